Context: an optimization exercise on an open-source flow, tuned for small area. The choices shown serve that exercise and are no tape-out recipe.
RTL that was checked went through simulation tests only; none was proved equivalent to the original.
The runs stand in the order in which they began. Some may have run side by side, so a run need not build on the results above it, and the first need not be the original design.
Not every run is shown, and edits may drop behaviour that the tests do not exercise.
No functional check of the RTL was part of runs 3 and 4.
No activity file was given, so power comes from the tool's default toggle rates. The clock port is modelled as an ideal driver; clocking choices that lean on that would not hold on a real chip.

===== flow/constraint.sdc =====
create_clock -name core_clock -period 12.5 [get_ports {clk_80m}]
set_input_delay 2.5000 -clock core_clock [delete_from_list [all_inputs] [get_ports {clk_80m}]]
set_output_delay 2.5000 -clock core_clock [all_outputs]
set_load 0.01 [all_outputs]

===== flow/run.sh =====
#!/bin/bash
# synth_recipe.tcl (not shown) runs the flow's synth.tcl, then flattens the netlist and writes it again
# the make line also repeats each setting of config.mk as NAME=value (left out here)
make -C /OpenROAD-flow-scripts/flow DESIGN_CONFIG=/design/flow/config.mk WORK_HOME=/design/flow/orfs CLKGATE_MAP_FILE= SYNTH_SCRIPT=/design/flow/synth_recipe.tcl finish

===== flow/design.v =====
`timescale 1ns/1ps
package sump_pkg;
  localparam int clk_mhz    = 80;                
  localparam int div_w      = $clog2(clk_mhz);
  localparam int decade     = 10;                
  localparam int us_per_ms  = 1000;
  localparam int us_w       = 10;                
  localparam int dec_w      = 4;                 
  localparam int dec_stages = 4;
  localparam int ts_w       = us_w + dec_stages * dec_w;   
  localparam int ram_depth  = 256;
  localparam int ram_addr_w = 8;
  localparam int cnt_w      = ram_addr_w + 1;    
  localparam int word_w     = 32;
  localparam int adc_w      = 12;
  localparam int fsm_w      = 3;
  localparam int fsm_states = 2 ** fsm_w;
  localparam int tx_index_w = 8;
  localparam int op_w = 4;
  typedef enum logic [op_w-1:0] {
    op_nop       = 4'd0,
    op_arm       = 4'd1,
    op_stop      = 4'd2,
    op_src_dig   = 4'd3,
    op_src_ana   = 4'd4,
    op_rd_status = 4'd5,
    op_rd_time   = 4'd6
  } lb_opcode_t;
  typedef enum logic [1:0] {st_idle = 2'd0, st_armed = 2'd1, st_done = 2'd2} cap_state_t;
  typedef enum logic {src_dig = 1'b0, src_ana = 1'b1} src_sel_t;
  typedef enum logic {rdsel_status = 1'b0, rdsel_time = 1'b1} rd_sel_t;
  localparam int dig_fault_bit    = 0;
  localparam int dig_good_bit     = 1;
  localparam int dig_onehot_lsb   = 2;           
  localparam int dig_cadence_bit  = 10;
  localparam int dig_waveform_bit = 11;
  localparam int dig_receive_bit  = 12;
  localparam int dig_index_lsb    = 24;
  localparam int ch_id_w                = 4;
  localparam logic [ch_id_w-1:0] adc_ch_id = 4'd0;
  localparam int ana_id_lsb = 28;
  localparam int ana_a_lsb  = 12;
  localparam int ana_b_lsb  = 0;
  localparam int stat_state_lsb = 0;
  localparam int stat_src_bit   = 2;
  localparam int stat_count_lsb = 8;
endpackage
`timescale 1ns/1ps
import sump_pkg::*;
module time_base (
  input  logic            clk_80m,
  input  logic            arst_n,
  output logic            tick,        
  output logic [ts_w-1:0] timestamp    
);
  logic [div_w-1:0]      div_cnt;
  logic [us_w-1:0]       us_cnt;
  logic [dec_w-1:0]      dec_cnt [dec_stages];   
  logic [dec_stages-1:0] carry;                  
  logic [dec_stages-1:0] wrap;                   
  logic                  us_wrap;
  always_ff @(posedge clk_80m or negedge arst_n) begin
    if (!arst_n) begin
      div_cnt <= '0;
      tick    <= 1'b0;
    end else begin
      tick <= (div_cnt == div_w'(clk_mhz - 1));
      if (div_cnt == div_w'(clk_mhz - 1)) begin
        div_cnt <= '0;
      end else begin
        div_cnt <= div_cnt + 1'b1;
      end
    end
  end
  assign us_wrap = tick && (us_cnt == us_w'(us_per_ms - 1));   
  always_comb begin
    for (int i = 0; i < dec_stages; i++) begin
      wrap[i] = carry[i] && (dec_cnt[i] == dec_w'(decade - 1));
    end
  end
  always_ff @(posedge clk_80m or negedge arst_n) begin
    if (!arst_n) begin
      us_cnt  <= '0;
      carry   <= '0;
      for (int i = 0; i < dec_stages; i++) begin
        dec_cnt[i] <= '0;
      end
    end else begin
      if (tick) begin
        us_cnt <= us_wrap ? '0 : us_cnt + 1'b1;
      end
      carry <= {wrap[dec_stages-2:0], us_wrap};   
      for (int i = 0; i < dec_stages; i++) begin
        if (carry[i]) begin
          dec_cnt[i] <= wrap[i] ? '0 : dec_cnt[i] + 1'b1;
        end
      end
    end
  end
  always_comb begin
    timestamp[us_w-1:0] = us_cnt;
    for (int i = 0; i < dec_stages; i++) begin
      timestamp[us_w + i*dec_w +: dec_w] = dec_cnt[i];
    end
  end
endmodule
`timescale 1ns/1ps
import sump_pkg::*;
module probe_format (
  input  logic                  clk_80m,
  input  logic                  arst_n,
  input  logic                  psu_fault,
  input  logic                  psu_good,
  input  logic [fsm_w-1:0]      psu_fsm,
  input  logic                  tx_cadence,
  input  logic                  tx_waveform,
  input  logic                  tx_receive,
  input  logic [tx_index_w-1:0] tx_index,
  input  logic [adc_w-1:0]      adc_a,
  input  logic [adc_w-1:0]      adc_b,
  input  logic                  src_sel,
  output logic [word_w-1:0]     sample_word
);
  logic [fsm_states-1:0] fsm_onehot;
  logic [word_w-1:0]     dig_word;
  logic [word_w-1:0]     ana_word;
  assign fsm_onehot = fsm_states'(1) << psu_fsm;
  always_comb begin
    dig_word                                  = '0;
    dig_word[dig_fault_bit]                   = psu_fault;
    dig_word[dig_good_bit]                    = psu_good;
    dig_word[dig_onehot_lsb +: fsm_states]    = fsm_onehot;
    dig_word[dig_cadence_bit]                 = tx_cadence;
    dig_word[dig_waveform_bit]                = tx_waveform;
    dig_word[dig_receive_bit]                 = tx_receive;
    dig_word[dig_index_lsb +: tx_index_w]     = tx_index;
  end
  always_comb begin
    ana_word                          = '0;
    ana_word[ana_id_lsb +: ch_id_w]   = adc_ch_id;
    ana_word[ana_a_lsb +: adc_w]      = adc_a;
    ana_word[ana_b_lsb +: adc_w]      = adc_b;
  end
  always_ff @(posedge clk_80m or negedge arst_n) begin
    if (!arst_n) begin
      sample_word <= '0;
    end else begin
      sample_word <= (src_sel == src_ana) ? ana_word : dig_word;
    end
  end
endmodule
`timescale 1ns/1ps
import sump_pkg::*;
module capture_ctrl (
  input  logic                  clk_80m,
  input  logic                  arst_n,
  input  logic                  tick,          
  input  logic [word_w-1:0]     sample_word,
  input  logic                  arm,           
  input  logic                  stop,          
  output logic [1:0]            state,
  output logic [cnt_w-1:0]      wr_count,      
  output logic                  wr_en,
  output logic [ram_addr_w-1:0] wr_addr,
  output logic [word_w-1:0]     wr_data
);
  logic wr_go;   
  assign wr_go = (state == st_armed) && tick && !arm && !stop;
  always_ff @(posedge clk_80m or negedge arst_n) begin
    if (!arst_n) begin
      state    <= st_idle;
      wr_count <= '0;
    end else if (arm) begin
      wr_count <= '0;
      state    <= st_armed;
    end else if (stop) begin
      state <= st_idle;   
    end else if (wr_go) begin
      wr_count <= wr_count + 1'b1;
      if (wr_count == cnt_w'(ram_depth - 1)) begin
        state <= st_done;   
      end
    end
  end
  assign wr_en   = wr_go;
  assign wr_addr = wr_count[ram_addr_w-1:0];   
  assign wr_data = sample_word;
endmodule
`timescale 1ns/1ps
import sump_pkg::*;
module capture_ram (
  input  logic                  clk_80m,
  input  logic                  wr_en,
  input  logic [ram_addr_w-1:0] wr_addr,
  input  logic [word_w-1:0]     wr_data,
  input  logic [ram_addr_w-1:0] rd_addr,
  output logic [word_w-1:0]     rd_data    
);
  logic [word_w-1:0] mem [ram_depth];
  always_ff @(posedge clk_80m) begin
    if (wr_en) begin
      mem[wr_addr] <= wr_data;
    end
  end
  always_ff @(posedge clk_80m) begin
    rd_data <= mem[rd_addr];
  end
endmodule
`timescale 1ns/1ps
import sump_pkg::*;
module lb_regs (
  input  logic                  clk_80m,
  input  logic                  arst_n,
  input  logic                  lb_cs_ctrl,
  input  logic                  lb_cs_data,
  input  logic                  lb_wr,
  input  logic                  lb_rd,
  input  logic [word_w-1:0]     lb_wr_d,
  output logic [word_w-1:0]     lb_rd_d,
  output logic                  lb_rd_rdy,    
  input  logic [ts_w-1:0]       timestamp,
  output logic                  arm,          
  output logic                  stop,         
  output logic                  src_sel,      
  input  logic [1:0]            state,
  input  logic [cnt_w-1:0]      wr_count,
  output logic [ram_addr_w-1:0] rd_addr,
  input  logic [word_w-1:0]     rd_data
);
  logic [op_w-1:0]       opcode;
  logic                  ctrl_wr;
  logic                  ctrl_rd;
  logic                  data_wr;
  logic                  data_rd;
  logic                  rd_sel;       
  logic [ram_addr_w-1:0] rd_ptr;
  logic [word_w-1:0]     status_word;
  logic [word_w-1:0]     ctrl_word;
  logic                  rd_vld_p1;    
  logic                  rd_data_p1;   
  logic [word_w-1:0]     snap_p1;      
  assign ctrl_wr = lb_cs_ctrl && lb_wr;
  assign ctrl_rd = lb_cs_ctrl && lb_rd;
  assign data_wr = lb_cs_data && lb_wr;
  assign data_rd = lb_cs_data && lb_rd;
  assign opcode  = lb_wr_d[op_w-1:0];
  always_ff @(posedge clk_80m or negedge arst_n) begin
    if (!arst_n) begin
      arm     <= 1'b0;
      stop    <= 1'b0;
      src_sel <= src_dig;
      rd_sel  <= rdsel_status;
    end else begin
      arm  <= 1'b0;   
      stop <= 1'b0;
      if (ctrl_wr) begin
        case (opcode)
          op_nop:       ;
          op_arm:       arm     <= 1'b1;
          op_stop:      stop    <= 1'b1;
          op_src_dig:   src_sel <= src_dig;
          op_src_ana:   src_sel <= src_ana;
          op_rd_status: rd_sel  <= rdsel_status;
          op_rd_time:   rd_sel  <= rdsel_time;
          default:      ;   
        endcase
      end
    end
  end
  always_ff @(posedge clk_80m or negedge arst_n) begin
    if (!arst_n) begin
      rd_ptr <= '0;
    end else if (data_wr) begin
      rd_ptr <= lb_wr_d[ram_addr_w-1:0];
    end else if (data_rd) begin
      rd_ptr <= rd_ptr + 1'b1;   
    end
  end
  assign rd_addr = rd_ptr;
  always_comb begin
    status_word                             = '0;
    status_word[stat_state_lsb +: 2]        = state;
    status_word[stat_src_bit]               = src_sel;
    status_word[stat_count_lsb +: cnt_w]    = wr_count;
  end
  assign ctrl_word = (rd_sel == rdsel_time) ? word_w'(timestamp) : status_word;
  always_ff @(posedge clk_80m or negedge arst_n) begin
    if (!arst_n) begin
      rd_vld_p1  <= 1'b0;
      rd_data_p1 <= 1'b0;
      lb_rd_rdy  <= 1'b0;
    end else begin
      rd_vld_p1  <= ctrl_rd || data_rd;
      rd_data_p1 <= data_rd;
      lb_rd_rdy  <= rd_vld_p1;
    end
  end
  always_ff @(posedge clk_80m) begin
    snap_p1 <= ctrl_word;
    lb_rd_d <= rd_data_p1 ? rd_data : snap_p1;   
  end
endmodule
`timescale 1ns/1ps
import sump_pkg::*;
module la_top (
  input  logic                  clk_80m,
  input  logic                  arst_n,
  input  logic                  lb_cs_ctrl,
  input  logic                  lb_cs_data,
  input  logic                  lb_wr,
  input  logic                  lb_rd,
  input  logic [word_w-1:0]     lb_wr_d,
  output logic [word_w-1:0]     lb_rd_d,
  output logic                  lb_rd_rdy,
  input  logic                  psu_fault,
  input  logic                  psu_good,
  input  logic [fsm_w-1:0]      psu_fsm,
  input  logic                  tx_cadence,
  input  logic                  tx_waveform,
  input  logic                  tx_receive,
  input  logic [tx_index_w-1:0] tx_index,
  input  logic [adc_w-1:0]      adc_a,
  input  logic [adc_w-1:0]      adc_b
);
  logic              tick;          
  logic [ts_w-1:0]   timestamp;
  logic [word_w-1:0] sample_word;
  logic                  arm;
  logic                  stop;
  logic                  src_sel;
  logic [1:0]            state;
  logic [cnt_w-1:0]      wr_count;
  logic                  wr_en;
  logic [ram_addr_w-1:0] wr_addr;
  logic [word_w-1:0]     wr_data;
  logic [ram_addr_w-1:0] rd_addr;
  logic [word_w-1:0]     rd_data;
  time_base i_time_base (
    .clk_80m   (clk_80m),
    .arst_n    (arst_n),
    .tick      (tick),
    .timestamp (timestamp)
  );
  probe_format i_probe_format (
    .clk_80m     (clk_80m),
    .arst_n      (arst_n),
    .psu_fault   (psu_fault),
    .psu_good    (psu_good),
    .psu_fsm     (psu_fsm),
    .tx_cadence  (tx_cadence),
    .tx_waveform (tx_waveform),
    .tx_receive  (tx_receive),
    .tx_index    (tx_index),
    .adc_a       (adc_a),
    .adc_b       (adc_b),
    .src_sel     (src_sel),
    .sample_word (sample_word)
  );
  capture_ctrl i_capture_ctrl (
    .clk_80m     (clk_80m),
    .arst_n      (arst_n),
    .tick        (tick),
    .sample_word (sample_word),
    .arm         (arm),
    .stop        (stop),
    .state       (state),
    .wr_count    (wr_count),
    .wr_en       (wr_en),
    .wr_addr     (wr_addr),
    .wr_data     (wr_data)
  );
  capture_ram i_capture_ram (
    .clk_80m (clk_80m),
    .wr_en   (wr_en),
    .wr_addr (wr_addr),
    .wr_data (wr_data),
    .rd_addr (rd_addr),
    .rd_data (rd_data)
  );
  lb_regs i_lb_regs (
    .clk_80m    (clk_80m),
    .arst_n     (arst_n),
    .lb_cs_ctrl (lb_cs_ctrl),
    .lb_cs_data (lb_cs_data),
    .lb_wr      (lb_wr),
    .lb_rd      (lb_rd),
    .lb_wr_d    (lb_wr_d),
    .lb_rd_d    (lb_rd_d),
    .lb_rd_rdy  (lb_rd_rdy),
    .timestamp  (timestamp),
    .arm        (arm),
    .stop       (stop),
    .src_sel    (src_sel),
    .state      (state),
    .wr_count   (wr_count),
    .rd_addr    (rd_addr),
    .rd_data    (rd_data)
  );
endmodule

===== flow/config.mk =====
export PLATFORM = sky130hd
export DESIGN_NAME = la_top
export DESIGN_NICKNAME = la_top
export VERILOG_FILES = /design/flow/design.v
export SDC_FILE = /design/flow/constraint.sdc
export NUM_CORES = 4
export LEC_CHECK = 0
export CAP_MARGIN = 20
export CELL_PAD_IN_SITES_DETAIL_PLACEMENT = 1
export CELL_PAD_IN_SITES_GLOBAL_PLACEMENT = 2
export CORE_MARGIN = 2
export CORE_UTILIZATION = 30
export PLACE_DENSITY = 0.4
export SLEW_MARGIN = 20
export SYNTH_MEMORY_MAX_BITS = 16384

==> results.py, run 1 <==
metrics = {
    "outcome": {
        "status": "timing/DRC/antenna clean",
    },
    "placement": {
        "hpwlAfterDp_um": 711000,
        "portBuffers": 86,
        "place.gp.congestion": 0.754,
    },
    "synth": {
        "yosys_most_used_dff": "edfxtp_1",
        "ys_seq_elements": 8378,
        "synth_top_area_frac": 0.766,
        "syn_area_mm2": 0.321,
        "ys_types": 71,
        "syn_nets": 14863,
        "ys_warn_count": 6,
        "synth_edf_count": 8192,
        "synth_area_leaders": "edfxtp_1 77%, mux4_2 12%, mux2i_1 2.5%",
        "postSynthCellCount": 14769,
        "async_flop_share": 0.0115,
        "synth_seq_area_share": 0.780,
        "syn_area_per_cell_um2": 21.7,
        "synth_area_leader_cell": "edfxtp_1",
    },
    "sta": {
        "slew_headroom": 0.0276,
        "rsz0062_at_grt": "no",
        "slew_viol_final": 0,
        "worst_pin_slew_ns": 1.46,
        "period_share": 0.518,
        "fmax_mhz": 154,
        "period_needed_ns": 6.47,
        "hold_violations": 0,
        "holdWs_ns": 0.340,
        "finClkSkew_ns": 0.0831,
        "tns_ns": 0,
        "setup_viol": 0,
    },
    "critical_path": {
        "critPathCaptureType": "flop",
        "crit_chain": "buf_12, buf_4, buf_4, mux4_2, mux2i_1, o21ai_0, a21oi_1, a32oi_2, mux2_2",
        "worst_ep_required_time_ns": 13.56,
        "cp_slowest_cell": "dfrtp_4",
        "critPathMaxStageDelay_ns": 1.00,
        "crit_cells": 9,
        "rr_worst_depth": 9,
        "cp_top_family": "compound AO/OA/AOI/OAI gates",
        "cp-start-kind": "flop",
        "path_max_fanout": 56,
        "cp_common_cell": "buf_4",
        "crit_type": "flop to flop",
        "critical_path_buf_inv_count": 3,
        "cp.arrival_ns": 7.53,
    },
    "routing": {
        "postRouteAntennaNets": 0,
        "route.detailed.drc": 0,
        "drt_iter0_markers": 17752,
        "wirelength_um": 1220000,
        "firstDrtPassIters": 6,
        "vias_per_cell": 5.26,
        "via_count": 161433,
        "avgRoutedWirePerCell_um": 39.8,
    },
    "cells_and_area": {
        "num-fill-cells": 101993,
        "drive_above_1_share": 0.268,
        "syn2layout_area_growth_pct": 16.6,
        "nNetsFinal": 15817,
    },
    "floorplanning": {
        "ios": 111,
        "fp.dieH_um": 1040,
        "start_util": 0.301,
        "dieWidth_um": 1040,
        "rows": 379,
        "core_area_mm2": 1.07,
        "die_area_mm2": 1.08,
    },
    "clock_network": {
        "htree_levels": 6,
        "cts_tree": "built",
        "cts_resized": 0,
        "cts_sinks": 8378,
        "cts_buffers": 959,
        "clock-root-buffer": "clkbuf_16",
        "clock_latency_ns": 1.18,
        "post_cts_buffers": 0,
        "cts.clk_slew.worst_paths_ns": 0.06,
        "cts_buffer_depth": 5,
        "cts-hold-fix-buffers": 0,
    },
    "pwr": {
        "combPwrFrac": 0.114,
        "p_sw_uw": 17100,
        "intPower_uw": 48900,
        "power_frac_clock": 0.414,
        "p_seq_frac": 0.472,
        "peakVddDrop_uv": 126,
        "p_per_area_mw_per_mm2": 176,
        "switching_share": 0.259,
        "p_leak_uw": 0.123,
    },
    "worst_hold_path": {
        "worstHoldPathCells": 0,
        "min_path_type": "flop to flop",
    },
    "global_routing": {
        "grt_pass1_wl_um": 1610000,
        "grt_use_met1": 0.317,
        "grt_pass1_vias": 170960,
        "grt_remaining_overflow": 0,
        "grt_start_max_net_pins": 169,
        "track_usage": 0.223,
        "met3_usage": 0.0333,
        "antenna_found_initial": 163,
        "top_usage_layer": "met2",
        "grt_util_met2": 0.365,
    },
    "job": {
        "maxCapViolations": 0,
    },
}
-- power by group through the flow --
stage / clock (µW) / sequential [µW] / combinational (µW)
2_1_floorplan: 0 / 31600 / 3840
3_3_place_gp: 0 / 31700 / 7610
3_5_place_dp: 0 / 31700 / 7690
4_1_cts: 28100 / 31100 / 7710
5_1_grt: 29000 / 31100 / 7910
6_report: 27300 / 31100 / 7520
-- layout by cell type, fill, tap and decap left out, types with 25 or more instances in the layout --
cell type,count
and2_1,35
nand4_1,39
a31oi_1,48
o21ai_0,151
mux2i_1,803
dfrtp_4,40
a221oi_1,159
diode_2,89
clkinv_1,246
dfrtp_1,52
mux4_2,1737
a22oi_1,127
mux2_2,96
buf_12,47
o211ai_1,38
clkbuf_16,966
a221o_1,119
dfxtp_1,90
a22o_1,37
edfxtp_1,8192
o221ai_1,25
nand3_1,123
nor2_4,263
a21oi_1,268
a211oi_1,39
o22ai_1,220
buf_4,721
nor2_1,176
clkdlybuf4s50_1,85
clkbuf_1,209
nand2b_1,44
o31ai_1,112
nor4_2,25
clkinv_2,187
bufinv_16,71
nand2_1,361
and3_1,60
-- worst reg2reg max path, cell delays in order (launching register included) --
cell,delay [ns]
dfrtp_4,1.00
buf_12,0.40
buf_4,0.94
buf_4,0.69
mux4_2,0.48
mux2i_1,0.35
o21ai_0,0.17
a21oi_1,0.90
a32oi_2,0.87
mux2_2,0.56
-- cells by family (layout without fill, tap and decap cells) --
logic type / Yosys count / after routing / synth area share
compound gates: 1533 / 1533 / 0.0338
xor+xnor: 18 / 18 / 0.000491
fa+ha+maj: 16 / 16 / 0.000624
buf+inv: 895 / 2657 / 0.0168
flops: 8378 / 8378 / 0.780
mux: 2637 / 2637 / 0.150
other cells: 0 / 89 / 0
simple gates: 1292 / 1292 / 0.0184
-- final cells by class --
cell class | count | area [µm²] | share of cell area
flip-flops and latches | 8378 | 250000 | 0.669
multi-input cells | 5496 | 68400 | 0.183
clock buffers | 1195 | 25200 | 0.0674
well taps | 14097 | 17600 | 0.0471
repair buffers | 871 | 7480 | 0.0200
clock inverters | 574 | 4930 | 0.0132
diodes | 89 | 223 | 0.000595
inverters | 17 | 78.8 | 0.000211
-- per-layer routing --
layer	part of all wire	routed length, µm
met1	0.45	552000
met2	0.47	579000
met3	0.051	62200
met4	0.023	27900
met5	0.000033	40
-- final timing paths --
path | to | from | slack (ns)
min | i_lb_regs.lb_rd_rdy$_DFF_PN0_ | i_lb_regs.rd_vld_p1$_DFF_PN0_ | 0.34
max | i_capture_ram.rd_data[27]$_DFF_P_ | i_lb_regs.rd_ptr[1]$_DFFE_PN0P_ | 6.03
max reg2reg | i_capture_ram.rd_data[27]$_DFF_P_ | i_lb_regs.rd_ptr[1]$_DFFE_PN0P_ | 6.03
max in group asynchronous | i_probe_format.sample_word[12]$_DFF_PN0_ | arst_n | 9.86
min in group asynchronous | i_time_base.div_cnt[6]$_DFF_PN0_ | arst_n | 1.36
min reg2reg | i_lb_regs.lb_rd_rdy$_DFF_PN0_ | i_lb_regs.rd_vld_p1$_DFF_PN0_ | 0.34
-- through the flow --
| step | utilization | total power (µW) | std cells | setup slack, ns | cell area [µm²] |
|---|---|---|---|---|---|
| CTS | 0.351 | 66900 | 30617 | 6.19 | 374000 |
| global placement | 0.322 | 39300 | 28834 | 5.99 | 343000 |
| detailed placement | 0.323 | 39400 | 28848 | 6.22 | 344000 |
| floorplan | - | 35500 | 14769 | 8.53 | 321000 |
| finish | 0.351 | 66000 | 30717 | 6.03 | 374000 |
| global route | 0.351 | 68100 | 30665 | 6.09 | 374000 |
-- synth_stat cells, types with 96 or more instances --
master    count
nand2_1     388
a22oi_1     127
nor2_1      440
a221o_1     119
nand3_1     128
buf_2       174
mux4_2     1737
a221oi_1    160
o21ai_0     155
dfrtp_1      96
mux2i_1     804
o31ai_1     113
buf_6       121
edfxtp_1   8192
o22ai_1     221
clkbuf_1    379
a21oi_1     276
mux2_2       96
-- flip-flops by register name, summed over array words and instances, names as in the netlist, 2 cells and up --
name                        count
i_capture_ram.mem            8192
i_capture_ram.rd_data          32
i_lb_regs.lb_rd_d              32
i_probe_format.sample_word     32
i_lb_regs.snap_p1              26
i_time_base.dec_cnt            16
i_time_base.us_cnt             10
i_capture_ctrl.wr_count         9
i_lb_regs.rd_ptr                8
i_time_base.div_cnt             7
i_time_base.carry               4
i_capture_ctrl.state            2
==> run 2, diff against run 1 <==
--- a/flow/design.v
+++ b/flow/design.v
@@ -44,6 +44,10 @@
   localparam int stat_state_lsb = 0;
   localparam int stat_src_bit   = 2;
   localparam int stat_count_lsb = 8;
+  localparam int cw_w     = 25;
+  localparam int cw_src   = 24;
+  localparam int dfsm_lsb = 2;
+  localparam int didx_lsb = 16;
 endpackage
 `timescale 1ns/1ps
 import sump_pkg::*;
@@ -51,6 +55,7 @@
   input  logic            clk_80m,
   input  logic            arst_n,
   output logic            tick,        
+  output logic            pre_tick,    
   output logic [ts_w-1:0] timestamp    
 );
   logic [div_w-1:0]      div_cnt;
@@ -59,13 +64,14 @@
   logic [dec_stages-1:0] carry;                  
   logic [dec_stages-1:0] wrap;                   
   logic                  us_wrap;
+  assign pre_tick = (div_cnt == div_w'(clk_mhz - 1));
   always_ff @(posedge clk_80m or negedge arst_n) begin
     if (!arst_n) begin
       div_cnt <= '0;
       tick    <= 1'b0;
     end else begin
-      tick <= (div_cnt == div_w'(clk_mhz - 1));
-      if (div_cnt == div_w'(clk_mhz - 1)) begin
+      tick <= pre_tick;
+      if (pre_tick) begin
         div_cnt <= '0;
       end else begin
         div_cnt <= div_cnt + 1'b1;
@@ -108,7 +114,7 @@
 import sump_pkg::*;
 module probe_format (
   input  logic                  clk_80m,
-  input  logic                  arst_n,
+  input  logic                  pre_tick,      
   input  logic                  psu_fault,
   input  logic                  psu_good,
   input  logic [fsm_w-1:0]      psu_fsm,
@@ -119,33 +125,24 @@
   input  logic [adc_w-1:0]      adc_a,
   input  logic [adc_w-1:0]      adc_b,
   input  logic                  src_sel,
-  output logic [word_w-1:0]     sample_word
+  output logic [cw_w-1:0]       sample_cw      
 );
-  logic [fsm_states-1:0] fsm_onehot;
-  logic [word_w-1:0]     dig_word;
-  logic [word_w-1:0]     ana_word;
-  assign fsm_onehot = fsm_states'(1) << psu_fsm;
-  always_comb begin
-    dig_word                                  = '0;
-    dig_word[dig_fault_bit]                   = psu_fault;
-    dig_word[dig_good_bit]                    = psu_good;
-    dig_word[dig_onehot_lsb +: fsm_states]    = fsm_onehot;
-    dig_word[dig_cadence_bit]                 = tx_cadence;
-    dig_word[dig_waveform_bit]                = tx_waveform;
-    dig_word[dig_receive_bit]                 = tx_receive;
-    dig_word[dig_index_lsb +: tx_index_w]     = tx_index;
-  end
+  logic [cw_w-1:0] dig_cw;
+  logic [cw_w-1:0] ana_cw;
   always_comb begin
-    ana_word                          = '0;
-    ana_word[ana_id_lsb +: ch_id_w]   = adc_ch_id;
-    ana_word[ana_a_lsb +: adc_w]      = adc_a;
-    ana_word[ana_b_lsb +: adc_w]      = adc_b;
+    dig_cw                          = '0;
+    dig_cw[dig_fault_bit]           = psu_fault;
+    dig_cw[dig_good_bit]            = psu_good;
+    dig_cw[dfsm_lsb +: fsm_w]       = psu_fsm;
+    dig_cw[dig_cadence_bit]         = tx_cadence;
+    dig_cw[dig_waveform_bit]        = tx_waveform;
+    dig_cw[dig_receive_bit]         = tx_receive;
+    dig_cw[didx_lsb +: tx_index_w]  = tx_index;
   end
-  always_ff @(posedge clk_80m or negedge arst_n) begin
-    if (!arst_n) begin
-      sample_word <= '0;
-    end else begin
-      sample_word <= (src_sel == src_ana) ? ana_word : dig_word;
+  assign ana_cw = {1'b1, adc_a, adc_b};
+  always_ff @(posedge clk_80m) begin
+    if (pre_tick) begin
+      sample_cw <= (src_sel == src_ana) ? ana_cw : dig_cw;
     end
   end
 endmodule
@@ -155,16 +152,18 @@
   input  logic                  clk_80m,
   input  logic                  arst_n,
   input  logic                  tick,          
-  input  logic [word_w-1:0]     sample_word,
   input  logic                  arm,           
   input  logic                  stop,          
+  input  logic [ram_addr_w-1:0] rot,           
   output logic [1:0]            state,
   output logic [cnt_w-1:0]      wr_count,      
-  output logic                  wr_en,
-  output logic [ram_addr_w-1:0] wr_addr,
-  output logic [word_w-1:0]     wr_data
+  output logic                  pend_vld,      
+  output logic [ram_addr_w-1:0] pend_addr,
+  output logic                  ins_en,        
+  output logic [1:0]            ins_row
 );
-  logic wr_go;   
+  logic                  wr_go;   
+  logic [ram_addr_w-1:0] ins_pos;
   assign wr_go = (state == st_armed) && tick && !arm && !stop;
   always_ff @(posedge clk_80m or negedge arst_n) begin
     if (!arst_n) begin
@@ -174,36 +173,51 @@
       wr_count <= '0;
       state    <= st_armed;
     end else if (stop) begin
-      state <= st_idle;   
+      state <= st_idle;
     end else if (wr_go) begin
       wr_count <= wr_count + 1'b1;
       if (wr_count == cnt_w'(ram_depth - 1)) begin
-        state <= st_done;   
+        state <= st_done;
       end
     end
   end
-  assign wr_en   = wr_go;
-  assign wr_addr = wr_count[ram_addr_w-1:0];   
-  assign wr_data = sample_word;
+  assign ins_pos = pend_addr + ~rot;
+  assign ins_en  = pend_vld && (ins_pos[5:0] == 6'd0);
+  assign ins_row = ins_pos[7:6];
+  always_ff @(posedge clk_80m or negedge arst_n) begin
+    if (!arst_n) begin
+      pend_vld  <= 1'b0;
+      pend_addr <= '0;
+    end else if (wr_go) begin
+      pend_vld  <= 1'b1;
+      pend_addr <= wr_count[ram_addr_w-1:0];
+    end else if (ins_en) begin
+      pend_vld  <= 1'b0;
+    end
+  end
 endmodule
 `timescale 1ns/1ps
 import sump_pkg::*;
 module capture_ram (
-  input  logic                  clk_80m,
-  input  logic                  wr_en,
-  input  logic [ram_addr_w-1:0] wr_addr,
-  input  logic [word_w-1:0]     wr_data,
-  input  logic [ram_addr_w-1:0] rd_addr,
-  output logic [word_w-1:0]     rd_data    
+  input  logic                    clk_80m,
+  input  logic                    ins_en,
+  input  logic [1:0]              ins_row,    
+  input  logic [cw_w-1:0]         ins_data,
+  input  logic [ram_addr_w-2:0]   rd_idx,     
+  output logic [cw_w-1:0]         rd_data     
 );
-  logic [word_w-1:0] mem [ram_depth];
+  logic [ram_depth-1:0][cw_w-1:0] ring;
   always_ff @(posedge clk_80m) begin
-    if (wr_en) begin
-      mem[wr_addr] <= wr_data;
+    for (int p = 0; p < ram_depth; p++) begin
+      if (p % 64 == 0 && ins_en && ins_row == 2'(p / 64)) begin
+        ring[p] <= ins_data;
+      end else begin
+        ring[p] <= ring[(p + 1) % ram_depth];
+      end
     end
   end
-  always_ff @(posedge clk_80m) begin
-    rd_data <= mem[rd_addr];
+  always_comb begin
+    rd_data = ring[{rd_idx, 1'b0}];
   end
 endmodule
 `timescale 1ns/1ps
@@ -224,8 +238,12 @@
   output logic                  src_sel,      
   input  logic [1:0]            state,
   input  logic [cnt_w-1:0]      wr_count,
-  output logic [ram_addr_w-1:0] rd_addr,
-  input  logic [word_w-1:0]     rd_data
+  input  logic [ram_addr_w-1:0] rot,          
+  output logic [ram_addr_w-2:0] rd_idx,       
+  input  logic [cw_w-1:0]       rd_data,      
+  input  logic                  pend_vld,
+  input  logic [ram_addr_w-1:0] pend_addr,
+  input  logic [cw_w-1:0]       pend_data
 );
   logic [op_w-1:0]       opcode;
   logic                  ctrl_wr;
@@ -234,11 +252,19 @@
   logic                  data_rd;
   logic                  rd_sel;       
   logic [ram_addr_w-1:0] rd_ptr;
+  logic [ram_addr_w-1:0] rd_pos;       
   logic [word_w-1:0]     status_word;
   logic [word_w-1:0]     ctrl_word;
+  logic                  byp;          
+  logic                  byp_eff;
+  logic [cw_w-1:0]       mem_cw;       
   logic                  rd_vld_p1;    
-  logic                  rd_data_p1;   
-  logic [word_w-1:0]     snap_p1;      
+  logic                  late_p1;      
+  logic                  byp_p1;
+  logic [ts_w-1:0]       hold_p1;      
+  logic                  hold_dig;     
+  logic [ts_w-1:0]       out_v;
+  logic                  out_dig;
   assign ctrl_wr = lb_cs_ctrl && lb_wr;
   assign ctrl_rd = lb_cs_ctrl && lb_rd;
   assign data_wr = lb_cs_data && lb_wr;
@@ -276,7 +302,6 @@
       rd_ptr <= rd_ptr + 1'b1;   
     end
   end
-  assign rd_addr = rd_ptr;
   always_comb begin
     status_word                             = '0;
     status_word[stat_state_lsb +: 2]        = state;
@@ -284,20 +309,48 @@
     status_word[stat_count_lsb +: cnt_w]    = wr_count;
   end
   assign ctrl_word = (rd_sel == rdsel_time) ? word_w'(timestamp) : status_word;
+  assign rd_pos  = rd_ptr - rot;
+  assign rd_idx  = rd_pos[ram_addr_w-1:1];
+  assign byp     = pend_vld && (pend_addr == rd_ptr);
+  assign byp_eff = late_p1 ? byp_p1 : byp;
+  assign mem_cw  = byp_eff ? pend_data : rd_data;
   always_ff @(posedge clk_80m or negedge arst_n) begin
     if (!arst_n) begin
-      rd_vld_p1  <= 1'b0;
-      rd_data_p1 <= 1'b0;
-      lb_rd_rdy  <= 1'b0;
+      rd_vld_p1 <= 1'b0;
+      late_p1   <= 1'b0;
+      byp_p1    <= 1'b0;
+      lb_rd_rdy <= 1'b0;
+    end else begin
+      rd_vld_p1 <= ctrl_rd || data_rd;
+      late_p1   <= data_rd && rd_pos[0];
+      byp_p1    <= byp;
+      lb_rd_rdy <= rd_vld_p1;
+    end
+  end
+  always_ff @(posedge clk_80m) begin
+    if (ctrl_rd) begin
+      hold_p1  <= ctrl_word[ts_w-1:0];
+      hold_dig <= 1'b0;
     end else begin
-      rd_vld_p1  <= ctrl_rd || data_rd;
-      rd_data_p1 <= data_rd;
-      lb_rd_rdy  <= rd_vld_p1;
+      hold_p1  <= ts_w'(mem_cw[cw_src-1:0]);
+      hold_dig <= !mem_cw[cw_src];
     end
   end
+  assign out_v   = late_p1 ? ts_w'(mem_cw[cw_src-1:0]) : hold_p1;
+  assign out_dig = late_p1 ? !mem_cw[cw_src] : hold_dig;
   always_ff @(posedge clk_80m) begin
-    snap_p1 <= ctrl_word;
-    lb_rd_d <= rd_data_p1 ? rd_data : snap_p1;   
+    if (out_dig) begin
+      lb_rd_d                                  <= '0;
+      lb_rd_d[dig_fault_bit]                   <= out_v[dig_fault_bit];
+      lb_rd_d[dig_good_bit]                    <= out_v[dig_good_bit];
+      lb_rd_d[dig_onehot_lsb +: fsm_states]    <= fsm_states'(1) << out_v[dfsm_lsb +: fsm_w];
+      lb_rd_d[dig_cadence_bit]                 <= out_v[dig_cadence_bit];
+      lb_rd_d[dig_waveform_bit]                <= out_v[dig_waveform_bit];
+      lb_rd_d[dig_receive_bit]                 <= out_v[dig_receive_bit];
+      lb_rd_d[dig_index_lsb +: tx_index_w]     <= out_v[didx_lsb +: tx_index_w];
+    end else begin
+      lb_rd_d <= word_w'(out_v);
+    end
   end
 endmodule
 `timescale 1ns/1ps
@@ -322,28 +375,39 @@
   input  logic [adc_w-1:0]      adc_a,
   input  logic [adc_w-1:0]      adc_b
 );
-  logic              tick;          
-  logic [ts_w-1:0]   timestamp;
-  logic [word_w-1:0] sample_word;
+  logic                  tick;          
+  logic                  pre_tick;
+  logic [ts_w-1:0]       timestamp;
+  logic [cw_w-1:0]       sample_cw;
   logic                  arm;
   logic                  stop;
   logic                  src_sel;
   logic [1:0]            state;
   logic [cnt_w-1:0]      wr_count;
-  logic                  wr_en;
-  logic [ram_addr_w-1:0] wr_addr;
-  logic [word_w-1:0]     wr_data;
-  logic [ram_addr_w-1:0] rd_addr;
-  logic [word_w-1:0]     rd_data;
+  logic [ram_addr_w-1:0] rot;
+  logic                  pend_vld;
+  logic [ram_addr_w-1:0] pend_addr;
+  logic                  ins_en;
+  logic [1:0]            ins_row;
+  logic [ram_addr_w-2:0] rd_idx;
+  logic [cw_w-1:0]       rd_data;
+  always_ff @(posedge clk_80m or negedge arst_n) begin
+    if (!arst_n) begin
+      rot <= '0;
+    end else begin
+      rot <= rot + 1'b1;
+    end
+  end
   time_base i_time_base (
     .clk_80m   (clk_80m),
     .arst_n    (arst_n),
     .tick      (tick),
+    .pre_tick  (pre_tick),
     .timestamp (timestamp)
   );
   probe_format i_probe_format (
     .clk_80m     (clk_80m),
-    .arst_n      (arst_n),
+    .pre_tick    (pre_tick),
     .psu_fault   (psu_fault),
     .psu_good    (psu_good),
     .psu_fsm     (psu_fsm),
@@ -354,28 +418,29 @@
     .adc_a       (adc_a),
     .adc_b       (adc_b),
     .src_sel     (src_sel),
-    .sample_word (sample_word)
+    .sample_cw   (sample_cw)
   );
   capture_ctrl i_capture_ctrl (
-    .clk_80m     (clk_80m),
-    .arst_n      (arst_n),
-    .tick        (tick),
-    .sample_word (sample_word),
-    .arm         (arm),
-    .stop        (stop),
-    .state       (state),
-    .wr_count    (wr_count),
-    .wr_en       (wr_en),
-    .wr_addr     (wr_addr),
-    .wr_data     (wr_data)
+    .clk_80m   (clk_80m),
+    .arst_n    (arst_n),
+    .tick      (tick),
+    .arm       (arm),
+    .stop      (stop),
+    .rot       (rot),
+    .state     (state),
+    .wr_count  (wr_count),
+    .pend_vld  (pend_vld),
+    .pend_addr (pend_addr),
+    .ins_en    (ins_en),
+    .ins_row   (ins_row)
   );
   capture_ram i_capture_ram (
-    .clk_80m (clk_80m),
-    .wr_en   (wr_en),
-    .wr_addr (wr_addr),
-    .wr_data (wr_data),
-    .rd_addr (rd_addr),
-    .rd_data (rd_data)
+    .clk_80m  (clk_80m),
+    .ins_en   (ins_en),
+    .ins_row  (ins_row),
+    .ins_data (sample_cw),
+    .rd_idx   (rd_idx),
+    .rd_data  (rd_data)
   );
   lb_regs i_lb_regs (
     .clk_80m    (clk_80m),
@@ -393,7 +458,11 @@
     .src_sel    (src_sel),
     .state      (state),
     .wr_count   (wr_count),
-    .rd_addr    (rd_addr),
-    .rd_data    (rd_data)
+    .rot        (rot),
+    .rd_idx     (rd_idx),
+    .rd_data    (rd_data),
+    .pend_vld   (pend_vld),
+    .pend_addr  (pend_addr),
+    .pend_data  (sample_cw)
   );
 endmodule
==> run 2 against run 1 <==
Cell area is 47% lower; still clean on timing, DRC and antenna; final cell count is 39% lower; critical path depth is 4 higher; largest power group unchanged; count of clock-buffer cells in the layout is 121 lower; highest routed layer unchanged; combinational power is 35% lower.
==> results.py, run 2 <==
metrics = {
    "routing": {
        "postRouteAntennaNets": 0,
        "firstDrtPassIters": 4,
        "vias_per_cell": 4.24,
        "wirelength_um": 428000,
        "route.detailed.drc": 0,
        "avgRoutedWirePerCell_um": 22.8,
        "drt_iter0_markers": 3333,
        "via_count": 79283,
    },
    "placement": {
        "place.gp.congestion": 0.706,
        "portBuffers": 86,
        "hpwlAfterDp_um": 258000,
    },
    "global_routing": {
        "grt_use_met1": 0.212,
        "track_usage": 0.153,
        "top_usage_layer": "met2",
        "grt_pass1_vias": 88571,
        "met3_usage": 0.0236,
        "antenna_found_initial": 55,
        "grt_pass1_wl_um": 624000,
        "grt_start_max_net_pins": 136,
        "grt_util_met2": 0.249,
        "grt_remaining_overflow": 0,
    },
    "pwr": {
        "p_per_area_mw_per_mm2": 237,
        "p_total_uw": 46900,
        "peakVddDrop_uv": 183,
        "p_leak_uw": 0.0756,
    },
    "synth": {
        "syn_nets": 10468,
        "ys_seq_elements": 6566,
        "ys_warn_count": 7,
        "syn_area_mm2": 0.164,
        "synth_area_leader_cell": "dfxtp_1",
        "synth_edf_count": 25,
        "syn_area_per_cell_um2": 15.9,
        "synth_seq_area_share": 0.804,
        "yosysMostFrequentCell": "dfxtp_1",
        "synth_top_area_frac": 0.787,
        "ys_types": 83,
        "synth_area_leaders": "dfxtp_1 79%, mux4_2 8.2%, nand2_1 2.0%",
        "synthTopCellsByCount": "6459 x dfxtp_1, 890 x nand2_1, 598 x mux4_2, 353 x nand3_1, 235 x mux2i_1",
        "postSynthCellCount": 10359,
        "async_flop_share": 0.0125,
        "yosys_most_used_dff": "dfxtp_1",
    },
    "critical_path": {
        "cp.arrival_ns": 7.92,
        "critPathCaptureType": "flop",
        "crit_type": "flop to flop",
        "cp-start-kind": "flop",
        "worst_ep_required_time_ns": 13.40,
        "path_max_fanout": 52,
        "rr_worst_depth": 13,
    },
    "worst_hold_path": {
        "min_path_type": "flop to flop",
        "worstHoldPathCells": 0,
    },
    "cells_and_area": {
        "largest_reg_flops": 6400,
        "final_common_cell": "dfxtp_1",
        "drive_above_1_share": 0.181,
        "largestRegisters": "i_capture_ram.ring (6400), i_lb_regs.lb_rd_d (32), i_lb_regs.hold_p1 (26)",
        "layout_common_cells": "6459 x dfxtp_1, 884 x nand2_1, 730 x clkbuf_16, 598 x mux4_2, 352 x nand3_1",
        "syn2layout_area_growth_pct": 20.3,
        "largest_register": "i_capture_ram.ring",
        "nNetsFinal": 11008,
    },
    "sta": {
        "hold_violations": 0,
        "setup_viol": 0,
        "fmax_mhz": 142,
        "tns_ns": 0,
        "rsz0062_at_grt": "no",
        "finClkSkew_ns": 0.0304,
        "period_needed_ns": 7.02,
        "worst_pin_slew_ns": 1.19,
        "slew_headroom": 0.207,
        "slew_viol_final": 0,
        "period_share": 0.562,
    },
    "outcome": {
        "status": "timing/DRC/antenna clean",
    },
    "clock_network": {
        "cts_buffer_depth": 4,
        "cts-hold-fix-buffers": 0,
        "cts.clk_slew.worst_paths_ns": 0.06,
        "cts_tree": "built",
        "post_cts_buffers": 0,
        "cts_buffers": 695,
        "cts_resized": 0,
        "clock_latency_ns": 1.06,
        "htree_levels": 6,
        "cts_sinks": 6566,
        "clock-root-buffer": "clkbuf_16",
    },
    "floorplanning": {
        "ios": 111,
        "core_area_mm2": 0.545,
        "fp.dieH_um": 744,
        "die_area_mm2": 0.554,
        "start_util": 0.301,
        "dieWidth_um": 744,
        "rows": 271,
    },
    "job": {
        "maxCapViolations": 0,
    },
}
[run 2: cell count changes after synthesis, moves of 114 or more]
cell and delta:
a21oi_1 -189, a221o_1 -114, a221oi_1 -130, clkbuf_1 -239
dfxtp_1 +6369, edfxtp_1 -8167, mux2i_1 -569, mux4_2 -1139
nand2_1 +502, nand3_1 +225, nor2_1 -294, o22ai_1 -162
[run 2: area by class of cell]
| cell class | count | area [µm²] |
|---|---|---|
| Sequential cell | 6566 | 132000 |
| Multi-Input combinational cell | 3364 | 30400 |
| Tap cell | 7234 | 9050 |
| Fill cell | 54446 | 348000 |
| Clock inverter | 193 | 2120 |
| Timing Repair Buffer | 242 | 2290 |
| Antenna cell | 17 | 42.5 |
| Inverter | 30 | 113 |
| Clock buffer | 1074 | 21400 |
[run 2: path summary, 6_finish.rpt]
kind | from | slack [ns] | to
min in group asynchronous | arst_n | 1.45 | i_time_base.us_cnt[1]$_DFFE_PN0P_
setup / recovery | i_lb_regs.rd_ptr[0]$_DFFE_PN0P_ | 5.48 | i_lb_regs.lb_rd_d[5]$_DFF_P_
max in group asynchronous | arst_n | 9.76 | i_lb_regs.src_sel$_DFFE_PN0P_
setup reg to reg | i_lb_regs.rd_ptr[0]$_DFFE_PN0P_ | 5.48 | i_lb_regs.lb_rd_d[5]$_DFF_P_
hold / removal | i_capture_ram.ring[1733]$_DFF_P_ | 0.31 | i_capture_ram.ring[1708]$_DFF_P_
hold reg to reg | i_capture_ram.ring[1733]$_DFF_P_ | 0.31 | i_capture_ram.ring[1708]$_DFF_P_
[run 2: where the power goes]
| part | leakage, µW | internal, µW | switching [µW] | total (µW) |
|---|---|---|---|---|
| clock network | 0.0117 | 12500 | 8270 | 20800 |
| registers | 0.0533 | 21000 | 139 | 21200 |
| logic | 0.0106 | 1370 | 3530 | 4900 |
[run 2: kinds of logic after synthesis]
group,count (synthesis),share of synthesized area
fa+ha+maj,31,0.00245
buf+inv,429,0.0126
flops,6566,0.804
compound gates,623,0.0267
mux,968,0.106
xor+xnor,43,0.00245
simple gates,1699,0.0460
[run 2: metrics by stage]
| step | hold WS, ns | area [µm²] | setup slack, ns | std cells | utilization |
|---|---|---|---|---|---|
| final | 0.309 | 198000 | 5.48 | 18720 | 0.362 |
| after global routing | 0.316 | 198000 | 5.12 | 18705 | 0.362 |
| after CTS | 0.302 | 198000 | 5.30 | 18702 | 0.362 |
| after detailed placement | 0.313 | 174000 | 5.29 | 17435 | 0.319 |
| after global placement | 0.309 | 174000 | 5.30 | 17434 | 0.319 |
| after floorplan | 0.310 | 164000 | 8.44 | 10359 | - |
[run 2: layer usage]
| layer | wire [µm] | vias to the layer above |
|---|---|---|
| met5 | 13 | - |
| met2 | 196000 | 1269 |
| li1 | - | 36817 |
| met1 | 204000 | 40447 |
| met3 | 14900 | 748 |
| met4 | 12500 | 2 |
[run 2: critical path, cell delays in order, from the launching register on]
cell,delay (ns)
dfrtp_1,0.43
inv_1,0.12
ha_1,0.21
fa_4,1.26
buf_12,0.50
buf_4,0.75
nand2_1,0.72
o221a_2,0.51
a31o_2,0.23
o31ai_1,0.52
or2_2,0.25
o21a_1,0.77
or2_1,0.29
o221ai_1,0.14
==> run 3, diff against run 2 <==
--- a/flow/design.v
+++ b/flow/design.v
@@ -216,10 +216,47 @@
       end
     end
   end
-  always_comb begin
-    rd_data = ring[{rd_idx, 1'b0}];
+  logic [ram_depth/2-1:0] rd_hot;
+  assign rd_hot = (ram_depth/2)'(1) << rd_idx;
+  for (genvar b = 0; b < cw_w; b++) begin : g_rd
+    logic [ram_depth/2-1:0] col;
+    for (genvar i = 0; i < ram_depth / 2; i++) begin : g_col
+      assign col[i] = ring[2 * i][b];
+    end
+    rd_slice i_rd_slice (
+      .d   (col),
+      .sel (rd_hot),
+      .y   (rd_data[b])
+    );
   end
 endmodule
+module rd_slice (
+  input  logic [ram_depth/2-1:0] d,
+  input  logic [ram_depth/2-1:0] sel,
+  output logic                   y
+);
+  localparam int n3 = ram_depth / 2 / 3;   
+  logic [n3:0] grp_n;
+  for (genvar g = 0; g < n3; g++) begin : g_aoi
+    rd_aoi3 i_aoi (.d(d[3*g +: 3]), .sel(sel[3*g +: 3]), .y_n(grp_n[g]));
+  end
+  rd_aoi2 i_aoi_last (.d(d[3*n3 +: 2]), .sel(sel[3*n3 +: 2]), .y_n(grp_n[n3]));
+  assign y = ~&grp_n;
+endmodule
+module rd_aoi3 (
+  input  logic [2:0] d,
+  input  logic [2:0] sel,
+  output logic       y_n
+);
+  assign y_n = ~|(d & sel);
+endmodule
+module rd_aoi2 (
+  input  logic [1:0] d,
+  input  logic [1:0] sel,
+  output logic       y_n
+);
+  assign y_n = ~|(d & sel);
+endmodule
 `timescale 1ns/1ps
 import sump_pkg::*;
 module lb_regs (
@@ -265,6 +302,8 @@
   logic                  hold_dig;     
   logic [ts_w-1:0]       out_v;
   logic                  out_dig;
+  logic [ts_w-1:0]       rd_v;         
+  logic                  rd_dig;       
   assign ctrl_wr = lb_cs_ctrl && lb_wr;
   assign ctrl_rd = lb_cs_ctrl && lb_rd;
   assign data_wr = lb_cs_data && lb_wr;
@@ -339,17 +378,21 @@
   assign out_v   = late_p1 ? ts_w'(mem_cw[cw_src-1:0]) : hold_p1;
   assign out_dig = late_p1 ? !mem_cw[cw_src] : hold_dig;
   always_ff @(posedge clk_80m) begin
-    if (out_dig) begin
-      lb_rd_d                                  <= '0;
-      lb_rd_d[dig_fault_bit]                   <= out_v[dig_fault_bit];
-      lb_rd_d[dig_good_bit]                    <= out_v[dig_good_bit];
-      lb_rd_d[dig_onehot_lsb +: fsm_states]    <= fsm_states'(1) << out_v[dfsm_lsb +: fsm_w];
-      lb_rd_d[dig_cadence_bit]                 <= out_v[dig_cadence_bit];
-      lb_rd_d[dig_waveform_bit]                <= out_v[dig_waveform_bit];
-      lb_rd_d[dig_receive_bit]                 <= out_v[dig_receive_bit];
-      lb_rd_d[dig_index_lsb +: tx_index_w]     <= out_v[didx_lsb +: tx_index_w];
+    rd_v   <= out_v;
+    rd_dig <= out_dig;
+  end
+  always_comb begin
+    if (rd_dig) begin
+      lb_rd_d                                  = '0;
+      lb_rd_d[dig_fault_bit]                   = rd_v[dig_fault_bit];
+      lb_rd_d[dig_good_bit]                    = rd_v[dig_good_bit];
+      lb_rd_d[dig_onehot_lsb +: fsm_states]    = fsm_states'(1) << rd_v[dfsm_lsb +: fsm_w];
+      lb_rd_d[dig_cadence_bit]                 = rd_v[dig_cadence_bit];
+      lb_rd_d[dig_waveform_bit]                = rd_v[dig_waveform_bit];
+      lb_rd_d[dig_receive_bit]                 = rd_v[dig_receive_bit];
+      lb_rd_d[dig_index_lsb +: tx_index_w]     = rd_v[didx_lsb +: tx_index_w];
     end else begin
-      lb_rd_d <= word_w'(out_v);
+      lb_rd_d = word_w'(rd_v);
     end
   end
 endmodule
--- a/flow/config.mk
+++ b/flow/config.mk
@@ -9,7 +9,12 @@
 export CELL_PAD_IN_SITES_DETAIL_PLACEMENT = 1
 export CELL_PAD_IN_SITES_GLOBAL_PLACEMENT = 2
 export CORE_MARGIN = 2
-export CORE_UTILIZATION = 30
-export PLACE_DENSITY = 0.4
+export CORE_UTILIZATION = 50
+export CTS_BUF_LIST = sky130_fd_sc_hd__clkbuf_8
+export CTS_CLUSTER_DIAMETER = 60
+export CTS_CLUSTER_SIZE = 16
+export PLACE_DENSITY = 0.6
 export SLEW_MARGIN = 20
+export SYNTH_HIERARCHICAL = 1
 export SYNTH_MEMORY_MAX_BITS = 16384
+export SYNTH_MINIMUM_KEEP_SIZE = 0
==> run 3 against run 2 <==
Combinational power shrank 86%; worst setup slack gained 0.090 ns; via count shrank 3.4%; global-route usage grew 12 points; routed wire length is essentially flat; clock skew grew 0.047 ns; area after synthesis shrank 7.7%; critical path type unchanged.
==> results.py, run 3 <==
metrics = {
    "outcome": {
        "status": "timing/DRC/antenna clean",
    },
    "floorplanning": {
        "rows": 202,
        "die_area_mm2": 0.308,
        "core_area_mm2": 0.302,
        "dieWidth_um": 555,
        "start_util": 0.502,
        "fp.dieH_um": 555,
        "ios": 111,
    },
    "critical_path": {
        "critPathCaptureType": "flop",
        "cp.arrival_ns": 7.94,
        "cp-start-kind": "flop",
        "critPathMaxStageDelay_ns": 1.11,
        "crit_chain": "inv_1, ha_1, inv_1, fa_1, a21o_1, a21oi_1, o21bai_1, a21oi_1, xnor2_2, buf_4, nand4bb_1, nor2_4, buf_4, buf_4, a222oi_1, nand4_1, nor4_2, nand3_1, mux2i_1, o21ai_1",
        "cp_slowest_cell": "nor4_2",
        "cp_common_cell": "buf_4",
        "crit_type": "flop to flop",
        "worst_ep_required_time_ns": 13.51,
        "path_max_fanout": 18,
    },
    "cells_and_area": {
        "largest_register": "i_capture_ram.ring",
        "layout_common_cells": "6454 x dfxtp_1, 1050 x a222oi_1, 481 x clkbuf_8, 269 x buf_4, 256 x nand4_1",
        "fin_area_mm2": 0.167,
        "largest_reg_flops": 6400,
        "largestRegisters": "i_capture_ram.ring (6400), i_lb_regs.hold_p1 (26), i_lb_regs.rd_v (26)",
        "final_common_cell": "dfxtp_1",
        "nNetsFinal": 9801,
        "drive_above_1_share": 0.116,
        "syn2layout_area_growth_pct": 10.2,
    },
    "synth": {
        "synth_area_leaders": "dfxtp_1 85%, a222oi_1 6.9%, dfrtp_1 1.4%",
        "synthTopCellsByCount": "6454 x dfxtp_1, 1050 x a222oi_1, 256 x nand4_1, 132 x nor2_1, 118 x mux2_2",
        "synth_seq_area_share": 0.870,
        "synth_area_leader_cell": "dfxtp_1",
        "yosysMostFrequentCell": "dfxtp_1",
        "synth_top_area_frac": 0.852,
        "async_flop_share": 0.0125,
        "synth_edf_count": 25,
        "syn_nets": 9056,
        "syn_area_mm2": 0.152,
        "ys_types": 79,
        "postSynthCellCount": 8948,
        "ys_warn_count": 13,
        "ys_seq_elements": 6561,
        "syn_area_per_cell_um2": 17.0,
        "yosys_most_used_dff": "dfxtp_1",
    },
    "pwr": {
        "p_leak_uw": 0.0639,
        "peakVddDrop_uv": 130,
        "p_sw_uw": 6810,
        "switching_share": 0.216,
        "p_per_area_mw_per_mm2": 188,
        "intPower_uw": 24700,
        "power_frac_clock": 0.313,
        "p_total_uw": 31500,
        "combPwrFrac": 0.022,
        "p_seq_frac": 0.664,
    },
    "sta": {
        "period_needed_ns": 6.93,
        "finClkSkew_ns": 0.0771,
        "hold_violations": 0,
        "period_share": 0.555,
        "rsz0062_at_grt": "no",
        "slew_headroom": 0.144,
        "tns_ns": 0,
        "fmax_mhz": 144,
        "holdWs_ns": 0.283,
        "slew_viol_final": 0,
        "worst_pin_slew_ns": 1.28,
        "setup_viol": 0,
    },
    "routing": {
        "route.detailed.drc": 0,
        "avgRoutedWirePerCell_um": 31.0,
        "wirelength_um": 427000,
        "vias_per_cell": 5.55,
        "via_count": 76580,
        "postRouteAntennaNets": 0,
        "firstDrtPassIters": 10,
        "drt_iter0_markers": 8734,
    },
    "global_routing": {
        "antenna_found_initial": 48,
        "track_usage": 0.273,
        "grt_pass1_vias": 79724,
        "grt_start_max_net_pins": 55,
        "grt_remaining_overflow": 0,
        "grt_pass1_wl_um": 596000,
    },
    "clock_network": {
        "cts-hold-fix-buffers": 0,
        "clock-root-buffer": "clkbuf_8",
        "htree_levels": 5,
        "cts_tree": "built",
        "post_cts_buffers": 0,
        "cts_resized": 0,
        "cts_buffer_depth": 4,
        "clock_latency_ns": 1.16,
        "cts_sinks": 6561,
        "cts.clk_slew.worst_paths_ns": 0.10,
        "cts_buffers": 460,
    },
    "placement": {
        "hpwlAfterDp_um": 270000,
        "portBuffers": 86,
        "place_area_mm2": 0.160,
        "place.gp.congestion": 0.817,
    },
    "worst_hold_path": {
        "min_path_type": "flop to flop",
    },
    "job": {
        "maxCapViolations": 0,
    },
}
## run 3: final cells by class
class / count / area [µm²]
fillers: 27325 / 135000
flip-flops and latches: 6561 / 132000
multi-input cells: 2272 / 19800
clock buffers: 481 / 6620
well taps: 3978 / 4980
repair buffers: 360 / 2910
clock inverters: 78 / 701
inverters: 38 / 143
diodes: 29 / 72.6
## run 3: through the flow
step                setup slack, ns   util  std cells
finish                         5.57  0.553      13797
global placement               5.35  0.529      13202
detailed placement             5.42  0.529      13208
CTS                            5.39  0.553      13767
global route                   5.34  0.553      13777
floorplan                      7.36      -       8948
## run 3: logic make-up after synthesis
family	Yosys count	synth area share
xor gates and xnor gates	46	0.00275
muxes	183	0.0134
adders and majority gates	30	0.00257
and+or+nand+nor	791	0.0298
AOI/OAI and AO/OA	1222	0.0774
DFF	6561	0.870
buffers and inverters	115	0.00394
## run 3: final timing paths
check	start	to	slack, ns	depth (start not counted)
setup / recovery	i_lb_regs.rd_ptr[0]$_DFFE_PN0P_	i_lb_regs.hold_p1[19]$_DFF_P_	5.57	20
hold / removal	i_capture_ram.ring[4790]$_DFF_P_	i_capture_ram.ring[4765]$_DFF_P_	0.28	0
setup reg to reg	i_lb_regs.rd_ptr[0]$_DFFE_PN0P_	i_lb_regs.hold_p1[19]$_DFF_P_	5.57	20
hold reg to reg	i_capture_ram.ring[4790]$_DFF_P_	i_capture_ram.ring[4765]$_DFF_P_	0.28	0
max in group asynchronous	arst_n	i_lb_regs.late_p1$_DFF_PN0_	9.99	2
min in group asynchronous	arst_n	i_time_base.div_cnt[2]$_DFF_PN0_	1.31	1
## run 3: power by group through the flow
stage / Sequential, µW / Clock [µW] / Combinational (µW)
after floorplan: 21400 / 0 / 286
after global placement: 21400 / 0 / 688
after detailed placement: 21400 / 0 / 699
after CTS: 20900 / 10100 / 700
after global routing: 20900 / 11000 / 729
final: 20900 / 9870 / 709
## run 3: modules after synthesis (local to each module, per instance)
module,area [µm²],cells
probe_format,1070,52
rd_aoi3,10.0,1
la_top,317,24
capture_ctrl,1170,113
lb_regs,3790,422
rd_aoi2,12.5,1
rd_slice,90.1,15
capture_ram,130000,6710
time_base,1870,177
## run 3: worst max-delay path, delay by kind of cell, from the launching register on
kind | cells | cell delay, ns
simple gates | 5 | 2.86
compound gates | 6 | 1.46
buf+inv | 5 | 0.90
fa+ha+maj | 2 | 0.63
flops | 1 | 0.46
mux | 1 | 0.26
xor+xnor | 1 | 0.14
## run 3: metal layers
layer	share of wire	routed length, µm	vias to the layer above	global-route usage
li1	-	-	34128	-
met1	0.43	185000	39643	0.370
met2	0.47	201000	2219	0.448
met3	0.059	25400	580	0.0384
met4	0.038	16100	10	0.0977
met5	0.00015	63	-	0
==> run 4, diff against run 3 <==
--- a/flow/config.mk
+++ b/flow/config.mk
@@ -10,9 +10,9 @@
 export CELL_PAD_IN_SITES_GLOBAL_PLACEMENT = 2
 export CORE_MARGIN = 2
 export CORE_UTILIZATION = 50
-export CTS_BUF_LIST = sky130_fd_sc_hd__clkbuf_8
-export CTS_CLUSTER_DIAMETER = 60
-export CTS_CLUSTER_SIZE = 16
+export CTS_BUF_LIST = sky130_fd_sc_hd__clkbuf_16
+export CTS_CLUSTER_DIAMETER = 80
+export CTS_CLUSTER_SIZE = 24
 export PLACE_DENSITY = 0.6
 export SLEW_MARGIN = 20
 export SYNTH_HIERARCHICAL = 1
==> run 4 against run 3 <==
Hold slack improved by 0.030 ns; still clean; count of clock-buffer cells in the layout decreased by 151; sequential cell count unchanged; critical path type unchanged; die area unchanged; clock power increased by 12%; worst setup slack got worse by 0.019 ns; maximum frequency decreased by 0.28%; largest power group unchanged; sequential share of layout area decreased by 0.61 points; largest cell class unchanged; area after synthesis unchanged; final cell count decreased by 1.5%.
==> results.py, run 4 <==
metrics = {
    "placement": {
        "hpwlAfterDp_um": 270000,
        "place_area_mm2": 0.160,
        "place.gp.congestion": 0.817,
        "portBuffers": 86,
    },
    "cells_and_area": {
        "drive_above_1_share": 0.100,
        "syn2layout_area_growth_pct": 11.1,
        "seq_area_mm2": 0.132,
        "largest_register": "i_capture_ram.ring",
        "fin_util": 0.558,
        "largestRegisters": "i_capture_ram.ring (6400), i_lb_regs.hold_p1 (26), i_lb_regs.rd_v (26)",
        "layout_common_cells": "6454 x dfxtp_1, 1050 x a222oi_1, 330 x clkbuf_16, 269 x buf_4, 256 x nand4_1",
        "largest_reg_flops": 6400,
        "fin_area_mm2": 0.169,
        "multi_input_area_mm2": 0.0198,
        "final_common_cell": "dfxtp_1",
        "nNetsFinal": 9656,
        "num-fill-cells": 27074,
    },
    "synth": {
        "syn_area_per_cell_um2": 17.0,
        "ys_warn_count": 13,
        "synth_area_leaders": "dfxtp_1 85%, a222oi_1 6.9%, dfrtp_1 1.4%",
        "syn_area_mm2": 0.152,
        "yosys_most_used_dff": "dfxtp_1",
        "synth_area_leader_cell": "dfxtp_1",
        "synthTopCellsByCount": "6454 x dfxtp_1, 1050 x a222oi_1, 256 x nand4_1, 132 x nor2_1, 118 x mux2_2",
        "syn_nets": 9056,
        "yosysMostFrequentCell": "dfxtp_1",
        "async_flop_share": 0.0125,
        "postSynthCellCount": 8948,
        "ys_types": 79,
        "synth_edf_count": 25,
        "synth_top_area_frac": 0.852,
        "ys_seq_elements": 6561,
        "synth_seq_area_share": 0.870,
    },
    "clock_network": {
        "cts_resized": 0,
        "htree_levels": 5,
        "clock_latency_ns": 0.94,
        "cts_tree": "built",
        "cts_buffer_depth": 4,
        "cts_sinks": 6561,
        "cts.clk_slew.worst_paths_ns": 0.09,
        "clock-root-buffer": "clkbuf_16",
        "cts_buffers": 315,
        "post_cts_buffers": 0,
        "cts-hold-fix-buffers": 0,
    },
    "sta": {
        "finClkSkew_ns": 0.0431,
        "slew_viol_final": 0,
        "fmax_mhz": 144,
        "worst_pin_slew_ns": 1.28,
        "period_share": 0.556,
        "period_needed_ns": 6.95,
        "tns_ns": 0,
        "slew_headroom": 0.141,
        "setup_viol": 0,
        "rsz0062_at_grt": "no",
        "holdWs_ns": 0.313,
        "hold_violations": 0,
    },
    "floorplanning": {
        "start_util": 0.502,
        "ios": 111,
        "dieWidth_um": 555,
        "core_area_mm2": 0.302,
        "rows": 202,
        "die_area_mm2": 0.308,
        "fp.dieH_um": 555,
    },
    "routing": {
        "via_count": 75952,
        "firstDrtPassIters": 10,
        "vias_per_cell": 5.59,
        "route.detailed.drc": 0,
        "avgRoutedWirePerCell_um": 31.4,
        "drt_iter0_markers": 9163,
        "postRouteAntennaNets": 0,
        "wirelength_um": 428000,
    },
    "critical_path": {
        "cp.arrival_ns": 7.74,
        "startpoint": "i_lb_regs.rd_ptr[0]$_DFFE_PN0P_",
        "path_max_fanout": 25,
        "rr_worst_depth": 19,
        "crit_type": "flop to flop",
        "cp-start-kind": "flop",
        "r2r-start": "i_lb_regs.rd_ptr[0]$_DFFE_PN0P_",
        "reg2reg_slack_ns": 5.55,
        "critPathCaptureType": "flop",
        "reg2reg_to": "i_lb_regs.rd_v[5]$_DFF_P_",
        "cp-endpoint": "i_lb_regs.rd_v[5]$_DFF_P_",
        "worst_ep_required_time_ns": 13.29,
    },
    "pwr": {
        "p_per_area_mw_per_mm2": 194,
        "p_leak_uw": 0.0643,
        "peakVddDrop_uv": 130,
    },
    "job": {
        "maxCapViolations": 0,
    },
    "global_routing": {
        "grt_pass1_wl_um": 595000,
        "grt_pass1_vias": 78905,
        "grt_remaining_overflow": 0,
        "antenna_found_initial": 55,
        "track_usage": 0.273,
        "grt_start_max_net_pins": 55,
    },
    "outcome": {
        "status": "timing/DRC/antenna clean",
    },
    "worst_hold_path": {
        "min_path_type": "flop to flop",
    },
}
-- run 4: cell counts after synthesis --
Identical to the previous run, type by type.
-- run 4: critical path: stages (launching register included) --
cell	delay [ns]
dfrtp_1	0.46
inv_1	0.10
ha_1	0.23
inv_1	0.07
fa_1	0.40
a21o_1	0.18
a21oi_1	0.27
o21bai_1	0.10
a21oi_1	0.24
xnor2_2	0.14
buf_4	0.24
or4b_1	0.68
nor2_4	0.06
buf_4	0.28
a222oi_1	0.65
nand4_1	0.65
nor4_2	1.01
nand3_1	0.57
mux2i_1	0.29
a21oi_1	0.10
-- run 4: stage by stage --
| stage | instances | setup WS [ns] | power (µW) |
|---|---|---|---|
| detailed placement | 13208 | 5.42 | 22100 |
| floorplan | 8948 | 7.36 | 21700 |
| global placement | 13202 | 5.35 | 22100 |
| global route | 13583 | 5.31 | 33700 |
| finish | 13596 | 5.55 | 32700 |
| CTS | 13576 | 5.37 | 32900 |
-- run 4: layout make-up --
class | instances | share of cell area
Sequential cell | 6561 | 0.783
Multi-Input combinational cell | 2272 | 0.118
Clock buffer | 330 | 0.0490
Tap cell | 3978 | 0.0295
Timing Repair Buffer | 360 | 0.0172
Clock inverter | 38 | 0.00227
Inverter | 38 | 0.000846
Antenna cell | 19 | 0.000282
-- run 4: worst min path at each step --
| stage | start | endpoint | slack, ns | cells past startpoint |
|---|---|---|---|---|
| finish | i_capture_ram.ring[5695]$_DFF_P_ | i_capture_ram.ring[5670]$_DFF_P_ | 0.31 | 0 |
| global route | i_capture_ram.ring[633]$_DFF_P_ | i_capture_ram.ring[608]$_DFF_P_ | 0.32 | 0 |
| CTS | i_capture_ram.ring[5381]$_DFF_P_ | i_capture_ram.ring[5356]$_DFF_P_ | 0.31 | 0 |
| detailed placement | i_capture_ram.ring[1546]$_DFF_P_ | i_capture_ram.ring[1521]$_DFF_P_ | 0.31 | 0 |
| global placement | i_capture_ram.ring[2378]$_DFF_P_ | i_capture_ram.ring[2353]$_DFF_P_ | 0.31 | 0 |
| floorplan | i_capture_ram.ring[1025]$_DFF_P_ | i_capture_ram.ring[1000]$_DFF_P_ | 0.31 | 0 |
-- run 4: per-module statistics from Yosys, one instance, submodules excluded --
module | flops+latches | times used | cells inside
time_base | 38 | 1 | 177
probe_format | 25 | 1 | 52
rd_slice | 0 | 25 | 15
lb_regs | 70 | 1 | 422
capture_ctrl | 20 | 1 | 113
la_top | 8 | 1 | 24
rd_aoi3 | 0 | 1050 | 1
rd_aoi2 | 0 | 25 | 1
capture_ram | 6400 | 1 | 6710
-- run 4: report_power, final --
group	internal (µW)	switching (µW)
Clock	4800	6260
Combinational	146	563
Sequential	20900	19.5
-- run 4: cell families after synthesis --
group,Yosys count,synth area share
DFF,6561,0.870
AOI/OAI and AO/OA,1222,0.0774
muxes,183,0.0134
xor gates and xnor gates,46,0.00275
adders and majority gates,30,0.00257
and+or+nand+nor,791,0.0298
buffers and inverters,115,0.00394
-- run 4: per-layer routing --
layer	track usage	up-vias	wire, µm
met5	0	-	91
met4	0.108	14	19700
met3	0.0384	586	25900
met2	0.444	2122	198000
met1	0.369	39372	184000
li1	-	33858	-
==> run 5, diff against run 4 <==
--- a/flow/design.v
+++ b/flow/design.v
@@ -204,6 +204,8 @@
   input  logic [1:0]              ins_row,    
   input  logic [cw_w-1:0]         ins_data,
   input  logic [ram_addr_w-2:0]   rd_idx,     
+  input  logic                    byp,        
+  input  logic [cw_w-1:0]         byp_data,
   output logic [cw_w-1:0]         rd_data     
 );
   logic [ram_depth-1:0][cw_w-1:0] ring;
@@ -216,13 +218,15 @@
       end
     end
   end
-  logic [ram_depth/2-1:0] rd_hot;
-  assign rd_hot = (ram_depth/2)'(1) << rd_idx;
+  localparam int n_in = ram_depth / 2 + 1;   
+  logic [n_in-1:0] rd_hot;
+  assign rd_hot = byp ? {1'b1, (ram_depth/2)'(0)} : n_in'(1) << rd_idx;
   for (genvar b = 0; b < cw_w; b++) begin : g_rd
-    logic [ram_depth/2-1:0] col;
+    logic [n_in-1:0] col;
     for (genvar i = 0; i < ram_depth / 2; i++) begin : g_col
       assign col[i] = ring[2 * i][b];
     end
+    assign col[n_in-1] = byp_data[b];
     rd_slice i_rd_slice (
       .d   (col),
       .sel (rd_hot),
@@ -231,16 +235,15 @@
   end
 endmodule
 module rd_slice (
-  input  logic [ram_depth/2-1:0] d,
-  input  logic [ram_depth/2-1:0] sel,
-  output logic                   y
+  input  logic [ram_depth/2:0] d,
+  input  logic [ram_depth/2:0] sel,
+  output logic                 y
 );
-  localparam int n3 = ram_depth / 2 / 3;   
-  logic [n3:0] grp_n;
+  localparam int n3 = (ram_depth / 2 + 1) / 3;   
+  logic [n3-1:0] grp_n;
   for (genvar g = 0; g < n3; g++) begin : g_aoi
     rd_aoi3 i_aoi (.d(d[3*g +: 3]), .sel(sel[3*g +: 3]), .y_n(grp_n[g]));
   end
-  rd_aoi2 i_aoi_last (.d(d[3*n3 +: 2]), .sel(sel[3*n3 +: 2]), .y_n(grp_n[n3]));
   assign y = ~&grp_n;
 endmodule
 module rd_aoi3 (
@@ -250,13 +253,6 @@
 );
   assign y_n = ~|(d & sel);
 endmodule
-module rd_aoi2 (
-  input  logic [1:0] d,
-  input  logic [1:0] sel,
-  output logic       y_n
-);
-  assign y_n = ~|(d & sel);
-endmodule
 `timescale 1ns/1ps
 import sump_pkg::*;
 module lb_regs (
@@ -277,10 +273,10 @@
   input  logic [cnt_w-1:0]      wr_count,
   input  logic [ram_addr_w-1:0] rot,          
   output logic [ram_addr_w-2:0] rd_idx,       
+  output logic                  rd_byp,       
   input  logic [cw_w-1:0]       rd_data,      
   input  logic                  pend_vld,
-  input  logic [ram_addr_w-1:0] pend_addr,
-  input  logic [cw_w-1:0]       pend_data
+  input  logic [ram_addr_w-1:0] pend_addr
 );
   logic [op_w-1:0]       opcode;
   logic                  ctrl_wr;
@@ -352,7 +348,8 @@
   assign rd_idx  = rd_pos[ram_addr_w-1:1];
   assign byp     = pend_vld && (pend_addr == rd_ptr);
   assign byp_eff = late_p1 ? byp_p1 : byp;
-  assign mem_cw  = byp_eff ? pend_data : rd_data;
+  assign rd_byp  = byp_eff;
+  assign mem_cw  = rd_data;
   always_ff @(posedge clk_80m or negedge arst_n) begin
     if (!arst_n) begin
       rd_vld_p1 <= 1'b0;
@@ -434,6 +431,7 @@
   logic [1:0]            ins_row;
   logic [ram_addr_w-2:0] rd_idx;
   logic [cw_w-1:0]       rd_data;
+  logic                  rd_byp;
   always_ff @(posedge clk_80m or negedge arst_n) begin
     if (!arst_n) begin
       rot <= '0;
@@ -483,6 +481,8 @@
     .ins_row  (ins_row),
     .ins_data (sample_cw),
     .rd_idx   (rd_idx),
+    .byp      (rd_byp),
+    .byp_data (sample_cw),
     .rd_data  (rd_data)
   );
   lb_regs i_lb_regs (
@@ -506,6 +506,6 @@
     .rd_data    (rd_data),
     .pend_vld   (pend_vld),
     .pend_addr  (pend_addr),
-    .pend_data  (sample_cw)
+    .rd_byp     (rd_byp)
   );
 endmodule
--- a/flow/config.mk
+++ b/flow/config.mk
@@ -10,9 +10,9 @@
 export CELL_PAD_IN_SITES_GLOBAL_PLACEMENT = 2
 export CORE_MARGIN = 2
 export CORE_UTILIZATION = 50
-export CTS_BUF_LIST = sky130_fd_sc_hd__clkbuf_16
-export CTS_CLUSTER_DIAMETER = 80
-export CTS_CLUSTER_SIZE = 24
+export CTS_BUF_LIST = sky130_fd_sc_hd__clkbuf_8
+export CTS_CLUSTER_DIAMETER = 60
+export CTS_CLUSTER_SIZE = 16
 export PLACE_DENSITY = 0.6
 export SLEW_MARGIN = 20
 export SYNTH_HIERARCHICAL = 1
==> run 5 against run 4 <==
Cell area decreased by 1.2%; area after synthesis decreased by 0.38%; highest routed layer unchanged; maximum frequency decreased by 2.9%; combinational power decreased by 13%; still clean on timing, DRC and antenna; power decreased by 4.3%; final cell count increased by 0.50%.
==> results.py, run 5 <==
metrics = {
    "outcome": {
        "status": "timing/DRC/antenna clean",
    },
    "global_routing": {
        "antenna_found_initial": 46,
        "grt_remaining_overflow": 0,
        "grt_start_max_net_pins": 47,
        "grt_pass1_vias": 79694,
        "grt_pass1_wl_um": 591000,
        "track_usage": 0.272,
    },
    "pwr": {
        "p_total_uw": 31300,
        "p_seq_frac": 0.668,
        "p_sw_uw": 6700,
        "peakVddDrop_uv": 117,
        "intPower_uw": 24600,
        "switching_share": 0.214,
        "p_per_area_mw_per_mm2": 188,
        "combPwrFrac": 0.020,
        "p_leak_uw": 0.0635,
        "power_frac_clock": 0.312,
    },
    "synth": {
        "postSynthCellCount": 8877,
        "yosysMostFrequentCell": "dfxtp_1",
        "syn_area_per_cell_um2": 17.0,
        "synth_edf_count": 25,
        "synth_top_area_frac": 0.855,
        "ys_types": 74,
        "synth_area_leader_cell": "dfxtp_1",
        "synth_area_leaders": "dfxtp_1 85%, a222oi_1 7.1%, dfrtp_1 1.4%",
        "synth_seq_area_share": 0.873,
        "syn_nets": 8985,
        "syn_area_mm2": 0.151,
        "ys_seq_elements": 6561,
        "synthTopCellsByCount": "6454 x dfxtp_1, 1075 x a222oi_1, 258 x nand4_1, 143 x mux2_2, 101 x nor2_1",
        "ys_warn_count": 13,
        "yosys_most_used_dff": "dfxtp_1",
        "async_flop_share": 0.0125,
    },
    "routing": {
        "drt_iter0_markers": 8759,
        "vias_per_cell": 5.56,
        "firstDrtPassIters": 10,
        "avgRoutedWirePerCell_um": 31.0,
        "wirelength_um": 424000,
        "route.detailed.drc": 0,
        "postRouteAntennaNets": 0,
        "via_count": 75992,
    },
    "cells_and_area": {
        "layout_common_cells": "6454 x dfxtp_1, 1075 x a222oi_1, 471 x clkbuf_8, 258 x nand4_1, 246 x buf_4",
        "num-fill-cells": 27232,
        "largestRegisters": "i_capture_ram.ring (6400), i_lb_regs.hold_p1 (26), i_lb_regs.rd_v (26)",
        "instances_no_fill": 13664,
        "largest_reg_flops": 6400,
        "drive_above_1_share": 0.114,
        "largest_register": "i_capture_ram.ring",
        "syn2layout_area_growth_pct": 10.2,
        "fin_area_mm2": 0.166,
        "fin_util": 0.554,
        "nNetsFinal": 9703,
        "final_common_cell": "dfxtp_1",
    },
    "worst_hold_path": {
        "min_path_type": "flop to flop",
        "worstHoldPathCells": 0,
    },
    "sta": {
        "setup_viol": 0,
        "slew_headroom": 0.0980,
        "worst_pin_slew_ns": 1.35,
        "period_share": 0.573,
        "rsz0062_at_grt": "no",
        "slew_viol_final": 0,
        "finClkSkew_ns": 0.0799,
        "tns_ns": 0,
        "fmax_mhz": 140,
        "period_needed_ns": 7.16,
        "hold_violations": 0,
    },
    "job": {
        "maxCapViolations": 0,
    },
    "clock_network": {
        "cts.clk_slew.worst_paths_ns": 0.10,
        "cts_buffers": 456,
        "cts_resized": 0,
        "clock-root-buffer": "clkbuf_8",
        "clock_latency_ns": 1.16,
        "cts_sinks": 6561,
        "htree_levels": 5,
        "post_cts_buffers": 0,
        "cts_tree": "built",
        "cts-hold-fix-buffers": 0,
        "cts_buffer_depth": 4,
    },
    "floorplanning": {
        "ios": 111,
        "dieWidth_um": 554,
        "core_area_mm2": 0.300,
        "die_area_mm2": 0.307,
        "fp.dieH_um": 554,
        "start_util": 0.503,
        "rows": 201,
    },
    "critical_path": {
        "critPathCaptureType": "flop",
        "rr_worst_depth": 15,
        "path_max_fanout": 46,
        "crit_type": "flop to flop",
        "worst_ep_required_time_ns": 13.55,
        "cp-start-kind": "flop",
        "cp.arrival_ns": 8.21,
    },
    "placement": {
        "dp.cells": 13092,
        "hpwlAfterDp_um": 261000,
        "place.gp.congestion": 0.811,
        "place_area_mm2": 0.159,
        "portBuffers": 86,
    },
}
[run 5: changes by cell type in the layout (fill, tap and decap cells not counted), moves of 26 or more]
cell	change
a21oi_1	-36
nor4_1	-26
clkbuf_16	-330
clkbuf_8	+471
nor2_1	-31
mux2i_1	-38
[run 5: logic make-up (layout without fill, tap and decap cells)]
logic type,after synthesis,in the layout,synth area share
multiplexers,171,171,0.0129
adder cells (fa/ha/maj),30,30,0.00258
other,0,32,0
XOR/XNOR,43,43,0.00249
AND/OR/NAND/NOR,776,776,0.0291
buffers and inverters,116,913,0.00376
flip-flops,6561,6561,0.873
AO/OA/AOI/OAI,1180,1180,0.0757
[run 5: per-stage QoR]
step | hold slack, ns | setup slack, ns
detailed placement | 0.313 | 5.28
global route | 0.284 | 5.20
CTS | 0.279 | 5.27
global placement | 0.310 | 5.46
floorplan | 0.310 | 8.10
finish | 0.280 | 5.34
[run 5: path summary, 6_finish.rpt]
check | from | end | slack (ns)
min | i_capture_ram.ring[4341]$_DFF_P_ | i_capture_ram.ring[4316]$_DFF_P_ | 0.28
max | i_lb_regs.rd_ptr[1]$_DFFE_PN0P_ | i_lb_regs.rd_v[18]$_DFF_P_ | 5.34
max reg2reg | i_lb_regs.rd_ptr[1]$_DFFE_PN0P_ | i_lb_regs.rd_v[18]$_DFF_P_ | 5.34
min in group asynchronous | arst_n | i_lb_regs.rd_vld_p1$_DFF_PN0_ | 1.37
min reg2reg | i_capture_ram.ring[4341]$_DFF_P_ | i_capture_ram.ring[4316]$_DFF_P_ | 0.28
max in group asynchronous | arst_n | i_time_base.dec_cnt[1][3]$_DFFE_PN0P_ | 10.09
[run 5: cell type report]
| type | instances | area, µm² | area share |
|---|---|---|---|
| well taps | 3958 | 4950 | 0.0297 |
| flip-flops and latches | 6561 | 132000 | 0.793 |
| clock inverters | 66 | 648 | 0.00389 |
| diodes | 32 | 80.1 | 0.000481 |
| multi-input cells | 2200 | 19400 | 0.117 |
| inverters | 39 | 146 | 0.000879 |
| repair buffers | 337 | 2730 | 0.0164 |
| clock buffers | 471 | 6480 | 0.0389 |
[run 5: power by group through the flow]
stage	registers, µW	logic [µW]	clock network (µW)
after floorplan	21400	242	0
after global placement	21400	603	0
after detailed placement	21400	613	0
after CTS	20900	614	10000
after global routing	20900	632	10800
final	20900	617	9770
[run 5: per-layer routing]
layer	wire length, µm	GRT usage
met1	183000	0.366
met2	197000	0.440
met3	25400	0.0406
met4	18200	0.110
met5	32	0
[run 5: critical path, cell delays in order (launching register included)]
cell and delay, ns:
dfrtp_1 0.54, ha_1 0.30, nor2b_4 0.13, o211ai_1 0.18, a21boi_1 0.12, o41ai_1 0.38
xnor2_1 0.33, or2_4 0.52, buf_4 0.68, nor3_2 0.06, buf_4 0.34, a222oi_1 0.58
nand4_1 0.61, nor4_2 1.23, nand3_1 0.52, mux2_2 0.42
[run 5: per-module statistics from Yosys (local to each module, per instance)]
| module | cells inside | flip-flops and latches | copies in the design | cell area, µm² |
|---|---|---|---|---|
| probe_format | 52 | 25 | 1 | 1070 |
| rd_slice | 15 | 0 | 25 | 90.1 |
| time_base | 177 | 38 | 1 | 1870 |
| capture_ctrl | 113 | 20 | 1 | 1170 |
| capture_ram | 6701 | 6400 | 1 | 130000 |
| rd_aoi3 | 1 | 0 | 1075 | 10.0 |
| lb_regs | 360 | 70 | 1 | 3340 |
| la_top | 24 | 8 | 1 | 317 |
==> run 6, diff against run 5 <==
--- a/flow/config.mk
+++ b/flow/config.mk
@@ -9,11 +9,11 @@
 export CELL_PAD_IN_SITES_DETAIL_PLACEMENT = 1
 export CELL_PAD_IN_SITES_GLOBAL_PLACEMENT = 2
 export CORE_MARGIN = 2
-export CORE_UTILIZATION = 50
+export CORE_UTILIZATION = 55
 export CTS_BUF_LIST = sky130_fd_sc_hd__clkbuf_8
-export CTS_CLUSTER_DIAMETER = 60
-export CTS_CLUSTER_SIZE = 16
-export PLACE_DENSITY = 0.6
+export CTS_CLUSTER_DIAMETER = 45
+export CTS_CLUSTER_SIZE = 20
+export PLACE_DENSITY = 0.65
 export SLEW_MARGIN = 20
 export SYNTH_HIERARCHICAL = 1
 export SYNTH_MEMORY_MAX_BITS = 16384
==> run 6 against run 5 <==
Still clean on timing, DRC and antenna; cell area up 2.9%; core utilization increased by 7.2 points; combinational power fell by 1%; via count increased by 1.9%; critical path depth is 1 higher; sequential cell count is the same; sequential share of layout area is 2.2 points lower; die area decreased by 9.0%; synthesized cell count is the same; routed wire length fell by 0.57%; clock skew is 0.016 ns lower; worst setup slack improved by 0.080 ns; critical path type unchanged.
==> results.py, run 6 <==
metrics = {
    "synth": {
        "syn_nets": 8985,
        "async_flop_share": 0.0125,
        "synth_top_area_frac": 0.855,
        "yosys_most_used_dff": "dfxtp_1",
        "synth_area_leaders": "dfxtp_1 85%, a222oi_1 7.1%, dfrtp_1 1.4%",
        "synth_edf_count": 25,
        "synth_seq_area_share": 0.873,
        "ys_seq_elements": 6561,
        "ys_types": 74,
        "synth_area_leader_cell": "dfxtp_1",
        "ys_warn_count": 13,
        "postSynthCellCount": 8877,
        "syn_area_per_cell_um2": 17.0,
        "yosysMostFrequentCell": "dfxtp_1",
        "synthTopCellsByCount": "6454 x dfxtp_1, 1075 x a222oi_1, 258 x nand4_1, 143 x mux2_2, 101 x nor2_1",
        "syn_area_mm2": 0.151,
    },
    "sta": {
        "period_share": 0.567,
        "hold_violations": 0,
        "tns_ns": 0,
        "slew_viol_final": 0,
        "fmax_mhz": 141,
        "rsz0062_at_grt": "no",
        "worst_pin_slew_ns": 1.29,
        "finClkSkew_ns": 0.0637,
        "slew_headroom": 0.140,
        "setup_viol": 0,
        "period_needed_ns": 7.08,
    },
    "critical_path": {
        "crit_type": "flop to flop",
        "reg2reg_slack_ns": 5.42,
        "path_max_fanout": 48,
        "reg2reg_to": "i_lb_regs.rd_v[5]$_DFF_P_",
        "rr_worst_depth": 16,
        "r2r-start": "rot[1]$_DFF_PN0_",
        "cp.arrival_ns": 8.13,
        "cp-start-kind": "flop",
        "critPathCaptureType": "flop",
        "worst_ep_required_time_ns": 13.55,
    },
    "clock_network": {
        "cts_resized": 0,
        "clock-root-buffer": "clkbuf_8",
        "cts_buffer_depth": 4,
        "cts.clk_slew.worst_paths_ns": 0.09,
        "cts_sinks": 6561,
        "cts-hold-fix-buffers": 0,
        "clock_latency_ns": 1.20,
        "post_cts_buffers": 0,
        "cts_tree": "built",
        "cts_buffers": 548,
        "htree_levels": 6,
    },
    "floorplanning": {
        "die_area_mm2": 0.279,
        "ios": 111,
        "start_util": 0.553,
        "rows": 192,
        "dieWidth_um": 528,
        "fp.dieH_um": 528,
        "core_area_mm2": 0.273,
    },
    "global_routing": {
        "antenna_found_initial": 50,
        "grt_pass1_wl_um": 588000,
        "grt_pass1_vias": 80560,
        "track_usage": 0.297,
        "grt_start_max_net_pins": 63,
        "grt_remaining_overflow": 0,
    },
    "placement": {
        "hpwlAfterDp_um": 255000,
        "place.gp.congestion": 0.827,
        "portBuffers": 86,
        "dp.cells": 12702,
    },
    "cells_and_area": {
        "nNetsFinal": 9771,
        "layout_common_cells": "6454 x dfxtp_1, 1075 x a222oi_1, 622 x clkbuf_8, 258 x nand4_1, 223 x buf_4",
        "largest_register": "i_capture_ram.ring",
        "largest_reg_flops": 6400,
        "largestRegisters": "i_capture_ram.ring (6400), i_lb_regs.hold_p1 (26), i_lb_regs.rd_v (26)",
        "syn2layout_area_growth_pct": 13.3,
        "instances_no_fill": 13756,
        "final_common_cell": "dfxtp_1",
        "drive_above_1_share": 0.150,
    },
    "pwr": {
        "p_per_area_mw_per_mm2": 202,
        "p_leak_uw": 0.0660,
        "peakVddDrop_uv": 137,
    },
    "routing": {
        "wirelength_um": 421000,
        "drt_iter0_markers": 9461,
        "via_count": 77437,
        "avgRoutedWirePerCell_um": 30.6,
        "route.detailed.drc": 0,
        "vias_per_cell": 5.63,
        "postRouteAntennaNets": 0,
        "firstDrtPassIters": 8,
    },
    "outcome": {
        "status": "timing/DRC/antenna clean",
    },
    "worst_hold_path": {
        "min_path_type": "flop to flop",
        "whs_endpoint": "i_capture_ram.ring[5701]$_DFF_P_",
        "min-delay-start": "i_capture_ram.ring[5726]$_DFF_P_",
        "worstHoldPathCells": 0,
    },
    "job": {
        "maxCapViolations": 0,
    },
}
-- run 6: cell types whose count changed in the layout (fill, tap and decap cells not counted), moves of 28 or more --
cell        change
clkinv_4       +43
clkbuf_8      +151
diode_2        +28
clkinvlp_4     +63
inv_6          +67
bufinv_16      +39
clkinv_2       +47
-- run 6: routing by layer --
layer / track usage / share of wire
met1: 0.406 / 0.43
met5: 0 / 0.00013
met4: 0.124 / 0.041
met2: 0.476 / 0.47
met3: 0.0407 / 0.064
-- run 6: final cells by class --
| cell class | count | area [µm²] |
|---|---|---|
| clock inverters | 372 | 3870 |
| repair buffers | 313 | 2550 |
| well taps | 3589 | 4490 |
| fillers | 23881 | 102000 |
| diodes | 60 | 150 |
| multi-input cells | 2200 | 19500 |
| flip-flops and latches | 6561 | 132000 |
| inverters | 39 | 146 |
| clock buffers | 622 | 8560 |
-- run 6: cells by family after synthesis --
kind of cell | Yosys count | synth area share
compound gates | 1180 | 0.0757
mux | 171 | 0.0129
fa+ha+maj | 30 | 0.00258
xor+xnor | 43 | 0.00249
flops | 6561 | 0.873
simple gates | 776 | 0.0291
buf+inv | 116 | 0.00376
-- run 6: how the worst max path moves through the flow --
stage | start | end | slack [ns] | depth (start not counted)
after floorplan | i_lb_regs.rd_ptr[0]$_DFFE_PN0P_ | i_lb_regs.rd_v[0]$_DFF_P_ | 8.10 | 16
after global placement | rot[1]$_DFF_PN0_ | i_lb_regs.rd_v[2]$_DFF_P_ | 5.39 | 16
after detailed placement | i_lb_regs.rd_ptr[0]$_DFFE_PN0P_ | i_lb_regs.rd_v[22]$_DFF_P_ | 5.48 | 16
after CTS | rot[1]$_DFF_PN0_ | i_lb_regs.rd_v[9]$_DFF_P_ | 5.45 | 16
after global routing | i_lb_regs.rd_ptr[0]$_DFFE_PN0P_ | i_lb_regs.rd_v[22]$_DFF_P_ | 5.36 | 16
final | rot[1]$_DFF_PN0_ | i_lb_regs.rd_v[5]$_DFF_P_ | 5.42 | 16
-- run 6: critical path, cell delays in order, from the launching register on --
cell      delay, ns
dfrtp_1        0.52
inv_1          0.09
ha_1           0.29
nor2b_4        0.14
o211ai_1       0.09
a21boi_1       0.21
o41ai_1        0.10
xnor2_1        0.61
or2_4          0.50
buf_4          0.69
nor3_2         0.12
buf_4          0.30
a222oi_1       0.95
nand4_1        0.29
nor4_2         0.92
nand3_1        0.59
mux2_2         0.47
-- run 6: power breakdown --
part           leakage [µW]  total, µW  internal [µW]  switching, µW
Clock               0.00636      13100           5830           7270
Combinational       0.00632        611            115            496
Sequential           0.0533      20900          20900           11.1
Total                0.0660      34600          26900           7780
-- run 6: Yosys stat by module (local to each module, per instance) --
| module | times used | flip-flops and latches |
|---|---|---|
| capture_ctrl | 1 | 20 |
| probe_format | 1 | 25 |
| rd_aoi3 | 1075 | 0 |
| rd_slice | 25 | 0 |
| la_top | 1 | 8 |
| time_base | 1 | 38 |
| capture_ram | 1 | 6400 |
| lb_regs | 1 | 70 |
-- run 6: per-stage QoR --
stage | total power [µW] | utilization | worst slack [ns] | hold WS [ns] | instance area, µm²
5_1_grt | 35700 | 0.626 | 5.36 | 0.299 | 171000
4_1_cts | 34800 | 0.626 | 5.45 | 0.302 | 171000
3_3_place_gp | 22000 | 0.580 | 5.39 | 0.310 | 159000
3_5_place_dp | 22000 | 0.580 | 5.48 | 0.313 | 159000
2_1_floorplan | 21600 | - | 8.10 | 0.310 | 151000
6_report | 34600 | 0.626 | 5.42 | 0.297 | 171000
==> run 7, diff against run 6 <==
==> flow/config.mk (replaced) <==
export PLATFORM = sky130hd
export DESIGN_NAME = la_top
export DESIGN_NICKNAME = la_top
export VERILOG_FILES = /design/flow/design.v
export SDC_FILE = /design/flow/constraint.sdc
export NUM_CORES = 4
export LEC_CHECK = 0
export CAP_MARGIN = 0
export CELL_PAD_IN_SITES_DETAIL_PLACEMENT = 1
export CELL_PAD_IN_SITES_GLOBAL_PLACEMENT = 2
export CORE_MARGIN = 2
export CORE_UTILIZATION = 40
export CTS_BUF_LIST = sky130_fd_sc_hd__clkbuf_8
export CTS_CLUSTER_DIAMETER = 70
export CTS_CLUSTER_SIZE = 19
export PLACE_DENSITY = 0.5
export SLEW_MARGIN = 0
export SYNTH_HIERARCHICAL = 1
export SYNTH_MEMORY_MAX_BITS = 16384
export SYNTH_MINIMUM_KEEP_SIZE = 0
==> run 7 against run 6 <==
First-iteration DRC count fell by 9.3%; largest cell class unchanged; via count fell by 2.3%; critical endpoint is now i_lb_regs.rd_v[20]$_DFF_P_; cell area decreased by 2.5%; critical path depth up 1; combinational power rose by 2%; sequential share of layout area rose by 2.0 points; hold slack worse by 0.015 ns; maximum frequency increased by 1.4%; highest routed layer unchanged; worst setup slack better by 0.10 ns; final cell count up 6.9%; core utilization decreased by 18 points.
==> results.py, run 7 <==
metrics = {
    "synth": {
        "postSynthCellCount": 8877,
        "synth_top_area_frac": 0.855,
        "synth-compound-area-share": 0.0757,
        "synthTopCellsByCount": "6454 x dfxtp_1, 1075 x a222oi_1, 258 x nand4_1, 143 x mux2_2, 101 x nor2_1",
        "syn_area_mm2": 0.151,
        "syn_area_per_cell_um2": 17.0,
        "syn_nets": 8985,
        "synth_seq_area_share": 0.873,
        "yosys_most_used_dff": "dfxtp_1",
        "synth_area_leaders": "dfxtp_1 85%, a222oi_1 7.1%, dfrtp_1 1.4%",
        "ys_warn_count": 13,
        "async_flop_share": 0.0125,
        "synth_comb_area_leader": "compound AO/OA/AOI/OAI gates",
        "synthAdderAreaFrac": 0.00258,
        "synthMuxAreaShare": 0.0129,
        "ys_types": 74,
        "ys_seq_elements": 6561,
        "yosysMostFrequentCell": "dfxtp_1",
        "synth_area_leader_cell": "dfxtp_1",
        "synthXorXnorAreaFrac": 0.00249,
        "synth_edf_count": 25,
        "synth_simple_gate_area_frac": 0.0291,
    },
    "critical_path": {
        "crit_type": "flop to flop",
        "crit_chain": "inv_1, ha_1, nor2b_4, o211ai_1, a21boi_1, o41ai_1, xnor2_1, or2_4, buf_4, nor3_2, buf_4, buf_4, a222oi_1, nand4_1, nor4_2, nand3_1, mux2_2",
        "cp.arrival_ns": 7.96,
        "critPathMaxStageDelay_ns": 0.93,
        "critPathCaptureType": "flop",
        "path_max_fanout": 33,
        "cp-start-kind": "flop",
        "worst_ep_required_time_ns": 13.48,
        "cp_slowest_cell": "nor4_2",
        "cp_common_cell": "buf_4",
        "rr_worst_depth": 17,
        "r2r-start": "rot[1]$_DFF_PN0_",
        "reg2reg_to": "i_lb_regs.rd_v[20]$_DFF_P_",
        "reg2reg_slack_ns": 5.52,
    },
    "sta": {
        "rsz0062_at_grt": "no",
        "fmax_mhz": 143,
        "hold_violations": 0,
        "finClkSkew_ns": 0.0568,
        "slew_viol_final": 0,
        "period_share": 0.559,
        "period_needed_ns": 6.98,
        "worst_pin_slew_ns": 1.45,
        "slew_headroom": 0.0353,
        "tns_ns": 0,
        "setup_viol": 0,
    },
    "cells_and_area": {
        "nNetsFinal": 9670,
        "final_common_cell": "dfxtp_1",
        "drive_above_1_share": 0.109,
        "largestRegisters": "i_capture_ram.ring (6400), i_lb_regs.hold_p1 (26), i_lb_regs.rd_v (26)",
        "fin_area_mm2": 0.167,
        "layout_common_cells": "6454 x dfxtp_1, 1075 x a222oi_1, 412 x clkbuf_8, 279 x buf_4, 258 x nand4_1",
        "syn2layout_area_growth_pct": 10.5,
        "largest_reg_flops": 6400,
        "instances_no_fill": 14702,
        "fin_util": 0.444,
        "largest_register": "i_capture_ram.ring",
    },
    "routing": {
        "avgRoutedWirePerCell_um": 30.5,
        "route.detailed.drc": 0,
        "via_count": 75684,
        "vias_per_cell": 5.15,
        "postRouteAntennaNets": 0,
        "firstDrtPassIters": 7,
        "wirelength_um": 448000,
        "drt_iter0_markers": 8585,
    },
    "placement": {
        "place.gp.congestion": 0.780,
        "dp.cells": 14157,
        "portBuffers": 86,
        "hpwlAfterDp_um": 279000,
        "place_area_mm2": 0.160,
    },
    "floorplanning": {
        "fp.dieH_um": 619,
        "rows": 225,
        "die_area_mm2": 0.383,
        "dieWidth_um": 619,
        "core_area_mm2": 0.376,
        "ios": 111,
        "start_util": 0.402,
    },
    "clock_network": {
        "clock-root-buffer": "clkbuf_8",
        "cts_buffer_depth": 4,
        "clock_latency_ns": 1.11,
        "htree_levels": 5,
        "post_cts_buffers": 0,
        "cts_resized": 0,
        "cts.clk_slew.worst_paths_ns": 0.11,
        "cts_tree": "built",
        "cts_buffers": 396,
        "cts-hold-fix-buffers": 0,
        "cts_sinks": 6561,
    },
    "worst_hold_path": {
        "min-delay-start": "i_capture_ram.ring[4549]$_DFF_P_",
        "min_path_type": "flop to flop",
        "whs_endpoint": "i_capture_ram.ring[4524]$_DFF_P_",
        "worstHoldPathCells": 0,
    },
    "global_routing": {
        "grt_pass1_wl_um": 616000,
        "grt_pass1_vias": 78670,
        "track_usage": 0.230,
        "grt_remaining_overflow": 0,
        "grt_start_max_net_pins": 61,
        "antenna_found_initial": 59,
    },
    "job": {
        "maxCapViolations": 0,
    },
    "outcome": {
        "status": "timing/DRC/antenna clean",
    },
    "pwr": {
        "peakVddDrop_uv": 109,
        "power_frac_clock": 0.303,
        "p_leak_uw": 0.0631,
        "intPower_uw": 24200,
        "combPwrFrac": 0.020,
        "switching_share": 0.219,
        "p_sw_uw": 6760,
        "p_seq_frac": 0.676,
        "p_per_area_mw_per_mm2": 185,
    },
}
[run 7: cell counts after synthesis]
Identical to the previous run, type by type.
[run 7: logic make-up after synthesis]
family / Yosys count
muxes: 171
buffers and inverters: 116
and+or+nand+nor: 776
adders and majority gates: 30
DFF: 6561
xor gates and xnor gates: 43
AOI/OAI and AO/OA: 1180
[run 7: how the worst max path moves through the flow]
| stage | startpoint | endpoint | slack [ns] |
|---|---|---|---|
| 6_report | rot[1]$_DFF_PN0_ | i_lb_regs.rd_v[20]$_DFF_P_ | 5.52 |
| 3_3_place_gp | rot[1]$_DFF_PN0_ | i_lb_regs.rd_v[20]$_DFF_P_ | 5.34 |
| 5_1_grt | rot[1]$_DFF_PN0_ | i_lb_regs.rd_v[20]$_DFF_P_ | 5.22 |
| 2_1_floorplan | i_lb_regs.rd_ptr[0]$_DFFE_PN0P_ | i_lb_regs.rd_v[0]$_DFF_P_ | 8.10 |
| 4_1_cts | i_lb_regs.rd_ptr[1]$_DFFE_PN0P_ | i_lb_regs.rd_v[20]$_DFF_P_ | 5.25 |
| 3_5_place_dp | rot[1]$_DFF_PN0_ | i_lb_regs.rd_v[20]$_DFF_P_ | 5.28 |
[run 7: layer usage]
metal / routed length, µm / up-vias / GRT usage
met5: 18 / - / 0
met3: 21000 / 550 / 0.0263
met4: 13800 / 4 / 0.0667
li1: - / 33816 / -
met1: 202000 / 39498 / 0.316
met2: 212000 / 1816 / 0.383
[run 7: area by class of cell]
class                           instances  area [µm²]
Clock buffer                          412        5670
Clock inverter                         71         653
Sequential cell                      6561      132000
Multi-Input combinational cell       2200       19100
Antenna cell                           61         153
Inverter                               39         146
Timing Repair Buffer                  364        2950
Tap cell                             4994        6250
Fill cell                           35945      209000
[run 7: power by group through the flow]
stage                     Sequential, µW  Clock (µW)  Combinational, µW
final                              20900        9380                623
after global routing               20900       10500                644
after CTS                          20900        9740                629
after detailed placement           21400           0                627
after global placement             21400           0                619
after floorplan                    21400           0                242
[run 7: per-module statistics from Yosys (local to each module, per instance)]
module | times used | cells | cell area [µm²]
rd_aoi3 | 1075 | 1 | 10.0
rd_slice | 25 | 15 | 90.1
la_top | 1 | 24 | 317
capture_ram | 1 | 6701 | 130000
lb_regs | 1 | 360 | 3340
time_base | 1 | 177 | 1870
capture_ctrl | 1 | 113 | 1170
probe_format | 1 | 52 | 1070
[run 7: critical path: cells and delay by family (launching register included)]
| family | cells | cell delay [ns] |
|---|---|---|
| fa+ha+maj | 1 | 0.29 |
| xor+xnor | 1 | 0.53 |
| mux | 1 | 0.37 |
| simple gates | 6 | 2.90 |
| compound gates | 4 | 0.94 |
| buf+inv | 4 | 1.22 |
| flops | 1 | 0.49 |
[run 7: metrics by stage]
step           total power, µW  hold WS (ns)  worst slack (ns)
4_1_cts                  31300         0.295              5.25
2_1_floorplan            21600         0.310              8.10
3_3_place_gp             22000         0.310              5.34
3_5_place_dp             22000         0.313              5.28
6_report                 30900         0.282              5.52
5_1_grt                  32100         0.312              5.22
==> run 8, diff against run 7 <==
==> flow/config.mk (replaced) <==
export PLATFORM = sky130hd
export DESIGN_NAME = la_top
export DESIGN_NICKNAME = la_top
export VERILOG_FILES = /design/flow/design.v
export SDC_FILE = /design/flow/constraint.sdc
export NUM_CORES = 4
export LEC_CHECK = 0
export CAP_MARGIN = 20
export CELL_PAD_IN_SITES_DETAIL_PLACEMENT = 1
export CELL_PAD_IN_SITES_GLOBAL_PLACEMENT = 2
export CORE_MARGIN = 2
export CORE_UTILIZATION = 50
export CTS_BUF_LIST = sky130_fd_sc_hd__clkbuf_8
export CTS_CLUSTER_DIAMETER = 70
export CTS_CLUSTER_SIZE = 19
export PLACE_DENSITY = 0.6
export SLEW_MARGIN = 20
export SYNTH_HIERARCHICAL = 1
export SYNTH_MEMORY_MAX_BITS = 16384
export SYNTH_MINIMUM_KEEP_SIZE = 0
==> run 8 against run 7 <==
Area after synthesis unchanged; global-route usage rose by 4.1 points; core utilization rose by 11 points; via count down 0.38%; routed wire length fell by 5.9%; sequential share of layout area is 0.86 points higher; first-iteration DRC count increased by 4.1%; synthesized cell count is the same; clock power is 5.0% lower; critical path type unchanged; largest cell class unchanged.
==> results.py, run 8 <==
metrics = {
    "outcome": {
        "status": "timing/DRC/antenna clean",
    },
    "clock_network": {
        "clock-root-buffer": "clkbuf_8",
        "cts_buffer_depth": 4,
        "clock_latency_ns": 1.14,
        "cts_sinks": 6561,
        "post_cts_buffers": 0,
        "cts_resized": 0,
        "htree_levels": 5,
        "cts.clk_slew.worst_paths_ns": 0.11,
        "cts_tree": "built",
        "cts_buffers": 386,
        "cts-hold-fix-buffers": 0,
    },
    "cells_and_area": {
        "num-fill-cells": 27313,
        "multi_input_area_mm2": 0.0194,
        "nNetsFinal": 9633,
        "seq_area_mm2": 0.132,
        "fin_util": 0.550,
        "instances_no_fill": 13576,
        "final_common_cell": "dfxtp_1",
        "largest_reg_flops": 6400,
        "drive_above_1_share": 0.106,
        "largestRegisters": "i_capture_ram.ring (6400), i_lb_regs.hold_p1 (26), i_lb_regs.rd_v (26)",
        "layout_common_cells": "6454 x dfxtp_1, 1075 x a222oi_1, 394 x clkbuf_8, 258 x nand4_1, 246 x buf_4",
        "largest_register": "i_capture_ram.ring",
        "syn2layout_area_growth_pct": 9.27,
    },
    "floorplanning": {
        "ios": 111,
        "dieWidth_um": 554,
        "fp.dieH_um": 554,
        "core_area_mm2": 0.300,
        "die_area_mm2": 0.307,
        "rows": 201,
        "start_util": 0.503,
    },
    "routing": {
        "vias_per_cell": 5.55,
        "wirelength_um": 422000,
        "firstDrtPassIters": 10,
        "via_count": 75395,
        "postRouteAntennaNets": 0,
        "avgRoutedWirePerCell_um": 31.1,
        "route.detailed.drc": 0,
        "drt_iter0_markers": 8940,
    },
    "synth": {
        "ys_types": 74,
        "ys_warn_count": 13,
        "yosysMostFrequentCell": "dfxtp_1",
        "syn_area_per_cell_um2": 17.0,
        "synth_edf_count": 25,
        "syn_area_mm2": 0.151,
        "synth_top_area_frac": 0.855,
        "async_flop_share": 0.0125,
        "synth_area_leader_cell": "dfxtp_1",
        "postSynthCellCount": 8877,
        "syn_nets": 8985,
        "ys_seq_elements": 6561,
        "synth_area_leaders": "dfxtp_1 85%, a222oi_1 7.1%, dfrtp_1 1.4%",
        "synth_seq_area_share": 0.873,
        "yosys_most_used_dff": "dfxtp_1",
        "synthTopCellsByCount": "6454 x dfxtp_1, 1075 x a222oi_1, 258 x nand4_1, 143 x mux2_2, 101 x nor2_1",
    },
    "sta": {
        "period_needed_ns": 7.15,
        "finClkSkew_ns": 0.0858,
        "fmax_mhz": 140,
        "rsz0062_at_grt": "no",
        "hold_violations": 0,
        "slew_viol_final": 0,
        "finalWorstSetupSlack_ns": 5.35,
        "tns_ns": 0,
        "slew_headroom": 0.0902,
        "setup_viol": 0,
        "worst_pin_slew_ns": 1.35,
        "period_share": 0.572,
    },
    "pwr": {
        "peakVddDrop_uv": 107,
        "p_leak_uw": 0.0627,
        "p_per_area_mw_per_mm2": 184,
        "p_total_uw": 30400,
    },
    "critical_path": {
        "cp-start-kind": "flop",
        "cp.arrival_ns": 8.19,
        "worst_ep_required_time_ns": 13.54,
        "crit_type": "flop to flop",
        "crit_chain": "inv_1, ha_1, nor2b_4, o211ai_1, a21boi_1, o41ai_1, xnor2_1, or2_4, buf_4, nor3_2, buf_4, a222oi_1, nand4_1, nor4_2, nand3_1, mux2_2",
        "critPathMaxStageDelay_ns": 1.22,
        "cp_common_cell": "buf_4",
        "cp_slowest_cell": "nor4_2",
        "path_max_fanout": 46,
        "critPathCaptureType": "flop",
    },
    "global_routing": {
        "antenna_found_initial": 44,
        "grt_start_max_net_pins": 47,
        "grt_pass1_vias": 78877,
        "track_usage": 0.270,
        "grt_remaining_overflow": 0,
        "grt_pass1_wl_um": 588000,
    },
    "placement": {
        "pre_cts_ws_ns": 5.28,
        "place.gp.congestion": 0.811,
        "hpwlAfterDp_um": 261000,
        "dp.cells": 13092,
        "portBuffers": 86,
    },
    "worst_hold_path": {
        "min_path_type": "flop to flop",
    },
    "job": {
        "maxCapViolations": 0,
    },
}
run 8: layout make-up:
class,count,area share
inverter,39,0.000886
clock buffer,394,0.0328
tap,3958,0.0300
antenna,51,0.000773
multi-input combinational,2200,0.118
clock inverter,36,0.00191
sequential,6561,0.799
timing repair buffer,337,0.0166
run 8: kinds of logic after synthesis:
| logic type | Yosys count | synth area share |
|---|---|---|
| AO/OA/AOI/OAI | 1180 | 0.0757 |
| XOR/XNOR | 43 | 0.00249 |
| adder cells (fa/ha/maj) | 30 | 0.00258 |
| buffers and inverters | 116 | 0.00376 |
| flip-flops | 6561 | 0.873 |
| multiplexers | 171 | 0.0129 |
| AND/OR/NAND/NOR | 776 | 0.0291 |
run 8: final timing paths:
check	to	from	slack [ns]	depth (start not counted)
setup / recovery	i_lb_regs.rd_v[18]$_DFF_P_	rot[1]$_DFF_PN0_	5.35	16
hold / removal	i_capture_ram.ring[3400]$_DFF_P_	i_capture_ram.ring[3425]$_DFF_P_	0.29	0
setup reg to reg	i_lb_regs.rd_v[18]$_DFF_P_	rot[1]$_DFF_PN0_	5.35	16
hold reg to reg	i_capture_ram.ring[3400]$_DFF_P_	i_capture_ram.ring[3425]$_DFF_P_	0.29	0
max in group asynchronous	i_time_base.dec_cnt[1][2]$_DFFE_PN0P_	arst_n	10.07	2
min in group asynchronous	i_lb_regs.rd_vld_p1$_DFF_PN0_	arst_n	1.38	1
run 8: per-layer routing:
layer / vias to the layer above / wire, µm / track usage / part of all wire
met5: - / 13 / 0 / 0.000031
met4: 2 / 17800 / 0.110 / 0.042
met3: 573 / 26500 / 0.0433 / 0.063
met2: 2082 / 197000 / 0.438 / 0.47
met1: 39072 / 181000 / 0.363 / 0.43
li1: 33666 / - / - / -
run 8: through the flow:
step / area (µm²) / hold WS [ns]
6_report: 165000 / 0.290
5_1_grt: 165000 / 0.292
4_1_cts: 165000 / 0.280
3_5_place_dp: 159000 / 0.313
3_3_place_gp: 159000 / 0.310
2_1_floorplan: 151000 / 0.310
run 8: report_power, final:
group	internal, µW	switching, µW
registers	20900	11.9
clock network	2910	6000
logic	116	499
total	23900	6510
run 8: worst max-delay path: cells and delay by family, from the launching register on:
kind	cells	cell delay [ns]
flops	1	0.50
mux	1	0.42
compound gates	4	1.28
fa+ha+maj	1	0.30
simple gates	6	3.04
buf+inv	3	1.11
xor+xnor	1	0.35
run 8: per-module statistics from Yosys (local to each module, per instance):
module | flops+latches | copies in the design | cell area, µm²
lb_regs | 70 | 1 | 3340
capture_ctrl | 20 | 1 | 1170
rd_slice | 0 | 25 | 90.1
probe_format | 25 | 1 | 1070
capture_ram | 6400 | 1 | 130000
rd_aoi3 | 0 | 1075 | 10.0
time_base | 38 | 1 | 1870
la_top | 8 | 1 | 317
==> run 9, diff against run 8 <==
==> flow/flow/run.sh (new file) <==
#!/bin/bash
# The standard ORFS layout (standard.sh, unchanged synthesis), with two changes:
# ports get a buf_2 buffer instead of the default pick, and CTS adds no dummy loads.
set -euo pipefail
export BUFFER_PORTS_ARGS="-buffer_cell sky130_fd_sc_hd__buf_2"
export CTS_ARGS="-sink_clustering_enable -repair_clock_nets -sink_clustering_size 19 -sink_clustering_max_diameter 70 -buf_list sky130_fd_sc_hd__clkbuf_8 -dont_use_dummy_load"
bash standard.sh > standard.log 2>&1
==> flow/standard.sh (new file) <==
#!/bin/bash
# synth_recipe.tcl (not shown) runs the flow's synth.tcl, then flattens the netlist and writes it again
# the make line also repeats each setting of config.mk as NAME=value (left out here)
make -C /OpenROAD-flow-scripts/flow DESIGN_CONFIG=/design/flow/config.mk WORK_HOME=/design/flow/orfs CLKGATE_MAP_FILE= SYNTH_SCRIPT=/design/flow/synth_recipe.tcl "${@:-finish}"
removed: flow/run.sh
==> run 9 against run 8 <==
Cell area down 0.50%; synthesized cell count unchanged; hold slack worse by 0.014 ns; via count up 0.23%; global-route usage about the same; sequential power about the same; sequential cell count unchanged; area after synthesis unchanged; power down 0.70%; die area unchanged; worst setup slack worse by 0.22 ns; register-to-register slack worse by 0.22 ns.
==> results.py, run 9 <==
metrics = {
    "outcome": {
        "status": "timing/DRC/antenna clean",
    },
    "cells_and_area": {
        "layout_common_cells": "6454 x dfxtp_1, 1075 x a222oi_1, 386 x clkbuf_8, 258 x nand4_1, 250 x buf_4",
        "seq_area_mm2": 0.132,
        "multi_input_area_mm2": 0.0195,
        "largest_reg_flops": 6400,
        "largest_register": "i_capture_ram.ring",
        "nNetsFinal": 9634,
        "syn2layout_area_growth_pct": 8.72,
        "final_common_cell": "dfxtp_1",
        "fin_util": 0.547,
        "num-fill-cells": 27383,
        "largestRegisters": "i_capture_ram.ring (6400), i_lb_regs.hold_p1 (26), i_lb_regs.rd_v (26)",
        "drive_above_1_share": 0.112,
    },
    "synth": {
        "synth_edf_count": 25,
        "synth_seq_area_share": 0.873,
        "postSynthCellCount": 8877,
        "syn_area_mm2": 0.151,
        "yosys_most_used_dff": "dfxtp_1",
        "async_flop_share": 0.0125,
        "syn_nets": 8985,
        "synth_area_leaders": "dfxtp_1 85%, a222oi_1 7.1%, dfrtp_1 1.4%",
        "synthTopCellsByCount": "6454 x dfxtp_1, 1075 x a222oi_1, 258 x nand4_1, 143 x mux2_2, 101 x nor2_1",
        "ys_types": 74,
        "syn_area_per_cell_um2": 17.0,
        "synth_area_leader_cell": "dfxtp_1",
        "synth_top_area_frac": 0.855,
        "ys_seq_elements": 6561,
        "ys_warn_count": 13,
        "yosysMostFrequentCell": "dfxtp_1",
    },
    "critical_path": {
        "cp.arrival_ns": 8.35,
        "cp-start-kind": "flop",
        "crit_chain": "inv_1, ha_1, nor2b_4, o211ai_1, a21boi_1, o41ai_1, xnor2_1, or2_4, buf_4, nor3_2, buf_4, a222oi_1, nand4_1, nor4_2, nand3_1, mux2_2",
        "cp_slowest_cell": "nor4_2",
        "cp_top_family": "simple AND/OR/NAND/NOR gates",
        "worst_ep_required_time_ns": 13.48,
        "startpoint": "rot[1]$_DFF_PN0_",
        "cp_common_cell": "buf_4",
        "path_max_fanout": 50,
        "critPathMaxStageDelay_ns": 1.24,
        "critical_path_buf_inv_count": 3,
        "r2r-start": "rot[1]$_DFF_PN0_",
        "critPathCaptureType": "flop",
        "crit_type": "flop to flop",
    },
    "sta": {
        "setup_viol": 0,
        "period_share": 0.590,
        "slew_headroom": 0.111,
        "worst_pin_slew_ns": 1.32,
        "holdWs_ns": 0.276,
        "hold_violations": 0,
        "finalWorstSetupSlack_ns": 5.13,
        "finClkSkew_ns": 0.109,
        "period_needed_ns": 7.37,
        "slew_viol_final": 0,
        "tns_ns": 0,
        "rsz0062_at_grt": "no",
        "fmax_mhz": 136,
    },
    "global_routing": {
        "antenna_found_initial": 52,
        "grt_pass1_wl_um": 588000,
        "track_usage": 0.270,
        "grt_remaining_overflow": 0,
        "grt_pass1_vias": 78815,
        "grt_start_max_net_pins": 51,
    },
    "clock_network": {
        "cts_resized": 0,
        "cts_buffers": 386,
        "cts_tree": "built",
        "cts-hold-fix-buffers": 0,
        "cts.clk_slew.worst_paths_ns": 0.11,
        "htree_levels": 5,
        "cts_buffer_depth": 4,
        "clock-root-buffer": "clkbuf_8",
        "cts_sinks": 6561,
        "clock_latency_ns": 1.12,
        "post_cts_buffers": 0,
    },
    "routing": {
        "wirelength_um": 423000,
        "postRouteAntennaNets": 0,
        "firstDrtPassIters": 10,
        "vias_per_cell": 5.59,
        "avgRoutedWirePerCell_um": 31.3,
        "route.detailed.drc": 0,
        "drt_iter0_markers": 9432,
        "via_count": 75570,
    },
    "floorplanning": {
        "fp.dieH_um": 554,
        "ios": 111,
        "core_area_mm2": 0.300,
        "die_area_mm2": 0.307,
        "dieWidth_um": 554,
        "rows": 201,
        "start_util": 0.503,
    },
    "pwr": {
        "p_total_uw": 30200,
        "combPwrFrac": 0.020,
        "power_frac_clock": 0.288,
        "p_seq_frac": 0.692,
        "peakVddDrop_uv": 102,
        "switching_share": 0.213,
        "intPower_uw": 23800,
        "p_per_area_mw_per_mm2": 184,
        "p_sw_uw": 6430,
        "p_leak_uw": 0.0626,
    },
    "placement": {
        "portBuffers": 86,
        "pre_cts_ws_ns": 5.26,
        "hpwlAfterDp_um": 261000,
        "place.gp.congestion": 0.815,
    },
    "worst_hold_path": {
        "min_path_type": "flop to flop",
        "min-delay-start": "i_capture_ram.ring[3941]$_DFF_P_",
    },
    "job": {
        "maxCapViolations": 0,
    },
}
[run 9: cell counts after synthesis]
Identical to the previous run, type by type.
[run 9: per-layer routing]
layer,vias to the layer above,routed length (µm),global-route usage
li1,33601,-,-
met4,12,17200,0.104
met2,2160,198000,0.440
met1,39179,184000,0.368
met5,-,83,0
met3,618,23800,0.0341
[run 9: cells by family (layout without fill, tap and decap cells)]
| family | Yosys count | count (layout) | share of synthesized area |
|---|---|---|---|
| compound gates | 1180 | 1180 | 0.0757 |
| xor+xnor | 43 | 43 | 0.00249 |
| fa+ha+maj | 30 | 30 | 0.00258 |
| buf+inv | 116 | 763 | 0.00376 |
| flops | 6561 | 6561 | 0.873 |
| mux | 171 | 171 | 0.0129 |
| other cells | 0 | 43 | 0 |
| simple gates | 776 | 776 | 0.0291 |
[run 9: worst register-to-register path, stage by stage (launching register included)]
cell and delay, ns:
dfrtp_1 0.52, inv_1 0.08, ha_1 0.29, nor2b_4 0.13, o211ai_1 0.18, a21boi_1 0.11
o41ai_1 0.32, xnor2_1 0.36, or2_4 0.48, buf_4 0.74, nor3_2 0.39, buf_4 0.37
a222oi_1 0.58, nand4_1 0.63, nor4_2 1.25, nand3_1 0.47, mux2_2 0.42
[run 9: path summary, 6_finish.rpt]
kind	endpoint	slack [ns]	cells past startpoint
setup reg to reg	i_lb_regs.rd_v[18]$_DFF_P_	5.13	16
hold / removal	i_capture_ram.ring[3916]$_DFF_P_	0.28	0
hold reg to reg	i_capture_ram.ring[3916]$_DFF_P_	0.28	0
max in group asynchronous	i_time_base.us_cnt[5]$_DFFE_PN0P_	10.03	2
setup / recovery	i_lb_regs.rd_v[18]$_DFF_P_	5.13	16
min in group asynchronous	i_lb_regs.rd_vld_p1$_DFF_PN0_	1.42	1
[run 9: modules after synthesis (local to each module, per instance)]
module        cells  area (µm²)
capture_ctrl    113        1170
capture_ram    6701      130000
la_top           24         317
lb_regs         360        3340
probe_format     52        1070
rd_aoi3           1        10.0
rd_slice         15        90.1
time_base       177        1870
[run 9: final cells by class]
| type | count | area share |
|---|---|---|
| Tap cell | 3958 | 0.0301 |
| Multi-Input combinational cell | 2200 | 0.118 |
| Clock buffer | 386 | 0.0323 |
| Timing Repair Buffer | 338 | 0.0141 |
| Sequential cell | 6561 | 0.803 |
| Antenna cell | 43 | 0.000655 |
| Inverter | 39 | 0.000891 |
[run 9: per-stage QoR]
| step | instance area, µm² | cells |
|---|---|---|
| after floorplan | 151000 | 8877 |
| after global placement | 159000 | 13092 |
| after detailed placement | 159000 | 13095 |
| after CTS | 164000 | 13481 |
| after global routing | 164000 | 13503 |
| final | 164000 | 13525 |
[run 9: power by group through the flow]
stage	clock network (µW)	registers, µW	logic (µW)
2_1_floorplan	0	21400	242
3_3_place_gp	0	21400	599
3_5_place_dp	0	21400	610
4_1_cts	8920	20900	611
5_1_grt	9710	20900	628
6_report	8700	20900	613
==> run 10, diff against run 9 <==
--- a/flow/config.mk
+++ b/flow/config.mk
@@ -9,11 +9,11 @@
 export CELL_PAD_IN_SITES_DETAIL_PLACEMENT = 1
 export CELL_PAD_IN_SITES_GLOBAL_PLACEMENT = 2
 export CORE_MARGIN = 2
-export CORE_UTILIZATION = 50
+export CORE_UTILIZATION = 60
 export CTS_BUF_LIST = sky130_fd_sc_hd__clkbuf_8
 export CTS_CLUSTER_DIAMETER = 70
 export CTS_CLUSTER_SIZE = 19
-export PLACE_DENSITY = 0.6
+export PLACE_DENSITY = 0.72
 export SLEW_MARGIN = 20
 export SYNTH_HIERARCHICAL = 1
 export SYNTH_MEMORY_MAX_BITS = 16384
==> run 10 against run 9 <==
Maximum frequency grew 3.0%; hold slack got worse by 0.051 ns; die area down 17%; power is essentially flat; area after synthesis did not move; core utilization rose by 10 points; critical path depth is the same; sequential cell count did not move; final cell count decreased by 4.6%; non-clock buffer count decreased by 35; critical path type unchanged.
==> results.py, run 10 <==
metrics = {
    "outcome": {
        "status": "timing/DRC/antenna clean",
    },
    "routing": {
        "vias_per_cell": 5.91,
        "route.detailed.drc": 0,
        "avgRoutedWirePerCell_um": 31.9,
        "drt_iter0_markers": 9449,
        "postRouteAntennaNets": 0,
        "wirelength_um": 411000,
        "via_count": 76271,
        "firstDrtPassIters": 8,
    },
    "worst_hold_path": {
        "worstHoldPathCells": 0,
        "min-delay-start": "i_capture_ram.ring[3690]$_DFF_P_",
        "whs_endpoint": "i_capture_ram.ring[3665]$_DFF_P_",
        "min_path_type": "flop to flop",
    },
    "cells_and_area": {
        "drive_above_1_share": 0.110,
        "largest_reg_flops": 6400,
        "multi_input_area_mm2": 0.0195,
        "syn2layout_area_growth_pct": 8.19,
        "final_common_cell": "dfxtp_1",
        "instances_no_fill": 12897,
        "layout_common_cells": "6454 x dfxtp_1, 1075 x a222oi_1, 397 x clkbuf_8, 258 x nand4_1, 209 x buf_4",
        "nNetsFinal": 9610,
        "num-fill-cells": 21334,
        "largest_register": "i_capture_ram.ring",
        "largestRegisters": "i_capture_ram.ring (6400), i_lb_regs.hold_p1 (26), i_lb_regs.rd_v (26)",
        "seq_area_mm2": 0.132,
    },
    "placement": {
        "place.gp.congestion": 0.823,
        "dp.cells": 12446,
        "portBuffers": 86,
        "hpwlAfterDp_um": 256000,
    },
    "critical_path": {
        "cp_slowest_cell": "nor4_2",
        "worst_ep_required_time_ns": 13.48,
        "crit_type": "flop to flop",
        "cp_top_family": "simple AND/OR/NAND/NOR gates",
        "path_max_fanout": 25,
        "critPathCaptureType": "flop",
        "crit_chain": "inv_1, ha_1, fa_1, nor2b_1, o21ai_1, nand2b_1, a2111oi_0, nand3b_1, nand4bb_1, nor2_4, buf_4, a222oi_1, nand4_1, nor4_2, nand3_1, mux2_2",
        "rr_worst_depth": 16,
        "critPathMaxStageDelay_ns": 1.07,
        "cp-start-kind": "flop",
        "critical_path_buf_inv_count": 2,
        "reg2reg_to": "i_lb_regs.rd_v[18]$_DFF_P_",
        "cp.arrival_ns": 8.14,
        "reg2reg_slack_ns": 5.34,
        "r2r-start": "i_lb_regs.rd_ptr[0]$_DFFE_PN0P_",
    },
    "synth": {
        "yosysMostFrequentCell": "dfxtp_1",
        "syn_area_per_cell_um2": 17.0,
        "synthTopCellsByCount": "6454 x dfxtp_1, 1075 x a222oi_1, 258 x nand4_1, 143 x mux2_2, 101 x nor2_1",
        "syn_area_mm2": 0.151,
        "postSynthCellCount": 8877,
        "ys_seq_elements": 6561,
        "synth_area_leader_cell": "dfxtp_1",
        "ys_warn_count": 13,
        "syn_nets": 8985,
        "yosys_most_used_dff": "dfxtp_1",
        "synth_edf_count": 25,
        "synth_area_leaders": "dfxtp_1 85%, a222oi_1 7.1%, dfrtp_1 1.4%",
        "ys_types": 74,
        "synth_seq_area_share": 0.873,
        "async_flop_share": 0.0125,
        "synth_top_area_frac": 0.855,
    },
    "clock_network": {
        "cts.clk_slew.worst_paths_ns": 0.12,
        "htree_levels": 5,
        "clock_latency_ns": 1.18,
        "cts_sinks": 6561,
        "clock-root-buffer": "clkbuf_8",
        "post_cts_buffers": 0,
        "cts_tree": "built",
        "cts-hold-fix-buffers": 0,
        "cts_buffer_depth": 4,
        "cts_buffers": 397,
        "cts_resized": 0,
    },
    "sta": {
        "hold_violations": 0,
        "tns_ns": 0,
        "rsz0062_at_grt": "no",
        "slew_viol_final": 0,
        "finClkSkew_ns": 0.142,
        "worst_pin_slew_ns": 1.33,
        "setup_viol": 0,
        "slew_headroom": 0.108,
        "period_needed_ns": 7.16,
        "period_share": 0.573,
        "fmax_mhz": 140,
    },
    "global_routing": {
        "grt_start_max_net_pins": 75,
        "grt_pass1_wl_um": 578000,
        "antenna_found_initial": 39,
        "grt_pass1_vias": 79831,
        "track_usage": 0.316,
        "grt_remaining_overflow": 0,
    },
    "job": {
        "maxCapViolations": 0,
    },
    "floorplanning": {
        "fp.dieH_um": 506,
        "dieWidth_um": 506,
        "ios": 111,
        "die_area_mm2": 0.256,
        "rows": 184,
        "core_area_mm2": 0.251,
        "start_util": 0.602,
    },
    "pwr": {
        "p_leak_uw": 0.0625,
        "peakVddDrop_uv": 128,
        "p_per_area_mw_per_mm2": 185,
    },
}
==> run 10: cell count changes in the layout (fill, tap and decap cells not counted), sizes merged <==
| cell | previous run | this run |
|---|---|---|
| buf | 338 | 300 |
| clkbuf | 386 | 400 |
| diode | 43 | 49 |
==> run 10: worst reg2reg max path, delay by kind of cell, from the launching register on <==
family                   cells  cell delay, ns
AND/OR/NAND/NOR              8            3.84
AO/OA/AOI/OAI                3            1.26
adder cells (fa/ha/maj)      2            0.70
flip-flops                   1            0.46
multiplexers                 1            0.42
buffers and inverters        2            0.41
==> run 10: per-stage QoR <==
step / hold WS (ns) / worst slack (ns) / power, µW / cell area, µm² / util
final: 0.224 / 5.34 / 30300 / 164000 / 0.652
after global routing: 0.234 / 5.47 / 31200 / 163000 / 0.651
after CTS: 0.202 / 5.26 / 30400 / 163000 / 0.651
after detailed placement: 0.313 / 5.29 / 22000 / 158000 / 0.629
after global placement: 0.310 / 5.55 / 22000 / 158000 / 0.629
after floorplan: 0.310 / 8.10 / 21600 / 151000 / -
==> run 10: cells by family (layout without fill, tap and decap cells) <==
| logic type | Yosys count | after routing | share of synthesized area |
|---|---|---|---|
| xor gates and xnor gates | 43 | 43 | 0.00249 |
| adders and majority gates | 30 | 30 | 0.00258 |
| muxes | 171 | 171 | 0.0129 |
| and+or+nand+nor | 776 | 776 | 0.0291 |
| DFF | 6561 | 6561 | 0.873 |
| other | 0 | 49 | 0 |
| buffers and inverters | 116 | 739 | 0.00376 |
| AOI/OAI and AO/OA | 1180 | 1180 | 0.0757 |
==> run 10: cell type report <==
type / instances / share of cell area
Antenna cell: 49 / 0.000750
Clock buffer: 397 / 0.0334
Inverter: 39 / 0.000895
Multi-Input combinational cell: 2200 / 0.119
Sequential cell: 6561 / 0.807
Tap cell: 3348 / 0.0256
Timing Repair Buffer: 303 / 0.0127
==> run 10: per-layer routing <==
| layer | global-route usage | up-vias | share of wire | routed length, µm |
|---|---|---|---|---|
| li1 | - | 33615 | - | - |
| met1 | 0.429 | 39149 | 0.41 | 170000 |
| met2 | 0.504 | 2874 | 0.46 | 191000 |
| met3 | 0.0472 | 631 | 0.073 | 30000 |
| met4 | 0.145 | 2 | 0.051 | 20800 |
| met5 | 0 | - | 0.000049 | 20 |
==> run 10: power by group <==
part / switching [µW] / total, µW / leakage [µW] / internal (µW)
Combinational: 491 / 601 / 0.00636 / 110
Sequential: 12.2 / 20900 / 0.0533 / 20900
Clock: 5860 / 8730 / 0.00285 / 2870
==> run 10: worst max path at each step <==
stage	to	start	cells after the start
floorplan	i_lb_regs.rd_v[0]$_DFF_P_	i_lb_regs.rd_ptr[0]$_DFFE_PN0P_	16
global placement	i_lb_regs.rd_v[4]$_DFF_P_	rot[1]$_DFF_PN0_	15
detailed placement	i_lb_regs.rd_v[21]$_DFF_P_	rot[1]$_DFF_PN0_	15
CTS	i_lb_regs.rd_v[21]$_DFF_P_	rot[1]$_DFF_PN0_	15
global route	i_lb_regs.rd_v[6]$_DFF_P_	i_lb_regs.rd_ptr[0]$_DFFE_PN0P_	16
finish	i_lb_regs.rd_v[18]$_DFF_P_	i_lb_regs.rd_ptr[0]$_DFFE_PN0P_	16
==> run 10: modules after synthesis (local to each module, per instance) <==
| module | cells | times used | cell area [µm²] | flops+latches |
|---|---|---|---|---|
| la_top | 24 | 1 | 317 | 8 |
| capture_ctrl | 113 | 1 | 1170 | 20 |
| rd_slice | 15 | 25 | 90.1 | 0 |
| capture_ram | 6701 | 1 | 130000 | 6400 |
| rd_aoi3 | 1 | 1075 | 10.0 | 0 |
| time_base | 177 | 1 | 1870 | 38 |
| probe_format | 52 | 1 | 1070 | 25 |
| lb_regs | 360 | 1 | 3340 | 70 |
==> run 11, diff against run 10 <==
==> flow/flow/run.sh (replaced) <==
#!/bin/bash
# The standard ORFS layout (standard.sh, unchanged synthesis), with two changes:
# ports get a buf_2 buffer instead of the default pick, and CTS adds no dummy loads.
set -euo pipefail
export BUFFER_PORTS_ARGS="-buffer_cell sky130_fd_sc_hd__buf_2"
export CTS_ARGS="-sink_clustering_enable -repair_clock_nets -sink_clustering_size 34 -sink_clustering_max_diameter 80 -buf_list sky130_fd_sc_hd__clkbuf_16 -dont_use_dummy_load"
bash standard.sh > standard.log 2>&1
==> run 11 against run 10 <==
Count of clock-buffer cells in the layout fell by 183; critical path depth fell by 1; core utilization fell by 0.061 points; combinational power fell by 0.7%; area after synthesis did not move; highest routed layer unchanged; global-route usage barely moved; non-clock buffer count fell by 1; first-iteration DRC count rose by 8.7%; largest cell class unchanged; die area did not move; power rose by 0.33%.
==> results.py, run 11 <==
metrics = {
    "global_routing": {
        "track_usage": 0.316,
        "antenna_found_initial": 46,
        "grt_util_met2": 0.509,
        "top_usage_layer": "met2",
        "grt_remaining_overflow": 0,
        "met3_usage": 0.0440,
        "grt_start_max_net_pins": 75,
        "grt_use_met1": 0.430,
        "grt_pass1_wl_um": 577000,
        "grt_pass1_vias": 78329,
    },
    "cells_and_area": {
        "largestRegisters": "i_capture_ram.ring (6400), i_lb_regs.hold_p1 (26), i_lb_regs.rd_v (26)",
        "num-fill-cells": 21177,
        "seq_area_mm2": 0.132,
        "fin_area_mm2": 0.163,
        "largest_reg_flops": 6400,
        "largest_register": "i_capture_ram.ring",
        "final_common_cell": "dfxtp_1",
        "nNetsFinal": 9426,
        "syn2layout_area_growth_pct": 8.09,
        "instances_no_fill": 12707,
        "multi_input_area_mm2": 0.0195,
        "drive_above_1_share": 0.0921,
        "layout_common_cells": "6454 x dfxtp_1, 1075 x a222oi_1, 258 x nand4_1, 214 x clkbuf_16, 209 x buf_4",
    },
    "synth": {
        "yosys_most_used_dff": "dfxtp_1",
        "synth_area_leader_cell": "dfxtp_1",
        "async_flop_share": 0.0125,
        "ys_seq_elements": 6561,
        "synthTopCellsByCount": "6454 x dfxtp_1, 1075 x a222oi_1, 258 x nand4_1, 143 x mux2_2, 101 x nor2_1",
        "syn_area_mm2": 0.151,
        "ys_warn_count": 13,
        "postSynthCellCount": 8877,
        "ys_types": 74,
        "syn_area_per_cell_um2": 17.0,
        "synth_edf_count": 25,
        "syn_nets": 8985,
        "synth_seq_area_share": 0.873,
        "synth_area_leaders": "dfxtp_1 85%, a222oi_1 7.1%, dfrtp_1 1.4%",
        "yosysMostFrequentCell": "dfxtp_1",
        "synth_top_area_frac": 0.855,
    },
    "critical_path": {
        "cp_slowest_cell": "nor4_2",
        "reg2reg_slack_ns": 5.46,
        "r2r-start": "rot[1]$_DFF_PN0_",
        "crit_chain": "inv_1, ha_1, nor2b_4, o211ai_1, a21boi_1, o41ai_1, xnor2_1, or2_4, nor3_2, buf_4, a222oi_1, nand4_1, nor4_2, nand3_1, mux2_2",
        "critPathCaptureType": "flop",
        "rr_worst_depth": 15,
        "cp.arrival_ns": 7.79,
        "cp-start-kind": "flop",
        "critPathMaxStageDelay_ns": 1.13,
        "reg2reg_to": "i_lb_regs.rd_v[21]$_DFF_P_",
        "worst_ep_required_time_ns": 13.25,
        "crit_type": "flop to flop",
        "path_max_fanout": 36,
    },
    "pwr": {
        "p_leak_uw": 0.0623,
        "peakVddDrop_uv": 156,
        "p_total_uw": 30400,
        "p_per_area_mw_per_mm2": 186,
    },
    "routing": {
        "wirelength_um": 412000,
        "route.detailed.drc": 0,
        "postRouteAntennaNets": 0,
        "via_count": 75423,
        "vias_per_cell": 5.94,
        "avgRoutedWirePerCell_um": 32.4,
        "drt_iter0_markers": 10269,
        "firstDrtPassIters": 10,
    },
    "clock_network": {
        "cts_resized": 0,
        "htree_levels": 4,
        "post_cts_buffers": 0,
        "cts_buffers": 214,
        "cts_sinks": 6561,
        "cts-hold-fix-buffers": 0,
        "cts.clk_slew.worst_paths_ns": 0.12,
        "clock-root-buffer": "clkbuf_16",
        "clock_latency_ns": 0.92,
        "cts_tree": "built",
        "cts_buffer_depth": 3,
    },
    "placement": {
        "hpwlAfterDp_um": 256000,
        "dp.cells": 12446,
        "place_area_mm2": 0.158,
        "portBuffers": 86,
        "place.gp.congestion": 0.823,
    },
    "outcome": {
        "status": "timing/DRC/antenna clean",
    },
    "worst_hold_path": {
        "min-delay-start": "i_capture_ram.ring[5079]$_DFF_P_",
        "worstHoldPathCells": 0,
        "whs_endpoint": "i_capture_ram.ring[5054]$_DFF_P_",
        "min_path_type": "flop to flop",
    },
    "job": {
        "maxCapViolations": 0,
    },
    "floorplanning": {
        "die_area_mm2": 0.256,
        "start_util": 0.602,
        "core_area_mm2": 0.251,
        "fp.dieH_um": 506,
        "ios": 111,
        "dieWidth_um": 506,
        "rows": 184,
    },
    "sta": {
        "worst_pin_slew_ns": 1.33,
        "rsz0062_at_grt": "no",
        "holdWs_ns": 0.289,
        "period_needed_ns": 7.04,
        "hold_violations": 0,
        "slew_viol_final": 0,
        "setup_viol": 0,
        "finClkSkew_ns": 0.0929,
        "fmax_mhz": 142,
        "period_share": 0.563,
        "slew_headroom": 0.111,
        "tns_ns": 0,
    },
}
[run 11: cell types whose count changed in the layout (fill, tap and decap cells not counted), sizes merged]
cell / delta
diode: -6
clkbuf: -183
buf: -1
[run 11: cells by family after synthesis]
logic type / share of synthesized area
xor gates and xnor gates: 0.00249
AOI/OAI and AO/OA: 0.0757
muxes: 0.0129
adders and majority gates: 0.00258
buffers and inverters: 0.00376
and+or+nand+nor: 0.0291
DFF: 0.873
[run 11: layout make-up]
| cell class | instances | area share |
|---|---|---|
| inverters | 39 | 0.000896 |
| flip-flops and latches | 6561 | 0.808 |
| multi-input cells | 2200 | 0.119 |
| diodes | 43 | 0.000659 |
| well taps | 3348 | 0.0256 |
| repair buffers | 302 | 0.0126 |
| clock buffers | 214 | 0.0328 |
[run 11: worst max-delay path by stage]
stage | start | end | slack [ns] | cells past startpoint
5_1_grt | i_lb_regs.rd_ptr[0]$_DFFE_PN0P_ | i_lb_regs.rd_v[6]$_DFF_P_ | 5.44 | 16
6_report | rot[1]$_DFF_PN0_ | i_lb_regs.rd_v[21]$_DFF_P_ | 5.46 | 15
3_5_place_dp | rot[1]$_DFF_PN0_ | i_lb_regs.rd_v[21]$_DFF_P_ | 5.29 | 15
4_1_cts | rot[1]$_DFF_PN0_ | i_lb_regs.rd_v[21]$_DFF_P_ | 5.20 | 15
3_3_place_gp | rot[1]$_DFF_PN0_ | i_lb_regs.rd_v[4]$_DFF_P_ | 5.55 | 15
2_1_floorplan | i_lb_regs.rd_ptr[0]$_DFFE_PN0P_ | i_lb_regs.rd_v[0]$_DFF_P_ | 8.10 | 16
[run 11: per-layer routing]
| layer | wire [µm] | up-vias |
|---|---|---|
| met4 | 19700 | 2 |
| met5 | 13 | - |
| met2 | 193000 | 2605 |
| met3 | 27500 | 533 |
| met1 | 172000 | 39001 |
| li1 | - | 33282 |
[run 11: Yosys stat by module, one instance, submodules excluded]
module        copies in the design  area, µm²
rd_slice                        25       90.1
capture_ram                      1     130000
lb_regs                          1       3340
capture_ctrl                     1       1170
rd_aoi3                       1075       10.0
time_base                        1       1870
probe_format                     1       1070
la_top                           1        317
[run 11: metrics by stage]
stage	worst slack, ns	util
global placement	5.55	0.629
global route	5.44	0.651
finish	5.46	0.651
CTS	5.20	0.650
detailed placement	5.29	0.629
floorplan	8.10	-
[run 11: power breakdown]
| part | switching, µW | internal [µW] |
|---|---|---|
| logic | 488 | 108 |
| registers | 12.3 | 20900 |
| clock network | 5720 | 3100 |
[run 11: critical path, delay by kind of cell (launching register included)]
family / cells / cell delay (ns)
simple gates: 6 / 3.21
compound gates: 4 / 1.69
flops: 1 / 0.53
mux: 1 / 0.40
buf+inv: 2 / 0.38
xor+xnor: 1 / 0.36
fa+ha+maj: 1 / 0.29
==> run 12, diff against run 11 <==
==> flow/flow/run.sh (replaced) <==
#!/bin/bash
# The standard ORFS layout (standard.sh, unchanged synthesis), with two changes:
# ports get a buf_2 buffer instead of the default pick, and CTS adds no dummy loads.
set -euo pipefail
export BUFFER_PORTS_ARGS="-buffer_cell sky130_fd_sc_hd__buf_2"
export CTS_ARGS="-sink_clustering_enable -repair_clock_nets -sink_clustering_size 11 -sink_clustering_max_diameter 45 -buf_list {sky130_fd_sc_hd__clkbuf_4 sky130_fd_sc_hd__clkbuf_8} -dont_use_dummy_load"
bash standard.sh > standard.log 2>&1
==> run 12 against run 11 <==
Clock skew down 0.016 ns; largest power group unchanged; largest cell class unchanged; first-iteration DRC count is 7.0% lower; highest routed layer unchanged; count of clock-buffer cells in the layout is 468 higher; register-to-register slack better by 0.02 ns.
==> results.py, run 12 <==
metrics = {
    "outcome": {
        "status": "timing/DRC/antenna clean",
    },
    "synth": {
        "synth_area_leaders": "dfxtp_1 85%, a222oi_1 7.1%, dfrtp_1 1.4%",
        "ys_warn_count": 13,
        "postSynthCellCount": 8877,
        "synth_area_leader_cell": "dfxtp_1",
        "ys_seq_elements": 6561,
        "synth_top_area_frac": 0.855,
        "synthTopCellsByCount": "6454 x dfxtp_1, 1075 x a222oi_1, 258 x nand4_1, 143 x mux2_2, 101 x nor2_1",
        "synth_edf_count": 25,
        "async_flop_share": 0.0125,
        "syn_area_per_cell_um2": 17.0,
        "yosys_most_used_dff": "dfxtp_1",
        "yosysMostFrequentCell": "dfxtp_1",
        "syn_area_mm2": 0.151,
        "syn_nets": 8985,
        "synth_seq_area_share": 0.873,
        "ys_types": 74,
    },
    "critical_path": {
        "cp-start-kind": "flop",
        "critical_path_buf_inv_count": 2,
        "cp.arrival_ns": 7.96,
        "cp_slowest_cell": "a222oi_1",
        "crit_cells": 16,
        "critPathCaptureType": "flop",
        "worst_ep_required_time_ns": 13.45,
        "path_max_fanout": 25,
        "cp_top_family": "simple AND/OR/NAND/NOR gates",
        "crit_type": "flop to flop",
        "rr_worst_depth": 16,
        "crit_chain": "inv_1, ha_1, fa_1, nor2b_1, o21ai_1, nand2b_1, a2111oi_0, nand3b_1, nand4bb_1, nor2_4, buf_4, a222oi_1, nand4_1, nor4_2, nand3_1, mux2_2",
        "critPathMaxStageDelay_ns": 1.03,
    },
    "cells_and_area": {
        "nNetsFinal": 9897,
        "drive_above_1_share": 0.136,
        "multi_input_area_mm2": 0.0195,
        "seq_area_mm2": 0.132,
        "num-fill-cells": 21220,
        "largestRegisters": "i_capture_ram.ring (6400), i_lb_regs.hold_p1 (26), i_lb_regs.rd_v (26)",
        "fin_util": 0.667,
        "layout_common_cells": "6454 x dfxtp_1, 1075 x a222oi_1, 682 x clkbuf_8, 258 x nand4_1, 209 x buf_4",
        "syn2layout_area_growth_pct": 10.8,
        "instances_no_fill": 13187,
        "largest_register": "i_capture_ram.ring",
        "largest_reg_flops": 6400,
        "final_common_cell": "dfxtp_1",
    },
    "routing": {
        "vias_per_cell": 5.92,
        "drt_iter0_markers": 9546,
        "postRouteAntennaNets": 0,
        "avgRoutedWirePerCell_um": 31.9,
        "wirelength_um": 420000,
        "firstDrtPassIters": 10,
        "via_count": 78068,
        "route.detailed.drc": 0,
    },
    "sta": {
        "period_share": 0.561,
        "worst_pin_slew_ns": 1.33,
        "period_needed_ns": 7.02,
        "slew_headroom": 0.107,
        "finalWorstSetupSlack_ns": 5.48,
        "finClkSkew_ns": 0.0765,
        "tns_ns": 0,
        "fmax_mhz": 143,
        "hold_violations": 0,
        "holdWs_ns": 0.268,
        "slew_viol_final": 0,
        "rsz0062_at_grt": "no",
        "setup_viol": 0,
    },
    "clock_network": {
        "cts.clk_slew.worst_paths_ns": 0.07,
        "cts_buffers": 682,
        "htree_levels": 6,
        "cts_tree": "built",
        "clock-root-buffer": "clkbuf_8",
        "cts_sinks": 6561,
        "cts-hold-fix-buffers": 0,
        "post_cts_buffers": 0,
        "cts_resized": 0,
        "cts_buffer_depth": 4,
        "clock_latency_ns": 1.10,
    },
    "global_routing": {
        "antenna_found_initial": 44,
        "grt_start_max_net_pins": 75,
        "grt_remaining_overflow": 0,
        "grt_pass1_wl_um": 593000,
        "grt_pass1_vias": 83032,
        "track_usage": 0.323,
    },
    "floorplanning": {
        "rows": 184,
        "die_area_mm2": 0.256,
        "fp.dieH_um": 506,
        "dieWidth_um": 506,
        "ios": 111,
        "core_area_mm2": 0.251,
        "start_util": 0.602,
    },
    "worst_hold_path": {
        "min_path_type": "flop to flop",
        "worstHoldPathCells": 0,
    },
    "job": {
        "maxCapViolations": 0,
    },
    "placement": {
        "portBuffers": 86,
        "hpwlAfterDp_um": 256000,
        "dp.cells": 12446,
        "pre_cts_ws_ns": 5.29,
        "place.gp.congestion": 0.823,
    },
    "pwr": {
        "p_per_area_mw_per_mm2": 196,
        "peakVddDrop_uv": 152,
        "p_leak_uw": 0.0645,
    },
}
run 12: cell counts after synthesis:
Identical to the previous run, type by type.
run 12: path summary, 6_finish.rpt:
check,endpoint,slack (ns),start
min in group asynchronous,i_time_base.div_cnt[1]$_DFF_PN0_,1.25,arst_n
max reg2reg,i_lb_regs.rd_v[18]$_DFF_P_,5.48,i_lb_regs.rd_ptr[0]$_DFFE_PN0P_
max in group asynchronous,i_lb_regs.late_p1$_DFF_PN0_,10.28,arst_n
max,i_lb_regs.rd_v[18]$_DFF_P_,5.48,i_lb_regs.rd_ptr[0]$_DFFE_PN0P_
min reg2reg,i_capture_ram.ring[5021]$_DFF_P_,0.27,i_capture_ram.ring[5046]$_DFF_P_
min,i_capture_ram.ring[5021]$_DFF_P_,0.27,i_capture_ram.ring[5046]$_DFF_P_
run 12: through the flow:
stage	total power, µW	area, µm²
after CTS	33000	167000
after detailed placement	22000	158000
final	32800	167000
after global placement	22000	158000
after global routing	33900	167000
after floorplan	21600	151000
run 12: cells by family after synthesis:
group | count (synthesis) | share of synthesized area
DFF | 6561 | 0.873
AOI/OAI and AO/OA | 1180 | 0.0757
and+or+nand+nor | 776 | 0.0291
muxes | 171 | 0.0129
buffers and inverters | 116 | 0.00376
xor gates and xnor gates | 43 | 0.00249
adders and majority gates | 30 | 0.00258
run 12: worst reg2reg max path, stage by stage (launching register included):
cell and delay (ns):
dfrtp_1 0.45, inv_1 0.09, ha_1 0.27, fa_1 0.43
nor2b_1 0.13, o21ai_1 0.07, nand2b_1 0.14, a2111oi_0 0.11
nand3b_1 0.59, nand4bb_1 0.91, nor2_4 0.01, buf_4 0.31
a222oi_1 1.07, nand4_1 0.52, nor4_2 0.94, nand3_1 0.48
mux2_2 0.41
run 12: routing by layer:
| metal | global-route usage | vias up | wire, µm |
|---|---|---|---|
| met4 | 0.150 | 8 | 20200 |
| met2 | 0.516 | 3047 | 197000 |
| li1 | - | 34189 | - |
| met1 | 0.431 | 40095 | 173000 |
| met5 | 0 | - | 61 |
| met3 | 0.0569 | 729 | 30600 |
run 12: cell type report:
| class | count | area share |
|---|---|---|
| diodes | 52 | 0.000777 |
| repair buffers | 305 | 0.0124 |
| clock buffers | 682 | 0.0561 |
| multi-input cells | 2200 | 0.116 |
| well taps | 3348 | 0.0250 |
| inverters | 39 | 0.000874 |
| flip-flops and latches | 6561 | 0.788 |
run 12: power breakdown:
| part | total (µW) | switching [µW] | internal (µW) |
|---|---|---|---|
| sequential | 20900 | 12.6 | 20900 |
| combinational | 599 | 491 | 108 |
| clock | 11300 | 6430 | 4850 |
run 12: per-module statistics from Yosys (local to each module, per instance):
module | copies in the design | cells inside
capture_ram | 1 | 6701
time_base | 1 | 177
rd_slice | 25 | 15
rd_aoi3 | 1075 | 1
capture_ctrl | 1 | 113
probe_format | 1 | 52
lb_regs | 1 | 360
la_top | 1 | 24
==> run 13, diff against run 12 <==
--- a/flow/design.v
+++ b/flow/design.v
@@ -186,13 +186,16 @@
   assign ins_row = ins_pos[7:6];
   always_ff @(posedge clk_80m or negedge arst_n) begin
     if (!arst_n) begin
-      pend_vld  <= 1'b0;
-      pend_addr <= '0;
+      pend_vld <= 1'b0;
     end else if (wr_go) begin
-      pend_vld  <= 1'b1;
-      pend_addr <= wr_count[ram_addr_w-1:0];
+      pend_vld <= 1'b1;
     end else if (ins_en) begin
-      pend_vld  <= 1'b0;
+      pend_vld <= 1'b0;
+    end
+  end
+  always_ff @(posedge clk_80m) begin
+    if (wr_go) begin
+      pend_addr <= wr_count[ram_addr_w-1:0];
     end
   end
 endmodule
@@ -353,17 +356,17 @@
   always_ff @(posedge clk_80m or negedge arst_n) begin
     if (!arst_n) begin
       rd_vld_p1 <= 1'b0;
-      late_p1   <= 1'b0;
-      byp_p1    <= 1'b0;
       lb_rd_rdy <= 1'b0;
     end else begin
       rd_vld_p1 <= ctrl_rd || data_rd;
-      late_p1   <= data_rd && rd_pos[0];
-      byp_p1    <= byp;
       lb_rd_rdy <= rd_vld_p1;
     end
   end
   always_ff @(posedge clk_80m) begin
+    late_p1 <= data_rd && rd_pos[0];
+    byp_p1  <= byp;
+  end
+  always_ff @(posedge clk_80m) begin
     if (ctrl_rd) begin
       hold_p1  <= ctrl_word[ts_w-1:0];
       hold_dig <= 1'b0;
==> flow/flow/run.sh (replaced) <==
#!/bin/bash
# The standard ORFS layout (standard.sh, unchanged synthesis), with two changes:
# ports get a buf_2 buffer instead of the default pick, and CTS adds no dummy loads.
set -euo pipefail
export BUFFER_PORTS_ARGS="-buffer_cell sky130_fd_sc_hd__buf_2"
export CTS_ARGS="-sink_clustering_enable -repair_clock_nets -sink_clustering_size 19 -sink_clustering_max_diameter 70 -buf_list sky130_fd_sc_hd__clkbuf_8 -dont_use_dummy_load"
bash standard.sh > standard.log 2>&1
==> run 13 against run 12 <==
Still clean; maximum frequency shrank 5.8%; area after synthesis is essentially flat; power shrank 7.8%; sequential cell count is the same; critical endpoint unchanged; largest power group unchanged.
==> results.py, run 13 <==
metrics = {
    "outcome": {
        "status": "timing/DRC/antenna clean",
    },
    "routing": {
        "wl_met2_um": 190000,
        "vias_per_cell": 5.91,
        "wl_met3_um": 28200,
        "drt_iter0_markers": 9678,
        "route.detailed.drc": 0,
        "drt-met1-wl_um": 170000,
        "wirelength_um": 412000,
        "postRouteAntennaNets": 0,
        "firstDrtPassIters": 9,
        "avgRoutedWirePerCell_um": 31.9,
        "top_layer": "met5",
        "via_count": 76204,
    },
    "synth": {
        "postSynthCellCount": 8868,
        "syn_nets": 8976,
        "synth_area_leaders": "dfxtp_1 86%, a222oi_1 7.1%, dfrtp_1 1.2%",
        "synth_edf_count": 33,
        "yosysMostFrequentCell": "dfxtp_1",
        "ys_seq_elements": 6561,
        "async_flop_share": 0.0110,
        "synth_top_area_frac": 0.856,
        "ys_warn_count": 13,
        "syn_area_per_cell_um2": 17.0,
        "yosys_most_used_dff": "dfxtp_1",
        "syn_area_mm2": 0.151,
        "synth_seq_area_share": 0.874,
        "synthTopCellsByCount": "6456 x dfxtp_1, 1075 x a222oi_1, 259 x nand4_1, 135 x mux2_2, 99 x nor2_1",
        "ys_types": 74,
        "synth_area_leader_cell": "dfxtp_1",
    },
    "floorplanning": {
        "core_area_mm2": 0.251,
        "rows": 184,
        "die_area_mm2": 0.256,
        "dieWidth_um": 506,
        "start_util": 0.602,
        "ios": 111,
        "fp.dieH_um": 506,
    },
    "sta": {
        "fmax_mhz": 134,
        "finClkSkew_ns": 0.114,
        "setup_viol": 0,
        "period_share": 0.596,
        "hold_violations": 0,
        "rsz0062_at_grt": "no",
        "slew_viol_final": 0,
        "slew_headroom": 0.0825,
        "worst_pin_slew_ns": 1.36,
        "period_needed_ns": 7.45,
        "tns_ns": 0,
    },
    "cells_and_area": {
        "drive_above_1_share": 0.109,
        "largestRegisters": "i_capture_ram.ring (6400), i_lb_regs.hold_p1 (26), i_lb_regs.rd_v (26)",
        "final_common_cell": "dfxtp_1",
        "layout_common_cells": "6456 x dfxtp_1, 1075 x a222oi_1, 396 x clkbuf_8, 259 x nand4_1, 216 x buf_4",
        "syn2layout_area_growth_pct": 8.26,
        "nNetsFinal": 9607,
        "num-fill-cells": 21353,
        "largest_register": "i_capture_ram.ring",
        "fin_util": 0.652,
        "largest_reg_flops": 6400,
    },
    "critical_path": {
        "cp_common_cell": "buf_4",
        "worst_ep_required_time_ns": 13.50,
        "crit_type": "flop to flop",
        "cp-start-kind": "flop",
        "cp.arrival_ns": 8.45,
        "critPathMaxStageDelay_ns": 1.14,
        "critPathCaptureType": "flop",
        "cp_top_family": "simple AND/OR/NAND/NOR gates",
        "cp_slowest_cell": "nor4_2",
        "path_max_fanout": 16,
        "critical_path_buf_inv_count": 3,
        "crit_chain": "inv_1, ha_1, fa_1, nor2b_1, o21ai_1, nand2b_1, a2111oi_0, nand3b_1, nand4bb_1, nor2_4, buf_4, buf_4, a222oi_1, nand4_1, nor4_2, nand3_1, mux2_2",
    },
    "clock_network": {
        "clock_latency_ns": 1.16,
        "cts-hold-fix-buffers": 0,
        "cts_buffers": 396,
        "post_cts_buffers": 0,
        "clock-root-buffer": "clkbuf_8",
        "cts_sinks": 6561,
        "cts_buffer_depth": 4,
        "htree_levels": 5,
        "cts.clk_slew.worst_paths_ns": 0.11,
        "cts_resized": 0,
        "cts_tree": "built",
    },
    "placement": {
        "portBuffers": 86,
        "hpwlAfterDp_um": 256000,
        "place.gp.congestion": 0.827,
    },
    "global_routing": {
        "track_usage": 0.317,
        "grt_pass1_wl_um": 578000,
        "grt_pass1_vias": 79614,
        "grt_start_max_net_pins": 65,
        "grt_remaining_overflow": 0,
        "antenna_found_initial": 44,
    },
    "pwr": {
        "peakVddDrop_uv": 141,
        "p_per_area_mw_per_mm2": 185,
        "p_leak_uw": 0.0623,
    },
    "job": {
        "maxCapViolations": 0,
    },
    "worst_hold_path": {
        "min_path_type": "flop to flop",
    },
}
[run 13: cell types whose count changed after synthesis, moves of 2 or more]
cell      change
a21oi_1       +2
o21ai_0       +2
nor2_1        -2
or3_1         +2
dfrtp_1      -10
mux2_2        -8
edfxtp_1      +8
dfxtp_1       +2
[run 13: per-module statistics from Yosys (local to each module, per instance)]
module	cells inside	times used
capture_ctrl	104	1
capture_ram	6701	1
la_top	24	1
lb_regs	360	1
probe_format	52	1
rd_aoi3	1	1075
rd_slice	15	25
time_base	177	1
[run 13: cell families (layout without fill, tap and decap cells)]
family          after synthesis  in the layout  synth area share
xor+xnor                     41             41           0.00238
simple gates                774            774            0.0291
fa+ha+maj                    30             30           0.00258
other cells                   0             58                 0
flops                      6561           6561             0.874
buf+inv                     115            744           0.00373
mux                         163            163            0.0123
compound gates             1184           1184            0.0758
[run 13: area by class of cell]
class | count | area [µm²] | area share
inverter | 39 | 146 | 0.000895
clock buffer | 396 | 5450 | 0.0333
sequential | 6561 | 132000 | 0.807
timing repair buffer | 309 | 2120 | 0.0130
multi-input combinational | 2192 | 19500 | 0.119
antenna | 58 | 145 | 0.000887
tap | 3348 | 4190 | 0.0256
[run 13: metal layers]
metal / GRT usage / vias up
met5: 0 / -
met4: 0.162 / 6
met3: 0.0480 / 766
met2: 0.501 / 2704
met1: 0.428 / 39156
li1: - / 33572
[run 13: final timing paths]
path	start	endpoint	slack [ns]	cells after the start
worst max-delay path	i_lb_regs.rd_ptr[0]$_DFFE_PN0P_	i_lb_regs.rd_v[18]$_DFF_P_	5.05	17
worst max register to register	i_lb_regs.rd_ptr[0]$_DFFE_PN0P_	i_lb_regs.rd_v[18]$_DFF_P_	5.05	17
worst min register to register	i_capture_ram.ring[6329]$_DFF_P_	i_capture_ram.ring[6304]$_DFF_P_	0.26	0
min in group asynchronous	arst_n	i_time_base.div_cnt[0]$_DFF_PN0_	1.25	1
max in group asynchronous	arst_n	i_time_base.dec_cnt[3][3]$_DFFE_PN0P_	10.11	2
worst min-delay path	i_capture_ram.ring[6329]$_DFF_P_	i_capture_ram.ring[6304]$_DFF_P_	0.26	0
[run 13: report_power, final]
group	switching [µW]	total (µW)	internal (µW)
logic	498	605	107
registers	11.5	20900	20900
clock network	5860	8720	2860
[run 13: per-stage QoR]
step	total power, µW	worst slack (ns)	hold slack, ns	instances	area [µm²]
after global placement	22000	5.48	0.310	12441	158000
after CTS	30400	5.25	0.250	12841	163000
final	30200	5.05	0.264	12903	164000
after floorplan	21600	8.10	0.310	8868	151000
after global routing	31200	5.17	0.259	12867	163000
after detailed placement	22000	5.35	0.313	12445	158000
==> run 14, diff against run 13 <==
==> flow/flow/run.sh (replaced) <==
#!/bin/bash
# The standard ORFS layout (standard.sh, unchanged synthesis), with two changes:
# ports get a buf_2 buffer instead of the default pick, and CTS adds no dummy loads.
set -euo pipefail
export BUFFER_PORTS_ARGS="-buffer_cell sky130_fd_sc_hd__buf_2"
export CTS_ARGS="-sink_clustering_enable -repair_clock_nets -sink_clustering_size 34 -sink_clustering_max_diameter 80 -buf_list sky130_fd_sc_hd__clkbuf_16 -dont_use_dummy_load"
bash standard.sh > standard.log 2>&1
==> run 14 against run 13 <==
Synthesized cell count unchanged; area after synthesis unchanged; clock power rose by 1%; core utilization fell by 0.062 points; power increased by 0.35%; sequential power hardly changed; hold slack worse by 0.0030 ns; non-clock buffer count stayed put; first-iteration DRC count rose by 2.4%; sequential cell count is the same; global-route usage is essentially flat; critical endpoint unchanged.
==> results.py, run 14 <==
metrics = {
    "outcome": {
        "status": "timing/DRC/antenna clean",
    },
    "critical_path": {
        "reg2reg_to": "i_lb_regs.rd_v[18]$_DFF_P_",
        "cp.arrival_ns": 8.15,
        "reg2reg_slack_ns": 5.09,
        "crit_type": "flop to flop",
        "critPathCaptureType": "flop",
        "path_max_fanout": 16,
        "worst_ep_required_time_ns": 13.23,
        "cp-start-kind": "flop",
        "r2r-start": "i_lb_regs.rd_ptr[0]$_DFFE_PN0P_",
        "rr_worst_depth": 17,
    },
    "cells_and_area": {
        "final_common_cell": "dfxtp_1",
        "drive_above_1_share": 0.0920,
        "largest_reg_flops": 6400,
        "layout_common_cells": "6456 x dfxtp_1, 1075 x a222oi_1, 259 x nand4_1, 216 x buf_4, 214 x clkbuf_16",
        "largest_register": "i_capture_ram.ring",
        "syn2layout_area_growth_pct": 8.15,
        "nNetsFinal": 9425,
        "instances_no_fill": 12693,
        "largestRegisters": "i_capture_ram.ring (6400), i_lb_regs.hold_p1 (26), i_lb_regs.rd_v (26)",
    },
    "clock_network": {
        "htree_levels": 4,
        "cts.clk_slew.worst_paths_ns": 0.12,
        "cts_resized": 0,
        "cts_tree": "built",
        "post_cts_buffers": 0,
        "cts_buffers": 214,
        "clock_latency_ns": 0.94,
        "clock-root-buffer": "clkbuf_16",
        "cts_sinks": 6561,
        "cts-hold-fix-buffers": 0,
        "cts_buffer_depth": 3,
    },
    "synth": {
        "synth_edf_count": 33,
        "yosys_most_used_dff": "dfxtp_1",
        "syn_area_mm2": 0.151,
        "synth_seq_area_share": 0.874,
        "ys_seq_elements": 6561,
        "synth_top_area_frac": 0.856,
        "async_flop_share": 0.0110,
        "syn_area_per_cell_um2": 17.0,
        "synth_area_leader_cell": "dfxtp_1",
        "ys_warn_count": 13,
        "synth_area_leaders": "dfxtp_1 86%, a222oi_1 7.1%, dfrtp_1 1.2%",
        "syn_nets": 8976,
        "postSynthCellCount": 8868,
        "yosysMostFrequentCell": "dfxtp_1",
        "ys_types": 74,
        "synthTopCellsByCount": "6456 x dfxtp_1, 1075 x a222oi_1, 259 x nand4_1, 135 x mux2_2, 99 x nor2_1",
    },
    "floorplanning": {
        "rows": 184,
        "fp.dieH_um": 506,
        "dieWidth_um": 506,
        "ios": 111,
        "start_util": 0.602,
        "die_area_mm2": 0.256,
        "core_area_mm2": 0.251,
    },
    "global_routing": {
        "grt_start_max_net_pins": 65,
        "track_usage": 0.316,
        "grt_remaining_overflow": 0,
        "antenna_found_initial": 40,
        "grt_pass1_wl_um": 577000,
        "grt_pass1_vias": 78267,
    },
    "sta": {
        "slew_headroom": 0.115,
        "hold_violations": 0,
        "worst_pin_slew_ns": 1.32,
        "fmax_mhz": 135,
        "finClkSkew_ns": 0.0984,
        "tns_ns": 0,
        "setup_viol": 0,
        "slew_viol_final": 0,
        "rsz0062_at_grt": "no",
        "period_needed_ns": 7.41,
        "period_share": 0.593,
    },
    "placement": {
        "portBuffers": 86,
        "hpwlAfterDp_um": 256000,
        "dp.cells": 12445,
        "place.gp.congestion": 0.827,
    },
    "routing": {
        "firstDrtPassIters": 9,
        "via_count": 75369,
        "avgRoutedWirePerCell_um": 32.5,
        "vias_per_cell": 5.94,
        "route.detailed.drc": 0,
        "postRouteAntennaNets": 0,
        "wirelength_um": 412000,
        "drt_iter0_markers": 9915,
    },
    "pwr": {
        "p_per_area_mw_per_mm2": 186,
        "peakVddDrop_uv": 158,
        "p_leak_uw": 0.0621,
    },
    "worst_hold_path": {
        "whs_endpoint": "i_capture_ram.ring[4867]$_DFF_P_",
        "min-delay-start": "i_capture_ram.ring[4892]$_DFF_P_",
        "worstHoldPathCells": 0,
        "min_path_type": "flop to flop",
    },
    "job": {
        "maxCapViolations": 0,
    },
}
run 14: metal layers:
layer  up-vias  wire length (µm)  global-route usage
li1      33242                 -                   -
met1     39004            169000               0.425
met2      2527            191000               0.507
met3       592             29100              0.0498
met4         4             22800               0.149
met5         -                22                   0
run 14: power breakdown:
group | leakage (µW) | switching [µW] | total, µW | internal (µW)
Combinational | 0.00629 | 498 | 605 | 107
Clock | 0.00264 | 5710 | 8810 | 3100
Sequential | 0.0532 | 11.4 | 20900 | 20900
run 14: worst max-delay path by stage:
stage                                    startpoint                          to  slack (ns)  cells past startpoint
floorplan           i_lb_regs.rd_ptr[0]$_DFFE_PN0P_   i_lb_regs.rd_v[0]$_DFF_P_        8.10                     16
finish              i_lb_regs.rd_ptr[0]$_DFFE_PN0P_  i_lb_regs.rd_v[18]$_DFF_P_        5.09                     17
CTS                 i_lb_regs.rd_ptr[0]$_DFFE_PN0P_   i_lb_regs.rd_v[5]$_DFF_P_        5.28                     16
global route        i_lb_regs.rd_ptr[0]$_DFFE_PN0P_   i_lb_regs.rd_v[5]$_DFF_P_        5.17                     16
detailed placement  i_lb_regs.rd_ptr[0]$_DFFE_PN0P_  i_lb_regs.rd_v[18]$_DFF_P_        5.35                     17
global placement    i_lb_regs.rd_ptr[0]$_DFFE_PN0P_  i_lb_regs.rd_v[22]$_DFF_P_        5.48                     17
run 14: worst max-delay path, cell delays in order (launching register included):
cell and delay (ns):
dfrtp_1 0.47, inv_1 0.09, ha_1 0.26, fa_1 0.43, nor2b_1 0.13, o21ai_1 0.06, nand2b_1 0.14, a2111oi_0 0.12
nand3b_1 0.61, nand4bb_1 0.91, nor2_4 0.01, buf_4 0.25, buf_4 0.27, a222oi_1 0.90, nand4_1 0.52, nor4_2 1.11
nand3_1 0.50, mux2_2 0.43
run 14: modules after synthesis (local to each module, per instance):
module | flip-flops and latches | times used | area [µm²]
capture_ctrl | 20 | 1 | 1110
capture_ram | 6400 | 1 | 130000
la_top | 8 | 1 | 317
lb_regs | 70 | 1 | 3330
probe_format | 25 | 1 | 1070
rd_aoi3 | 0 | 1075 | 10.0
rd_slice | 0 | 25 | 90.1
time_base | 38 | 1 | 1870
run 14: layout make-up:
cell class / instances / area [µm²]
inverters: 39 / 146
flip-flops and latches: 6561 / 132000
diodes: 30 / 75.1
fillers: 21187 / 87600
well taps: 3348 / 4190
repair buffers: 309 / 2120
multi-input cells: 2192 / 19500
clock buffers: 214 / 5360
run 14: cells by family after synthesis:
| logic type | count (synthesis) | synth area share |
|---|---|---|
| buffers and inverters | 115 | 0.00373 |
| AND/OR/NAND/NOR | 774 | 0.0291 |
| AO/OA/AOI/OAI | 1184 | 0.0758 |
| XOR/XNOR | 41 | 0.00238 |
| flip-flops | 6561 | 0.874 |
| adder cells (fa/ha/maj) | 30 | 0.00258 |
| multiplexers | 163 | 0.0123 |
run 14: metrics by stage:
| stage | util | instance area [µm²] | power [µW] | hold WS (ns) | setup WS, ns |
|---|---|---|---|---|---|
| 4_1_cts | 0.651 | 163000 | 30400 | 0.258 | 5.28 |
| 3_5_place_dp | 0.629 | 158000 | 22000 | 0.313 | 5.35 |
| 3_3_place_gp | 0.629 | 158000 | 22000 | 0.310 | 5.48 |
| 6_report | 0.651 | 163000 | 30400 | 0.261 | 5.09 |
| 5_1_grt | 0.651 | 163000 | 31200 | 0.274 | 5.17 |
| 2_1_floorplan | - | 151000 | 21600 | 0.310 | 8.10 |
==> run 15, diff against run 14 <==
==> flow/flow/run.sh (replaced) <==
#!/bin/bash
# The standard ORFS layout (standard.sh, unchanged synthesis), with two changes:
# ports get a buf_2 buffer instead of the default pick, and CTS adds no dummy loads.
set -euo pipefail
export BUFFER_PORTS_ARGS="-buffer_cell sky130_fd_sc_hd__buf_2"
export CTS_ARGS="-sink_clustering_enable -repair_clock_nets -sink_clustering_size 19 -sink_clustering_max_diameter 70 -buf_list sky130_fd_sc_hd__clkbuf_8 -dont_use_dummy_load"
bash standard.sh > standard.log 2>&1
--- a/flow/config.mk
+++ b/flow/config.mk
@@ -9,11 +9,11 @@
 export CELL_PAD_IN_SITES_DETAIL_PLACEMENT = 1
 export CELL_PAD_IN_SITES_GLOBAL_PLACEMENT = 2
 export CORE_MARGIN = 2
-export CORE_UTILIZATION = 60
+export CORE_UTILIZATION = 70
 export CTS_BUF_LIST = sky130_fd_sc_hd__clkbuf_8
 export CTS_CLUSTER_DIAMETER = 70
 export CTS_CLUSTER_SIZE = 19
-export PLACE_DENSITY = 0.72
+export PLACE_DENSITY = 0.8
 export SLEW_MARGIN = 20
 export SYNTH_HIERARCHICAL = 1
 export SYNTH_MEMORY_MAX_BITS = 16384
==> run 15 against run 14 <==
Area after synthesis is the same; the run now fails in global routing; synthesized cell count is the same.
==> results.py, run 15 <==
metrics = {
    "synth": {
        "ys_seq_elements": 6561,
        "postSynthCellCount": 8868,
        "synth_area_leaders": "dfxtp_1 86%, a222oi_1 7.1%, dfrtp_1 1.2%",
        "synth_edf_count": 33,
        "yosys_most_used_dff": "dfxtp_1",
        "ys_types": 74,
        "synth_top_area_frac": 0.856,
        "syn_nets": 8976,
        "synth_area_leader_cell": "dfxtp_1",
        "synth_seq_area_share": 0.874,
        "syn_area_per_cell_um2": 17.0,
        "synthTopCellsByCount": "6456 x dfxtp_1, 1075 x a222oi_1, 259 x nand4_1, 135 x mux2_2, 99 x nor2_1",
        "ys_warn_count": 13,
        "async_flop_share": 0.0110,
        "yosysMostFrequentCell": "dfxtp_1",
        "syn_area_mm2": 0.151,
    },
    "floorplanning": {
        "start_util": 0.704,
        "dieWidth_um": 469,
        "ios": 111,
        "fp.dieH_um": 469,
        "rows": 170,
    },
    "outcome": {
        "status": "did not finish",
        "stop_stage": "global routing",
        "firstError": "[ERROR GRT-0232] Routing congestion too high. Check the congestion heatmap in the GUI.",
    },
    "clock_network": {
        "cts_resized": 0,
        "htree_levels": 5,
        "cts-hold-fix-buffers": 0,
        "cts_buffers": 395,
        "cts_buffer_depth": 4,
        "post_cts_buffers": 0,
        "cts_sinks": 6561,
        "clock-root-buffer": "clkbuf_8",
    },
    "global_routing": {
        "antenna_found_initial": 112,
        "grt_start_max_net_pins": 73,
        "track_usage": 0.838,
        "grt_remaining_overflow": 924,
    },
    "placement": {
        "dp.cells": 11918,
        "pre_cts_ws_ns": 5.15,
        "place.gp.congestion": 0.859,
        "portBuffers": 86,
        "hpwlAfterDp_um": 284000,
    },
}
-- run 15: power groups by stage --
stage	Clock (µW)	Combinational (µW)	Sequential, µW
2_1_floorplan	0	242	21400
3_3_place_gp	0	561	21400
3_5_place_dp	0	590	21400
4_1_cts	9360	619	20900
-- run 15: kinds of logic after synthesis --
logic type | count (synthesis) | synth area share
AOI/OAI and AO/OA | 1184 | 0.0758
xor gates and xnor gates | 41 | 0.00238
adders and majority gates | 30 | 0.00258
buffers and inverters | 115 | 0.00373
DFF | 6561 | 0.874
muxes | 163 | 0.0123
and+or+nand+nor | 774 | 0.0291
-- run 15: how the worst max path moves through the flow --
stage	endpoint	slack [ns]	cells past startpoint
CTS	i_lb_regs.rd_v[7]$_DFF_P_	4.61	15
floorplan	i_lb_regs.rd_v[0]$_DFF_P_	8.10	16
detailed placement	i_lb_regs.rd_v[3]$_DFF_P_	5.15	15
global placement	i_lb_regs.rd_v[3]$_DFF_P_	5.56	15
-- run 15: per-layer routing --
layer  GRT overflow  global-route usage
met2            438               0.959
met4            423               0.860
met5              6               0.463
met3             36               0.728
met1             21               0.829
-- run 15: through the flow --
stage | util | area, µm² | hold WS [ns]
2_1_floorplan | - | 151000 | 0.310
3_3_place_gp | 0.732 | 157000 | 0.309
3_5_place_dp | 0.732 | 157000 | 0.313
4_1_cts | 0.757 | 163000 | 0.282
-- run 15: modules after synthesis (local to each module, per instance), a selection --
module,cells inside,times used,cell area (µm²),flops+latches
capture_ctrl,104,1,1110,20
capture_ram,6701,1,130000,6400
la_top,24,1,317,8
lb_regs,360,1,3330,70
rd_aoi3,1,1075,10.0,0
rd_slice,15,25,90.1,0
time_base,177,1,1870,38

separate check: timing with driven ports:
Ports are ideal in the flow. The routed layouts listed here were re-timed in OpenROAD.
Step 1, drivers: a clkbuf_16 drives clk_80m and a buf_2 each remaining input, both assumed.
Step 2 moves the port delays by t, midway between the first and last clock arrival at a register: inputs arrive t later, outputs are due t later. That takes back most of the time a late clock gives input paths.
a / b / c = no drivers / after step 1 / after step 2; a / b = the first two.
run	t (ns)	setup WS [ns]	hold WS [ns]	latest minus earliest clock arrival (ns)	worst register clock-pin slew, ns
run 1	1.286	6.026 / 6.026 / 6.026	0.340 / 0.340 / 0.340	0.107 / 0.106	0.07 / 0.07
run 2	1.165	5.478 / 5.478 / 5.478	0.309 / 0.309 / 0.309	0.032 / 0.032	0.07 / 0.07
run 3	1.217	5.568 / 5.568 / 5.568	0.283 / 0.283 / 0.283	0.084 / 0.084	0.11 / 0.11
run 4	1.022	5.549 / 5.549 / 5.549	0.313 / 0.313 / 0.313	0.048 / 0.047	0.10 / 0.10
run 5	1.218	5.338 / 5.338 / 5.338	0.280 / 0.280 / 0.280	0.081 / 0.080	0.11 / 0.11
run 6	1.276	5.418 / 5.418 / 5.418	0.297 / 0.297 / 0.297	0.069 / 0.069	0.12 / 0.12
run 7	1.183	5.518 / 5.518 / 5.518	0.282 / 0.282 / 0.282	0.069 / 0.069	0.13 / 0.13
run 8	1.198	5.348 / 5.348 / 5.348	0.290 / 0.290 / 0.290	0.086 / 0.087	0.12 / 0.12
run 9	1.164	5.128 / 5.128 / 5.128	0.276 / 0.276 / 0.276	0.110 / 0.111	0.12 / 0.12
run 10	1.197	5.340 / 5.340 / 5.340	0.224 / 0.224 / 0.224	0.159 / 0.160	0.12 / 0.12
run 11	0.979	5.464 / 5.464 / 5.464	0.289 / 0.289 / 0.289	0.095 / 0.095	0.12 / 0.12
run 12	1.151	5.482 / 5.482 / 5.482	0.268 / 0.268 / 0.268	0.112 / 0.112	0.08 / 0.08
run 13	1.192	5.051 / 5.051 / 5.051	0.264 / 0.264 / 0.264	0.117 / 0.117	0.12 / 0.12
run 14	0.980	5.086 / 5.086 / 5.086	0.261 / 0.261 / 0.261	0.108 / 0.108	0.13 / 0.13
After both steps every run listed still meets setup and hold.
